Context: an optimization exercise on an open-source flow, tuned for small area. The choices shown serve that exercise and are no tape-out recipe.
At most, simulation tests tie the RTL to the original design; equivalence was not proved.
The runs stand in the order in which they began. Some may have run side by side, so a run need not build on the results above it, and the first need not be the original design.
Some runs may be left out. An edit can pass the tests and still lose a function that they never use.
For runs 9 to 11 and 25, only the layout was checked, not whether the RTL still works.

--- design/flow/config.mk ---
export PLATFORM = sky130hd
export DESIGN_NAME = commit_trace_unit
export DESIGN_NICKNAME = commit_trace_unit
export VERILOG_FILES = /design/flow/design.v
export SDC_FILE = /design/flow/constraint.sdc
export NUM_CORES = 4
export LEC_CHECK = 0
export CAP_MARGIN = 20
export CORE_MARGIN = 2
export CORE_UTILIZATION = 40
export SLEW_MARGIN = 20
--- design/flow/constraint.sdc ---
create_clock -name core_clock -period 5.0 [get_ports {clk}]
set_input_delay 1.0000 -clock core_clock [delete_from_list [all_inputs] [get_ports {clk}]]
set_output_delay 1.0000 -clock core_clock [all_outputs]
set_load 0.01 [all_outputs]
--- design/flow/design.v ---
`default_nettype none
module commit_trace_unit #(
    parameter int DEPTH = 8,
    parameter int CNT_W = 32
) (
    input  wire logic              clk,
    input  wire logic              rst,
    input  wire logic              reg_wr_i,
    input  wire logic [2:0]        wr_reg_i,
    input  wire logic [15:0]       wr_data_i,
    input  wire logic              mem_rd_i,
    input  wire logic              mem_wr_i,
    input  wire logic [15:0]       mem_addr_i,
    input  wire logic [15:0]       mem_wdata_i,
    input  wire logic [15:0]       mem_rdata_i,
    input  wire logic              halt_i,
    input  wire logic              icache_req_i,
    input  wire logic              icache_hit_i,
    input  wire logic              dcache_req_i,
    input  wire logic              dcache_hit_i,
    output logic                   rec_valid,
    input  wire logic              rec_ready,
    output logic [3:0]             rec_flags,
    output logic [2:0]             rec_reg,
    output logic [15:0]            rec_wdata,
    output logic [15:0]            rec_addr,
    output logic [15:0]            rec_mdata,
    output logic [15:0]            rec_cycle,
    output logic                   full_o,
    output logic                   overflow_o,
    output logic                   done_o,
    output logic [CNT_W-1:0]       cycle_count_o,
    output logic [CNT_W-1:0]       inst_count_o,
    output logic [CNT_W-1:0]       icache_req_cnt_o,
    output logic [CNT_W-1:0]       icache_hit_cnt_o,
    output logic [CNT_W-1:0]       dcache_req_cnt_o,
    output logic [CNT_W-1:0]       dcache_hit_cnt_o
);
    localparam int            AW         = $clog2(DEPTH);
    localparam logic [AW:0]   c_FULL_CNT = (AW+1)'(DEPTH);
    typedef enum logic [0:0] {
        S_RUN    = 1'b0,
        S_HALTED = 1'b1
    } state_t;
    typedef struct packed {
        logic [3:0]  flags;
        logic [2:0]  rreg;
        logic [15:0] wdata;
        logic [15:0] addr;
        logic [15:0] mdata;
        logic [15:0] cyc;
    } rec_t;
    localparam int RW = 4 + 3 + 4*16;    
    state_t            state_q;
    logic [DEPTH-1:0][RW-1:0] fifo_q;
    logic [AW-1:0]     wr_ptr_q, wr_ptr_d;
    logic [AW-1:0]     rd_ptr_q, rd_ptr_d;
    logic [AW:0]       count_q,  count_d;
    logic              overflow_q, overflow_d;
    logic [CNT_W-1:0]  cycle_cnt_q, inst_cnt_q;
    logic [CNT_W-1:0]  ic_req_q, ic_hit_q, dc_req_q, dc_hit_q;
    logic  w_run, w_event, w_valid, w_full, w_pop, w_push, w_drop, w_inst;
    rec_t  w_new_rec, w_head;
    assign w_run   = (state_q == S_RUN);
    assign w_event = w_run & (halt_i | reg_wr_i | mem_rd_i | mem_wr_i);
    assign w_inst  = halt_i | reg_wr_i | mem_wr_i;
    assign w_valid = (count_q != '0);
    assign w_full  = (count_q == c_FULL_CNT);
    assign w_pop   = w_valid & rec_ready;
    assign w_push  = w_event & (~w_full | w_pop);
    assign w_drop  = w_event & w_full & ~w_pop;
    always_comb begin
        w_new_rec.flags = {halt_i, reg_wr_i, mem_rd_i, mem_wr_i};
        w_new_rec.rreg  = wr_reg_i;
        w_new_rec.wdata = wr_data_i;
        w_new_rec.addr  = mem_addr_i;
        w_new_rec.mdata = mem_wr_i ? mem_wdata_i : mem_rdata_i;
        w_new_rec.cyc   = cycle_cnt_q[15:0];
    end
    always_comb begin
        wr_ptr_d   = wr_ptr_q;
        rd_ptr_d   = rd_ptr_q;
        count_d    = count_q;
        overflow_d = overflow_q | w_drop;
        if (w_push) wr_ptr_d = wr_ptr_q + AW'(1);
        if (w_pop)  rd_ptr_d = rd_ptr_q + AW'(1);
        case ({w_push, w_pop})
            2'b10:   count_d = count_q + (AW+1)'(1);
            2'b01:   count_d = count_q - (AW+1)'(1);
            default: count_d = count_q;
        endcase
    end
    for (genvar g = 0; g < DEPTH; g++) begin : g_entry
        always_ff @(posedge clk or posedge rst) begin
            if (rst)                                    fifo_q[g] <= '0;
            else if (w_push && (wr_ptr_q == AW'(g)))    fifo_q[g] <= w_new_rec;
        end
    end
    always_ff @(posedge clk or posedge rst) begin
        if (rst) begin
            wr_ptr_q   <= '0;
            rd_ptr_q   <= '0;
            count_q    <= '0;
            overflow_q <= 1'b0;
        end else begin
            wr_ptr_q   <= wr_ptr_d;
            rd_ptr_q   <= rd_ptr_d;
            count_q    <= count_d;
            overflow_q <= overflow_d;
        end
    end
    always_ff @(posedge clk or posedge rst) begin
        if (rst) begin
            state_q     <= S_RUN;
            cycle_cnt_q <= '0;
            inst_cnt_q  <= '0;
            ic_req_q    <= '0;
            ic_hit_q    <= '0;
            dc_req_q    <= '0;
            dc_hit_q    <= '0;
        end else begin
            case (state_q)
                S_RUN: begin
                    cycle_cnt_q <= cycle_cnt_q + CNT_W'(1);
                    inst_cnt_q  <= inst_cnt_q  + CNT_W'(w_inst);
                    ic_req_q    <= ic_req_q    + CNT_W'(icache_req_i);
                    ic_hit_q    <= ic_hit_q    + CNT_W'(icache_hit_i);
                    dc_req_q    <= dc_req_q    + CNT_W'(dcache_req_i);
                    dc_hit_q    <= dc_hit_q    + CNT_W'(dcache_hit_i);
                    if (halt_i) state_q <= S_HALTED;
                end
                default: state_q <= S_HALTED;
            endcase
        end
    end
    assign w_head        = fifo_q[rd_ptr_q];
    assign rec_valid = w_valid;
    assign rec_flags = w_head.flags;
    assign rec_reg   = w_head.rreg;
    assign rec_wdata = w_head.wdata;
    assign rec_addr  = w_head.addr;
    assign rec_mdata = w_head.mdata;
    assign rec_cycle = w_head.cyc;
    assign full_o           = w_full;
    assign overflow_o       = overflow_q;
    assign done_o           = (state_q == S_HALTED) & (count_q == '0);
    assign cycle_count_o    = cycle_cnt_q;
    assign inst_count_o     = inst_cnt_q;
    assign icache_req_cnt_o = ic_req_q;
    assign icache_hit_cnt_o = ic_hit_q;
    assign dcache_req_cnt_o = dc_req_q;
    assign dcache_hit_cnt_o = dc_hit_q;
endmodule
`default_nettype wire
--- design/flow/run.sh ---
#!/bin/bash
# synth_recipe.tcl (not shown) runs the flow's synth.tcl, then flattens the netlist and writes it again
# the make line also repeats each setting of config.mk as NAME=value (left out here)
make -C /OpenROAD-flow-scripts/flow DESIGN_CONFIG=/design/flow/config.mk WORK_HOME=/design/flow/orfs CLKGATE_MAP_FILE= SYNTH_SCRIPT=/design/flow/synth_recipe.tcl finish
==> flow_metrics.tcl, run 1 <==
set metrics [dict create \
    status "no timing/DRC/antenna violations" \
    finalWorstSetupSlack_ns 0.8760 \
    clock_sinks 772 \
    postCtsSetupBuffers 0 \
    gp_congestion 0.7959 \
    cap_viol_max_count 0 \
    drt_first_pass_iters 5 \
    ant_nets 0 \
    drive_gt1_share_pct 30.83 \
    cts_resized 0 \
    fp-row-count 110 \
    required_ns 4.00 \
    drc 0 \
    hold_path.class "reg2reg" \
    worst-path-max-fanout 80 \
    end_kind "primary output" \
    synth_nets 2561 \
    ys_seq_area_share_pct 53.34 \
    min_period_ns 4.124 \
    grt_pass1_vias 23430 \
    post-place-ws_ns 1.223 \
    drtIter0Drc 1260 \
    setup_viol 0 \
    antenna_found_initial 8 \
    period_share_pct 82.48 \
    grt_pass1_wl_um 141900 \
    start_kind "flip-flop" \
    vias 21280 \
    boundaryPins 345 \
    postCtsHoldBufs 0 \
    syn_area_per_cell_um2 14.70 \
    netlist_area_mm2 0.03622 \
    critPathKind "reg2out" \
    postSynthCellCount 2464 \
    synth.area.top_cells "dfrtp_1 53%, mux2_4 14%, mux4_2 8.8%" \
    yosysMostFrequentCell "dfrtp_1" \
    cts_buffer_depth 3 \
    worstPathArrival_ns 3.12 \
    start_util_pct 40.30 \
    cts_buffers 88 \
    area_growth_pct 20.36 \
    slew_violations 0 \
    clock_skew_ns 0.01026 \
    ys.warnings.count 1 \
    relSlewSlack_pct 26.55 \
    cts_tree "done" \
    dpl.hpwl_um 53520 \
    synth-async-reset-ratio_pct 100.0 \
    grt_max_degree 130 \
    core_mm2 0.08987 \
    htree_levels 3 \
    root_buffer "clkbuf_16" \
    overflow 0 \
    finalHoldViolations 0 \
    fmax_mhz 242.5 \
    yosys-top-cells-count "772 x dfrtp_1, 330 x mux2_4, 189 x mux2_2, 147 x xnor2_1, 142 x mux4_2" \
    synth-edff-count 0 \
    worstMarginPinSlew_ns 1.071 \
    rsz0062_at_grt "no" \
    clk_latency_ns 0.64 \
    vias_per_cell 5.283 \
    grt.total_usage_pct 19.44 \
    numPortBuffers 344 \
    synth_cell_types 49 \
    wirelength_um 89300 \
    num-fill-cells 7691 \
    fin_nets 2874 \
    ys_ff_latch 772 \
    die_area_mm2 0.09297 \
    ys.flop_type "dfrtp_1" \
    yosysTopAreaCellShare_pct 53.34 \
    die_h_um 304.9 \
    wire_per_inst_um 22.17 \
    die_w_um 304.9 \
    clk_pin_slew_ns 0.06 \
    synth_area_leader_cell "dfrtp_1" \
]
## routing by layer
metal	global-route usage, %	up-vias	share of wire (%)
li1	-	9515	-
met1	25.95	11200	44
met2	31.93	402	49
met3	3.713	154	4.3
met4	6.390	6	2.8
met5	0	-	0.036
## critical path: stages, from the launching register on
cell             delay (ns)
dfrtp_4                0.44
buf_12                 0.49
mux4_2                 0.60
mux2_2                 0.30
clkdlybuf4s50_1        0.50
## sequential cells by signal, indices dropped and copies added, names as in the netlist
| name | cells |
|---|---|
| fifo_q | 568 |
| cycle_cnt_q | 32 |
| dc_hit_q | 32 |
| dc_req_q | 32 |
| ic_hit_q | 32 |
| ic_req_q | 32 |
| inst_cnt_q | 32 |
| count_q | 4 |
| rd_ptr_q | 3 |
| wr_ptr_q | 3 |
| overflow_q | 1 |
| state_q | 1 |
## logic make-up (layout without fill, tap and decap cells)
logic type | after synthesis | count (layout) | share of synthesized area (%)
AO/OA/AOI/OAI | 149 | 149 | 2.577
AND/OR/NAND/NOR | 472 | 472 | 6.660
buffers and inverters | 186 | 570 | 3.358
XOR/XNOR | 187 | 187 | 4.522
adder cells (fa/ha/maj) | 19 | 19 | 0.6564
other | 0 | 4 | 0
flip-flops | 772 | 772 | 53.34
multiplexers | 679 | 679 | 28.89
## through the flow
step           instances  TNS [ns]  area (um2)  utilization, %  hold WS, ns
2_1_floorplan       2464  -5086.77       36220               -       0.4448
4_1_cts             4023         0       43580           48.49       0.4750
3_3_place_gp        3862         0       40560           45.13       0.4568
3_5_place_dp        3862         0       40570           45.14       0.4634
6_report            4028         0       43590           48.51       0.4743
5_1_grt             4028         0       43590           48.51       0.4864
## final timing paths
check	to	slack, ns	from	cells after the start
hold reg to reg	dc_req_q[31]$_DFFE_PP0N_	0.47	dc_req_q[31]$_DFFE_PP0N_	1
max in group asynchronous	fifo_q[324]$_DFFE_PP0P_	2.81	rst	4
setup reg to reg	cycle_cnt_q[28]$_DFFE_PP0N_	2.40	cycle_cnt_q[1]$_DFFE_PP0N_	5
setup / recovery	rec_addr[11]	0.88	rd_ptr_q[0]$_DFFE_PP0P_	4
min in group asynchronous	inst_cnt_q[25]$_DFFE_PP0N_	0.88	rst	2
hold / removal	dc_req_q[31]$_DFFE_PP0N_	0.47	dc_req_q[31]$_DFFE_PP0N_	1
## final cells by class
cell class,instances,area (um2),share of cell area [%]
diodes,4,10.01,0.02296
clock buffers,131,2625,6.021
clock inverters,30,386.6,0.8869
inverters,20,78.83,0.1808
multi-input cells,1506,15720,36.05
flip-flops and latches,772,19330,44.34
well taps,1176,1471,3.375
repair buffers,389,3976,9.121
## cell usage in the layout, fill, tap and decap left out, types with 7 or more instances in the layout
master | netlist | layout
nor3_1 | 20 | 20
clkdlybuf4s50_1 | 0 | 343
clkbuf_1 | 53 | 18
nand2_1 | 106 | 106
ha_1 | 19 | 19
dfrtp_1 | 772 | 768
clkbuf_8 | 0 | 24
mux2_4 | 330 | 330
buf_12 | 0 | 16
mux4_2 | 142 | 142
mux2i_1 | 17 | 17
clkbuf_16 | 0 | 89
nand4_1 | 71 | 71
clkinv_2 | 0 | 13
a21oi_1 | 97 | 97
inv_1 | 20 | 19
nand3_1 | 56 | 56
nor2_1 | 134 | 134
mux2_2 | 189 | 189
and4_1 | 12 | 12
buf_4 | 20 | 28
xnor2_1 | 147 | 147
nor4_1 | 7 | 7
bufinv_16 | 0 | 7
o21ai_0 | 37 | 37
and3_1 | 22 | 22
xor2_1 | 40 | 40
nand4b_1 | 8 | 8
Power of run 1 is not shown: the default activity estimate is doubtful for this run.
==> run 2: changes to the inputs <==
==> design/flow/design.v (replaced) <==
`default_nettype none
module ctu_counter #(
    parameter int W = 32,
    parameter int G = 8
) (
    input  wire logic         clk,
    input  wire logic         rst,
    input  wire logic         en,
    output logic [W-1:0]      q
);
    localparam int NG = W / G;
    logic [W-1:0]  cnt_q;
    logic [W-1:0]  c;        
    logic [W-1:0]  s;
    logic [NG-1:0] all1;
    logic [NG-1:0] cin;
    for (genvar g = 0; g < NG; g++) begin : g_grp
        assign all1[g] = &cnt_q[g*G +: G];
        if (g == 0) begin : g_first
            assign cin[g] = en;
        end else begin : g_next
            assign cin[g] = cin[g-1] & all1[g-1];
        end
        for (genvar i = 0; i < G; i++) begin : g_bit
            if (i == 0) begin : g_b0
                assign c[g*G+i] = cin[g];
            end else begin : g_bn
                assign c[g*G+i] = c[g*G+i-1] & cnt_q[g*G+i-1];
            end
            assign s[g*G+i] = cnt_q[g*G+i] ^ c[g*G+i];
        end
    end
    always_ff @(posedge clk or posedge rst) begin
        if (rst) cnt_q <= '0;
        else     cnt_q <= s;
    end
    assign q = cnt_q;
endmodule
module commit_trace_unit #(
    parameter int DEPTH = 8,
    parameter int CNT_W = 32
) (
    input  wire logic              clk,
    input  wire logic              rst,
    input  wire logic              reg_wr_i,
    input  wire logic [2:0]        wr_reg_i,
    input  wire logic [15:0]       wr_data_i,
    input  wire logic              mem_rd_i,
    input  wire logic              mem_wr_i,
    input  wire logic [15:0]       mem_addr_i,
    input  wire logic [15:0]       mem_wdata_i,
    input  wire logic [15:0]       mem_rdata_i,
    input  wire logic              halt_i,
    input  wire logic              icache_req_i,
    input  wire logic              icache_hit_i,
    input  wire logic              dcache_req_i,
    input  wire logic              dcache_hit_i,
    output logic                   rec_valid,
    input  wire logic              rec_ready,
    output logic [3:0]             rec_flags,
    output logic [2:0]             rec_reg,
    output logic [15:0]            rec_wdata,
    output logic [15:0]            rec_addr,
    output logic [15:0]            rec_mdata,
    output logic [15:0]            rec_cycle,
    output logic                   full_o,
    output logic                   overflow_o,
    output logic                   done_o,
    output logic [CNT_W-1:0]       cycle_count_o,
    output logic [CNT_W-1:0]       inst_count_o,
    output logic [CNT_W-1:0]       icache_req_cnt_o,
    output logic [CNT_W-1:0]       icache_hit_cnt_o,
    output logic [CNT_W-1:0]       dcache_req_cnt_o,
    output logic [CNT_W-1:0]       dcache_hit_cnt_o
);
    localparam int CW = $clog2(DEPTH) + 1;      
    localparam int RW = 3 + 3 + 4*16;
    logic              halted_q;      
    logic              halt_rec_q;    
    logic              overflow_q;
    logic [CW-1:0]     count_q;
    logic [DEPTH-1:0][RW-1:0] fifo_q;
    logic              w_run, w_event, w_valid, w_full, w_pop, w_push, w_drop;
    logic [RW-1:0]     w_new_rec, w_head;
    logic [DEPTH-1:0]  w_sel;
    assign w_run   = ~halted_q;
    assign w_event = w_run & (halt_i | reg_wr_i | mem_rd_i | mem_wr_i);
    assign w_valid = (count_q != '0);
    assign w_full  = (count_q == CW'(DEPTH));
    assign w_pop   = w_valid & rec_ready;
    assign w_push  = w_event & (~w_full | w_pop);
    assign w_drop  = w_event & w_full & ~w_pop;
    assign w_new_rec = {reg_wr_i, mem_rd_i, mem_wr_i, wr_reg_i, wr_data_i, mem_addr_i,
                        (mem_wr_i ? mem_wdata_i : mem_rdata_i), cycle_count_o[15:0]};
    for (genvar g = 0; g < DEPTH; g++) begin : g_entry
        always_ff @(posedge clk) begin
            if (w_push) fifo_q[g] <= (g == 0) ? w_new_rec : fifo_q[(g == 0) ? 0 : g-1];
        end
    end
    always_ff @(posedge clk or posedge rst) begin
        if (rst) begin
            count_q    <= '0;
            overflow_q <= 1'b0;
            halted_q   <= 1'b0;
            halt_rec_q <= 1'b0;
        end else begin
            if (w_push & ~w_pop)      count_q <= count_q + CW'(1);
            else if (~w_push & w_pop) count_q <= count_q - CW'(1);
            if (w_drop)               overflow_q <= 1'b1;
            if (w_run & halt_i)       halted_q   <= 1'b1;
            if (w_push & halt_i)      halt_rec_q <= 1'b1;
        end
    end
    always_comb begin
        w_head = '0;
        for (int k = 0; k < DEPTH; k++) begin
            w_sel[k] = (count_q == CW'(k+1));
            w_head   = w_head | ({RW{w_sel[k]}} & fifo_q[k]);
        end
    end
    assign rec_valid = w_valid;
    assign rec_flags = {halt_rec_q & w_sel[0], w_head[RW-1 -: 3]};
    assign rec_reg   = w_head[64 +: 3];
    assign rec_wdata = w_head[48 +: 16];
    assign rec_addr  = w_head[32 +: 16];
    assign rec_mdata = w_head[16 +: 16];
    assign rec_cycle = w_head[0  +: 16];
    assign full_o     = w_full;
    assign overflow_o = overflow_q;
    assign done_o     = halted_q & ~w_valid;
    ctu_counter #(.W(CNT_W)) u_cyc (.clk, .rst, .en(w_run),                  .q(cycle_count_o));
    ctu_counter #(.W(CNT_W)) u_ins (.clk, .rst, .en(w_run & (halt_i | reg_wr_i | mem_wr_i)),
                                                                            .q(inst_count_o));
    ctu_counter #(.W(CNT_W)) u_icr (.clk, .rst, .en(w_run & icache_req_i),   .q(icache_req_cnt_o));
    ctu_counter #(.W(CNT_W)) u_ich (.clk, .rst, .en(w_run & icache_hit_i),   .q(icache_hit_cnt_o));
    ctu_counter #(.W(CNT_W)) u_dcr (.clk, .rst, .en(w_run & dcache_req_i),   .q(dcache_req_cnt_o));
    ctu_counter #(.W(CNT_W)) u_dch (.clk, .rst, .en(w_run & dcache_hit_i),   .q(dcache_hit_cnt_o));
endmodule
`default_nettype wire
==> run 2 against run 1 <==
Against the previous run: clock skew increased by 0.0088 ns; sequential cell count is 13 lower; setup slack got worse by 0.48 ns; register-to-register slack worse by 0.70 ns; maximum frequency decreased by 10%; first-iteration DRC count grew 12%; die area down 20%; design area fell by 18%; largest cell class unchanged; highest routed layer unchanged.
==> flow_metrics.tcl, run 2 <==
set metrics [dict create \
    status "no timing/DRC/antenna violations" \
    worstPathArrival_ns 3.60 \
    required_ns 4.00 \
    final_common_cell "edfxtp_1" \
    synth-async-reset-ratio_pct 26.22 \
    wirelength_um 71280 \
    area_growth_pct 24.40 \
    ys_seq_area_share_pct 75.60 \
    yosysMostFrequentCell "edfxtp_1" \
    num-fill-cells 5979 \
    slew_violations 0 \
    regMostFlops "fifo_q" \
    largest_reg_flops 560 \
    rsz0062_at_grt "no" \
    stdcell_area_mm2 0.03586 \
    vias 16360 \
    drive_gt1_share_pct 8.706 \
    place_area_mm2 0.03335 \
    start_util_pct 40.40 \
    clock_skew_ns 0.01902 \
    synth_nets 1887 \
    postSynthCellCount 1636 \
    fin_nets 2246 \
    synth_area_leader_cell "edfxtp_1" \
    min_period_ns 4.600 \
    core_mm2 0.07136 \
    drtIter0Drc 1409 \
    critPathKind "reg2out" \
    ant_nets 0 \
    utilization_pct 50.25 \
    die_area_mm2 0.07423 \
    synth_cell_types 48 \
    finalSetupTns_ns 0 \
    cts_buffers 83 \
    clk_pin_slew_ns 0.06 \
    postCtsSetupBuffers 0 \
    die_w_um 272.5 \
    gp_congestion 0.8002 \
    drt_first_pass_iters 5 \
    period_share_pct 92.00 \
    syn_area_per_cell_um2 17.62 \
    start_kind "flip-flop" \
    yosysTopAreaCellShare_pct 58.33 \
    grt.total_usage_pct 19.06 \
    ys.flop_type "edfxtp_1" \
    wire_per_inst_um 23.71 \
    netlist_area_mm2 0.02883 \
    fmax_mhz 217.4 \
    die_h_um 272.5 \
    vias_per_cell 5.440 \
    grt_pass1_vias 17100 \
    finalWorstSetupSlack_ns 0.4002 \
    drc 0 \
    overflow 0 \
    end_kind "primary output" \
    cap_viol_max_count 0 \
    hold_path.class "reg2reg" \
    cts_buffer_depth 3 \
    worst-path-max-fanout 34 \
    post-place-ws_ns 0.9621 \
    htree_levels 3 \
    synth.area.top_cells "edfxtp_1 58%, dfrtp_1 17%, ha_1 7.5%" \
    clock_sinks 759 \
    cts_resized 0 \
    relSlewSlack_pct 31.27 \
    cts_tree "done" \
    numPortBuffers 344 \
    boundaryPins 345 \
    ys_ff_latch 759 \
    root_buffer "clkbuf_16" \
    grt_max_degree 161 \
    synth-edff-count 560 \
    setup_viol 0 \
    yosys-top-cells-count "560 x edfxtp_1, 199 x dfrtp_1, 173 x ha_1, 164 x a22oi_1, 73 x nand3_1" \
    ys.warnings.count 2 \
    antenna_found_initial 3 \
    dpl.hpwl_um 43890 \
    finalHoldViolations 0 \
    clk_latency_ns 0.61 \
    grt_pass1_wl_um 107300 \
    worstMarginPinSlew_ns 1.031 \
    fp-row-count 98 \
    final_cell_mix "560 x edfxtp_1, 343 x clkdlybuf4s50_1, 197 x dfrtp_1, 169 x ha_1, 164 x a22oi_1" \
    postCtsHoldBufs 0 \
]
==> run 2: final cells by class <==
class | count | area (um2) | area share (%)
clock inverters | 35 | 219.0 | 0.6106
flip-flops and latches | 759 | 21800 | 60.79
diodes | 1 | 2.502 | 0.006978
repair buffers | 371 | 3716 | 10.36
clock buffers | 111 | 2295 | 6.399
multi-input cells | 770 | 6599 | 18.40
well taps | 950 | 1189 | 3.314
inverters | 10 | 41.29 | 0.1151
==> run 2: critical path: stages, from the launching register on <==
cell             delay, ns
dfrtp_1               0.46
inv_1                 0.15
ha_4                  0.51
and3b_1               0.60
buf_4                 0.36
a22oi_1               0.13
nand4b_1              0.19
clkdlybuf4s50_1       0.57
==> run 2: path summary, 6_finish.rpt <==
path,from,depth (start not counted),endpoint,slack [ns]
max,count_q[1]$_DFFE_PP0P_,7,rec_addr[14],0.40
min reg2reg,fifo_q[91]$_DFFE_PP_,0,fifo_q[161]$_DFFE_PP_,0.43
min,fifo_q[91]$_DFFE_PP_,0,fifo_q[161]$_DFFE_PP_,0.43
max in group asynchronous,rst,3,count_q[2]$_DFFE_PP0P_,3.21
max reg2reg,count_q[2]$_DFFE_PP0P_,4,fifo_q[432]$_DFFE_PP_,1.70
min in group asynchronous,rst,3,u_ich.cnt_q[28]$_DFF_PP0_,0.96
==> run 2: routing by layer <==
layer	share of wire, %	GRT usage, %	vias to the layer above	routed length [um]
li1	-	-	7244	-
met1	41	24.59	8390	29120
met2	47	29.78	611	33320
met3	10	7.485	108	7271
met4	2.2	5.610	4	1544
met5	0.036	0	-	26
==> run 2: logic make-up after synthesis <==
kind of cell	synth area share, %
DFF	75.60
AOI/OAI and AO/OA	7.699
and+or+nand+nor	5.447
adders and majority gates	7.508
buffers and inverters	1.840
xor gates and xnor gates	0.8507
muxes	1.050
==> run 2: through the flow <==
step	cells	hold WS (ns)
6_report	3007	0.4308
5_1_grt	3007	0.4490
4_1_cts	3006	0.4367
3_5_place_dp	2860	0.4290
3_3_place_gp	2860	0.4232
2_1_floorplan	1636	0.4168
Power of run 2 is not shown: the default activity estimate is doubtful for this run.
==> run 3: changes to the inputs <==
--- a/design/flow/config.mk
+++ b/design/flow/config.mk
@@ -8,4 +8,5 @@
 export CAP_MARGIN = 20
 export CORE_MARGIN = 2
 export CORE_UTILIZATION = 40
+export CTS_BUF_LIST = sky130_fd_sc_hd__clkbuf_4
 export SLEW_MARGIN = 20
==> run 3 against run 2 <==
Against the previous run: final cell count grew 7.3%; worst hold slack got worse by 0.012 ns; die area unchanged; first-iteration DRC count is 3.7% lower; count of clock-buffer cells in the layout up 178; global-route usage is 0.60 points higher; clock skew is 0.060 ns higher; sequential cell count is the same; sequential share of layout area down 0.10 points; critical path depth decreased by 2; critical endpoint is now rec_wdata[5].
==> flow_metrics.tcl, run 3 <==
set metrics [dict create \
    critPathKind "reg2out" \
    grt.total_usage_pct 19.66 \
    slew_violations 0 \
    clock_skew_ns 0.07864 \
    grt_max_degree 161 \
    crit_slowest_cell "dfrtp_4" \
    status "no timing/DRC/antenna violations" \
    vias_per_cell 5.302 \
    wirelength_um 73130 \
    period_share_pct 95.88 \
    synth-edff-count 560 \
    hold_path.class "reg2reg" \
    clk_latency_ns 1.03 \
    die_w_um 272.5 \
    start_util_pct 40.40 \
    drc 0 \
    ff_latch_area_mm2 0.02180 \
    ys_seq_area_share_pct 75.60 \
    synth_area_leader_cell "edfxtp_1" \
    boundaryPins 345 \
    overflow 0 \
    area_growth_pct 24.62 \
    final_cell_mix "560 x edfxtp_1, 343 x clkdlybuf4s50_1, 289 x clkbuf_4, 197 x dfrtp_1, 169 x ha_1" \
    numPortBuffers 344 \
    ys_ff_latch 759 \
    htree_levels 4 \
    reg2reg_depth 4 \
    synth-async-reset-ratio_pct 26.22 \
    final_common_cell "edfxtp_1" \
    core_mm2 0.07136 \
    min_path_cells 0 \
    whs_ns 0.4193 \
    root_buffer "clkbuf_4" \
    dp_cells 2860 \
    fmax_mhz 208.6 \
    worstMarginPinSlew_ns 1.022 \
    yosys-top-cells-count "560 x edfxtp_1, 199 x dfrtp_1, 173 x ha_1, 164 x a22oi_1, 73 x nand3_1" \
    fin_cells 3227 \
    grt_pass1_wl_um 110200 \
    drive_gt1_share_pct 16.87 \
    clk_pin_slew_ns 0.07 \
    ys.flop_type "edfxtp_1" \
    yosysMostFrequentCell "edfxtp_1" \
    crit_family "buffers and inverters" \
    finalHoldViolations 0 \
    antenna_found_initial 6 \
    drt_first_pass_iters 7 \
    cts_buffers 201 \
    die_h_um 272.5 \
    postSynthCellCount 1636 \
    setup_viol 0 \
    synth_cell_types 48 \
    gp_congestion 0.8002 \
    rsz0062_at_grt "yes" \
    min_period_ns 4.794 \
    cts_buffer_depth 3 \
    multi_input_area_mm2 0.006616 \
    ys.warnings.count 2 \
    ant_nets 0 \
    synth.area.top_cells "edfxtp_1 58%, dfrtp_1 17%, ha_1 7.5%" \
    netlist_area_mm2 0.02883 \
    worst-path-max-fanout 26 \
    grt_pass1_vias 18190 \
    path_buf_inv 2 \
    drtIter0Drc 1357 \
    clock_sinks 759 \
    cap_viol_max_count 0 \
    vias 17110 \
    fp-row-count 98 \
    synth_nets 1887 \
    cts_tree "done" \
    regMostFlops "fifo_q" \
    worst_path_largest_cell_delay_ns 0.62 \
    largest_reg_flops 560 \
    num-fill-cells 6089 \
    yosysTopAreaCellShare_pct 58.33 \
    path_cells "buf_4, and3b_2, a22o_1, a2111o_1, clkdlybuf4s50_1" \
    die_area_mm2 0.07423 \
    utilization_pct 50.34 \
    dpl.hpwl_um 43890 \
    relSlewSlack_pct 31.58 \
    syn_area_per_cell_um2 17.62 \
    worstPathArrival_ns 3.79 \
    start_kind "flip-flop" \
    finalSetupTns_ns 0 \
    path_depth 5 \
    required_ns 4.00 \
    end_kind "primary output" \
    wire_per_inst_um 22.66 \
    fin_nets 2366 \
]
run 3: cell counts after synthesis:
No cell type changed its count.
run 3: cells by family (layout without fill, tap and decap cells):
logic type,count (synthesis),in the layout,synth area share (%)
and+or+nand+nor,240,241,5.447
muxes,27,27,1.050
DFF,759,759,75.60
buffers and inverters,107,740,1.840
xor gates and xnor gates,28,28,0.8507
adders and majority gates,173,173,7.508
AOI/OAI and AO/OA,302,302,7.699
other,0,7,0
run 3: cell type report:
class	instances	area share [%]
Sequential cell	759	60.69
Multi-Input combinational cell	771	18.42
Timing Repair Buffer	372	10.41
Clock buffer	289	6.039
Tap cell	950	3.309
Clock inverter	69	0.9717
Inverter	10	0.1149
Antenna cell	7	0.04876
run 3: per-layer routing:
metal	GRT usage (%)	wire, um	vias to the layer above
li1	-	-	7637
met1	24.58	29320	8621
met2	30.27	34360	743
met3	8.913	8242	105
met4	6.724	1174	4
met5	0	26	-
run 3: worst paths after layout:
check	endpoint	slack [ns]	from
setup / recovery	rec_wdata[5]	0.21	count_q[3]$_DFFE_PP0P_
hold / removal	fifo_q[214]$_DFFE_PP_	0.42	fifo_q[144]$_DFFE_PP_
setup reg to reg	fifo_q[512]$_DFFE_PP_	1.70	count_q[2]$_DFFE_PP0P_
hold reg to reg	fifo_q[214]$_DFFE_PP_	0.42	fifo_q[144]$_DFFE_PP_
max in group asynchronous	count_q[2]$_DFFE_PP0P_	3.58	rst
min in group asynchronous	u_ich.cnt_q[30]$_DFF_PP0_	0.53	rst
run 3: timing repair:
item,in CTS,in global routing
hold buffers,0,0
setup buffers,1,0
gates cloned,0,1
setup endpoints to repair,29,14
resized for setup,4,3
run 3: stage by stage:
| stage | setup slack, ns | instance area (um2) |
|---|---|---|
| after floorplan | -11.11 | 28880 |
| after global placement | 0.9729 | 33350 |
| after detailed placement | 0.9621 | 33350 |
| after CTS | 0.01379 | 35890 |
| after global routing | -0.05059 | 35930 |
| final | 0.2062 | 35930 |
Power of run 3 is not shown: the default activity estimate is doubtful for this run.
==> run 4: changes to the inputs <==
==> design/flow/flow/run.sh (new file) <==
#!/bin/bash
# Standard ORFS layout; input/output ports are buffered with the smallest buffer.
set -euo pipefail
export BUFFER_PORTS_ARGS="-buffer_cell sky130_fd_sc_hd__buf_1"
bash standard.sh > standard_flow.log 2>&1
==> design/flow/standard.sh (new file) <==
#!/bin/bash
# synth_recipe.tcl (not shown) runs the flow's synth.tcl, then flattens the netlist and writes it again
# the make line also repeats each setting of config.mk as NAME=value (left out here)
make -C /OpenROAD-flow-scripts/flow DESIGN_CONFIG=/design/flow/config.mk WORK_HOME=/design/flow/orfs CLKGATE_MAP_FILE= SYNTH_SCRIPT=/design/flow/synth_recipe.tcl "${@:-finish}"
removed: design/flow/run.sh
==> run 4 against run 3 <==
Against the previous run: sequential share of layout area up 4.0 points; final cell count fell by 0.50%; synthesized cell count did not move; via count about the same; setup slack gained 0.20 ns; critical path depth up 3; count of clock-buffer cells in the layout rose by 3; first-iteration DRC count is 3.2% higher; critical path type unchanged; global-route usage is 0.51 points lower.
==> flow_metrics.tcl, run 4 <==
set metrics [dict create \
    fmax_mhz 217.5 \
    postSynthCellCount 1636 \
    postCtsSetupBuffers 0 \
    ys_ff_latch 759 \
    min_path_cells 1 \
    hold_start "wr_data_i[6]" \
    htree_levels 4 \
    netlist_area_mm2 0.02883 \
    gp_congestion 0.8091 \
    r2r_end "fifo_q[461]$_DFFE_PP_" \
    start_util_pct 40.40 \
    rsz0062_at_grt "no" \
    drive_gt1_share_pct 16.67 \
    ant_nets 0 \
    antenna_found_initial 4 \
    start_kind "flip-flop" \
    cap_viol_max_count 0 \
    status "no timing/DRC/antenna violations" \
    synth_area_leader_cell "edfxtp_1" \
    worst-path-max-fanout 37 \
    wirelength_um 71190 \
    die_h_um 272.5 \
    ys.flop_type "edfxtp_1" \
    synth_cell_types 48 \
    die_area_mm2 0.07423 \
    grt.total_usage_pct 19.15 \
    cts_buffers 197 \
    ys_seq_area_share_pct 75.60 \
    required_ns 4.00 \
    clk_latency_ns 1.04 \
    ys.warnings.count 2 \
    clock_sinks 759 \
    synth-async-reset-ratio_pct 26.22 \
    critPathKind "reg2out" \
    num-fill-cells 6317 \
    vias_per_cell 5.331 \
    die_w_um 272.5 \
    regMostFlops "fifo_q" \
    syn_area_per_cell_um2 17.62 \
    worst_path_largest_cell_delay_ns 0.51 \
    hold_path.class "in2reg" \
    area_growth_pct 16.97 \
    synth-edff-count 560 \
    reg2reg_depth 7 \
    finalHoldViolations 0 \
    yosys-top-cells-count "560 x edfxtp_1, 199 x dfrtp_1, 173 x ha_1, 164 x a22oi_1, 73 x nand3_1" \
    cts_tree "done" \
    cpMostUsedCell "buf_4" \
    drt_first_pass_iters 7 \
    final_common_cell "edfxtp_1" \
    relSlewSlack_pct 27.57 \
    min_period_ns 4.597 \
    finalWorstSetupSlack_ns 0.4027 \
    largest_reg_flops 560 \
    cts_resized 0 \
    fin_nets 2358 \
    root_buffer "clkbuf_4" \
    utilization_pct 47.25 \
    final_cell_mix "560 x edfxtp_1, 343 x buf_1, 292 x clkbuf_4, 197 x dfrtp_1, 169 x ha_1" \
    end_kind "primary output" \
    r2r_start "count_q[0]$_DFFE_PP0P_" \
    synth.area.top_cells "edfxtp_1 58%, dfrtp_1 17%, ha_1 7.5%" \
    drc 0 \
    clk_pin_slew_ns 0.06 \
    wire_per_inst_um 22.17 \
    dpl.hpwl_um 43200 \
    slew_violations 0 \
    yosysMostFrequentCell "edfxtp_1" \
    grt_pass1_vias 17850 \
    clock_skew_ns 0.08328 \
    numPortBuffers 344 \
    fp-row-count 98 \
    crit_slowest_cell "buf_4" \
    grt_pass1_wl_um 107600 \
    synth_nets 1887 \
    cts_buffer_depth 3 \
    period_share_pct 91.95 \
    worstPathArrival_ns 3.60 \
    drtIter0Drc 1400 \
    rrSetupSlack_ns 1.56 \
    worstMarginPinSlew_ns 1.087 \
    overflow 0 \
    post-place-ws_ns 1.239 \
    min_to "fifo_q[54]$_DFFE_PP_" \
    core_mm2 0.07136 \
    path_cells "inv_1, ha_2, buf_4, nor3b_4, buf_4, a22oi_1, nand4_1, buf_1" \
    cp-startpoint "count_q[0]$_DFFE_PP0P_" \
    grt_max_degree 148 \
    postCtsHoldBufs 0 \
    yosysTopAreaCellShare_pct 58.33 \
    boundaryPins 345 \
    vias 17120 \
    setup_viol 0 \
]
[run 4: cell counts after synthesis]
Identical to the previous run, type by type.
[run 4: worst max-delay path by stage]
stage / cells after the start / slack, ns / to
finish: 8 / 0.40 / rec_flags[1]
global route: 8 / 0.009 / rec_mdata[14]
CTS: 6 / 0.15 / rec_cycle[11]
detailed placement: 12 / 1.24 / u_ins.cnt_q[31]$_DFF_PP0_
global placement: 6 / 1.35 / rec_mdata[14]
floorplan: 10 / -11.11 / count_q[2]$_DFFE_PP0P_
[run 4: area by class of cell]
| cell class | count | area [um2] | area share [%] |
|---|---|---|---|
| Sequential cell | 759 | 21800 | 64.66 |
| Tap cell | 950 | 1189 | 3.525 |
| Clock inverter | 56 | 327.8 | 0.9722 |
| Clock buffer | 292 | 2192 | 6.501 |
| Timing Repair Buffer | 369 | 1555 | 4.612 |
| Multi-Input combinational cell | 770 | 6599 | 19.57 |
| Antenna cell | 5 | 12.51 | 0.03711 |
| Inverter | 10 | 41.29 | 0.1224 |
[run 4: logic make-up (layout without fill, tap and decap cells)]
group                      count (synthesis)  after routing  share of synthesized area, %
AOI/OAI and AO/OA                        302            302                         7.699
xor gates and xnor gates                  28             28                        0.8507
adders and majority gates                173            173                         7.508
buffers and inverters                    107            727                         1.840
DFF                                      759            759                         75.60
muxes                                     27             27                         1.050
other                                      0              5                             0
and+or+nand+nor                          240            240                         5.447
[run 4: per-stage QoR]
stage	instance area, um2	hold WS [ns]	std cells	setup TNS [ns]
finish	33720	0.1249	3211	0
global route	33720	0.01591	3211	0
CTS	33700	0.001571	3206	0
detailed placement	31180	0.4268	2858	0
global placement	31180	0.4233	2858	0
floorplan	28880	0.4168	1636	-5556.32
[run 4: worst max-delay path: cells and delay by family (launching register included)]
kind	cells	cell delay, ns
adders and majority gates	1	0.19
and+or+nand+nor	2	0.48
DFF	1	0.49
buffers and inverters	4	1.25
AOI/OAI and AO/OA	1	0.18
[run 4: layer usage]
layer / share of wire [%] / global-route usage (%) / up-vias / wire length, um
met3: 8.9 / 6.630 / 92 / 6363
met2: 47 / 30.02 / 735 / 33780
met4: 1.6 / 6.507 / 2 / 1109
met5: 0.018 / 0 / - / 13
li1: - / - / 7624 / -
met1: 42 / 24.88 / 8666 / 29930
Power of run 4 is not shown: the default activity estimate is doubtful for this run.
==> run 5: changes to the inputs <==
--- a/design/flow/config.mk
+++ b/design/flow/config.mk
@@ -8,5 +8,7 @@
 export CAP_MARGIN = 20
 export CORE_MARGIN = 2
 export CORE_UTILIZATION = 40
-export CTS_BUF_LIST = sky130_fd_sc_hd__clkbuf_4
+export CTS_BUF_LIST = sky130_fd_sc_hd__clkbuf_8
+export CTS_CLUSTER_DIAMETER = 50
+export CTS_CLUSTER_SIZE = 16
 export SLEW_MARGIN = 20
==> run 5 against run 4 <==
Against the previous run: via count decreased by 4.5%; sequential cell count unchanged; final cell count fell by 6.3%; design area decreased by 1.9%.
==> flow_metrics.tcl, run 5 <==
set metrics [dict create \
    htree_levels 3 \
    yosysTopAreaCellShare_pct 58.33 \
    cap_viol_max_count 0 \
    grt.total_usage_pct 18.61 \
    root_buffer "clkbuf_8" \
    r2r_end "count_q[3]$_DFFE_PP0P_" \
    vias_per_cell 5.434 \
    drtIter0Drc 1457 \
    min_period_ns 4.472 \
    drc 0 \
    worstMarginPinSlew_ns 1.126 \
    multi_input_area_mm2 0.006599 \
    finalWorstSetupSlack_ns 0.5277 \
    grt_max_degree 148 \
    wire_per_inst_um 23.25 \
    min_path_cells 0 \
    wirelength_um 69990 \
    synth-edff-count 560 \
    antenna_found_initial 3 \
    regMostFlops "fifo_q" \
    finalHoldViolations 0 \
    dpl.hpwl_um 43200 \
    rsz0062_at_grt "no" \
    crit_slowest_cell "dfrtp_2" \
    final_cell_mix "560 x edfxtp_1, 343 x buf_1, 197 x dfrtp_1, 169 x ha_1, 164 x a22oi_1" \
    start_kind "flip-flop" \
    drive_gt1_share_pct 10.20 \
    setup_viol 0 \
    r2r_start "count_q[3]$_DFFE_PP0P_" \
    fp-row-count 98 \
    clk_latency_ns 0.72 \
    num-fill-cells 6270 \
    path_depth 6 \
    start_util_pct 40.40 \
    grt_pass1_vias 16900 \
    numPortBuffers 344 \
    clock_sinks 759 \
    path_buf_inv 3 \
    ys_seq_area_share_pct 75.60 \
    reg2reg_depth 8 \
    crit_family "flip-flops" \
    hold_path.class "reg2reg" \
    min_to "fifo_q[183]$_DFFE_PP_" \
    final_common_cell "edfxtp_1" \
    status "no timing/DRC/antenna violations" \
    ant_nets 0 \
    cts_buffer_depth 3 \
    synth.area.top_cells "edfxtp_1 58%, dfrtp_1 17%, ha_1 7.5%" \
    synth_nets 1887 \
    cts_resized 0 \
    ys.flop_type "edfxtp_1" \
    stdcell_area_mm2 0.03307 \
    post-place-ws_ns 1.239 \
    boundaryPins 345 \
    postCtsHoldBufs 0 \
    period_share_pct 89.45 \
    core_mm2 0.07136 \
    postCtsSetupBuffers 0 \
    area_growth_pct 14.70 \
    cts_tree "done" \
    postSynthCellCount 1636 \
    clk_pin_slew_ns 0.10 \
    grt_pass1_wl_um 105100 \
    ys.warnings.count 2 \
    cpMostUsedCell "buf_4" \
    cts_buffers 82 \
    fmax_mhz 223.6 \
    required_ns 4.00 \
    worst-path-max-fanout 42 \
    netlist_area_mm2 0.02883 \
    relSlewSlack_pct 24.94 \
    overflow 0 \
    die_h_um 272.5 \
    path_cells "buf_4, nor3b_4, buf_4, a2111oi_0, nand3_1, buf_1" \
    ff_latch_area_mm2 0.02180 \
    syn_area_per_cell_um2 17.62 \
    fin_nets 2243 \
    slew_violations 0 \
    synth_area_leader_cell "edfxtp_1" \
    whs_ns 0.4109 \
    die_w_um 272.5 \
    largest_reg_flops 560 \
    die_area_mm2 0.07423 \
    clock_skew_ns 0.05132 \
    critPathKind "reg2out" \
    yosysMostFrequentCell "edfxtp_1" \
    hold_start "fifo_q[113]$_DFFE_PP_" \
    drt_first_pass_iters 6 \
    worstPathArrival_ns 3.47 \
    worst_path_largest_cell_delay_ns 1.00 \
    synth-async-reset-ratio_pct 26.22 \
    synth_cell_types 48 \
    place_area_mm2 0.03118 \
    end_kind "primary output" \
    vias 16360 \
    gp_congestion 0.8091 \
    rrSetupSlack_ns 1.43 \
    yosys-top-cells-count "560 x edfxtp_1, 199 x dfrtp_1, 173 x ha_1, 164 x a22oi_1, 73 x nand3_1" \
    ys_ff_latch 759 \
]
run 5: cell counts after synthesis:
No cell type changed its count.
run 5: worst reg2reg max path: stages, from the launching register on:
cell and delay (ns):
dfrtp_2 1.00, and3b_4 0.69, buf_12 0.36, nor2b_4 0.27
nor3_4 0.12, ha_1 0.30, or4_1 0.41, a21oi_1 0.19
xor2_1 0.15
run 5: cell families after synthesis:
| logic type | synth area share [%] |
|---|---|
| mux | 1.050 |
| fa+ha+maj | 7.508 |
| flops | 75.60 |
| xor+xnor | 0.8507 |
| simple gates | 5.447 |
| buf+inv | 1.840 |
| compound gates | 7.699 |
run 5: routing by layer:
metal / GRT usage (%) / routed length, um / up-vias
met4: 4.641 / 1353 / 2
met2: 30.05 / 33170 / 621
met3: 5.395 / 5795 / 95
li1: - / - / 7245
met5: 0 / 9 / -
met1: 24.80 / 29660 / 8394
run 5: stage by stage:
stage               std cells  setup TNS [ns]  util [%]
CTS                      3009               0     46.33
floorplan                1636        -5556.32         -
finish                   3010               0     46.34
global placement         2858               0     43.70
global route             3010               0     46.34
detailed placement       2858               0     43.70
run 5: worst max path at each step:
stage	from	to
5_1_grt	count_q[3]$_DFFE_PP0P_	rec_mdata[14]
3_5_place_dp	halt_i	u_ins.cnt_q[31]$_DFF_PP0_
3_3_place_gp	count_q[3]$_DFFE_PP0P_	rec_mdata[14]
2_1_floorplan	count_q[0]$_DFFE_PP0P_	count_q[2]$_DFFE_PP0P_
6_report	count_q[3]$_DFFE_PP0P_	rec_mdata[14]
4_1_cts	count_q[3]$_DFFE_PP0P_	rec_mdata[14]
run 5: cell type report:
class / count / area share [%]
Multi-Input combinational cell: 770 / 19.96
Sequential cell: 759 / 65.93
Tap cell: 950 / 3.595
Timing Repair Buffer: 369 / 4.703
Antenna cell: 1 / 0.007567
Inverter: 10 / 0.1249
Clock buffer: 85 / 3.538
Clock inverter: 66 / 2.149
Power of run 5 is not shown: the default activity estimate is doubtful for this run.
==> run 6: changes to the inputs <==
--- a/design/flow/config.mk
+++ b/design/flow/config.mk
@@ -8,7 +8,7 @@
 export CAP_MARGIN = 20
 export CORE_MARGIN = 2
 export CORE_UTILIZATION = 40
-export CTS_BUF_LIST = sky130_fd_sc_hd__clkbuf_8
-export CTS_CLUSTER_DIAMETER = 50
-export CTS_CLUSTER_SIZE = 16
+export CTS_BUF_LIST = sky130_fd_sc_hd__clkbuf_16
+export CTS_CLUSTER_DIAMETER = 60
+export CTS_CLUSTER_SIZE = 24
 export SLEW_MARGIN = 20
==> run 6 against run 5 <==
Against the previous run: wire length shrank 1.2%; register-to-register slack is essentially flat; via count shrank 1.4%; highest routed layer unchanged.
==> flow_metrics.tcl, run 6 <==
set metrics [dict create \
    ys_seq_area_share_pct 75.60 \
    cpMostUsedCell "buf_4" \
    start_kind "flip-flop" \
    vias_per_cell 5.451 \
    area_growth_pct 14.27 \
    relSlewSlack_pct 26.08 \
    ys.flop_type "edfxtp_1" \
    synth-edff-count 560 \
    synth_nets 1887 \
    diodes 0 \
    synth.area.top_cells "edfxtp_1 58%, dfrtp_1 17%, ha_1 7.5%" \
    cts_buffers 54 \
    min_period_ns 4.376 \
    vias 16130 \
    period_share_pct 87.52 \
    crit_family "flip-flops" \
    synth_cell_types 48 \
    drc 0 \
    worstPathArrival_ns 3.38 \
    drive_gt1_share_pct 7.765 \
    clk_latency_ns 0.64 \
    clock_skew_ns 0.03586 \
    finalHoldViolations 0 \
    cts_buffer_depth 3 \
    path_cells "buf_4, nor3b_4, buf_4, a2111oi_0, nand3_1, buf_1" \
    grt.total_usage_pct 18.35 \
    setup_viol 0 \
    worst_path_largest_cell_delay_ns 1.00 \
    dpl.hpwl_um 43200 \
    wirelength_um 69160 \
    rsz0062_at_grt "no" \
    syn_area_per_cell_um2 17.62 \
    fp-row-count 98 \
    yosysMostFrequentCell "edfxtp_1" \
    yosysTopAreaCellShare_pct 58.33 \
    postSynthCellCount 1636 \
    core_mm2 0.07136 \
    postCtsHoldBufs 0 \
    largest_reg_flops 560 \
    slew_violations 0 \
    fmax_mhz 228.5 \
    cts_resized 0 \
    grt_pass1_vias 16590 \
    die_h_um 272.5 \
    fin_nets 2215 \
    required_ns 4.00 \
    rrSetupSlack_ns 1.42 \
    crit_slowest_cell "dfrtp_2" \
    ys_ff_latch 759 \
    wire_per_inst_um 23.37 \
    cts_tree "done" \
    clk_pin_slew_ns 0.09 \
    worstMarginPinSlew_ns 1.109 \
    grt_pass1_wl_um 103900 \
    overflow 0 \
    antenna_found_initial 2 \
    gp_congestion 0.8091 \
    critPathKind "reg2out" \
    die_area_mm2 0.07423 \
    finalSetupTns_ns 0 \
    path_buf_inv 3 \
    final_cell_mix "560 x edfxtp_1, 343 x buf_1, 197 x dfrtp_1, 169 x ha_1, 164 x a22oi_1" \
    grt_max_degree 148 \
    synth-async-reset-ratio_pct 26.22 \
    htree_levels 2 \
    postCtsSetupBuffers 0 \
    cap_viol_max_count 0 \
    drtIter0Drc 1294 \
    root_buffer "clkbuf_16" \
    ant_nets 0 \
    clock_sinks 759 \
    num-fill-cells 6258 \
    netlist_area_mm2 0.02883 \
    worst-path-max-fanout 42 \
    regMostFlops "fifo_q" \
    drt_first_pass_iters 5 \
    status "no timing/DRC/antenna violations" \
    yosys-top-cells-count "560 x edfxtp_1, 199 x dfrtp_1, 173 x ha_1, 164 x a22oi_1, 73 x nand3_1" \
    die_w_um 272.5 \
    boundaryPins 345 \
    end_kind "primary output" \
    hold_path.class "reg2reg" \
    start_util_pct 40.40 \
    numPortBuffers 344 \
    synth_area_leader_cell "edfxtp_1" \
    ys.warnings.count 2 \
    final_common_cell "edfxtp_1" \
]
run 6: kinds of logic (layout without fill, tap and decap cells):
kind of cell / after synthesis / after routing / synth area share [%]
AO/OA/AOI/OAI: 302 / 302 / 7.699
buffers and inverters: 107 / 480 / 1.840
multiplexers: 27 / 27 / 1.050
XOR/XNOR: 28 / 28 / 0.8507
flip-flops: 759 / 759 / 75.60
AND/OR/NAND/NOR: 240 / 240 / 5.447
adder cells (fa/ha/maj): 173 / 173 / 7.508
run 6: worst paths after layout:
check                                            end  depth (start not counted)                    from
setup / recovery                       rec_mdata[14]                          6  count_q[3]$_DFFE_PP0P_
hold / removal                 fifo_q[307]$_DFFE_PP_                          0   fifo_q[237]$_DFFE_PP_
setup reg to reg              count_q[3]$_DFFE_PP0P_                          8  count_q[3]$_DFFE_PP0P_
hold reg to reg                fifo_q[307]$_DFFE_PP_                          0   fifo_q[237]$_DFFE_PP_
max in group asynchronous  u_dch.cnt_q[29]$_DFF_PP0_                          3                     rst
min in group asynchronous  u_ich.cnt_q[31]$_DFF_PP0_                          3                     rst
run 6: through the flow:
stage	cells	hold WS [ns]	setup WS [ns]	instance area (um2)	util (%)
after floorplan	1636	0.4168	-11.11	28880	-
after global placement	2858	0.4233	1.349	31180	43.70
after detailed placement	2858	0.4268	1.239	31180	43.70
after CTS	2959	0.4098	0.6018	32940	46.16
after global routing	2959	0.4229	0.3779	32940	46.16
final	2959	0.4168	0.6240	32940	46.16
run 6: routing by layer:
layer	up-vias	GRT usage [%]	wire length [um]
met5	-	0	7
met2	605	29.60	32570
met3	86	4.734	5853
li1	7178	-	-
met4	2	4.743	1401
met1	8258	24.81	29320
run 6: area by class of cell:
cell class,instances,area [um2],area share [%]
clock buffers,55,1376,4.178
multi-input cells,770,6599,20.03
clock inverters,46,382.9,1.162
inverters,10,41.29,0.1253
flip-flops and latches,759,21800,66.18
repair buffers,369,1555,4.721
well taps,950,1189,3.608
Power of run 6 is not shown: the default activity estimate is doubtful for this run.
==> run 7: changes to the inputs <==
--- a/design/flow/config.mk
+++ b/design/flow/config.mk
@@ -9,6 +9,6 @@
 export CORE_MARGIN = 2
 export CORE_UTILIZATION = 40
 export CTS_BUF_LIST = sky130_fd_sc_hd__clkbuf_16
-export CTS_CLUSTER_DIAMETER = 60
-export CTS_CLUSTER_SIZE = 24
+export CTS_CLUSTER_DIAMETER = 40
+export CTS_CLUSTER_SIZE = 30
 export SLEW_MARGIN = 20
==> run 7 against run 6 <==
Against the previous run: design area grew 6.4%; first-iteration DRC count up 2.2%; setup slack worse by 0.027 ns; core utilization increased by 2.9 points; count of clock-buffer cells in the layout rose by 53; synthesized cell count unchanged; area after synthesis stayed put; non-clock buffer count stayed put; critical path depth stayed put; global-route usage grew 0.48 points; maximum frequency shrank 0.61%.
==> flow_metrics.tcl, run 7 <==
set metrics [dict create \
    final_common_cell "edfxtp_1" \
    ys_ff_latch 759 \
    postCtsHoldBufs 0 \
    path_cells "buf_4, nor3b_4, buf_4, a222oi_1, nand3_1, buf_1" \
    regMostFlops "fifo_q" \
    drt_first_pass_iters 6 \
    diodes 0 \
    ys_seq_area_share_pct 75.60 \
    fin_cells 3060 \
    clk_latency_ns 0.67 \
    relSlewSlack_pct 24.48 \
    drtIter0Drc 1322 \
    cts_resized 0 \
    synth_cell_types 48 \
    cpMostUsedCell "buf_4" \
    wire_per_inst_um 22.98 \
    crit_slowest_cell "dfrtp_2" \
    worstPathArrival_ns 3.40 \
    r2r_end "count_q[3]$_DFFE_PP0P_" \
    dpl.hpwl_um 43200 \
    core_mm2 0.07136 \
    die_w_um 272.5 \
    setup_viol 0 \
    wirelength_um 70320 \
    gp_congestion 0.8091 \
    grt_pass1_vias 17220 \
    period_share_pct 88.06 \
    synth_nets 1887 \
    critPathKind "reg2out" \
    grt.total_usage_pct 18.83 \
    place_area_mm2 0.03118 \
    status "no timing/DRC/antenna violations" \
    worst-path-max-fanout 42 \
    drive_gt1_share_pct 11.80 \
    synth-async-reset-ratio_pct 26.22 \
    grt_pass1_wl_um 106400 \
    die_h_um 272.5 \
    post-place-ws_ns 1.239 \
    min_to "fifo_q[183]$_DFFE_PP_" \
    rrSetupSlack_ns 1.43 \
    yosysTopAreaCellShare_pct 58.33 \
    cts_tree "done" \
    numPortBuffers 344 \
    min_period_ns 4.403 \
    yosysMostFrequentCell "edfxtp_1" \
    dp_cells 2858 \
    fmax_mhz 227.1 \
    worst_path_largest_cell_delay_ns 0.99 \
    cap_viol_max_count 0 \
    cts_buffers 107 \
    synth-edff-count 560 \
    final_cell_mix "560 x edfxtp_1, 343 x buf_1, 197 x dfrtp_1, 169 x ha_1, 164 x a22oi_1" \
    rsz0062_at_grt "no" \
    required_ns 4.00 \
    vias 16610 \
    clock_sinks 759 \
    end_kind "primary output" \
    clk_pin_slew_ns 0.05 \
    netlist_area_mm2 0.02883 \
    slew_violations 0 \
    yosys-top-cells-count "560 x edfxtp_1, 199 x dfrtp_1, 173 x ha_1, 164 x a22oi_1, 73 x nand3_1" \
    root_buffer "clkbuf_16" \
    hold_path.class "reg2reg" \
    min_path_cells 0 \
    htree_levels 3 \
    start_util_pct 40.40 \
    finalWorstSetupSlack_ns 0.5969 \
    clock_skew_ns 0.03003 \
    syn_area_per_cell_um2 17.62 \
    start_kind "flip-flop" \
    postSynthCellCount 1636 \
    hold_start "fifo_q[113]$_DFFE_PP_" \
    ys.flop_type "edfxtp_1" \
    ant_nets 0 \
    r2r_start "count_q[3]$_DFFE_PP0P_" \
    drc 0 \
    cts_buffer_depth 3 \
    boundaryPins 345 \
    grt_max_degree 148 \
    ys.warnings.count 2 \
    worstMarginPinSlew_ns 1.133 \
    area_growth_pct 21.53 \
    synth.area.top_cells "edfxtp_1 58%, dfrtp_1 17%, ha_1 7.5%" \
    vias_per_cell 5.429 \
    finalHoldViolations 0 \
    overflow 0 \
    fin_nets 2268 \
    antenna_found_initial 2 \
    fp-row-count 98 \
    postCtsSetupBuffers 0 \
    largest_reg_flops 560 \
    die_area_mm2 0.07423 \
    reg2reg_depth 8 \
    synth_area_leader_cell "edfxtp_1" \
    stdcell_area_mm2 0.03504 \
]
[run 7: changes by cell type in the layout (fill, tap and decap cells not counted)]
cell,delta
inv_16,+1
clkinv_16,+2
clkbuf_16,+53
inv_8,+2
clkinv_1,+7
inv_6,+3
clkinv_4,+9
clkinv_8,-3
clkinvlp_4,+3
inv_1,+1
clkinv_2,+6
bufinv_16,+18
inv_12,-1
[run 7: layer usage]
metal | up-vias | track usage, % | wire, um
met5 | - | 0 | 13
met4 | 2 | 5.552 | 1668
met3 | 117 | 5.695 | 5802
met2 | 655 | 30.11 | 33270
met1 | 8508 | 24.86 | 29560
li1 | 7330 | - | -
[run 7: worst max-delay path by stage]
stage | from | to | slack (ns) | depth (start not counted)
2_1_floorplan | count_q[0]$_DFFE_PP0P_ | count_q[2]$_DFFE_PP0P_ | -11.11 | 10
3_3_place_gp | count_q[3]$_DFFE_PP0P_ | rec_mdata[14] | 1.35 | 6
3_5_place_dp | halt_i | u_ins.cnt_q[31]$_DFF_PP0_ | 1.24 | 12
4_1_cts | count_q[3]$_DFFE_PP0P_ | rec_cycle[11] | 0.55 | 6
5_1_grt | count_q[3]$_DFFE_PP0P_ | rec_mdata[14] | 0.32 | 6
6_report | count_q[3]$_DFFE_PP0P_ | rec_cycle[11] | 0.60 | 6
[run 7: cell families after synthesis]
| logic type | after synthesis | synth area share, % |
|---|---|---|
| adders and majority gates | 173 | 7.508 |
| buffers and inverters | 107 | 1.840 |
| and+or+nand+nor | 240 | 5.447 |
| AOI/OAI and AO/OA | 302 | 7.699 |
| xor gates and xnor gates | 28 | 0.8507 |
| muxes | 27 | 1.050 |
| DFF | 759 | 75.60 |
[run 7: metrics by stage]
stage,hold WS [ns],TNS [ns],util (%)
after floorplan,0.4168,-5556.32,-
after global placement,0.4233,0,43.70
after detailed placement,0.4268,0,43.70
after CTS,0.4285,0,49.10
after global routing,0.4391,0,49.10
final,0.4242,0,49.10
[run 7: area by class of cell]
class | instances | area [um2]
fillers | 6046 | 36330
flip-flops and latches | 759 | 21800
multi-input cells | 770 | 6599
clock buffers | 108 | 2703
repair buffers | 369 | 1555
well taps | 950 | 1189
clock inverters | 94 | 1149
inverters | 10 | 41.29
[run 7: worst max-delay path: cells and delay by family (launching register included)]
family	cells	cell delay [ns]
AOI/OAI and AO/OA	1	0.42
DFF	1	0.99
buffers and inverters	3	0.93
and+or+nand+nor	2	0.35
Power of run 7 is not shown: the default activity estimate is doubtful for this run.
==> run 8: changes to the inputs <==
--- a/design/flow/config.mk
+++ b/design/flow/config.mk
@@ -7,8 +7,9 @@
 export LEC_CHECK = 0
 export CAP_MARGIN = 20
 export CORE_MARGIN = 2
-export CORE_UTILIZATION = 40
+export CORE_UTILIZATION = 65
 export CTS_BUF_LIST = sky130_fd_sc_hd__clkbuf_16
-export CTS_CLUSTER_DIAMETER = 40
+export CTS_CLUSTER_DIAMETER = 50
 export CTS_CLUSTER_SIZE = 30
+export PLACE_DENSITY = 0.8
 export SLEW_MARGIN = 20
==> run 8 against run 7 <==
Against the previous run: register-to-register slack improved by 0.12 ns; wire length fell by 9.2%; maximum frequency fell by 1.3%; core utilization rose by 25 points; critical path depth rose by 1; worst hold slack improved by 0.018 ns; area after synthesis did not move; via count fell by 0.95%; sequential share of layout area rose by 4.7 points; final cell count fell by 15%; design area fell by 7.0%; clock skew fell by 0.0021 ns.
==> flow_metrics.tcl, run 8 <==
set metrics [dict create \
    core_mm2 0.04403 \
    required_ns 4.00 \
    numPortBuffers 344 \
    finalWorstSetupSlack_ns 0.5385 \
    yosys-top-cells-count "560 x edfxtp_1, 199 x dfrtp_1, 173 x ha_1, 164 x a22oi_1, 73 x nand3_1" \
    grt_max_degree 214 \
    postSynthCellCount 1636 \
    cap_viol_max_count 0 \
    fp-row-count 77 \
    wire_per_inst_um 24.55 \
    grt_pass1_vias 16540 \
    start_util_pct 65.48 \
    synth-async-reset-ratio_pct 26.22 \
    slew_violations 0 \
    largest_reg_flops 560 \
    setup_viol 0 \
    wirelength_um 63860 \
    start_kind "flip-flop" \
    postCtsHoldBufs 0 \
    cts_resized 0 \
    yosysTopAreaCellShare_pct 58.33 \
    root_buffer "clkbuf_16" \
    worstPathArrival_ns 3.46 \
    fmax_mhz 224.1 \
    hold_path.class "in2async" \
    end_kind "primary output" \
    vias 16450 \
    post-place-ws_ns 1.254 \
    synth_area_leader_cell "edfxtp_1" \
    rsz0062_at_grt "no" \
    syn_area_per_cell_um2 17.62 \
    overflow 0 \
    status "no timing/DRC/antenna violations" \
    ys_ff_latch 759 \
    netlist_area_mm2 0.02883 \
    cts_buffer_depth 3 \
    die_area_mm2 0.04605 \
    die_h_um 214.6 \
    drive_gt1_share_pct 7.964 \
    synth.area.top_cells "edfxtp_1 58%, dfrtp_1 17%, ha_1 7.5%" \
    grt_pass1_wl_um 97690 \
    diodes 0 \
    dpl.hpwl_um 39750 \
    place_area_mm2 0.03070 \
    ant_nets 0 \
    grt.total_usage_pct 27.73 \
    fin_nets 2216 \
    cts_buffers 53 \
    clock_skew_ns 0.02790 \
    clock_sinks 759 \
    die_w_um 214.6 \
    stdcell_area_mm2 0.03259 \
    gp_congestion 0.8438 \
    ys_seq_area_share_pct 75.60 \
    clk_pin_slew_ns 0.09 \
    synth-edff-count 560 \
    worstMarginPinSlew_ns 1.061 \
    cts_tree "done" \
    drc 0 \
    ys.flop_type "edfxtp_1" \
    area_growth_pct 13.06 \
    final_cell_mix "560 x edfxtp_1, 343 x buf_1, 197 x dfrtp_1, 169 x ha_1, 164 x a22oi_1" \
    ys.warnings.count 2 \
    drt_first_pass_iters 9 \
    synth_cell_types 48 \
    boundaryPins 345 \
    antenna_found_initial 1 \
    relSlewSlack_pct 29.29 \
    htree_levels 2 \
    drtIter0Drc 1954 \
    final_common_cell "edfxtp_1" \
    period_share_pct 89.23 \
    postCtsSetupBuffers 0 \
    regMostFlops "fifo_q" \
    finalHoldViolations 0 \
    worst-path-max-fanout 32 \
    critPathKind "reg2out" \
    min_period_ns 4.462 \
    clk_latency_ns 0.62 \
    yosysMostFrequentCell "edfxtp_1" \
    vias_per_cell 6.326 \
    synth_nets 1887 \
]
## run 8: cell counts after synthesis
Identical to the previous run, type by type.
## run 8: cell type report
type,instances,area [um2]
tap,592,740.7
fill,2674,11430
inverter,10,41.29
multi-input combinational,770,6573
clock buffer,56,1401
sequential,759,21800
timing repair buffer,371,1578
clock inverter,43,461.7
## run 8: critical path: stages, from the launching register on
cell      delay (ns)
dfrtp_1         0.46
inv_1           0.12
ha_2            0.54
buf_4           0.54
nor2b_1         0.56
a222oi_1        0.22
nand3_1         0.22
buf_1           0.18
## run 8: cell families after synthesis
group,count (synthesis),synth area share (%)
DFF,759,75.60
adders and majority gates,173,7.508
xor gates and xnor gates,28,0.8507
and+or+nand+nor,240,5.447
buffers and inverters,107,1.840
muxes,27,1.050
AOI/OAI and AO/OA,302,7.699
## run 8: routing by layer
| layer | wire length (um) | global-route usage (%) | share of wire [%] | vias to the layer above |
|---|---|---|---|---|
| li1 | - | - | - | 7181 |
| met1 | 25510 | 39.60 | 40 | 8359 |
| met2 | 30780 | 44.06 | 48 | 823 |
| met3 | 6342 | 6.482 | 9.9 | 89 |
| met4 | 1208 | 6.991 | 1.9 | 2 |
| met5 | 13 | 0 | 0.020 | - |
## run 8: per-stage QoR
| step | hold slack [ns] | instances | util (%) | setup TNS (ns) |
|---|---|---|---|---|
| after floorplan | 0.4168 | 1636 | - | -5556.32 |
| after global placement | 0.4221 | 2501 | 69.73 | 0 |
| after detailed placement | 0.4295 | 2501 | 69.73 | 0 |
| after CTS | 0.4244 | 2600 | 73.97 | 0 |
| after global routing | 0.4530 | 2601 | 74.03 | 0 |
| final | 0.4425 | 2601 | 74.03 | 0 |
## run 8: worst paths after layout
kind | from | to | slack (ns) | cells past startpoint
worst max-delay path | count_q[0]$_DFFE_PP0P_ | rec_cycle[11] | 0.54 | 7
worst min-delay path | rst | u_dcr.cnt_q[17]$_DFF_PP0_ | 0.44 | 2
worst max register to register | count_q[3]$_DFFE_PP0P_ | count_q[3]$_DFFE_PP0P_ | 1.55 | 7
worst min register to register | fifo_q[368]$_DFFE_PP_ | fifo_q[438]$_DFFE_PP_ | 0.44 | 0
max in group asynchronous | rst | u_dch.cnt_q[30]$_DFF_PP0_ | 3.36 | 3
min in group core_clock | fifo_q[368]$_DFFE_PP_ | fifo_q[438]$_DFFE_PP_ | 0.44 | 0
Power of run 8 is not shown: the default activity estimate is doubtful for this run.
==> run 9: changes to the inputs <==
--- a/design/flow/design.v
+++ b/design/flow/design.v
@@ -73,20 +73,19 @@
     output logic [CNT_W-1:0]       dcache_req_cnt_o,
     output logic [CNT_W-1:0]       dcache_hit_cnt_o
 );
-    localparam int CW = $clog2(DEPTH) + 1;      
     localparam int RW = 3 + 3 + 4*16;
     logic              halted_q;      
     logic              halt_rec_q;    
     logic              overflow_q;
-    logic [CW-1:0]     count_q;
+    logic [DEPTH-1:0]  occ_q;         
     logic [DEPTH-1:0][RW-1:0] fifo_q;
     logic              w_run, w_event, w_valid, w_full, w_pop, w_push, w_drop;
     logic [RW-1:0]     w_new_rec, w_head;
     logic [DEPTH-1:0]  w_sel;
     assign w_run   = ~halted_q;
     assign w_event = w_run & (halt_i | reg_wr_i | mem_rd_i | mem_wr_i);
-    assign w_valid = (count_q != '0);
-    assign w_full  = (count_q == CW'(DEPTH));
+    assign w_valid = occ_q[0];
+    assign w_full  = occ_q[DEPTH-1];
     assign w_pop   = w_valid & rec_ready;
     assign w_push  = w_event & (~w_full | w_pop);
     assign w_drop  = w_event & w_full & ~w_pop;
@@ -99,13 +98,13 @@
     end
     always_ff @(posedge clk or posedge rst) begin
         if (rst) begin
-            count_q    <= '0;
+            occ_q      <= '0;
             overflow_q <= 1'b0;
             halted_q   <= 1'b0;
             halt_rec_q <= 1'b0;
         end else begin
-            if (w_push & ~w_pop)      count_q <= count_q + CW'(1);
-            else if (~w_push & w_pop) count_q <= count_q - CW'(1);
+            if (w_push & ~w_pop)      occ_q <= {occ_q[DEPTH-2:0], 1'b1};
+            else if (~w_push & w_pop) occ_q <= {1'b0, occ_q[DEPTH-1:1]};
             if (w_drop)               overflow_q <= 1'b1;
             if (w_run & halt_i)       halted_q   <= 1'b1;
             if (w_push & halt_i)      halt_rec_q <= 1'b1;
@@ -114,7 +113,7 @@
     always_comb begin
         w_head = '0;
         for (int k = 0; k < DEPTH; k++) begin
-            w_sel[k] = (count_q == CW'(k+1));
+            w_sel[k] = occ_q[k] & ((k == DEPTH-1) ? 1'b1 : ~occ_q[(k == DEPTH-1) ? k : k+1]);
             w_head   = w_head | ({RW{w_sel[k]}} & fifo_q[k]);
         end
     end
==> design/flow/flow/run.sh (replaced) <==
#!/bin/bash
# Own layout flow: the standard ORFS flow (standard.sh) with three changes.
#  1. Synthesis: synth_recipe.tcl unchanged, except that Yosys's abc call for the
#     combinational logic uses an area-oriented script (flow/abc_area.script).
#     Flip-flop mapping (dfflibmap) runs before abc and is untouched, so the
#     registers, their names and cell types are those of the standard synthesis.
#  2. Every input and output port still gets a buffer, but the smallest one (buf_1).
#  3. CTS: larger sink clusters driven by clkbuf_16 and no dummy clock loads.
# Each tool's full output goes to ORFS's own logs under orfs/logs; make's output
# goes to flow_make.log.
set -euo pipefail
here=$(pwd)
{
  echo 'proc abc {args} {'
  echo '  set i [lsearch -exact $args -script]'
  echo '  if {$i >= 0} { lset args [expr {$i+1}] $::env(OWN_ABC_SCRIPT) }'
  echo '  yosys abc {*}$args'
  echo '}'
  cat synth_recipe.tcl
} > own_synth.tcl
sed "s#SYNTH_SCRIPT=[^ ]*synth_recipe.tcl#SYNTH_SCRIPT=$here/own_synth.tcl#" standard.sh > own_standard.sh
grep -q "own_synth.tcl" own_standard.sh
export OWN_ABC_SCRIPT=$here/flow/abc_area.script
export BUFFER_PORTS_ARGS="-buffer_cell sky130_fd_sc_hd__buf_1"
export CTS_ARGS="-sink_clustering_enable -repair_clock_nets -dont_use_dummy_load -buf_list sky130_fd_sc_hd__clkbuf_16 -sink_clustering_size 24 -sink_clustering_max_diameter 60"
bash own_standard.sh > flow_make.log 2>&1
==> design/flow/flow/abc_area.script (new file) <==
strash
dch -f
amap
topo
stime -c
==> design/flow/config.mk (replaced) <==
export PLATFORM = sky130hd
export DESIGN_NAME = commit_trace_unit
export DESIGN_NICKNAME = commit_trace_unit
export VERILOG_FILES = /design/flow/design.v
export SDC_FILE = /design/flow/constraint.sdc
export NUM_CORES = 4
export LEC_CHECK = 0
export CAP_MARGIN = 20
export CORE_MARGIN = 2
export CORE_UTILIZATION = 40
export SLEW_MARGIN = 20
==> run 9 against run 8 <==
Against the previous run: maximum frequency is 6.8% higher; final cell count rose by 5.5%; register-to-register slack better by 0.28 ns; count of clock-buffer cells in the layout fell by 2; wire length is 1.5% lower; synthesized cell count is 11% lower.
==> flow_metrics.tcl, run 9 <==
set metrics [dict create \
    status "no timing/DRC/antenna violations" \
    yosysTopAreaCellShare_pct 61.17 \
    yosys-top-cells-count "560 x edfxtp_1, 203 x dfrtp_1, 169 x ha_1, 109 x a222oi_1, 72 x a22oi_1" \
    drc 0 \
    rrSetupSlack_ns 1.83 \
    postSynthCellCount 1452 \
    ant_nets 0 \
    ys_ff_latch 763 \
    area_growth_pct 14.58 \
    clock_sinks 763 \
    dpl.hpwl_um 39450 \
    synth_cell_types 26 \
    die_area_mm2 0.07084 \
    grt_pass1_wl_um 95520 \
    start_kind "flip-flop" \
    root_buffer "clkbuf_16" \
    fmax_mhz 239.3 \
    muxShareOfSynthArea_pct 0 \
    largest_reg_flops 560 \
    endpoint "rec_mdata[15]" \
    cts_tree "done" \
    syn_area_per_cell_um2 18.93 \
    post-place-ws_ns 1.341 \
    synth_comb_area_leader "compound AO/OA/AOI/OAI gates" \
    setup_viol 0 \
    regMostFlops "fifo_q" \
    drt_first_pass_iters 7 \
    worstPathArrival_ns 3.18 \
    relSlewSlack_pct 38.70 \
    vias_per_cell 5.622 \
    drive_gt1_share_pct 5.156 \
    clk_pin_slew_ns 0.07 \
    grt_max_degree 161 \
    htree_levels 2 \
    stdcell_area_mm2 0.03150 \
    rsz0062_at_grt "no" \
    grt.total_usage_pct 17.37 \
    clk_latency_ns 0.62 \
    synth-async-reset-ratio_pct 26.61 \
    finalHoldViolations 0 \
    hold_path.class "reg2reg" \
    cts_buffer_depth 3 \
    start_util_pct 40.23 \
    die_h_um 266.2 \
    overflow 0 \
    grt_pass1_vias 15780 \
    wire_per_inst_um 22.91 \
    drtIter0Drc 1615 \
    required_ns 4.00 \
    period_share_pct 83.58 \
    final_common_cell "edfxtp_1" \
    num-fill-cells 5891 \
    reg2reg_depth 14 \
    netlist_area_mm2 0.02749 \
    synth_fa_ha_area_share_pct 7.691 \
    synth_area_leader_cell "edfxtp_1" \
    finalSetupTns_ns 0 \
    cap_viol_max_count 0 \
    cts_resized 0 \
    postCtsHoldBufs 0 \
    ff_latch_area_mm2 0.02190 \
    boundaryPins 345 \
    final_cell_mix "560 x edfxtp_1, 344 x buf_1, 202 x dfrtp_1, 169 x ha_1, 109 x a222oi_1" \
    synth-simple-area-share_pct 3.837 \
    die_w_um 266.2 \
    r2r_start "halted_q$_DFFE_PP0P_" \
    worstMarginPinSlew_ns 0.9195 \
    numPortBuffers 344 \
    ys.warnings.count 2 \
    postCtsSetupBuffers 0 \
    yosysMostFrequentCell "edfxtp_1" \
    core_mm2 0.06835 \
    synth-edff-count 560 \
    yosys.area_share.xor_xnor_pct 0 \
    ys.flop_type "edfxtp_1" \
    min_period_ns 4.179 \
    slew_violations 0 \
    vias 15430 \
    cp-startpoint "occ_q[4]$_DFFE_PP0P_" \
    synth.area.top_cells "edfxtp_1 61%, dfrtp_1 18%, ha_1 7.7%" \
    wirelength_um 62900 \
    antenna_found_initial 4 \
    finalWorstSetupSlack_ns 0.8208 \
    end_kind "primary output" \
    cts_buffers 54 \
    clock_skew_ns 0.05223 \
    synth_compound_area_share_pct 8.064 \
    fin_nets 2111 \
    worst-path-max-fanout 38 \
    synth_nets 1699 \
    r2r_end "u_ins.cnt_q[23]$_DFF_PP0_" \
    critPathKind "reg2out" \
    ys_seq_area_share_pct 79.64 \
    multi_input_area_mm2 0.005444 \
    gp_congestion 0.8407 \
    place_area_mm2 0.03012 \
    fp-row-count 96 \
    dp_cells 2689 \
    fin_cells 2745 \
]
run 9: layout make-up:
type | count | area share [%]
Inverter | 24 | 0.3257
Multi-Input combinational cell | 649 | 17.28
Timing Repair Buffer | 372 | 5.068
Sequential cell | 763 | 69.52
Antenna cell | 1 | 0.007944
Tap cell | 882 | 3.503
Clock buffer | 54 | 4.290
run 9: routing by layer:
layer,wire length (um),global-route usage [%],vias up
met5,41,0,-
met2,29710,27.75,561
met4,1085,3.978,6
li1,-,-,6842
met1,26180,23.34,7954
met3,5875,5.388,70
run 9: worst min path at each step:
stage               slack [ns]                  start  cells after the start                     to
floorplan                 0.42  fifo_q[393]$_DFFE_PP_                      0  fifo_q[463]$_DFFE_PP_
global placement          0.43  fifo_q[361]$_DFFE_PP_                      0  fifo_q[431]$_DFFE_PP_
detailed placement        0.43  fifo_q[335]$_DFFE_PP_                      0  fifo_q[405]$_DFFE_PP_
CTS                       0.41   fifo_q[75]$_DFFE_PP_                      0  fifo_q[145]$_DFFE_PP_
global route              0.40   fifo_q[75]$_DFFE_PP_                      0  fifo_q[145]$_DFFE_PP_
finish                    0.41   fifo_q[75]$_DFFE_PP_                      0  fifo_q[145]$_DFFE_PP_
run 9: critical path, cell delays in order (launching register included):
cell and delay [ns]:
dfrtp_1 0.38, clkinv_1 0.17, nand2_1 0.13, clkinv_2 0.51, buf_4 0.56, a222oi_1 0.38, nand3_1 0.19, buf_1 0.19
run 9: per-stage QoR:
step / hold slack [ns] / utilization [%]
finish: 0.4098 / 46.09
global route: 0.4038 / 46.09
CTS: 0.4051 / 46.05
detailed placement: 0.4319 / 44.07
global placement: 0.4260 / 44.07
floorplan: 0.4188 / -
run 9: kinds of logic (layout without fill, tap and decap cells):
| kind of cell | after synthesis | after routing |
|---|---|---|
| buffers and inverters | 40 | 450 |
| adder cells (fa/ha/maj) | 169 | 169 |
| AO/OA/AOI/OAI | 265 | 265 |
| other | 0 | 1 |
| AND/OR/NAND/NOR | 215 | 215 |
| flip-flops | 763 | 763 |
Power of run 9 is not shown: the default activity estimate is doubtful for this run.
==> run 10: changes to the inputs <==
--- a/design/flow/flow/run.sh
+++ b/design/flow/flow/run.sh
@@ -22,5 +22,5 @@
 grep -q "own_synth.tcl" own_standard.sh
 export OWN_ABC_SCRIPT=$here/flow/abc_area.script
 export BUFFER_PORTS_ARGS="-buffer_cell sky130_fd_sc_hd__buf_1"
-export CTS_ARGS="-sink_clustering_enable -repair_clock_nets -dont_use_dummy_load -buf_list sky130_fd_sc_hd__clkbuf_16 -sink_clustering_size 24 -sink_clustering_max_diameter 60"
+export CTS_ARGS="-sink_clustering_enable -repair_clock_nets -dont_use_dummy_load -buf_list sky130_fd_sc_hd__clkbuf_16 -sink_clustering_size 30 -sink_clustering_max_diameter 60"
 bash own_standard.sh > flow_make.log 2>&1
==> run 10 against run 9 <==
Against the previous run: area after synthesis did not move; first-iteration DRC count rose by 4.0%; largest cell class unchanged; critical path depth did not move; die area stayed put; count of clock-buffer cells in the layout shrank 1; worst hold slack improved by 0.0021 ns; synthesized cell count unchanged; critical path type unchanged; global-route usage barely moved; setup slack lost 0.017 ns.
==> flow_metrics.tcl, run 10 <==
set metrics [dict create \
    diodes 0 \
    wire_per_inst_um 22.96 \
    min_path_cells 0 \
    htree_levels 2 \
    cts_resized 0 \
    period_share_pct 83.93 \
    critPathKind "reg2out" \
    finalSetupTns_ns 0 \
    rrSetupSlack_ns 1.83 \
    reg2reg_depth 14 \
    final_cell_mix "560 x edfxtp_1, 344 x buf_1, 202 x dfrtp_1, 169 x ha_1, 109 x a222oi_1" \
    grt.busiest_layer "met2" \
    required_ns 4.00 \
    worstPathArrival_ns 3.20 \
    synth-async-reset-ratio_pct 26.61 \
    min_to "fifo_q[198]$_DFFE_PP_" \
    root_buffer "clkbuf_16" \
    postCtsHoldBufs 0 \
    multi_input_area_mm2 0.005444 \
    drt_first_pass_iters 6 \
    netlist_area_mm2 0.02749 \
    die_h_um 266.2 \
    vias_per_cell 5.624 \
    postSynthCellCount 1452 \
    worst-path-max-fanout 38 \
    start_util_pct 40.23 \
    ys.warnings.count 2 \
    hold_path.class "reg2reg" \
    yosys-top-cells-count "560 x edfxtp_1, 203 x dfrtp_1, 169 x ha_1, 109 x a222oi_1, 72 x a22oi_1" \
    grt_max_degree 161 \
    worst_path_largest_cell_delay_ns 0.57 \
    cts_buffer_depth 3 \
    min_period_ns 4.197 \
    cts_buffers 53 \
    synth_nets 1699 \
    met1_usage_pct 23.37 \
    final_common_cell "edfxtp_1" \
    clk_pin_slew_ns 0.11 \
    regMostFlops "fifo_q" \
    die_area_mm2 0.07084 \
    grt_pass1_wl_um 95340 \
    r2r_start "halted_q$_DFFE_PP0P_" \
    ant_nets 0 \
    antenna_found_initial 4 \
    hold_start "fifo_q[128]$_DFFE_PP_" \
    wirelength_um 62970 \
    whs_ns 0.4119 \
    ys.flop_type "edfxtp_1" \
    boundaryPins 345 \
    gp_congestion 0.8407 \
    largest_reg_flops 560 \
    met2_usage_pct 27.67 \
    grt_pass1_vias 15710 \
    fin_cells 2743 \
    path_cells "clkinv_1, nand2_1, clkinv_2, buf_4, a222oi_1, nand3_1, buf_1" \
    die_w_um 266.2 \
    syn_area_per_cell_um2 18.93 \
    utilization_pct 46.05 \
    met3_usage_pct 5.203 \
    ff_latch_area_mm2 0.02190 \
    ys_seq_area_share_pct 79.64 \
    rsz0062_at_grt "no" \
    yosysTopAreaCellShare_pct 61.17 \
    numPortBuffers 344 \
    end_kind "primary output" \
    slew_violations 0 \
    num-fill-cells 5893 \
    synth_area_leader_cell "edfxtp_1" \
    ys_ff_latch 763 \
    drive_gt1_share_pct 5.105 \
    worstMarginPinSlew_ns 0.9340 \
    clock_skew_ns 0.05410 \
    cp-startpoint "occ_q[4]$_DFFE_PP0P_" \
    r2r_end "u_ins.cnt_q[23]$_DFF_PP0_" \
    synth_cell_types 26 \
    clk_latency_ns 0.62 \
    crit_slowest_cell "buf_4" \
    vias 15430 \
    cap_viol_max_count 0 \
    overflow 0 \
    yosysMostFrequentCell "edfxtp_1" \
    dpl.hpwl_um 39450 \
    core_mm2 0.06835 \
    fin_nets 2110 \
    fp-row-count 96 \
    finalHoldViolations 0 \
    area_growth_pct 14.48 \
    cts_tree "done" \
    synth-edff-count 560 \
    drc 0 \
    synth.area.top_cells "edfxtp_1 61%, dfrtp_1 18%, ha_1 7.7%" \
    setup_viol 0 \
    drtIter0Drc 1679 \
    grt.total_usage_pct 17.35 \
    fmax_mhz 238.3 \
    clock_sinks 763 \
    start_kind "flip-flop" \
    dp_cells 2689 \
    status "no timing/DRC/antenna violations" \
    relSlewSlack_pct 37.73 \
    postCtsSetupBuffers 0 \
]
==> run 10: cell type report <==
class	instances	share of cell area, %
Multi-Input combinational cell	649	17.30
Tap cell	882	3.506
Sequential cell	763	69.58
Inverter	24	0.3260
Clock buffer	53	4.214
Timing Repair Buffer	372	5.073
==> run 10: stage by stage <==
step / instance area [um2] / setup slack (ns)
finish: 31470 / 0.8033
global route: 31470 / 0.5872
CTS: 31450 / 0.7660
detailed placement: 30120 / 1.341
global placement: 30120 / 1.381
floorplan: 27500 / -26.92
==> run 10: worst max-delay path, delay by kind of cell, from the launching register on <==
kind,cells,cell delay (ns)
AOI/OAI and AO/OA,1,0.38
DFF,1,0.38
buffers and inverters,4,1.44
and+or+nand+nor,2,0.32
==> run 10: layer usage <==
layer / share of wire, % / wire length, um / vias up
li1: - / - / 6835
met1: 41 / 26120 / 7966
met2: 47 / 29820 / 545
met3: 9.2 / 5797 / 74
met4: 1.9 / 1181 / 8
met5: 0.089 / 56 / -
==> run 10: how the worst max path moves through the flow <==
stage / endpoint / cells past startpoint
finish: rec_mdata[15] / 7
global route: rec_mdata[15] / 7
CTS: rec_mdata[15] / 7
detailed placement: u_dcr.cnt_q[31]$_DFF_PP0_ / 14
global placement: u_dcr.cnt_q[31]$_DFF_PP0_ / 14
floorplan: occ_q[0]$_DFFE_PP0P_ / 6
==> run 10: cells by family (layout without fill, tap and decap cells) <==
| logic type | after synthesis | count (layout) | synth area share, % |
|---|---|---|---|
| compound gates | 265 | 265 | 8.064 |
| fa+ha+maj | 169 | 169 | 7.691 |
| buf+inv | 40 | 449 | 0.7646 |
| flops | 763 | 763 | 79.64 |
| simple gates | 215 | 215 | 3.837 |
Power of run 10 is not shown: the default activity estimate is doubtful for this run.
==> run 11: changes to the inputs <==
--- a/design/flow/flow/run.sh
+++ b/design/flow/flow/run.sh
@@ -22,5 +22,5 @@
 grep -q "own_synth.tcl" own_standard.sh
 export OWN_ABC_SCRIPT=$here/flow/abc_area.script
 export BUFFER_PORTS_ARGS="-buffer_cell sky130_fd_sc_hd__buf_1"
-export CTS_ARGS="-sink_clustering_enable -repair_clock_nets -dont_use_dummy_load -buf_list sky130_fd_sc_hd__clkbuf_16 -sink_clustering_size 30 -sink_clustering_max_diameter 60"
+export CTS_ARGS="-sink_clustering_enable -repair_clock_nets -dont_use_dummy_load -buf_list sky130_fd_sc_hd__clkbuf_16 -sink_clustering_size 36 -sink_clustering_max_diameter 70"
 bash own_standard.sh > flow_make.log 2>&1
==> run 11 against run 10 <==
Against the previous run: largest cell class unchanged; core utilization fell by 0.25 points; final cell count fell by 0.22%; highest routed layer unchanged; maximum frequency fell by 0.98%; sequential cell count did not move; non-clock buffer count did not move; still clean on timing, DRC and antenna; sequential share of layout area rose by 0.38 points.
==> flow_metrics.tcl, run 11 <==
set metrics [dict create \
    status "no timing/DRC/antenna violations" \
    min_period_ns 4.238 \
    synth_nets 1699 \
    clk_pin_slew_ns 0.10 \
    root_buffer "clkbuf_16" \
    critPathKind "reg2out" \
    synth-edff-count 560 \
    setup_viol 0 \
    syn_area_per_cell_um2 18.93 \
    met1_usage_pct 23.64 \
    netlist_area_mm2 0.02749 \
    yosys-top-cells-count "560 x edfxtp_1, 203 x dfrtp_1, 169 x ha_1, 109 x a222oi_1, 72 x a22oi_1" \
    met2_usage_pct 27.65 \
    grt_pass1_vias 15620 \
    drc 0 \
    required_ns 4.00 \
    cts_buffer_depth 3 \
    synth.area.top_cells "edfxtp_1 61%, dfrtp_1 18%, ha_1 7.7%" \
    largest_reg_flops 560 \
    finalSetupTns_ns 0 \
    final_cell_mix "560 x edfxtp_1, 344 x buf_1, 202 x dfrtp_1, 169 x ha_1, 109 x a222oi_1" \
    worstPathArrival_ns 3.24 \
    vias 15370 \
    stdcell_area_mm2 0.03130 \
    place_area_mm2 0.03012 \
    postCtsSetupBuffers 0 \
    wirelength_um 62650 \
    fin_nets 2103 \
    grt.busiest_layer "met2" \
    gp_congestion 0.8407 \
    worstMarginPinSlew_ns 0.8786 \
    htree_levels 2 \
    start_util_pct 40.23 \
    hold_path.class "reg2reg" \
    cap_viol_max_count 0 \
    worst_path_largest_cell_delay_ns 0.57 \
    clk_latency_ns 0.61 \
    relSlewSlack_pct 41.43 \
    postSynthCellCount 1452 \
    cts_resized 0 \
    crit_slowest_cell "buf_4" \
    antenna_found_initial 4 \
    ys.flop_type "edfxtp_1" \
    yosysMostFrequentCell "edfxtp_1" \
    end_kind "primary output" \
    die_w_um 266.2 \
    path_cells "clkinv_1, nand2_1, clkinv_2, buf_4, a222oi_1, nand3_1, buf_1" \
    fmax_mhz 235.9 \
    grt.total_usage_pct 17.38 \
    rsz0062_at_grt "no" \
    numPortBuffers 344 \
    finalHoldViolations 0 \
    die_area_mm2 0.07084 \
    core_mm2 0.06835 \
    ys_seq_area_share_pct 79.64 \
    wire_per_inst_um 22.89 \
    ant_nets 0 \
    slew_violations 0 \
    boundaryPins 345 \
    cts_tree "done" \
    grt_max_degree 161 \
    overflow 0 \
    ys_ff_latch 763 \
    grt_pass1_wl_um 95500 \
    yosysTopAreaCellShare_pct 61.17 \
    synth_area_leader_cell "edfxtp_1" \
    clock_skew_ns 0.05308 \
    met3_usage_pct 5.139 \
    fp-row-count 96 \
    ys.warnings.count 2 \
    drtIter0Drc 1495 \
    period_share_pct 84.77 \
    regMostFlops "fifo_q" \
    start_kind "flip-flop" \
    postCtsHoldBufs 0 \
    die_h_um 266.2 \
    drt_first_pass_iters 7 \
    final_common_cell "edfxtp_1" \
    dpl.hpwl_um 39450 \
    synth-async-reset-ratio_pct 26.61 \
    clock_sinks 763 \
    area_growth_pct 13.85 \
    synth_cell_types 26 \
    vias_per_cell 5.615 \
    cts_buffers 46 \
    drive_gt1_share_pct 4.746 \
    worst-path-max-fanout 38 \
]
==> run 11: changes by cell type in the layout (fill, tap and decap cells not counted) <==
cell       before  now
clkbuf_16      53   46
diode_2         0    1
==> run 11: cells by family (layout without fill, tap and decap cells) <==
logic type / count (synthesis) / after routing / synth area share (%)
AOI/OAI and AO/OA: 265 / 265 / 8.064
other: 0 / 1 / 0
buffers and inverters: 40 / 442 / 0.7646
adders and majority gates: 169 / 169 / 7.691
and+or+nand+nor: 215 / 215 / 3.837
DFF: 763 / 763 / 79.64
==> run 11: per-layer routing <==
metal | vias up | part of all wire (%)
met2 | 537 | 47
li1 | 6816 | -
met1 | 7930 | 42
met5 | - | 0.085
met3 | 78 | 8.7
met4 | 8 | 1.9
==> run 11: worst paths after layout <==
path                                  startpoint                         to  slack (ns)  cells after the start
max                         occ_q[4]$_DFFE_PP0P_              rec_mdata[10]        0.76                      7
min                        fifo_q[182]$_DFFE_PP_      fifo_q[252]$_DFFE_PP_        0.42                      0
max reg2reg                 halted_q$_DFFE_PP0P_  u_ins.cnt_q[23]$_DFF_PP0_        1.84                     14
min reg2reg                fifo_q[182]$_DFFE_PP_      fifo_q[252]$_DFFE_PP_        0.42                      0
max in group asynchronous                    rst  u_dch.cnt_q[22]$_DFF_PP0_        3.22                      3
min in group asynchronous                    rst  u_cyc.cnt_q[31]$_DFF_PP0_        0.58                      2
==> run 11: per-stage QoR <==
step / cells / util, % / hold WS, ns / setup slack (ns)
2_1_floorplan: 1452 / - / 0.4188 / -26.92
3_3_place_gp: 2689 / 44.07 / 0.4260 / 1.381
3_5_place_dp: 2689 / 44.07 / 0.4319 / 1.341
4_1_cts: 2735 / 45.75 / 0.4188 / 0.7561
5_1_grt: 2736 / 45.79 / 0.4261 / 0.5713
6_report: 2737 / 45.80 / 0.4212 / 0.7616
==> run 11: final cells by class <==
type	instances	area [um2]
multi-input combinational	649	5444
fill	5908	37050
antenna	1	2.502
tap	882	1104
inverter	24	102.6
clock buffer	46	1151
sequential	763	21900
timing repair buffer	372	1597
==> run 11: critical path, delay by kind of cell (launching register included) <==
kind,cells,cell delay (ns)
buf+inv,4,1.44
compound gates,1,0.45
flops,1,0.39
simple gates,2,0.28
Power of run 11 is not shown: the default activity estimate is doubtful for this run.
==> run 12: changes to the inputs <==
--- a/design/flow/design.v
+++ b/design/flow/design.v
@@ -1,7 +1,7 @@
 `default_nettype none
 module ctu_counter #(
     parameter int W = 32,
-    parameter int G = 8
+    parameter int G = 16
 ) (
     input  wire logic         clk,
     input  wire logic         rst,
@@ -73,19 +73,20 @@
     output logic [CNT_W-1:0]       dcache_req_cnt_o,
     output logic [CNT_W-1:0]       dcache_hit_cnt_o
 );
+    localparam int CW = $clog2(DEPTH) + 1;      
     localparam int RW = 3 + 3 + 4*16;
     logic              halted_q;      
     logic              halt_rec_q;    
     logic              overflow_q;
-    logic [DEPTH-1:0]  occ_q;         
+    logic [CW-1:0]     count_q;
     logic [DEPTH-1:0][RW-1:0] fifo_q;
     logic              w_run, w_event, w_valid, w_full, w_pop, w_push, w_drop;
     logic [RW-1:0]     w_new_rec, w_head;
     logic [DEPTH-1:0]  w_sel;
     assign w_run   = ~halted_q;
     assign w_event = w_run & (halt_i | reg_wr_i | mem_rd_i | mem_wr_i);
-    assign w_valid = occ_q[0];
-    assign w_full  = occ_q[DEPTH-1];
+    assign w_valid = (count_q != '0);
+    assign w_full  = (count_q == CW'(DEPTH));
     assign w_pop   = w_valid & rec_ready;
     assign w_push  = w_event & (~w_full | w_pop);
     assign w_drop  = w_event & w_full & ~w_pop;
@@ -98,13 +99,13 @@
     end
     always_ff @(posedge clk or posedge rst) begin
         if (rst) begin
-            occ_q      <= '0;
+            count_q    <= '0;
             overflow_q <= 1'b0;
             halted_q   <= 1'b0;
             halt_rec_q <= 1'b0;
         end else begin
-            if (w_push & ~w_pop)      occ_q <= {occ_q[DEPTH-2:0], 1'b1};
-            else if (~w_push & w_pop) occ_q <= {1'b0, occ_q[DEPTH-1:1]};
+            if (w_push & ~w_pop)      count_q <= count_q + CW'(1);
+            else if (~w_push & w_pop) count_q <= count_q - CW'(1);
             if (w_drop)               overflow_q <= 1'b1;
             if (w_run & halt_i)       halted_q   <= 1'b1;
             if (w_push & halt_i)      halt_rec_q <= 1'b1;
@@ -113,7 +114,7 @@
     always_comb begin
         w_head = '0;
         for (int k = 0; k < DEPTH; k++) begin
-            w_sel[k] = occ_q[k] & ((k == DEPTH-1) ? 1'b1 : ~occ_q[(k == DEPTH-1) ? k : k+1]);
+            w_sel[k] = (count_q == CW'(k+1));
             w_head   = w_head | ({RW{w_sel[k]}} & fifo_q[k]);
         end
     end
--- a/design/flow/flow/run.sh
+++ b/design/flow/flow/run.sh
@@ -22,5 +22,5 @@
 grep -q "own_synth.tcl" own_standard.sh
 export OWN_ABC_SCRIPT=$here/flow/abc_area.script
 export BUFFER_PORTS_ARGS="-buffer_cell sky130_fd_sc_hd__buf_1"
-export CTS_ARGS="-sink_clustering_enable -repair_clock_nets -dont_use_dummy_load -buf_list sky130_fd_sc_hd__clkbuf_16 -sink_clustering_size 36 -sink_clustering_max_diameter 70"
+export CTS_ARGS="-sink_clustering_enable -repair_clock_nets -dont_use_dummy_load -buf_list {sky130_fd_sc_hd__clkbuf_8 sky130_fd_sc_hd__clkbuf_16} -sink_clustering_buffer sky130_fd_sc_hd__clkbuf_8 -tree_buf sky130_fd_sc_hd__clkbuf_16 -root_buf sky130_fd_sc_hd__clkbuf_16 -sink_clustering_size 20 -sink_clustering_max_diameter 50"
 bash own_standard.sh > flow_make.log 2>&1
==> run 12 against run 11 <==
Against the previous run: still clean; wire length down 0.59%; count of clock-buffer cells in the layout up 39; critical path depth unchanged; global-route usage up 0.11 points; synthesized cell count down 1.2%; highest routed layer unchanged.
==> flow_metrics.tcl, run 12 <==
set metrics [dict create \
    status "no timing/DRC/antenna violations" \
    fp-row-count 95 \
    relSlewSlack_pct 30.68 \
    regMostFlops "fifo_q" \
    final_common_cell "edfxtp_1" \
    critPathKind "reg2out" \
    netlist_area_mm2 0.02738 \
    clock_sinks 759 \
    synth-edff-count 560 \
    numPortBuffers 344 \
    worstMarginPinSlew_ns 1.040 \
    period_share_pct 90.06 \
    cap_viol_max_count 0 \
    finalSetupTns_ns 0 \
    antenna_found_initial 5 \
    finalHoldViolations 0 \
    diodes 0 \
    ys.flop_type "edfxtp_1" \
    drive_gt1_share_pct 6.834 \
    ys_seq_area_share_pct 79.61 \
    largest_reg_flops 560 \
    stdcell_area_mm2 0.03129 \
    worstPathArrival_ns 3.50 \
    die_w_um 265.6 \
    start_util_pct 40.55 \
    grt_pass1_vias 15970 \
    cts_resized 0 \
    place_area_mm2 0.03002 \
    grt_pass1_wl_um 95390 \
    hold_path.class "reg2reg" \
    yosysTopAreaCellShare_pct 61.42 \
    vias 15430 \
    path_cells "clkinv_1, nand3_1, clkinv_2, buf_4, a222oi_1, o2111ai_1, buf_1" \
    grt.total_usage_pct 17.49 \
    drt_first_pass_iters 6 \
    yosys-top-cells-count "560 x edfxtp_1, 199 x dfrtp_1, 185 x ha_1, 118 x a222oi_1, 101 x nand2_1" \
    boundaryPins 345 \
    syn_area_per_cell_um2 19.08 \
    drc 0 \
    area_growth_pct 14.30 \
    whs_ns 0.3890 \
    clock_skew_ns 0.05864 \
    end_kind "primary output" \
    fmax_mhz 222.1 \
    cts_tree "done" \
    vias_per_cell 5.621 \
    ant_nets 0 \
    htree_levels 3 \
    required_ns 4.00 \
    cts_buffer_depth 3 \
    die_h_um 265.6 \
    wirelength_um 62270 \
    worst_path_largest_cell_delay_ns 0.62 \
    postSynthCellCount 1435 \
    utilization_pct 46.35 \
    root_buffer "clkbuf_16" \
    multi_input_area_mm2 0.005426 \
    drtIter0Drc 1599 \
    rsz0062_at_grt "no" \
    clk_pin_slew_ns 0.08 \
    clk_latency_ns 0.59 \
    synth-async-reset-ratio_pct 26.22 \
    setup_viol 0 \
    crit_slowest_cell "clkinv_2" \
    num-fill-cells 5816 \
    ys.warnings.count 2 \
    synth_nets 1698 \
    yosysMostFrequentCell "edfxtp_1" \
    start_kind "flip-flop" \
    wire_per_inst_um 22.68 \
    ys_ff_latch 759 \
    synth_area_leader_cell "edfxtp_1" \
    slew_violations 0 \
    dpl.hpwl_um 37710 \
    synth.area.top_cells "edfxtp_1 61%, dfrtp_1 18%, ha_1 8.5%" \
    grt_max_degree 173 \
    worst-path-max-fanout 31 \
    synth_cell_types 27 \
    core_mm2 0.06751 \
    final_cell_mix "560 x edfxtp_1, 344 x buf_1, 199 x dfrtp_1, 185 x ha_1, 118 x a222oi_1" \
    postCtsSetupBuffers 0 \
    ff_latch_area_mm2 0.02180 \
    fin_nets 2138 \
    overflow 0 \
    cts_buffers 85 \
    postCtsHoldBufs 0 \
    die_area_mm2 0.07055 \
    min_period_ns 4.503 \
    gp_congestion 0.8714 \
]
[run 12: changes by cell type after synthesis, sizes merged, moves of 17 or more]
cell	before	now
nor2	42	16
nand3	46	9
a22oi	72	49
a21oi	32	15
o2111ai	0	17
nand2	47	101
[run 12: stage by stage]
step | cells | setup slack, ns
finish | 2746 | 0.4972
global route | 2746 | 0.2198
CTS | 2746 | 0.4326
detailed placement | 2661 | 0.2535
global placement | 2661 | 0.2545
floorplan | 1435 | -27.28
[run 12: final timing paths]
check	startpoint	depth (start not counted)	endpoint	slack, ns
max	count_q[2]$_DFFE_PP0P_	7	rec_cycle[10]	0.50
min	fifo_q[418]$_DFFE_PP_	0	fifo_q[488]$_DFFE_PP_	0.39
max reg2reg	halted_q$_DFFE_PP0P_	20	u_dcr.cnt_q[31]$_DFF_PP0_	0.65
min reg2reg	fifo_q[418]$_DFFE_PP_	0	fifo_q[488]$_DFFE_PP_	0.39
max in group asynchronous	rst	3	u_ins.cnt_q[27]$_DFF_PP0_	3.33
min in group asynchronous	rst	2	u_icr.cnt_q[6]$_DFF_PP0_	0.63
[run 12: final cells by class]
type	count	share of cell area [%]
Tap cell	873	3.491
Timing Repair Buffer	369	5.006
Multi-Input combinational cell	626	17.34
Clock buffer	85	4.063
Inverter	34	0.4438
Sequential cell	759	69.65
[run 12: cells by family (layout without fill, tap and decap cells)]
kind of cell / after synthesis / after routing / synth area share, %
DFF: 759 / 759 / 79.61
AOI/OAI and AO/OA: 224 / 224 / 7.212
and+or+nand+nor: 217 / 217 / 3.816
adders and majority gates: 185 / 185 / 8.455
buffers and inverters: 50 / 488 / 0.9049
[run 12: critical path, delay by kind of cell (launching register included)]
kind | cells | cell delay (ns)
compound gates | 2 | 0.51
buf+inv | 4 | 1.64
flops | 1 | 0.52
simple gates | 1 | 0.21
[run 12: metal layers]
metal,global-route usage (%),routed length (um)
met1,24.24,26660
met2,27.15,28370
met3,4.897,5813
met4,4.874,1363
met5,0,66
Power of run 12 is not shown: the default activity estimate is doubtful for this run.
==> run 13: changes to the inputs <==
--- a/design/flow/flow/run.sh
+++ b/design/flow/flow/run.sh
@@ -22,5 +22,5 @@
 grep -q "own_synth.tcl" own_standard.sh
 export OWN_ABC_SCRIPT=$here/flow/abc_area.script
 export BUFFER_PORTS_ARGS="-buffer_cell sky130_fd_sc_hd__buf_1"
-export CTS_ARGS="-sink_clustering_enable -repair_clock_nets -dont_use_dummy_load -buf_list {sky130_fd_sc_hd__clkbuf_8 sky130_fd_sc_hd__clkbuf_16} -sink_clustering_buffer sky130_fd_sc_hd__clkbuf_8 -tree_buf sky130_fd_sc_hd__clkbuf_16 -root_buf sky130_fd_sc_hd__clkbuf_16 -sink_clustering_size 20 -sink_clustering_max_diameter 50"
+export CTS_ARGS="-sink_clustering_enable -repair_clock_nets -dont_use_dummy_load -buf_list sky130_fd_sc_hd__clkbuf_16 -sink_clustering_size 36 -sink_clustering_max_diameter 70"
 bash own_standard.sh > flow_make.log 2>&1
==> run 13 against run 12 <==
Against the previous run: area after synthesis unchanged; register-to-register slack improved by 0.02 ns; clock skew increased by 0.0023 ns; non-clock buffer count unchanged; sequential share of layout area increased by 0.32 points; design area decreased by 0.46%; sequential cell count unchanged; worst hold slack improved by 0.0073 ns; wire length decreased by 1.1%; critical endpoint unchanged; largest cell class unchanged.
==> flow_metrics.tcl, run 13 <==
set metrics [dict create \
    drt_first_pass_iters 9 \
    synth_area_leader_cell "edfxtp_1" \
    final_cell_mix "560 x edfxtp_1, 344 x buf_1, 199 x dfrtp_1, 185 x ha_1, 118 x a222oi_1" \
    path_cells "clkinv_1, nand3_1, clkinv_2, buf_4, a222oi_1, o2111ai_1, buf_1" \
    clock_sinks 759 \
    whs_ns 0.3964 \
    yosys-top-cells-count "560 x edfxtp_1, 199 x dfrtp_1, 185 x ha_1, 118 x a222oi_1, 101 x nand2_1" \
    dpl.hpwl_um 37710 \
    end_kind "primary output" \
    clk_pin_slew_ns 0.11 \
    crit_slowest_cell "clkinv_2" \
    die_h_um 265.6 \
    cts_tree "done" \
    finalHoldViolations 0 \
    yosysTopAreaCellShare_pct 61.42 \
    diodes 0 \
    core_mm2 0.06751 \
    grt.total_usage_pct 17.22 \
    clock_skew_ns 0.06090 \
    worst_path_largest_cell_delay_ns 0.61 \
    antenna_found_initial 4 \
    largest_reg_flops 560 \
    ff_latch_area_mm2 0.02180 \
    syn_area_per_cell_um2 19.08 \
    synth_cell_types 27 \
    drive_gt1_share_pct 4.801 \
    rsz0062_at_grt "no" \
    gp_congestion 0.8714 \
    vias_per_cell 5.602 \
    crit_family "buffers and inverters" \
    cts_resized 0 \
    postCtsSetupBuffers 0 \
    setup_viol 0 \
    numPortBuffers 344 \
    ant_nets 0 \
    final_common_cell "edfxtp_1" \
    hold_start "fifo_q[158]$_DFFE_PP_" \
    multi_input_area_mm2 0.005426 \
    worst-path-max-fanout 31 \
    clk_latency_ns 0.61 \
    cap_viol_max_count 0 \
    ys_ff_latch 759 \
    grt_pass1_vias 15600 \
    worstMarginPinSlew_ns 1.037 \
    rrSetupSlack_ns 0.67 \
    cts_buffers 45 \
    synth-async-reset-ratio_pct 26.22 \
    num-fill-cells 5800 \
    drc 0 \
    slew_violations 0 \
    ys_seq_area_share_pct 79.61 \
    finalSetupTns_ns 0 \
    start_util_pct 40.55 \
    fmax_mhz 224.8 \
    synth_nets 1698 \
    regMostFlops "fifo_q" \
    die_area_mm2 0.07055 \
    fin_nets 2098 \
    synth.area.top_cells "edfxtp_1 61%, dfrtp_1 18%, ha_1 8.5%" \
    path_buf_inv 4 \
    boundaryPins 345 \
    yosysMostFrequentCell "edfxtp_1" \
    hold_path.class "reg2reg" \
    overflow 0 \
    r2r_start "halted_q$_DFFE_PP0P_" \
    netlist_area_mm2 0.02738 \
    grt_max_degree 173 \
    drtIter0Drc 1588 \
    relSlewSlack_pct 30.90 \
    status "no timing/DRC/antenna violations" \
    htree_levels 2 \
    min_period_ns 4.449 \
    start_kind "flip-flop" \
    synth-edff-count 560 \
    area_growth_pct 13.77 \
    critPathKind "reg2out" \
    worstPathArrival_ns 3.45 \
    postCtsHoldBufs 0 \
    wire_per_inst_um 22.76 \
    cp-startpoint "count_q[2]$_DFFE_PP0P_" \
    ys.flop_type "edfxtp_1" \
    vias 15160 \
    die_w_um 265.6 \
    fp-row-count 95 \
    wirelength_um 61600 \
    ys.warnings.count 2 \
    grt_pass1_wl_um 94300 \
    period_share_pct 88.98 \
    root_buffer "clkbuf_16" \
    postSynthCellCount 1435 \
    required_ns 4.00 \
    cts_buffer_depth 3 \
]
==> run 13: cell counts after synthesis <==
Identical to the previous run, type by type.
==> run 13: cell type report <==
class / count / area share [%]
Tap cell: 873 / 3.507
Sequential cell: 759 / 69.98
Multi-Input combinational cell: 626 / 17.42
Timing Repair Buffer: 369 / 5.030
Clock buffer: 45 / 3.615
Inverter: 34 / 0.4459
==> run 13: worst paths after layout <==
path / to / cells past startpoint
setup / recovery: rec_cycle[10] / 7
hold / removal: fifo_q[228]$_DFFE_PP_ / 0
setup reg to reg: u_dcr.cnt_q[31]$_DFF_PP0_ / 20
hold reg to reg: fifo_q[228]$_DFFE_PP_ / 0
max in group asynchronous: count_q[3]$_DFFE_PP0P_ / 3
min in group asynchronous: u_cyc.cnt_q[12]$_DFF_PP0_ / 2
==> run 13: logic make-up (layout without fill, tap and decap cells) <==
logic type	count (synthesis)	in the layout	share of synthesized area, %
AOI/OAI and AO/OA	224	224	7.212
and+or+nand+nor	217	217	3.816
buffers and inverters	50	448	0.9049
DFF	759	759	79.61
adders and majority gates	185	185	8.455
==> run 13: metrics by stage <==
stage | instances | setup slack (ns) | utilization (%) | instance area, um2
2_1_floorplan | 1435 | -27.28 | - | 27430
3_3_place_gp | 2661 | 0.2545 | 44.46 | 30020
3_5_place_dp | 2661 | 0.2535 | 44.46 | 30020
4_1_cts | 2706 | 0.4861 | 46.13 | 31150
5_1_grt | 2706 | 0.2859 | 46.13 | 31150
6_report | 2706 | 0.5509 | 46.13 | 31150
==> run 13: per-layer routing <==
metal  vias to the layer above  GRT usage (%)  part of all wire [%]
li1                       6705              -                     -
met1                      7789          24.20                    43
met2                       582          27.03                    46
met3                        75          4.323                   9.2
met4                         8          4.176                   1.9
met5                         -              0                 0.084
Power of run 13 is not shown: the default activity estimate is doubtful for this run.
==> run 14: changes to the inputs <==
--- a/design/flow/flow/run.sh
+++ b/design/flow/flow/run.sh
@@ -22,5 +22,5 @@
 grep -q "own_synth.tcl" own_standard.sh
 export OWN_ABC_SCRIPT=$here/flow/abc_area.script
 export BUFFER_PORTS_ARGS="-buffer_cell sky130_fd_sc_hd__buf_1"
-export CTS_ARGS="-sink_clustering_enable -repair_clock_nets -dont_use_dummy_load -buf_list sky130_fd_sc_hd__clkbuf_16 -sink_clustering_size 36 -sink_clustering_max_diameter 70"
+export CTS_ARGS="-sink_clustering_enable -repair_clock_nets -dont_use_dummy_load -buf_list sky130_fd_sc_hd__clkbuf_16 -sink_clustering_size 40 -sink_clustering_max_diameter 60"
 bash own_standard.sh > flow_make.log 2>&1
--- a/design/flow/config.mk
+++ b/design/flow/config.mk
@@ -8,4 +8,5 @@
 export CAP_MARGIN = 20
 export CORE_MARGIN = 2
 export CORE_UTILIZATION = 40
+export PLACE_DENSITY = 0.8
 export SLEW_MARGIN = 20
==> run 14 against run 13 <==
Against the previous run: die area unchanged; area after synthesis unchanged; largest cell class unchanged; sequential share of layout area shrank 0.45 points; maximum frequency up 1.3%; highest routed layer unchanged.
==> flow_metrics.tcl, run 14 <==
set metrics [dict create \
    min_period_ns 4.391 \
    fin_cells 2715 \
    synth_area_leader_cell "edfxtp_1" \
    grt.total_usage_pct 17.18 \
    end_kind "primary output" \
    ys_ff_latch 759 \
    dpl.hpwl_um 38600 \
    cap_viol_max_count 0 \
    yosys-top-cells-count "560 x edfxtp_1, 199 x dfrtp_1, 185 x ha_1, 118 x a222oi_1, 101 x nand2_1" \
    wl_met3_um 6114 \
    utilization_pct 46.43 \
    status "no timing/DRC/antenna violations" \
    ant_nets 0 \
    postCtsSetupBuffers 0 \
    netlist_area_mm2 0.02738 \
    grt_max_degree 160 \
    overflow 0 \
    final_common_cell "edfxtp_1" \
    required_ns 4.00 \
    htree_levels 2 \
    fmax_mhz 227.7 \
    fin_nets 2107 \
    wire_per_inst_um 22.78 \
    setup_viol 0 \
    worstPathArrival_ns 3.39 \
    die_area_mm2 0.07055 \
    relSlewSlack_pct 36.67 \
    wirelength_um 61840 \
    reg2reg_depth 21 \
    synth-edff-count 560 \
    num-fill-cells 5686 \
    hold_start "fifo_q[378]$_DFFE_PP_" \
    worst_path_largest_cell_delay_ns 0.57 \
    synth-async-reset-ratio_pct 26.22 \
    regMostFlops "fifo_q" \
    wl_met2_um 29710 \
    clock_sinks 759 \
    period_share_pct 87.83 \
    drc 0 \
    clk_pin_slew_ns 0.07 \
    dp_cells 2663 \
    ys.warnings.count 2 \
    finalHoldViolations 0 \
    vias_per_cell 5.692 \
    min_path_cells 0 \
    whs_ns 0.3769 \
    area_growth_pct 14.51 \
    vias 15450 \
    grt_pass1_vias 16080 \
    synth.area.top_cells "edfxtp_1 61%, dfrtp_1 18%, ha_1 8.5%" \
    rsz0062_at_grt "no" \
    drive_gt1_share_pct 5.266 \
    worst-path-max-fanout 44 \
    start_kind "flip-flop" \
    min_to "fifo_q[448]$_DFFE_PP_" \
    postSynthCellCount 1435 \
    synth_nets 1698 \
    rrSetupSlack_ns 1.02 \
    r2r_start "halted_q$_DFFE_PP0P_" \
    synth_cell_types 27 \
    ys.flop_type "edfxtp_1" \
    drtIter0Drc 1699 \
    postCtsHoldBufs 0 \
    cts_buffers 52 \
    ys_seq_area_share_pct 79.61 \
    path_cells "clkinv_1, nand3_1, clkinv_2, buf_12, a222oi_1, nand4_1, buf_1" \
    boundaryPins 345 \
    largest_reg_flops 560 \
    antenna_found_initial 2 \
    die_w_um 265.6 \
    clock_skew_ns 0.07355 \
    cts_buffer_depth 3 \
    crit_slowest_cell "clkinv_2" \
    critPathKind "reg2out" \
    final_cell_mix "560 x edfxtp_1, 344 x buf_1, 199 x dfrtp_1, 185 x ha_1, 118 x a222oi_1" \
    yosysTopAreaCellShare_pct 61.42 \
    root_buffer "clkbuf_16" \
    diodes 0 \
    grt_pass1_wl_um 94010 \
    drt_first_pass_iters 9 \
    gp_congestion 0.8766 \
    syn_area_per_cell_um2 19.08 \
    core_mm2 0.06751 \
    die_h_um 265.6 \
    worstMarginPinSlew_ns 0.9499 \
    numPortBuffers 344 \
    hold_path.class "reg2reg" \
    start_util_pct 40.55 \
    met1Wirelength_um 23960 \
    cts_tree "done" \
    r2r_end "u_ich.cnt_q[15]$_DFF_PP0_" \
    top_layer_used "met5" \
    yosysMostFrequentCell "edfxtp_1" \
    finalSetupTns_ns 0 \
    fp-row-count 95 \
    clk_latency_ns 0.62 \
    cts_resized 0 \
    slew_violations 0 \
]
## run 14: cell counts after synthesis
No cell type changed its count.
## run 14: metrics by stage
step,worst slack [ns],instance area (um2)
after floorplan,-27.28,27430
after global placement,0.2868,30050
after detailed placement,0.2029,30050
after CTS,0.5693,31350
after global routing,0.3813,31350
final,0.6085,31350
## run 14: worst max-delay path: cells and delay by family, from the launching register on
kind                   cells  cell delay [ns]
buffers and inverters      4             1.48
flip-flops                 1             0.53
AO/OA/AOI/OAI              1             0.43
AND/OR/NAND/NOR            2             0.36
## run 14: kinds of logic after synthesis
kind of cell / share of synthesized area, %
adder cells (fa/ha/maj): 8.455
buffers and inverters: 0.9049
AND/OR/NAND/NOR: 3.816
AO/OA/AOI/OAI: 7.212
flip-flops: 79.61
## run 14: per-layer routing
metal  vias to the layer above  GRT usage (%)
met5                         -              0
met4                         4          6.301
met3                       103          4.703
met2                       757          28.32
met1                      7870          21.80
li1                       6719              -
## run 14: worst max-delay path by stage
stage,start,end,slack [ns],depth (start not counted)
after CTS,count_q[2]$_DFFE_PP0P_,rec_reg[0],0.57,7
after global routing,count_q[2]$_DFFE_PP0P_,rec_wdata[7],0.38,7
final,count_q[2]$_DFFE_PP0P_,rec_reg[0],0.61,7
after detailed placement,mem_wr_i,u_ins.cnt_q[31]$_DFF_PP0_,0.20,20
after global placement,mem_wr_i,u_ins.cnt_q[31]$_DFF_PP0_,0.29,20
after floorplan,mem_wr_i,count_q[3]$_DFFE_PP0P_,-27.28,9
## run 14: layout make-up
cell class | count | area, um2 | share of cell area, %
Tap cell | 873 | 1092 | 3.484
Timing Repair Buffer | 371 | 1594 | 5.085
Clock buffer | 52 | 1301 | 4.151
Inverter | 34 | 138.9 | 0.4430
Multi-Input combinational cell | 626 | 5426 | 17.31
Sequential cell | 759 | 21800 | 69.53
Power of run 14 is not shown: the default activity estimate is doubtful for this run.
==> run 15: changes to the inputs <==
--- a/design/flow/flow/run.sh
+++ b/design/flow/flow/run.sh
@@ -22,5 +22,5 @@
 grep -q "own_synth.tcl" own_standard.sh
 export OWN_ABC_SCRIPT=$here/flow/abc_area.script
 export BUFFER_PORTS_ARGS="-buffer_cell sky130_fd_sc_hd__buf_1"
-export CTS_ARGS="-sink_clustering_enable -repair_clock_nets -dont_use_dummy_load -buf_list sky130_fd_sc_hd__clkbuf_16 -sink_clustering_size 40 -sink_clustering_max_diameter 60"
+export CTS_ARGS="-sink_clustering_enable -repair_clock_nets -dont_use_dummy_load -buf_list sky130_fd_sc_hd__clkbuf_16 -sink_clustering_size 44 -sink_clustering_max_diameter 70"
 bash own_standard.sh > flow_make.log 2>&1
--- a/design/flow/config.mk
+++ b/design/flow/config.mk
@@ -8,5 +8,4 @@
 export CAP_MARGIN = 20
 export CORE_MARGIN = 2
 export CORE_UTILIZATION = 40
-export PLACE_DENSITY = 0.8
 export SLEW_MARGIN = 20
==> run 15 against run 14 <==
Against the previous run: register-to-register slack worse by 0.33 ns; worst hold slack improved by 0.020 ns; synthesized cell count did not move; still clean; first-iteration DRC count fell by 4.1%; via count decreased by 2.0%.
==> flow_metrics.tcl, run 15 <==
set metrics [dict create \
    hold_path.class "reg2reg" \
    cts_buffer_depth 3 \
    synth_area_leader_cell "edfxtp_1" \
    grt_pass1_wl_um 94340 \
    ys.flop_type "edfxtp_1" \
    yosys-top-cells-count "560 x edfxtp_1, 199 x dfrtp_1, 185 x ha_1, 118 x a222oi_1, 101 x nand2_1" \
    postCtsHoldBufs 0 \
    finalSetupTns_ns 0 \
    largest_reg_flops 560 \
    path_cells "clkinv_1, nand3_1, clkinv_2, buf_4, a222oi_1, o2111ai_1, buf_1" \
    die_w_um 265.6 \
    start_kind "flip-flop" \
    netlist_area_mm2 0.02738 \
    crit_family "buffers and inverters" \
    worst-path-max-fanout 31 \
    clk_pin_slew_ns 0.11 \
    die_h_um 265.6 \
    r2r_end "u_dcr.cnt_q[31]$_DFF_PP0_" \
    clk_latency_ns 0.61 \
    grt.total_usage_pct 17.23 \
    status "no timing/DRC/antenna violations" \
    multi_input_area_mm2 0.005426 \
    core_mm2 0.06751 \
    period_share_pct 89.20 \
    synth.area.top_cells "edfxtp_1 61%, dfrtp_1 18%, ha_1 8.5%" \
    gp_congestion 0.8714 \
    numPortBuffers 344 \
    synth_nets 1698 \
    crit_slowest_cell "clkinv_2" \
    end_kind "primary output" \
    grt_pass1_vias 15590 \
    yosysMostFrequentCell "edfxtp_1" \
    yosysTopAreaCellShare_pct 61.42 \
    rsz0062_at_grt "no" \
    setup_viol 0 \
    worst_path_largest_cell_delay_ns 0.63 \
    ys.warnings.count 2 \
    drt_first_pass_iters 9 \
    fp-row-count 95 \
    overflow 0 \
    ys_seq_area_share_pct 79.61 \
    fin_nets 2098 \
    whs_ns 0.3965 \
    clock_sinks 759 \
    diodes 0 \
    cap_viol_max_count 0 \
    die_area_mm2 0.07055 \
    min_period_ns 4.460 \
    boundaryPins 345 \
    cts_tree "done" \
    finalHoldViolations 0 \
    slew_violations 0 \
    cts_buffers 45 \
    dpl.hpwl_um 37710 \
    fmax_mhz 224.2 \
    antenna_found_initial 4 \
    ys_ff_latch 759 \
    num-fill-cells 5801 \
    regMostFlops "fifo_q" \
    postSynthCellCount 1435 \
    synth-edff-count 560 \
    wire_per_inst_um 22.73 \
    min_to "fifo_q[228]$_DFFE_PP_" \
    drive_gt1_share_pct 4.801 \
    reg2reg_depth 20 \
    relSlewSlack_pct 29.63 \
    clock_skew_ns 0.06288 \
    cts_resized 0 \
    place_area_mm2 0.03002 \
    synth_cell_types 27 \
    worstPathArrival_ns 3.46 \
    rrSetupSlack_ns 0.69 \
    path_buf_inv 4 \
    stdcell_area_mm2 0.03115 \
    vias_per_cell 5.596 \
    vias 15140 \
    root_buffer "clkbuf_16" \
    worstMarginPinSlew_ns 1.056 \
    drtIter0Drc 1629 \
    syn_area_per_cell_um2 19.08 \
    r2r_start "halted_q$_DFFE_PP0P_" \
    critPathKind "reg2out" \
    min_path_cells 0 \
    htree_levels 2 \
    wirelength_um 61520 \
    postCtsSetupBuffers 0 \
    final_common_cell "edfxtp_1" \
    cp-startpoint "count_q[2]$_DFFE_PP0P_" \
    area_growth_pct 13.77 \
    hold_start "fifo_q[158]$_DFFE_PP_" \
    start_util_pct 40.55 \
    required_ns 4.00 \
    grt_max_degree 173 \
    synth-async-reset-ratio_pct 26.22 \
    ant_nets 0 \
    final_cell_mix "560 x edfxtp_1, 344 x buf_1, 199 x dfrtp_1, 185 x ha_1, 118 x a222oi_1" \
    drc 0 \
    ff_latch_area_mm2 0.02180 \
]
[run 15: worst register-to-register path: cells and delay by family (launching register included)]
kind                     cells  cell delay [ns]
AO/OA/AOI/OAI                1             0.05
adder cells (fa/ha/maj)     15             2.82
buffers and inverters        1             0.48
flip-flops                   1             0.35
AND/OR/NAND/NOR              3             0.51
[run 15: per-layer routing]
layer | vias to the layer above | part of all wire, % | track usage (%)
li1 | 6704 | - | -
met1 | 7795 | 43 | 24.28
met2 | 562 | 46 | 27.00
met3 | 74 | 9.1 | 4.305
met4 | 8 | 1.9 | 4.130
met5 | - | 0.085 | 0
[run 15: through the flow]
stage	instances	worst slack [ns]	util (%)
floorplan	1435	-27.28	-
global placement	2661	0.2545	44.46
detailed placement	2661	0.2535	44.46
CTS	2706	0.4862	46.13
global route	2706	0.2860	46.13
finish	2706	0.5400	46.13
[run 15: worst max path at each step]
| stage | to | slack [ns] | depth (start not counted) |
|---|---|---|---|
| final | rec_cycle[10] | 0.54 | 7 |
| after global routing | rec_wdata[12] | 0.29 | 7 |
| after CTS | rec_cycle[15] | 0.49 | 7 |
| after detailed placement | u_ins.cnt_q[15]$_DFF_PP0_ | 0.25 | 20 |
| after global placement | u_ins.cnt_q[15]$_DFF_PP0_ | 0.25 | 20 |
| after floorplan | count_q[3]$_DFFE_PP0P_ | -27.28 | 9 |
[run 15: area by class of cell]
type / instances / area share (%)
flip-flops and latches: 759 / 69.98
multi-input cells: 626 / 17.42
repair buffers: 369 / 5.030
clock buffers: 45 / 3.615
well taps: 873 / 3.507
inverters: 34 / 0.4459
[run 15: logic make-up after synthesis]
family          synth area share (%)
fa+ha+maj                      8.455
flops                          79.61
simple gates                   3.816
compound gates                 7.212
buf+inv                       0.9049
Power of run 15 is not shown: the default activity estimate is doubtful for this run.
==> run 16: changes to the inputs <==
--- a/design/flow/flow/run.sh
+++ b/design/flow/flow/run.sh
@@ -22,5 +22,5 @@
 grep -q "own_synth.tcl" own_standard.sh
 export OWN_ABC_SCRIPT=$here/flow/abc_area.script
 export BUFFER_PORTS_ARGS="-buffer_cell sky130_fd_sc_hd__buf_1"
-export CTS_ARGS="-sink_clustering_enable -repair_clock_nets -dont_use_dummy_load -buf_list sky130_fd_sc_hd__clkbuf_16 -sink_clustering_size 44 -sink_clustering_max_diameter 70"
+export CTS_ARGS="-sink_clustering_enable -repair_clock_nets -dont_use_dummy_load -buf_list sky130_fd_sc_hd__clkbuf_16 -sink_clustering_size 36 -sink_clustering_max_diameter 70"
 bash own_standard.sh > flow_make.log 2>&1
--- a/design/flow/config.mk
+++ b/design/flow/config.mk
@@ -5,7 +5,7 @@
 export SDC_FILE = /design/flow/constraint.sdc
 export NUM_CORES = 4
 export LEC_CHECK = 0
-export CAP_MARGIN = 20
+export CAP_MARGIN = 0
 export CORE_MARGIN = 2
 export CORE_UTILIZATION = 40
-export SLEW_MARGIN = 20
+export SLEW_MARGIN = 0
==> run 16 against run 15 <==
Against the previous run: still clean; worst hold slack is essentially flat; global-route usage is essentially flat; sequential share of layout area is the same; register-to-register slack lost 0.02 ns; clock skew shrank 0.0020 ns; synthesized cell count is the same; sequential cell count is the same; critical path depth is the same; area after synthesis is the same; count of clock-buffer cells in the layout is the same; highest routed layer unchanged.
==> flow_metrics.tcl, run 16 <==
set metrics [dict create \
    final_cell_mix "560 x edfxtp_1, 344 x buf_1, 199 x dfrtp_1, 185 x ha_1, 118 x a222oi_1" \
    critPathKind "reg2out" \
    stdcell_area_mm2 0.03115 \
    hold_path.class "reg2reg" \
    setup_viol 0 \
    drive_gt1_share_pct 4.801 \
    post-place-ws_ns 0.2535 \
    ys_seq_area_share_pct 79.61 \
    start_util_pct 40.55 \
    required_ns 4.00 \
    vias_per_cell 5.602 \
    hold_start "fifo_q[158]$_DFFE_PP_" \
    clk_pin_slew_ns 0.11 \
    largest_reg_flops 560 \
    r2r_end "u_dcr.cnt_q[31]$_DFF_PP0_" \
    ys.warnings.count 2 \
    root_buffer "clkbuf_16" \
    antenna_found_initial 4 \
    postCtsSetupBuffers 0 \
    core_mm2 0.06751 \
    drt_first_pass_iters 9 \
    cts_buffers 45 \
    end_kind "primary output" \
    htree_levels 2 \
    worstPathArrival_ns 3.45 \
    grt_pass1_wl_um 94300 \
    finalHoldViolations 0 \
    die_w_um 265.6 \
    clock_sinks 759 \
    synth.area.top_cells "edfxtp_1 61%, dfrtp_1 18%, ha_1 8.5%" \
    netlist_area_mm2 0.02738 \
    grt_max_degree 173 \
    status "no timing/DRC/antenna violations" \
    min_path_cells 0 \
    start_kind "flip-flop" \
    finalWorstSetupSlack_ns 0.5509 \
    dpl.hpwl_um 37710 \
    slew_violations 0 \
    rsz0062_at_grt "no" \
    drc 0 \
    vias 15160 \
    boundaryPins 345 \
    min_to "fifo_q[228]$_DFFE_PP_" \
    cap_viol_max_count 0 \
    min_period_ns 4.449 \
    postSynthCellCount 1435 \
    area_growth_pct 13.77 \
    postCtsHoldBufs 0 \
    synth_nets 1698 \
    cts_resized 0 \
    place_area_mm2 0.03002 \
    gp_congestion 0.8714 \
    yosysTopAreaCellShare_pct 61.42 \
    syn_area_per_cell_um2 19.08 \
    clock_skew_ns 0.06090 \
    ys.flop_type "edfxtp_1" \
    relSlewSlack_pct 30.90 \
    ant_nets 0 \
    ys_ff_latch 759 \
    utilization_pct 46.13 \
    fmax_mhz 224.8 \
    clk_latency_ns 0.61 \
    overflow 0 \
    fp-row-count 95 \
    wirelength_um 61600 \
    final_common_cell "edfxtp_1" \
    fin_nets 2098 \
    wire_per_inst_um 22.76 \
    r2r_start "halted_q$_DFFE_PP0P_" \
    regMostFlops "fifo_q" \
    synth-async-reset-ratio_pct 26.22 \
    synth_area_leader_cell "edfxtp_1" \
    yosys-top-cells-count "560 x edfxtp_1, 199 x dfrtp_1, 185 x ha_1, 118 x a222oi_1, 101 x nand2_1" \
    grt_pass1_vias 15600 \
    yosysMostFrequentCell "edfxtp_1" \
    cts_buffer_depth 3 \
    rrSetupSlack_ns 0.67 \
    diodes 0 \
    cts_tree "done" \
    worst-path-max-fanout 31 \
    die_area_mm2 0.07055 \
    die_h_um 265.6 \
    period_share_pct 88.98 \
    numPortBuffers 344 \
    finalSetupTns_ns 0 \
    drtIter0Drc 1588 \
    worstMarginPinSlew_ns 1.037 \
    synth_cell_types 27 \
    reg2reg_depth 20 \
    grt.total_usage_pct 17.22 \
    synth-edff-count 560 \
]
## run 16: worst max path at each step
stage                                 startpoint                   endpoint  slack, ns  depth (start not counted)
after CTS                 count_q[2]$_DFFE_PP0P_              rec_cycle[15]       0.49                          7
after detailed placement                mem_wr_i  u_ins.cnt_q[15]$_DFF_PP0_       0.25                         20
after global routing      count_q[2]$_DFFE_PP0P_              rec_wdata[12]       0.29                          7
final                     count_q[2]$_DFFE_PP0P_              rec_cycle[10]       0.55                          7
after global placement                  mem_wr_i  u_ins.cnt_q[15]$_DFF_PP0_       0.25                         20
after floorplan                         mem_wr_i     count_q[3]$_DFFE_PP0P_     -27.28                          9
## run 16: per-stage QoR
stage,cells,hold slack [ns]
after global placement,2661,0.4285
after CTS,2706,0.3945
final,2706,0.3964
after global routing,2706,0.3962
after floorplan,1435,0.4202
after detailed placement,2661,0.4320
## run 16: metal layers
metal / vias to the layer above / global-route usage, % / wire length (um) / part of all wire, %
met5: - / 0 / 52 / 0.084
met4: 8 / 4.176 / 1200 / 1.9
met3: 75 / 4.323 / 5674 / 9.2
met2: 582 / 27.03 / 28260 / 46
met1: 7789 / 24.20 / 26410 / 43
li1: 6705 / - / - / -
## run 16: final cells by class
cell class | count | area (um2)
clock buffers | 45 | 1126
fillers | 5800 | 36370
inverters | 34 | 138.9
multi-input cells | 626 | 5426
flip-flops and latches | 759 | 21800
well taps | 873 | 1092
repair buffers | 369 | 1567
## run 16: worst max-delay path: stages, from the launching register on
cell and delay (ns):
dfrtp_1 0.51, clkinv_1 0.30, nand3_1 0.21, clkinv_2 0.61, buf_4 0.51, a222oi_1 0.32
o2111ai_1 0.20, buf_1 0.21
## run 16: kinds of logic after synthesis
logic type      count (synthesis)  share of synthesized area, %
fa+ha+maj                     185                         8.455
flops                         759                         79.61
simple gates                  217                         3.816
buf+inv                        50                        0.9049
compound gates                224                         7.212
Power of run 16 is not shown: the default activity estimate is doubtful for this run.
==> run 17: changes to the inputs <==
==> design/flow/config.mk (replaced) <==
export PLATFORM = sky130hd
export DESIGN_NAME = commit_trace_unit
export DESIGN_NICKNAME = commit_trace_unit
export VERILOG_FILES = /design/flow/design.v
export SDC_FILE = /design/flow/constraint.sdc
export NUM_CORES = 4
export LEC_CHECK = 0
export CAP_MARGIN = 20
export CORE_MARGIN = 2
export CORE_UTILIZATION = 70
export PLACE_DENSITY = 0.85
export SLEW_MARGIN = 20
==> run 17 against run 16 <==
Against the previous run: final cell count decreased by 14%; setup slack better by 0.18 ns; worst hold slack gained 0.0044 ns; core utilization rose by 32 points; clock skew rose by 0.012 ns; count of clock-buffer cells in the layout fell by 9; register-to-register slack improved by 0.06 ns; area after synthesis unchanged; wire length decreased by 6.2%; critical path depth is 13 higher; non-clock buffer count down 10.
==> flow_metrics.tcl, run 17 <==
set metrics [dict create \
    grt.total_usage_pct 28.56 \
    ys.flop_type "edfxtp_1" \
    finalWorstSetupSlack_ns 0.7264 \
    min_period_ns 4.274 \
    finalHoldViolations 0 \
    grt_pass1_wl_um 88820 \
    die_h_um 201.8 \
    cap_viol_max_count 0 \
    grt_pass1_vias 15600 \
    netlist_area_mm2 0.02738 \
    worst-path-max-fanout 9 \
    post-place-ws_ns 0.3180 \
    area_growth_pct 10.90 \
    worstPathArrival_ns 4.70 \
    worstMarginPinSlew_ns 1.079 \
    cts_resized 0 \
    fmax_mhz 234.0 \
    synth_cell_types 27 \
    dpl.hpwl_um 36220 \
    syn_area_per_cell_um2 19.08 \
    largest_reg_flops 560 \
    yosysMostFrequentCell "edfxtp_1" \
    fp-row-count 72 \
    relSlewSlack_pct 28.09 \
    cts_tree "done" \
    synth_nets 1698 \
    overflow 0 \
    hold_start "fifo_q[1]$_DFFE_PP_" \
    fin_nets 2079 \
    num-fill-cells 2033 \
    synth-edff-count 560 \
    start_kind "flip-flop" \
    cp-startpoint "halted_q$_DFFE_PP0P_" \
    rrSetupSlack_ns 0.73 \
    setup_viol 0 \
    boundaryPins 345 \
    end_kind "flip-flop" \
    required_ns 5.43 \
    cts_buffers 36 \
    core_mm2 0.03865 \
    postSynthCellCount 1435 \
    period_share_pct 85.47 \
    yosysTopAreaCellShare_pct 61.42 \
    numPortBuffers 344 \
    ys.warnings.count 2 \
    final_cell_mix "560 x edfxtp_1, 344 x buf_1, 199 x dfrtp_1, 185 x ha_1, 118 x a222oi_1" \
    htree_levels 2 \
    wire_per_inst_um 24.78 \
    clk_latency_ns 0.57 \
    slew_violations 0 \
    start_util_pct 70.84 \
    synth_area_leader_cell "edfxtp_1" \
    vias_per_cell 6.552 \
    critPathKind "reg2reg" \
    cts_buffer_depth 3 \
    clock_sinks 759 \
    drc 0 \
    synth.area.top_cells "edfxtp_1 61%, dfrtp_1 18%, ha_1 8.5%" \
    ys_ff_latch 759 \
    place_area_mm2 0.02946 \
    clk_pin_slew_ns 0.11 \
    postCtsSetupBuffers 0 \
    rsz0062_at_grt "no" \
    drt_first_pass_iters 9 \
    die_area_mm2 0.04071 \
    status "no timing/DRC/antenna violations" \
    whs_ns 0.4008 \
    drtIter0Drc 1774 \
    finalSetupTns_ns 0 \
    grt_max_degree 190 \
    stdcell_area_mm2 0.03036 \
    ys_seq_area_share_pct 79.61 \
    regMostFlops "fifo_q" \
    gp_congestion 0.9123 \
    root_buffer "clkbuf_16" \
    die_w_um 201.8 \
    r2r_start "halted_q$_DFFE_PP0P_" \
    wirelength_um 57810 \
    drive_gt1_share_pct 3.749 \
    yosys-top-cells-count "560 x edfxtp_1, 199 x dfrtp_1, 185 x ha_1, 118 x a222oi_1, 101 x nand2_1" \
    ant_nets 0 \
    clock_skew_ns 0.07303 \
    antenna_found_initial 1 \
    synth-async-reset-ratio_pct 26.22 \
    vias 15290 \
    final_common_cell "edfxtp_1" \
    postCtsHoldBufs 0 \
    hold_path.class "reg2reg" \
]
[run 17: cell counts after synthesis]
Identical to the previous run, type by type.
[run 17: cell families (layout without fill, tap and decap cells)]
| kind of cell | count (synthesis) | count (layout) | synth area share (%) |
|---|---|---|---|
| AOI/OAI and AO/OA | 224 | 224 | 7.212 |
| other | 0 | 1 | 0 |
| adders and majority gates | 185 | 185 | 8.455 |
| and+or+nand+nor | 217 | 217 | 3.816 |
| DFF | 759 | 759 | 79.61 |
| buffers and inverters | 50 | 429 | 0.9049 |
[run 17: critical path: stages (launching register included)]
cell      delay [ns]
dfrtp_1         0.36
clkinv_1        0.42
nand2_1         0.28
clkinv_1        0.10
ha_1            0.19
ha_1            0.19
ha_1            0.20
ha_1            0.19
ha_1            0.18
ha_1            0.19
ha_1            0.20
ha_1            0.19
ha_1            0.18
ha_1            0.18
ha_1            0.19
ha_1            0.19
ha_1            0.18
ha_1            0.18
ha_1            0.19
nor2_1          0.11
a21oi_1         0.05
[run 17: worst paths after layout]
kind                                        endpoint  cells after the start
max in group asynchronous  u_dcr.cnt_q[30]$_DFF_PP0_                      3
max                        u_icr.cnt_q[15]$_DFF_PP0_                     20
max reg2reg                u_icr.cnt_q[15]$_DFF_PP0_                     20
min in group asynchronous  u_dch.cnt_q[27]$_DFF_PP0_                      2
min                             fifo_q[71]$_DFFE_PP_                      0
min reg2reg                     fifo_q[71]$_DFFE_PP_                      0
[run 17: metrics by stage]
step | instances | util [%]
global placement | 2296 | 76.22
floorplan | 1435 | -
detailed placement | 2296 | 76.22
finish | 2333 | 78.56
CTS | 2332 | 78.55
global route | 2332 | 78.55
[run 17: layout make-up]
class,instances,area [um2],area share [%]
Clock buffer,36,900.9,2.967
Sequential cell,759,21800,71.79
Multi-Input combinational cell,626,5421,17.86
Inverter,34,137.6,0.4533
Tap cell,518,648.1,2.135
Timing Repair Buffer,359,1454,4.789
Antenna cell,1,2.502,0.008242
[run 17: metal layers]
| layer | vias up | track usage (%) | part of all wire, % |
|---|---|---|---|
| met3 | 89 | 6.997 | 11 |
| met2 | 789 | 46.88 | 50 |
| met5 | - | 0 | 0.024 |
| met1 | 7766 | 38.88 | 37 |
| met4 | 2 | 8.272 | 2.5 |
| li1 | 6640 | - | - |
Power of run 17 is not shown: the default activity estimate is doubtful for this run.
==> run 18: changes to the inputs <==
--- a/design/flow/flow/run.sh
+++ b/design/flow/flow/run.sh
@@ -22,5 +22,5 @@
 grep -q "own_synth.tcl" own_standard.sh
 export OWN_ABC_SCRIPT=$here/flow/abc_area.script
 export BUFFER_PORTS_ARGS="-buffer_cell sky130_fd_sc_hd__buf_1"
-export CTS_ARGS="-sink_clustering_enable -repair_clock_nets -dont_use_dummy_load -buf_list sky130_fd_sc_hd__clkbuf_16 -sink_clustering_size 36 -sink_clustering_max_diameter 70"
+export CTS_ARGS="-sink_clustering_enable -repair_clock_nets -dont_use_dummy_load -buf_list sky130_fd_sc_hd__clkbuf_16 -sink_clustering_size 36 -sink_clustering_max_diameter 60"
 bash own_standard.sh > flow_make.log 2>&1
--- a/design/flow/config.mk
+++ b/design/flow/config.mk
@@ -7,6 +7,6 @@
 export LEC_CHECK = 0
 export CAP_MARGIN = 20
 export CORE_MARGIN = 2
-export CORE_UTILIZATION = 70
-export PLACE_DENSITY = 0.85
+export CORE_UTILIZATION = 75
+export PLACE_DENSITY = 0.9
 export SLEW_MARGIN = 20
==> run 18 against run 17 <==
Against the previous run: clock skew fell by 0.018 ns; critical path depth did not move; register-to-register slack got worse by 0.04 ns; core utilization rose by 6.5 points; die area fell by 6.5%; count of clock-buffer cells in the layout rose by 1; final cell count fell by 2.1%; area after synthesis did not move; highest routed layer unchanged.
==> flow_metrics.tcl, run 18 <==
set metrics [dict create \
    finalHoldViolations 0 \
    crit_family "adder cells" \
    muxShareOfSynthArea_pct 0 \
    wirelength_um 60380 \
    period_share_pct 86.29 \
    path_buf_inv 1 \
    synth.area.top_cells "edfxtp_1 61%, dfrtp_1 18%, ha_1 8.5%" \
    required_ns 5.43 \
    diodes 0 \
    worst-path-max-fanout 9 \
    post-place-ws_ns 0.3292 \
    start_util_pct 76.60 \
    cpMostUsedCell "ha_1" \
    ant_nets 0 \
    synth_nets 1698 \
    ys_seq_area_share_pct 79.61 \
    die_h_um 195.1 \
    ys_ff_latch 759 \
    synth-simple-area-share_pct 3.816 \
    vias_per_cell 6.830 \
    postCtsSetupBuffers 0 \
    synth_comb_area_leader "adder cells" \
    hold_path.class "reg2reg" \
    area_growth_pct 11.08 \
    synth_area_leader_cell "edfxtp_1" \
    status "no timing/DRC/antenna violations" \
    clk_latency_ns 0.56 \
    fin_nets 2087 \
    critPathKind "reg2reg" \
    rrSetupSlack_ns 0.69 \
    drt_first_pass_iters 7 \
    clock_sinks 759 \
    synth-async-reset-ratio_pct 26.22 \
    worst_path_largest_cell_delay_ns 0.45 \
    ys.warnings.count 2 \
    yosysTopAreaCellShare_pct 61.42 \
    cts_buffers 37 \
    yosys.area_share.xor_xnor_pct 0 \
    gp_congestion 0.8406 \
    cts_buffer_depth 3 \
    fp-row-count 69 \
    drtIter0Drc 2053 \
    grt_pass1_wl_um 91830 \
    synth_compound_area_share_pct 7.212 \
    relSlewSlack_pct 20.91 \
    syn_area_per_cell_um2 19.08 \
    largest_reg_flops 560 \
    min_period_ns 4.314 \
    end_kind "flip-flop" \
    grt.total_usage_pct 31.84 \
    worstPathArrival_ns 4.74 \
    vias 15590 \
    wire_per_inst_um 26.45 \
    numPortBuffers 344 \
    setup_viol 0 \
    ys.flop_type "edfxtp_1" \
    clk_pin_slew_ns 0.11 \
    postCtsHoldBufs 0 \
    cts_resized 0 \
    dpl.hpwl_um 38310 \
    whs_ns 0.4306 \
    start_kind "flip-flop" \
    overflow 0 \
    htree_levels 2 \
    die_area_mm2 0.03805 \
    cts_tree "done" \
    yosysMostFrequentCell "edfxtp_1" \
    finalWorstSetupSlack_ns 0.6857 \
    clock_skew_ns 0.05485 \
    drive_gt1_share_pct 4.171 \
    antenna_found_initial 3 \
    die_w_um 195.1 \
    cap_viol_max_count 0 \
    drc 0 \
    path_cells "clkinv_1, nand2_1, nor3_1, ha_1, ha_1, ha_1, ha_1, ha_1, ha_1, ha_1, ha_1, ha_1, ha_1, ha_1, ha_1, ha_1, ha_1, ha_1, nor2_1, a21oi_1" \
    regMostFlops "fifo_q" \
    boundaryPins 345 \
    finalSetupTns_ns 0 \
    worstMarginPinSlew_ns 1.186 \
    yosys-top-cells-count "560 x edfxtp_1, 199 x dfrtp_1, 185 x ha_1, 118 x a222oi_1, 101 x nand2_1" \
    final_cell_mix "560 x edfxtp_1, 344 x buf_1, 199 x dfrtp_1, 185 x ha_1, 118 x a222oi_1" \
    postSynthCellCount 1435 \
    fmax_mhz 231.8 \
    crit_slowest_cell "clkinv_1" \
    synth-edff-count 560 \
    synth_cell_types 27 \
    grt_pass1_vias 16270 \
    grt_max_degree 150 \
    core_mm2 0.03574 \
    synth_fa_ha_area_share_pct 8.455 \
    final_common_cell "edfxtp_1" \
    netlist_area_mm2 0.02738 \
    root_buffer "clkbuf_16" \
    slew_violations 0 \
    rsz0062_at_grt "no" \
]
==> run 18: changes by cell type in the layout (fill, tap and decap cells not counted) <==
cell / change
diode_2: -1
buf_12: +5
and3_4: -4
and3_2: +4
buf_4: +2
clkbuf_16: +1
==> run 18: cell families (layout without fill, tap and decap cells) <==
family | Yosys count | count (layout)
AO/OA/AOI/OAI | 224 | 224
adder cells (fa/ha/maj) | 185 | 185
buffers and inverters | 50 | 437
flip-flops | 759 | 759
AND/OR/NAND/NOR | 217 | 217
==> run 18: metal layers <==
metal  part of all wire, %  up-vias  global-route usage, %  wire length (um)
met3                    12      162                  8.083              7105
met4                   3.9        6                  11.87              2334
met5                 0.068        -                      0                41
met2                    50     1012                  54.01             30120
met1                    34     7753                  40.41             20780
li1                      -     6661                      -                 -
==> run 18: path summary, 6_finish.rpt <==
path | start | to | cells after the start
max | halted_q$_DFFE_PP0P_ | u_dcr.cnt_q[31]$_DFF_PP0_ | 20
min | fifo_q[215]$_DFFE_PP_ | fifo_q[285]$_DFFE_PP_ | 0
max reg2reg | halted_q$_DFFE_PP0P_ | u_dcr.cnt_q[31]$_DFF_PP0_ | 20
min reg2reg | fifo_q[215]$_DFFE_PP_ | fifo_q[285]$_DFFE_PP_ | 0
max in group asynchronous | rst | u_dch.cnt_q[12]$_DFF_PP0_ | 3
min in group asynchronous | rst | u_cyc.cnt_q[31]$_DFF_PP0_ | 2
==> run 18: area by class of cell <==
| type | instances | area [um2] |
|---|---|---|
| repair buffers | 366 | 1569 |
| flip-flops and latches | 759 | 21800 |
| multi-input cells | 626 | 5406 |
| inverters | 34 | 137.6 |
| fillers | 1533 | 5330 |
| well taps | 461 | 576.8 |
| clock buffers | 37 | 925.9 |
==> run 18: through the flow <==
stage | cells | util [%] | area [um2]
finish | 2283 | 85.09 | 30410
global route | 2283 | 85.09 | 30410
CTS | 2283 | 85.09 | 30410
detailed placement | 2246 | 82.50 | 29490
global placement | 2246 | 82.50 | 29490
floorplan | 1435 | - | 27430
Power of run 18 is not shown: the default activity estimate is doubtful for this run.
==> run 19: changes to the inputs <==
--- a/design/flow/config.mk
+++ b/design/flow/config.mk
@@ -7,6 +7,6 @@
 export LEC_CHECK = 0
 export CAP_MARGIN = 20
 export CORE_MARGIN = 2
-export CORE_UTILIZATION = 75
-export PLACE_DENSITY = 0.9
+export CORE_UTILIZATION = 70
+export PLACE_DENSITY = 0.85
 export SLEW_MARGIN = 20
==> run 19 against run 18 <==
Against the previous run: worst hold slack got worse by 0.014 ns; area after synthesis unchanged; global-route usage fell by 2.8 points; critical endpoint is now u_icr.cnt_q[15]$_DFF_PP0_; largest cell class unchanged.
==> flow_metrics.tcl, run 19 <==
set metrics [dict create \
    ys_ff_latch 759 \
    yosys-top-cells-count "560 x edfxtp_1, 199 x dfrtp_1, 185 x ha_1, 118 x a222oi_1, 101 x nand2_1" \
    boundaryPins 345 \
    slew_violations 0 \
    wire_per_inst_um 25.11 \
    start_util_pct 70.84 \
    clock_sinks 759 \
    postSynthCellCount 1435 \
    place_area_mm2 0.02946 \
    grt_pass1_wl_um 89960 \
    die_w_um 201.8 \
    r2r_end "u_icr.cnt_q[15]$_DFF_PP0_" \
    synth-edff-count 560 \
    num-fill-cells 2028 \
    setup_viol 0 \
    area_growth_pct 11.18 \
    synth_nets 1698 \
    htree_levels 2 \
    root_buffer "clkbuf_16" \
    cts_tree "done" \
    synth-async-reset-ratio_pct 26.22 \
    grt_pass1_vias 15710 \
    worst-path-max-fanout 9 \
    ys_seq_area_share_pct 79.61 \
    ant_nets 0 \
    synth_area_leader_cell "edfxtp_1" \
    ys.flop_type "edfxtp_1" \
    multi_input_area_mm2 0.005421 \
    stdcell_area_mm2 0.03044 \
    finalSetupTns_ns 0 \
    worstMarginPinSlew_ns 1.090 \
    ys.warnings.count 2 \
    final_cell_mix "560 x edfxtp_1, 344 x buf_1, 199 x dfrtp_1, 185 x ha_1, 118 x a222oi_1" \
    fp-row-count 72 \
    core_mm2 0.03865 \
    rrSetupSlack_ns 0.66 \
    antenna_found_initial 3 \
    yosysTopAreaCellShare_pct 61.42 \
    cts_buffers 39 \
    final_common_cell "edfxtp_1" \
    vias 15290 \
    min_to "fifo_q[532]$_DFFE_PP_" \
    rsz0062_at_grt "no" \
    overflow 0 \
    hold_start "fifo_q[462]$_DFFE_PP_" \
    drive_gt1_share_pct 3.908 \
    relSlewSlack_pct 27.33 \
    finalHoldViolations 0 \
    min_path_cells 0 \
    drtIter0Drc 1942 \
    numPortBuffers 344 \
    fin_nets 2082 \
    largest_reg_flops 560 \
    end_kind "flip-flop" \
    cts_resized 0 \
    grt.total_usage_pct 29.01 \
    grt_max_degree 190 \
    reg2reg_depth 20 \
    cap_viol_max_count 0 \
    critPathKind "reg2reg" \
    status "no timing/DRC/antenna violations" \
    clk_latency_ns 0.60 \
    gp_congestion 0.9123 \
    synth.area.top_cells "edfxtp_1 61%, dfrtp_1 18%, ha_1 8.5%" \
    netlist_area_mm2 0.02738 \
    min_period_ns 4.340 \
    syn_area_per_cell_um2 19.08 \
    period_share_pct 86.80 \
    yosysMostFrequentCell "edfxtp_1" \
    worstPathArrival_ns 4.81 \
    fmax_mhz 230.4 \
    hold_path.class "reg2reg" \
    postCtsSetupBuffers 0 \
    regMostFlops "fifo_q" \
    start_kind "flip-flop" \
    post-place-ws_ns 0.3180 \
    clock_skew_ns 0.05571 \
    vias_per_cell 6.543 \
    required_ns 5.47 \
    die_h_um 201.8 \
    synth_cell_types 27 \
    finalWorstSetupSlack_ns 0.6600 \
    clk_pin_slew_ns 0.11 \
    dpl.hpwl_um 36220 \
    wirelength_um 58680 \
    r2r_start "halted_q$_DFFE_PP0P_" \
    drt_first_pass_iters 8 \
    whs_ns 0.4161 \
    cts_buffer_depth 3 \
    ff_latch_area_mm2 0.02180 \
    drc 0 \
    die_area_mm2 0.04071 \
    postCtsHoldBufs 0 \
]
-- run 19: cell counts after synthesis --
Identical to the previous run, type by type.
-- run 19: worst max path at each step --
stage                         startpoint                   endpoint  cells after the start
floorplan                       mem_wr_i     count_q[3]$_DFFE_PP0P_                      9
finish              halted_q$_DFFE_PP0P_  u_icr.cnt_q[15]$_DFF_PP0_                     20
global route        halted_q$_DFFE_PP0P_  u_icr.cnt_q[15]$_DFF_PP0_                     20
global placement                mem_wr_i  u_ins.cnt_q[15]$_DFF_PP0_                     20
CTS                 halted_q$_DFFE_PP0P_  u_icr.cnt_q[15]$_DFF_PP0_                     20
detailed placement              mem_wr_i  u_ins.cnt_q[15]$_DFF_PP0_                     20
-- run 19: cell type report --
cell class | count | area share (%)
antenna | 2 | 0.01644
inverter | 34 | 0.4522
sequential | 759 | 71.61
clock buffer | 39 | 3.206
timing repair buffer | 359 | 4.777
multi-input combinational | 626 | 17.81
tap | 518 | 2.129
-- run 19: worst max-delay path, cell delays in order, from the launching register on --
cell      delay (ns)
dfrtp_1         0.36
clkinv_1        0.44
nand2_1         0.28
clkinv_1        0.12
ha_1            0.21
ha_1            0.20
ha_1            0.21
ha_1            0.19
ha_1            0.18
ha_1            0.19
ha_1            0.20
ha_1            0.19
ha_1            0.18
ha_1            0.18
ha_1            0.19
ha_1            0.19
ha_1            0.18
ha_1            0.18
ha_1            0.19
nor2_1          0.11
a21oi_1         0.05
-- run 19: metal layers --
layer | GRT usage (%) | vias up | share of wire (%)
li1 | - | 6653 | -
met4 | 9.007 | 4 | 2.6
met1 | 38.53 | 7777 | 37
met5 | 0 | - | 0.048
met3 | 7.110 | 94 | 10
met2 | 48.31 | 764 | 50
-- run 19: metrics by stage --
stage	util, %	std cells
global route	78.75	2335
CTS	78.75	2335
floorplan	-	1435
finish	78.76	2337
global placement	76.22	2296
detailed placement	76.22	2296
-- run 19: kinds of logic after synthesis --
group	Yosys count	share of synthesized area, %
buf+inv	50	0.9049
compound gates	224	7.212
simple gates	217	3.816
fa+ha+maj	185	8.455
flops	759	79.61
Power of run 19 is not shown: the default activity estimate is doubtful for this run.
==> run 20: changes to the inputs <==
--- a/design/flow/flow/run.sh
+++ b/design/flow/flow/run.sh
@@ -22,5 +22,5 @@
 grep -q "own_synth.tcl" own_standard.sh
 export OWN_ABC_SCRIPT=$here/flow/abc_area.script
 export BUFFER_PORTS_ARGS="-buffer_cell sky130_fd_sc_hd__buf_1"
-export CTS_ARGS="-sink_clustering_enable -repair_clock_nets -dont_use_dummy_load -buf_list sky130_fd_sc_hd__clkbuf_16 -sink_clustering_size 36 -sink_clustering_max_diameter 60"
+export CTS_ARGS="-sink_clustering_enable -repair_clock_nets -dont_use_dummy_load -buf_list {sky130_fd_sc_hd__clkbuf_4 sky130_fd_sc_hd__clkbuf_16} -sink_clustering_buffer sky130_fd_sc_hd__clkbuf_4 -tree_buf sky130_fd_sc_hd__clkbuf_16 -root_buf sky130_fd_sc_hd__clkbuf_16 -sink_clustering_size 10 -sink_clustering_max_diameter 35"
 bash own_standard.sh > flow_make.log 2>&1
==> run 20 against run 19 <==
Against the previous run: core utilization fell by 0.12 points; final cell count rose by 2.7%; design area fell by 0.16%; critical path depth did not move; maximum frequency rose by 1.7%; register-to-register slack improved by 0.07 ns; still clean on timing, DRC and antenna.
==> flow_metrics.tcl, run 20 <==
set metrics [dict create \
    finalSetupTns_ns 0 \
    wirelength_um 58140 \
    grt_pass1_wl_um 90040 \
    worst-path-max-fanout 9 \
    num-fill-cells 2055 \
    final_cell_mix "560 x edfxtp_1, 344 x buf_1, 199 x dfrtp_1, 185 x ha_1, 118 x a222oi_1" \
    worst_path_largest_cell_delay_ns 0.42 \
    drive_gt1_share_pct 7.177 \
    netlist_area_mm2 0.02738 \
    largest_reg_flops 560 \
    reg2reg_depth 20 \
    overflow 0 \
    worstMarginPinSlew_ns 1.086 \
    clock_skew_ns 0.05419 \
    numPortBuffers 344 \
    grt_max_degree 190 \
    die_h_um 201.8 \
    crit_family "adder cells" \
    hold_path.class "reg2reg" \
    area_growth_pct 11.00 \
    path_depth 20 \
    yosysMostFrequentCell "edfxtp_1" \
    synth_fa_ha_area_share_pct 8.455 \
    final_common_cell "edfxtp_1" \
    die_w_um 201.8 \
    ys_seq_area_share_pct 79.61 \
    yosys.area_share.xor_xnor_pct 0 \
    muxShareOfSynthArea_pct 0 \
    crit_slowest_cell "clkinv_1" \
    cts_resized 0 \
    cts_buffer_depth 3 \
    core_mm2 0.03865 \
    drt_first_pass_iters 9 \
    finalHoldViolations 0 \
    clk_pin_slew_ns 0.10 \
    worstPathArrival_ns 4.71 \
    synth-async-reset-ratio_pct 26.22 \
    cts_tree "done" \
    synth_comb_area_leader "adder cells" \
    fin_nets 2146 \
    antenna_found_initial 2 \
    grt_pass1_vias 16160 \
    regMostFlops "fifo_q" \
    path_buf_inv 2 \
    cpMostUsedCell "ha_1" \
    drc 0 \
    vias_per_cell 6.505 \
    cts_buffers 103 \
    synth-simple-area-share_pct 3.816 \
    postCtsHoldBufs 0 \
    synth_nets 1698 \
    synth-edff-count 560 \
    dpl.hpwl_um 36220 \
    ys.warnings.count 2 \
    cap_viol_max_count 0 \
    root_buffer "clkbuf_16" \
    critPathKind "reg2reg" \
    synth.area.top_cells "edfxtp_1 61%, dfrtp_1 18%, ha_1 8.5%" \
    yosys-top-cells-count "560 x edfxtp_1, 199 x dfrtp_1, 185 x ha_1, 118 x a222oi_1, 101 x nand2_1" \
    boundaryPins 345 \
    rsz0062_at_grt "no" \
    vias 15610 \
    ys_ff_latch 759 \
    setup_viol 0 \
    synth_compound_area_share_pct 7.212 \
    synth_area_leader_cell "edfxtp_1" \
    wire_per_inst_um 24.22 \
    grt.total_usage_pct 29.00 \
    start_util_pct 70.84 \
    syn_area_per_cell_um2 19.08 \
    path_cells "clkinv_1, nand2_1, clkinv_1, ha_1, ha_1, ha_1, ha_1, ha_1, ha_1, ha_1, ha_1, ha_1, ha_1, ha_1, ha_1, ha_1, ha_1, ha_1, nor2_1, a21oi_1" \
    slew_violations 0 \
    drtIter0Drc 1971 \
    fp-row-count 72 \
    end_kind "flip-flop" \
    htree_levels 3 \
    min_path_cells 0 \
    die_area_mm2 0.04071 \
    synth_cell_types 27 \
    postCtsSetupBuffers 0 \
    relSlewSlack_pct 27.57 \
    min_period_ns 4.267 \
    fmax_mhz 234.4 \
    required_ns 5.44 \
    status "no timing/DRC/antenna violations" \
    ys.flop_type "edfxtp_1" \
    gp_congestion 0.9123 \
    start_kind "flip-flop" \
    ant_nets 0 \
    yosysTopAreaCellShare_pct 61.42 \
    postSynthCellCount 1435 \
    clk_latency_ns 0.58 \
    clock_sinks 759 \
    period_share_pct 85.34 \
]
==> run 20: changes by cell type in the layout (fill, tap and decap cells not counted), sizes merged <==
cell	before	now
clkbuf	39	103
diode	2	1
==> run 20: routing by layer <==
layer  track usage (%)  wire length, um  vias up
met3             7.904             6218      115
met5                 0               18        -
li1                  -                -     6811
met2             46.15            28480      834
met4             10.71             1652        2
met1             39.24            21770     7850
==> run 20: cell families after synthesis <==
| group | after synthesis |
|---|---|
| AO/OA/AOI/OAI | 224 |
| adder cells (fa/ha/maj) | 185 |
| buffers and inverters | 50 |
| flip-flops | 759 |
| AND/OR/NAND/NOR | 217 |
==> run 20: through the flow <==
step                      hold slack (ns)  setup slack [ns]  instances  area [um2]  util (%)
final                              0.3904            0.7329       2400       30390     78.64
after floorplan                    0.4202            -27.28       1435       27430         -
after global routing               0.4016            0.5069       2399       30390     78.63
after global placement             0.4287            0.4319       2296       29460     76.22
after detailed placement           0.4320            0.3180       2296       29460     76.22
after CTS                          0.3897            0.5990       2399       30390     78.63
==> run 20: path summary, 6_finish.rpt <==
check,start,slack (ns),endpoint
max,halted_q$_DFFE_PP0P_,0.73,u_icr.cnt_q[15]$_DFF_PP0_
min in group asynchronous,rst,0.55,u_dch.cnt_q[28]$_DFF_PP0_
min reg2reg,fifo_q[144]$_DFFE_PP_,0.39,fifo_q[214]$_DFFE_PP_
max reg2reg,halted_q$_DFFE_PP0P_,0.73,u_icr.cnt_q[15]$_DFF_PP0_
min,fifo_q[144]$_DFFE_PP_,0.39,fifo_q[214]$_DFFE_PP_
max in group asynchronous,rst,3.30,u_cyc.cnt_q[4]$_DFF_PP0_
==> run 20: area by class of cell <==
type | instances | area (um2) | area share [%]
Sequential cell | 759 | 21800 | 71.72
Multi-Input combinational cell | 626 | 5421 | 17.84
Timing Repair Buffer | 359 | 1454 | 4.784
Clock buffer | 103 | 930.9 | 3.063
Tap cell | 518 | 648.1 | 2.133
Inverter | 34 | 137.6 | 0.4529
Antenna cell | 1 | 2.502 | 0.008234
Power of run 20 is not shown: the default activity estimate is doubtful for this run.
==> run 21: changes to the inputs <==
--- a/design/flow/flow/run.sh
+++ b/design/flow/flow/run.sh
@@ -22,5 +22,5 @@
 grep -q "own_synth.tcl" own_standard.sh
 export OWN_ABC_SCRIPT=$here/flow/abc_area.script
 export BUFFER_PORTS_ARGS="-buffer_cell sky130_fd_sc_hd__buf_1"
-export CTS_ARGS="-sink_clustering_enable -repair_clock_nets -dont_use_dummy_load -buf_list {sky130_fd_sc_hd__clkbuf_4 sky130_fd_sc_hd__clkbuf_16} -sink_clustering_buffer sky130_fd_sc_hd__clkbuf_4 -tree_buf sky130_fd_sc_hd__clkbuf_16 -root_buf sky130_fd_sc_hd__clkbuf_16 -sink_clustering_size 10 -sink_clustering_max_diameter 35"
+export CTS_ARGS="-sink_clustering_enable -repair_clock_nets -dont_use_dummy_load -buf_list {sky130_fd_sc_hd__clkbuf_8 sky130_fd_sc_hd__clkbuf_16} -sink_clustering_buffer sky130_fd_sc_hd__clkbuf_8 -tree_buf sky130_fd_sc_hd__clkbuf_16 -root_buf sky130_fd_sc_hd__clkbuf_16 -sink_clustering_size 18 -sink_clustering_max_diameter 45"
 bash own_standard.sh > flow_make.log 2>&1
==> run 21 against run 20 <==
Against the previous run: non-clock buffer count unchanged; global-route usage decreased by 0.58 points; wire length decreased by 1.1%; setup slack got worse by 0.032 ns; die area unchanged; design area decreased by 0.21%; count of clock-buffer cells in the layout decreased by 44; core utilization decreased by 0.16 points; register-to-register slack got worse by 0.03 ns; first-iteration DRC count decreased by 0.30%.
==> flow_metrics.tcl, run 21 <==
set metrics [dict create \
    status "no timing/DRC/antenna violations" \
    regMostFlops "fifo_q" \
    worst-path-max-fanout 9 \
    num-fill-cells 2057 \
    path_buf_inv 2 \
    path_depth 20 \
    cts_tree "done" \
    relSlewSlack_pct 25.70 \
    wirelength_um 57470 \
    netlist_area_mm2 0.02738 \
    drtIter0Drc 1965 \
    numPortBuffers 344 \
    cts_buffers 59 \
    grt_max_degree 190 \
    cap_viol_max_count 0 \
    required_ns 5.44 \
    wire_per_inst_um 24.39 \
    cts_resized 0 \
    dpl.hpwl_um 36220 \
    die_h_um 201.8 \
    largest_reg_flops 560 \
    start_util_pct 70.84 \
    grt_pass1_vias 15680 \
    clk_latency_ns 0.56 \
    end_kind "flip-flop" \
    synth-edff-count 560 \
    worst_path_largest_cell_delay_ns 0.44 \
    synth-async-reset-ratio_pct 26.22 \
    vias_per_cell 6.514 \
    slew_violations 0 \
    synth.area.top_cells "edfxtp_1 61%, dfrtp_1 18%, ha_1 8.5%" \
    min_period_ns 4.299 \
    synth_nets 1698 \
    finalSetupTns_ns 0 \
    grt.total_usage_pct 28.42 \
    yosysTopAreaCellShare_pct 61.42 \
    die_w_um 201.8 \
    vias 15350 \
    clk_pin_slew_ns 0.10 \
    postCtsHoldBufs 0 \
    area_growth_pct 10.78 \
    min_to "fifo_q[304]$_DFFE_PP_" \
    grt_pass1_wl_um 88570 \
    drive_gt1_share_pct 4.954 \
    postSynthCellCount 1435 \
    cpMostUsedCell "ha_1" \
    period_share_pct 85.97 \
    drt_first_pass_iters 7 \
    crit_family "adder cells" \
    finalHoldViolations 0 \
    rrSetupSlack_ns 0.70 \
    reg2reg_depth 20 \
    core_mm2 0.03865 \
    root_buffer "clkbuf_16" \
    clock_sinks 759 \
    start_kind "flip-flop" \
    critPathKind "reg2reg" \
    synth_cell_types 27 \
    clock_skew_ns 0.05283 \
    cts_buffer_depth 3 \
    ys.warnings.count 2 \
    r2r_end "u_icr.cnt_q[15]$_DFF_PP0_" \
    htree_levels 2 \
    boundaryPins 345 \
    r2r_start "halted_q$_DFFE_PP0P_" \
    gp_congestion 0.9123 \
    min_path_cells 0 \
    ant_nets 0 \
    fp-row-count 72 \
    crit_slowest_cell "clkinv_1" \
    worstMarginPinSlew_ns 1.115 \
    fin_nets 2102 \
    yosysMostFrequentCell "edfxtp_1" \
    worstPathArrival_ns 4.74 \
    setup_viol 0 \
    yosys-top-cells-count "560 x edfxtp_1, 199 x dfrtp_1, 185 x ha_1, 118 x a222oi_1, 101 x nand2_1" \
    ys.flop_type "edfxtp_1" \
    ys_seq_area_share_pct 79.61 \
    postCtsSetupBuffers 0 \
    syn_area_per_cell_um2 19.08 \
    rsz0062_at_grt "no" \
    synth_area_leader_cell "edfxtp_1" \
    fmax_mhz 232.6 \
    final_common_cell "edfxtp_1" \
    final_cell_mix "560 x edfxtp_1, 344 x buf_1, 199 x dfrtp_1, 185 x ha_1, 118 x a222oi_1" \
    path_cells "clkinv_1, nand2_1, clkinv_1, ha_1, ha_1, ha_1, ha_1, ha_1, ha_1, ha_1, ha_1, ha_1, ha_1, ha_1, ha_1, ha_1, ha_1, ha_1, nor2_1, a21oi_1" \
    hold_path.class "reg2reg" \
    overflow 0 \
    drc 0 \
    hold_start "fifo_q[234]$_DFFE_PP_" \
    die_area_mm2 0.04071 \
    ys_ff_latch 759 \
    antenna_found_initial 1 \
]
[run 21: cell counts after synthesis]
Identical to the previous run, type by type.
[run 21: metrics by stage]
stage / worst slack, ns / utilization (%) / instance area (um2) / cells / hold slack [ns]
after floorplan: -27.28 / - / 27430 / 1435 / 0.4202
final: 0.7013 / 78.47 / 30330 / 2356 / 0.4153
after CTS: 0.5904 / 78.47 / 30330 / 2355 / 0.4208
after global routing: 0.4795 / 78.47 / 30330 / 2355 / 0.4242
after detailed placement: 0.3180 / 76.22 / 29460 / 2296 / 0.4320
after global placement: 0.4319 / 76.22 / 29460 / 2296 / 0.4287
[run 21: cells by family (layout without fill, tap and decap cells)]
family	Yosys count	after routing	share of synthesized area, %
flops	759	759	79.61
compound gates	224	224	7.212
buf+inv	50	452	0.9049
simple gates	217	217	3.816
fa+ha+maj	185	185	8.455
other cells	0	1	0
[run 21: worst max-delay path by stage]
| stage | startpoint | to | slack (ns) |
|---|---|---|---|
| 2_1_floorplan | mem_wr_i | count_q[3]$_DFFE_PP0P_ | -27.28 |
| 6_report | halted_q$_DFFE_PP0P_ | u_icr.cnt_q[15]$_DFF_PP0_ | 0.70 |
| 3_3_place_gp | mem_wr_i | u_ins.cnt_q[15]$_DFF_PP0_ | 0.43 |
| 3_5_place_dp | mem_wr_i | u_ins.cnt_q[15]$_DFF_PP0_ | 0.32 |
| 4_1_cts | halted_q$_DFFE_PP0P_ | u_icr.cnt_q[15]$_DFF_PP0_ | 0.59 |
| 5_1_grt | halted_q$_DFFE_PP0P_ | u_icr.cnt_q[15]$_DFF_PP0_ | 0.48 |
[run 21: area by class of cell]
| type | instances | area, um2 | area share, % |
|---|---|---|---|
| multi-input combinational | 626 | 5421 | 17.88 |
| sequential | 759 | 21800 | 71.87 |
| tap | 518 | 648.1 | 2.137 |
| antenna | 1 | 2.502 | 0.008251 |
| clock buffer | 59 | 868.3 | 2.863 |
| inverter | 34 | 137.6 | 0.4538 |
| timing repair buffer | 359 | 1454 | 4.794 |
[run 21: routing by layer]
layer,vias up,GRT usage (%),routed length [um]
met5,-,0,0
met4,0,9.086,1564
met3,104,7.434,6060
met2,812,45.68,28280
met1,7749,38.88,21570
li1,6681,-,-
[run 21: worst reg2reg max path: stages, from the launching register on]
cell and delay [ns]:
dfrtp_1 0.35, clkinv_1 0.44, nand2_1 0.30, clkinv_1 0.10, ha_1 0.19, ha_1 0.19
ha_1 0.19, ha_1 0.19, ha_1 0.19, ha_1 0.19, ha_1 0.19, ha_1 0.19
ha_1 0.18, ha_1 0.19, ha_1 0.21, ha_1 0.19, ha_1 0.18, ha_1 0.18
ha_1 0.19, nor2_1 0.11, a21oi_1 0.05
Power of run 21 is not shown: the default activity estimate is doubtful for this run.
==> run 22: changes to the inputs <==
==> design/flow/run.sh (new file) <==
#!/bin/bash
# synth_recipe.tcl (not shown) runs the flow's synth.tcl, then flattens the netlist and writes it again
# the make line also repeats each setting of config.mk as NAME=value (left out here)
make -C /OpenROAD-flow-scripts/flow DESIGN_CONFIG=/design/flow/config.mk WORK_HOME=/design/flow/orfs CLKGATE_MAP_FILE= SYNTH_SCRIPT=/design/flow/synth_recipe.tcl finish
--- a/design/flow/config.mk
+++ b/design/flow/config.mk
@@ -8,5 +8,8 @@
 export CAP_MARGIN = 20
 export CORE_MARGIN = 2
 export CORE_UTILIZATION = 70
+export CTS_BUF_LIST = sky130_fd_sc_hd__clkbuf_16
+export CTS_CLUSTER_DIAMETER = 60
+export CTS_CLUSTER_SIZE = 24
 export PLACE_DENSITY = 0.85
 export SLEW_MARGIN = 20
removed: design/flow/flow/run.sh
removed: design/flow/flow/abc_area.script
removed: design/flow/standard.sh
==> run 22 against run 21 <==
Against the previous run: still clean; via count rose by 11%; register-to-register slack improved by 0.08 ns; die area up 6.9%; area after synthesis rose by 7.1%; critical path type is now reg2out.
==> flow_metrics.tcl, run 22 <==
set metrics [dict create \
    grt_pass1_vias 17580 \
    synth-async-reset-ratio_pct 26.22 \
    syn_area_per_cell_um2 16.97 \
    required_ns 4.00 \
    met1_usage_pct 40.62 \
    ys_seq_area_share_pct 74.35 \
    synth.area.top_cells "edfxtp_1 57%, dfrtp_1 17%, ha_1 7.9%" \
    drc 0 \
    fmax_mhz 212.0 \
    core_mm2 0.04111 \
    start_util_pct 71.31 \
    cts_tree "done" \
    drtIter0Drc 2116 \
    postCtsHoldBufs 0 \
    num-fill-cells 1962 \
    fp-row-count 74 \
    postSynthCellCount 1727 \
    finalWorstSetupSlack_ns 0.2825 \
    grt_pass1_wl_um 100100 \
    met2_usage_pct 47.95 \
    hold_path.class "reg2reg" \
    finalHoldViolations 0 \
    hold_start "fifo_q[36]$_DFFE_PP_" \
    grt_max_degree 185 \
    r2r_end "u_cyc.cnt_q[31]$_DFF_PP0_" \
    ys.warnings.count 2 \
    crit_slowest_cell "clkdlybuf4s50_1" \
    final_cell_mix "560 x edfxtp_1, 343 x clkdlybuf4s50_1, 197 x dfrtp_1, 181 x ha_1, 99 x a22oi_1" \
    rrSetupSlack_ns 0.78 \
    path_cells "inv_1, ha_4, buf_4, a22oi_1, and3_1, o32ai_1, clkdlybuf4s50_1" \
    wirelength_um 64620 \
    drive_gt1_share_pct 6.080 \
    cts_buffer_depth 3 \
    antenna_found_initial 5 \
    setup_viol 0 \
    regMostFlops "fifo_q" \
    numPortBuffers 344 \
    vias_per_cell 6.558 \
    start_kind "flip-flop" \
    status "no timing/DRC/antenna violations" \
    worstMarginPinSlew_ns 1.032 \
    reg2reg_depth 19 \
    r2r_start "halted_q$_DFFE_PP0P_" \
    htree_levels 2 \
    die_h_um 208.6 \
    drt_first_pass_iters 5 \
    worst_path_largest_cell_delay_ns 0.66 \
    netlist_area_mm2 0.02931 \
    area_growth_pct 17.97 \
    boundaryPins 345 \
    vias 16990 \
    cap_viol_max_count 0 \
    synth-edff-count 560 \
    min_path_cells 0 \
    synth_area_leader_cell "edfxtp_1" \
    fin_nets 2291 \
    grt.total_usage_pct 29.78 \
    ff_latch_area_mm2 0.02180 \
    min_to "fifo_q[106]$_DFFE_PP_" \
    root_buffer "clkbuf_16" \
    multi_input_area_mm2 0.006920 \
    yosys-top-cells-count "560 x edfxtp_1, 199 x dfrtp_1, 185 x ha_1, 99 x a22oi_1, 77 x nand2_1" \
    clk_latency_ns 0.60 \
    clk_pin_slew_ns 0.09 \
    largest_reg_flops 560 \
    yosysTopAreaCellShare_pct 57.36 \
    synth_nets 1990 \
    met3_usage_pct 8.371 \
    cts_buffers 44 \
    rsz0062_at_grt "no" \
    ys_ff_latch 759 \
    ant_nets 0 \
    min_period_ns 4.718 \
    finalSetupTns_ns 0 \
    clock_skew_ns 0.02770 \
    relSlewSlack_pct 31.18 \
    final_common_cell "edfxtp_1" \
    overflow 0 \
    worst-path-max-fanout 46 \
    synth_cell_types 50 \
    post-place-ws_ns 0.1071 \
    worstPathArrival_ns 3.72 \
    grt.busiest_layer "met2" \
    wire_per_inst_um 24.94 \
    dpl.hpwl_um 40430 \
    yosysMostFrequentCell "edfxtp_1" \
    gp_congestion 0.8358 \
    ys.flop_type "edfxtp_1" \
    critPathKind "reg2out" \
    cp-startpoint "count_q[0]$_DFFE_PP0P_" \
    end_kind "primary output" \
    period_share_pct 94.35 \
    clock_sinks 759 \
    die_w_um 208.6 \
    die_area_mm2 0.04353 \
    slew_violations 0 \
]
## run 22: critical path: cells and delay by family, from the launching register on
| family | cells | cell delay, ns |
|---|---|---|
| flip-flops | 1 | 0.51 |
| adder cells (fa/ha/maj) | 1 | 0.58 |
| AO/OA/AOI/OAI | 2 | 0.52 |
| AND/OR/NAND/NOR | 1 | 0.20 |
| buffers and inverters | 3 | 1.29 |
## run 22: kinds of logic (layout without fill, tap and decap cells)
| family | Yosys count | in the layout | share of synthesized area, % |
|---|---|---|---|
| XOR/XNOR | 16 | 16 | 0.4781 |
| buffers and inverters | 121 | 450 | 2.275 |
| AND/OR/NAND/NOR | 234 | 234 | 4.319 |
| multiplexers | 35 | 35 | 1.263 |
| adder cells (fa/ha/maj) | 185 | 185 | 7.896 |
| AO/OA/AOI/OAI | 377 | 377 | 9.416 |
| flip-flops | 759 | 759 | 74.35 |
| other | 0 | 3 | 0 |
## run 22: worst max path at each step
stage	cells past startpoint	endpoint
floorplan	6	count_q[2]$_DFFE_PP0P_
global placement	19	u_ins.cnt_q[31]$_DFF_PP0_
detailed placement	19	u_ins.cnt_q[31]$_DFF_PP0_
CTS	6	rec_cycle[1]
global route	7	rec_cycle[1]
finish	7	rec_cycle[1]
## run 22: final cells by class
cell class / count / share of cell area, %
multi-input combinational: 847 / 20.01
clock inverter: 28 / 0.7851
antenna: 3 / 0.02171
timing repair buffer: 371 / 10.82
inverter: 5 / 0.06512
clock buffer: 46 / 3.328
tap: 532 / 1.925
sequential: 759 / 63.05
## run 22: timing repair
action                                  4_1_cts  5_1_grt
setup buffers                                 0        0
resized for setup                             0        1
endpoints found under the setup margin        0        2
## run 22: layer usage
| layer | wire, um | vias up |
|---|---|---|
| li1 | - | 7403 |
| met1 | 24990 | 8672 |
| met2 | 31310 | 812 |
| met3 | 6798 | 102 |
| met4 | 1483 | 4 |
| met5 | 27 | - |
## run 22: stage by stage
| step | hold slack [ns] | instance area (um2) | instances | utilization, % |
|---|---|---|---|---|
| 3_3_place_gp | 0.4265 | 33150 | 2514 | 80.63 |
| 6_report | 0.4449 | 34580 | 2591 | 84.12 |
| 4_1_cts | 0.4444 | 34570 | 2588 | 84.09 |
| 3_5_place_dp | 0.4340 | 33150 | 2514 | 80.63 |
| 2_1_floorplan | 0.4257 | 29330 | 1727 | - |
| 5_1_grt | 0.4574 | 34580 | 2590 | 84.12 |
Power of run 22 is not shown: the default activity estimate is doubtful for this run.
==> run 23: changes to the inputs <==
--- a/design/flow/design.v
+++ b/design/flow/design.v
@@ -111,12 +111,15 @@
             if (w_push & halt_i)      halt_rec_q <= 1'b1;
         end
     end
+    logic [RW-1:0] w_term [DEPTH];
     always_comb begin
-        w_head = '0;
         for (int k = 0; k < DEPTH; k++) begin
-            w_sel[k] = (count_q == CW'(k+1));
-            w_head   = w_head | ({RW{w_sel[k]}} & fifo_q[k]);
+            w_sel[k]  = (count_q == CW'(k+1));
+            w_term[k] = {RW{w_sel[k]}} & fifo_q[k];
         end
+        w_head = (w_term[0] | w_term[1] | w_term[2]) |
+                 (w_term[3] | w_term[4] | w_term[5]) |
+                 (w_term[6] | w_term[7]);
     end
     assign rec_valid = w_valid;
     assign rec_flags = {halt_rec_q & w_sel[0], w_head[RW-1 -: 3]};
==> design/flow/flow/run.sh (new file) <==
#!/bin/bash
# Own layout flow: the standard ORFS flow (standard.sh) with three changes.
#  1. Synthesis: synth_recipe.tcl unchanged, except that Yosys's abc call for the
#     combinational logic uses an area-oriented script (flow/abc_area.script).
#     Flip-flop mapping (dfflibmap) runs before abc and is untouched, so the
#     registers, their names and cell types are those of the standard synthesis.
#  2. Every input and output port still gets a buffer, but the smallest one (buf_1).
#  3. CTS: larger sink clusters driven by clkbuf_16 and no dummy clock loads.
# Each tool's full output goes to ORFS's own logs under orfs/logs; make's output
# goes to flow_make.log.
set -euo pipefail
here=$(pwd)
{
  echo 'proc abc {args} {'
  echo '  set i [lsearch -exact $args -script]'
  echo '  if {$i >= 0} { lset args [expr {$i+1}] $::env(OWN_ABC_SCRIPT) }'
  echo '  yosys abc {*}$args'
  echo '}'
  cat synth_recipe.tcl
} > own_synth.tcl
sed "s#SYNTH_SCRIPT=[^ ]*synth_recipe.tcl#SYNTH_SCRIPT=$here/own_synth.tcl#" standard.sh > own_standard.sh
grep -q "own_synth.tcl" own_standard.sh
export OWN_ABC_SCRIPT=$here/flow/abc_area.script
export BUFFER_PORTS_ARGS="-buffer_cell sky130_fd_sc_hd__buf_1"
export CTS_ARGS="-sink_clustering_enable -repair_clock_nets -dont_use_dummy_load -buf_list {sky130_fd_sc_hd__clkbuf_8 sky130_fd_sc_hd__clkbuf_16} -sink_clustering_buffer sky130_fd_sc_hd__clkbuf_8 -tree_buf sky130_fd_sc_hd__clkbuf_16 -root_buf sky130_fd_sc_hd__clkbuf_16 -sink_clustering_size 18 -sink_clustering_max_diameter 45"
bash own_standard.sh > flow_make.log 2>&1
==> design/flow/flow/abc_area.script (new file) <==
strash
dch -f
amap
topo
stime -c
==> design/flow/standard.sh (new file) <==
#!/bin/bash
# synth_recipe.tcl (not shown) runs the flow's synth.tcl, then flattens the netlist and writes it again
# the make line also repeats each setting of config.mk as NAME=value (left out here)
make -C /OpenROAD-flow-scripts/flow DESIGN_CONFIG=/design/flow/config.mk WORK_HOME=/design/flow/orfs CLKGATE_MAP_FILE= SYNTH_SCRIPT=/design/flow/synth_recipe.tcl "${@:-finish}"
==> design/flow/config.mk (replaced) <==
export PLATFORM = sky130hd
export DESIGN_NAME = commit_trace_unit
export DESIGN_NICKNAME = commit_trace_unit
export VERILOG_FILES = /design/flow/design.v
export SDC_FILE = /design/flow/constraint.sdc
export NUM_CORES = 4
export LEC_CHECK = 0
export CAP_MARGIN = 0
export CORE_MARGIN = 2
export CORE_UTILIZATION = 70
export PLACE_DENSITY = 0.85
export SLEW_MARGIN = 0
removed: design/flow/run.sh
==> run 23 against run 22 <==
Against the previous run: sequential cell count is the same; design area fell by 13%; critical path depth increased by 13; register-to-register slack got worse by 0.16 ns; die area shrank 7.0%; maximum frequency up 7.7%; wire length fell by 11%; core utilization shrank 5.7 points; clock skew up 0.026 ns; count of clock-buffer cells in the layout up 14.
==> flow_metrics.tcl, run 23 <==
set metrics [dict create \
    dpl.hpwl_um 35870 \
    cts_buffers 60 \
    clock_skew_ns 0.05349 \
    gp_congestion 0.8657 \
    wl_met2_um 27670 \
    setup_viol 0 \
    clk_pin_slew_ns 0.11 \
    rrSetupSlack_ns 0.62 \
    largest_reg_flops 560 \
    antenna_found_initial 0 \
    diodes 0 \
    worstPathArrival_ns 4.86 \
    drive_gt1_share_pct 5.405 \
    root_buffer "clkbuf_16" \
    wirelength_um 57460 \
    min_to "fifo_q[348]$_DFFE_PP_" \
    vias_per_cell 6.613 \
    met1Wirelength_um 21670 \
    drtIter0Drc 2153 \
    synth.area.top_cells "edfxtp_1 62%, dfrtp_1 18%, ha_1 8.5%" \
    status "no timing/DRC/antenna violations" \
    hold_path.class "reg2reg" \
    grt_max_degree 169 \
    drt_first_pass_iters 9 \
    crit_slowest_cell "clkinv_1" \
    start_util_pct 70.61 \
    yosys-top-cells-count "560 x edfxtp_1, 199 x dfrtp_1, 185 x ha_1, 140 x a222oi_1, 73 x nand3_1" \
    vias 15170 \
    utilization_pct 78.46 \
    synth_comb_area_leader "adder cells" \
    min_path_cells 0 \
    relSlewSlack_pct 33.59 \
    cts_tree "done" \
    top_layer_used "met4" \
    required_ns 5.48 \
    synth_nets 1632 \
    muxShareOfSynthArea_pct 0 \
    final_common_cell "edfxtp_1" \
    synth-edff-count 560 \
    ys_ff_latch 759 \
    overflow 0 \
    syn_area_per_cell_um2 19.89 \
    critPathKind "reg2reg" \
    ant_nets 0 \
    post-place-ws_ns 0.3049 \
    cts_buffer_depth 3 \
    htree_levels 2 \
    worst_path_largest_cell_delay_ns 0.47 \
    slew_violations 0 \
    clk_latency_ns 0.58 \
    wire_per_inst_um 25.05 \
    period_share_pct 87.59 \
    start_kind "flip-flop" \
    r2r_start "halted_q$_DFFE_PP0P_" \
    die_area_mm2 0.04048 \
    synth_area_leader_cell "edfxtp_1" \
    clock_sinks 759 \
    area_growth_pct 11.12 \
    fin_nets 2041 \
    grt.total_usage_pct 28.64 \
    ys_seq_area_share_pct 80.06 \
    drc 0 \
    wl_met3_um 6489 \
    finalHoldViolations 0 \
    cpMostUsedCell "ha_1" \
    postSynthCellCount 1369 \
    synth_compound_area_share_pct 8.094 \
    cap_viol_max_count 0 \
    yosysTopAreaCellShare_pct 61.77 \
    synth_fa_ha_area_share_pct 8.503 \
    finalWorstSetupSlack_ns 0.6207 \
    boundaryPins 345 \
    die_h_um 201.2 \
    worst-path-max-fanout 9 \
    hold_start "fifo_q[278]$_DFFE_PP_" \
    min_period_ns 4.379 \
    postCtsSetupBuffers 0 \
    path_buf_inv 2 \
    worstMarginPinSlew_ns 0.9962 \
    yosys.area_share.xor_xnor_pct 0 \
    ys.warnings.count 3 \
    finalSetupTns_ns 0 \
    r2r_end "u_dch.cnt_q[15]$_DFF_PP0_" \
    cts_resized 0 \
    path_cells "clkinv_1, nand2_1, clkinv_1, ha_1, ha_1, ha_1, ha_1, ha_1, ha_1, ha_1, ha_1, ha_1, ha_1, ha_1, ha_1, ha_1, ha_1, ha_1, nor2_1, a21oi_1" \
    regMostFlops "fifo_q" \
    numPortBuffers 344 \
    netlist_area_mm2 0.02722 \
    synth_cell_types 26 \
    synth-simple-area-share_pct 2.679 \
    die_w_um 201.2 \
    fmax_mhz 228.3 \
    fp-row-count 72 \
    end_kind "flip-flop" \
    ys.flop_type "edfxtp_1" \
    postCtsHoldBufs 0 \
    core_mm2 0.03856 \
    synth-async-reset-ratio_pct 26.22 \
    reg2reg_depth 20 \
    final_cell_mix "560 x edfxtp_1, 344 x buf_1, 199 x dfrtp_1, 185 x ha_1, 140 x a222oi_1" \
    grt_pass1_wl_um 88550 \
    rsz0062_at_grt "no" \
    grt_pass1_vias 15580 \
    yosysMostFrequentCell "edfxtp_1" \
    crit_family "adder cells" \
]
[run 23: cell types whose count changed after synthesis, sizes merged, moves of 32 or more]
cell    before  now
o21ai       45    3
a222oi       0  140
a221oi      32    0
buf         99   16
nand2       77   10
nand3       33   73
a21oi       67   15
[run 23: logic make-up (layout without fill, tap and decap cells)]
logic type                 count (synthesis)  after routing
buffers and inverters                     32            439
and+or+nand+nor                          143            143
adders and majority gates                185            185
DFF                                      759            759
AOI/OAI and AO/OA                        250            250
[run 23: worst max-delay path by stage]
stage / from / to / slack [ns] / cells after the start
floorplan: mem_wr_i / count_q[3]$_DFFE_PP0P_ / -27.28 / 9
global placement: mem_wr_i / u_ins.cnt_q[31]$_DFF_PP0_ / 0.38 / 20
detailed placement: mem_wr_i / u_ins.cnt_q[31]$_DFF_PP0_ / 0.30 / 20
CTS: halted_q$_DFFE_PP0P_ / u_dch.cnt_q[15]$_DFF_PP0_ / 0.60 / 20
global route: halted_q$_DFFE_PP0P_ / u_dch.cnt_q[15]$_DFF_PP0_ / 0.43 / 20
finish: halted_q$_DFFE_PP0P_ / u_dch.cnt_q[15]$_DFF_PP0_ / 0.62 / 20
[run 23: final cells by class]
cell class | count | area (um2)
Sequential cell | 759 | 21800
Fill cell | 2112 | 8305
Multi-Input combinational cell | 578 | 5321
Timing Repair Buffer | 363 | 1534
Clock buffer | 60 | 882.1
Tap cell | 518 | 648.1
Inverter | 16 | 70.07
[run 23: metrics by stage]
step	area, um2	std cells	hold slack [ns]
finish	30250	2294	0.4029
detailed placement	29370	2234	0.4325
CTS	30250	2294	0.4053
floorplan	27280	1369	0.4202
global placement	29370	2234	0.4278
global route	30250	2294	0.4012
[run 23: worst register-to-register path, delay by kind of cell, from the launching register on]
kind	cells	cell delay, ns
flops	1	0.37
simple gates	2	0.37
compound gates	1	0.05
fa+ha+maj	15	2.88
buf+inv	2	0.62
[run 23: routing by layer]
layer	vias up	track usage, %
met2	906	45.87
li1	6575	-
met4	0	9.848
met1	7596	39.23
met3	94	7.337
met5	-	0
Power of run 23 is not shown: the default activity estimate is doubtful for this run.
==> run 24: changes to the inputs <==
--- a/design/flow/config.mk
+++ b/design/flow/config.mk
@@ -5,8 +5,8 @@
 export SDC_FILE = /design/flow/constraint.sdc
 export NUM_CORES = 4
 export LEC_CHECK = 0
-export CAP_MARGIN = 0
+export CAP_MARGIN = 20
 export CORE_MARGIN = 2
 export CORE_UTILIZATION = 70
 export PLACE_DENSITY = 0.85
-export SLEW_MARGIN = 0
+export SLEW_MARGIN = 20
==> run 24 against run 23 <==
Against the previous run: still clean; worst hold slack is the same; global-route usage stayed put; die area unchanged; synthesized cell count unchanged; maximum frequency is the same; setup slack stayed put; core utilization unchanged; count of clock-buffer cells in the layout did not move; critical path depth unchanged; wire length unchanged; critical endpoint unchanged.
==> flow_metrics.tcl, run 24 <==
set metrics [dict create \
    muxShareOfSynthArea_pct 0 \
    crit_family "adder cells" \
    end_kind "flip-flop" \
    worstPathArrival_ns 4.86 \
    rrSetupSlack_ns 0.62 \
    worstMarginPinSlew_ns 0.9962 \
    clk_pin_slew_ns 0.11 \
    synth-simple-area-share_pct 2.679 \
    start_kind "flip-flop" \
    relSlewSlack_pct 33.59 \
    slew_violations 0 \
    synth_compound_area_share_pct 8.094 \
    cts_tree "done" \
    path_cells "clkinv_1, nand2_1, clkinv_1, ha_1, ha_1, ha_1, ha_1, ha_1, ha_1, ha_1, ha_1, ha_1, ha_1, ha_1, ha_1, ha_1, ha_1, ha_1, nor2_1, a21oi_1" \
    vias 15170 \
    yosysMostFrequentCell "edfxtp_1" \
    clock_skew_ns 0.05349 \
    rsz0062_at_grt "no" \
    grt.total_usage_pct 28.64 \
    yosysTopAreaCellShare_pct 61.77 \
    start_util_pct 70.61 \
    dpl.hpwl_um 35870 \
    syn_area_per_cell_um2 19.89 \
    synth-edff-count 560 \
    finalHoldViolations 0 \
    wirelength_um 57460 \
    synth_comb_area_leader "adder cells" \
    cpMostUsedCell "ha_1" \
    cts_buffer_depth 3 \
    postCtsSetupBuffers 0 \
    grt_pass1_vias 15580 \
    critPathKind "reg2reg" \
    drt_first_pass_iters 9 \
    area_growth_pct 11.12 \
    status "no timing/DRC/antenna violations" \
    yosys-top-cells-count "560 x edfxtp_1, 199 x dfrtp_1, 185 x ha_1, 140 x a222oi_1, 73 x nand3_1" \
    cp-startpoint "halted_q$_DFFE_PP0P_" \
    ys.warnings.count 3 \
    final_cell_mix "560 x edfxtp_1, 344 x buf_1, 199 x dfrtp_1, 185 x ha_1, 140 x a222oi_1" \
    core_mm2 0.03856 \
    hold_start "fifo_q[278]$_DFFE_PP_" \
    min_period_ns 4.379 \
    synth_fa_ha_area_share_pct 8.503 \
    cap_viol_max_count 0 \
    vias_per_cell 6.613 \
    ys_seq_area_share_pct 80.06 \
    diodes 0 \
    clk_latency_ns 0.58 \
    ys_ff_latch 759 \
    numPortBuffers 344 \
    synth_cell_types 26 \
    grt_pass1_wl_um 88550 \
    root_buffer "clkbuf_16" \
    synth_nets 1632 \
    synth.area.top_cells "edfxtp_1 62%, dfrtp_1 18%, ha_1 8.5%" \
    drc 0 \
    antenna_found_initial 0 \
    grt_max_degree 169 \
    postSynthCellCount 1369 \
    largest_reg_flops 560 \
    period_share_pct 87.59 \
    die_h_um 201.2 \
    finalSetupTns_ns 0 \
    r2r_start "halted_q$_DFFE_PP0P_" \
    yosys.area_share.xor_xnor_pct 0 \
    cts_buffers 60 \
    die_area_mm2 0.04048 \
    synth-async-reset-ratio_pct 26.22 \
    postCtsHoldBufs 0 \
    final_common_cell "edfxtp_1" \
    clock_sinks 759 \
    boundaryPins 345 \
    stdcell_area_mm2 0.03025 \
    htree_levels 2 \
    path_buf_inv 2 \
    required_ns 5.48 \
    cts_resized 0 \
    crit_slowest_cell "clkinv_1" \
    regMostFlops "fifo_q" \
    fmax_mhz 228.3 \
    fp-row-count 72 \
    place_area_mm2 0.02937 \
    ys.flop_type "edfxtp_1" \
    met3_usage_pct 7.337 \
    drtIter0Drc 2153 \
    die_w_um 201.2 \
    wire_per_inst_um 25.05 \
    met1_usage_pct 39.23 \
    overflow 0 \
    gp_congestion 0.8657 \
    hold_path.class "reg2reg" \
    setup_viol 0 \
    grt.busiest_layer "met2" \
    worst_path_largest_cell_delay_ns 0.47 \
    met2_usage_pct 45.87 \
    num-fill-cells 2112 \
    ant_nets 0 \
    worst-path-max-fanout 9 \
    fin_nets 2041 \
    synth_area_leader_cell "edfxtp_1" \
    drive_gt1_share_pct 5.405 \
    netlist_area_mm2 0.02722 \
]
==> run 24: area by class of cell <==
type	count	area, um2	area share [%]
flip-flops and latches	759	21800	72.05
multi-input cells	578	5321	17.59
repair buffers	363	1534	5.071
clock buffers	60	882.1	2.916
well taps	518	648.1	2.142
inverters	16	70.07	0.2316
==> run 24: worst paths after layout <==
kind,endpoint,cells past startpoint
setup / recovery,u_dch.cnt_q[15]$_DFF_PP0_,20
hold reg to reg,fifo_q[348]$_DFFE_PP_,0
hold / removal,fifo_q[348]$_DFFE_PP_,0
min in group asynchronous,u_icr.cnt_q[19]$_DFF_PP0_,2
max in group asynchronous,u_dch.cnt_q[18]$_DFF_PP0_,3
setup reg to reg,u_dch.cnt_q[15]$_DFF_PP0_,20
==> run 24: through the flow <==
step | std cells | hold slack [ns] | util [%] | setup WS [ns]
after global routing | 2294 | 0.4012 | 78.46 | 0.4304
after CTS | 2294 | 0.4053 | 78.46 | 0.5981
after floorplan | 1369 | 0.4202 | - | -27.28
final | 2294 | 0.4029 | 78.46 | 0.6207
after global placement | 2234 | 0.4278 | 76.17 | 0.3821
after detailed placement | 2234 | 0.4325 | 76.17 | 0.3049
==> run 24: routing by layer <==
| metal | part of all wire, % | vias to the layer above |
|---|---|---|
| met5 | 0 | - |
| met2 | 48 | 906 |
| met3 | 11 | 94 |
| li1 | - | 6575 |
| met1 | 38 | 7596 |
| met4 | 2.8 | 0 |
==> run 24: logic make-up (layout without fill, tap and decap cells) <==
kind of cell	count (synthesis)	after routing
fa+ha+maj	185	185
simple gates	143	143
buf+inv	32	439
flops	759	759
compound gates	250	250
==> run 24: worst reg2reg max path, cell delays in order, from the launching register on <==
cell      delay (ns)
dfrtp_1         0.37
clkinv_1        0.47
nand2_1         0.27
clkinv_1        0.15
ha_1            0.24
ha_1            0.21
ha_1            0.19
ha_1            0.18
ha_1            0.20
ha_1            0.20
ha_1            0.20
ha_1            0.19
ha_1            0.18
ha_1            0.18
ha_1            0.18
ha_1            0.18
ha_1            0.18
ha_1            0.18
ha_1            0.19
nor2_1          0.10
a21oi_1         0.05
Power of run 24 is not shown: the default activity estimate is doubtful for this run.
==> run 25: changes to the inputs <==
--- a/design/flow/design.v
+++ b/design/flow/design.v
@@ -131,7 +131,7 @@
     assign full_o     = w_full;
     assign overflow_o = overflow_q;
     assign done_o     = halted_q & ~w_valid;
-    ctu_counter #(.W(CNT_W)) u_cyc (.clk, .rst, .en(w_run),                  .q(cycle_count_o));
+    ctu_counter #(.W(CNT_W), .G(CNT_W)) u_cyc (.clk, .rst, .en(w_run),                  .q(cycle_count_o));
     ctu_counter #(.W(CNT_W)) u_ins (.clk, .rst, .en(w_run & (halt_i | reg_wr_i | mem_wr_i)),
                                                                             .q(inst_count_o));
     ctu_counter #(.W(CNT_W)) u_icr (.clk, .rst, .en(w_run & icache_req_i),   .q(icache_req_cnt_o));
==> run 25 against run 24 <==
Against the previous run: now fails the layout checks on setup timing; worst hold slack improved by 0.016 ns; design area up 1.3%; non-clock buffer count rose by 11; global-route usage grew 0.091 points; core utilization increased by 1.2 points; die area shrank 0.12%; sequential share of layout area shrank 0.92 points; via count about the same; setup slack worse by 1.3 ns.
==> flow_metrics.tcl, run 25 <==
set metrics [dict create \
    fin_nets 2043 \
    fp-row-count 72 \
    synth_area_leader_cell "edfxtp_1" \
    final_common_cell "edfxtp_1" \
    die_w_um 201.1 \
    syn_area_per_cell_um2 19.98 \
    grt_pass1_wl_um 88680 \
    place_area_mm2 0.02939 \
    regMostFlops "fifo_q" \
    cpMostUsedCell "ha_4" \
    area_growth_pct 12.71 \
    die_area_mm2 0.04044 \
    start_util_pct 70.68 \
    critPathKind "reg2reg" \
    ys.warnings.count 4 \
    die_h_um 201.1 \
    worst-path-max-fanout 2 \
    wire_per_inst_um 25.19 \
    end_kind "flip-flop" \
    yosys-top-cells-count "560 x edfxtp_1, 199 x dfrtp_1, 186 x ha_1, 140 x a222oi_1, 73 x nand3_1" \
    synth-edff-count 560 \
    ant_nets 0 \
    failed_checks "setup timing" \
    vias 15180 \
    hold_path.class "reg2reg" \
    clk_latency_ns 0.58 \
    drtIter0Drc 2096 \
    rsz0062_at_grt "yes" \
    drt_first_pass_iters 9 \
    setup_viol 5 \
    postSynthCellCount 1361 \
    synth_nets 1625 \
    ys_seq_area_share_pct 80.16 \
    core_mm2 0.03847 \
    grt.total_usage_pct 28.73 \
    grt_pass1_vias 15590 \
    utilization_pct 79.66 \
    htree_levels 2 \
    cap_viol_max_count 0 \
    status "complete, but fails checks" \
    final_cell_mix "560 x edfxtp_1, 344 x buf_1, 199 x dfrtp_1, 155 x ha_1, 140 x a222oi_1" \
    crit_slowest_cell "dfrtp_1" \
    required_ns 5.45 \
    rrSetupSlack_ns -0.64 \
    synth_cell_types 26 \
    worst_path_largest_cell_delay_ns 0.38 \
    gp_congestion 0.8641 \
    dpl.hpwl_um 34430 \
    finalSetupTns_ns -1.856 \
    synth-async-reset-ratio_pct 26.22 \
    overflow 0 \
    cts_tree "done" \
    diodes 0 \
    vias_per_cell 6.614 \
    worstMarginPinSlew_ns 1.123 \
    fmax_mhz 177.4 \
    finalWorstSetupSlack_ns -0.6379 \
    clock_skew_ns 0.05162 \
    drc 0 \
    clk_pin_slew_ns 0.10 \
    clock_sinks 759 \
    ys.flop_type "edfxtp_1" \
    ys_ff_latch 759 \
    boundaryPins 345 \
    numPortBuffers 344 \
    dp_cells 2235 \
    finalHoldViolations 0 \
    yosysTopAreaCellShare_pct 61.85 \
    antenna_found_initial 1 \
    stdcell_area_mm2 0.03064 \
    largest_reg_flops 560 \
    yosysMostFrequentCell "edfxtp_1" \
    cts_buffer_depth 3 \
    fin_cells 2295 \
    start_kind "flip-flop" \
    relSlewSlack_pct 25.11 \
    drive_gt1_share_pct 7.653 \
    cts_buffers 58 \
    period_share_pct 112.8 \
    worstPathArrival_ns 6.08 \
    min_period_ns 5.638 \
    slew_violations 0 \
    synth.area.top_cells "edfxtp_1 62%, dfrtp_1 18%, ha_1 8.6%" \
    root_buffer "clkbuf_16" \
    wirelength_um 57800 \
    netlist_area_mm2 0.02719 \
    grt_max_degree 145 \
]
-- run 25: cell types whose count changed after synthesis, sizes merged --
cell | previous run | this run
nand4 | 24 | 20
nor2 | 16 | 14
a21oi | 15 | 14
ha | 185 | 186
nand2 | 10 | 9
nor3 | 8 | 7
-- run 25: area by class of cell --
class                   count  area, um2
inverters                  16      70.07
clock buffers              58      854.6
multi-input cells         570       5672
well taps                 518      648.1
flip-flops and latches    759      21800
repair buffers            374       1604
fillers                  2035       7823
-- run 25: per-stage QoR --
stage / hold slack [ns] / worst slack, ns
global placement: 0.4282 / -1.199
floorplan: 0.4202 / -27.27
detailed placement: 0.4313 / -1.400
finish: 0.4191 / -0.6379
global route: 0.4244 / -0.7250
CTS: 0.4170 / -0.4903
-- run 25: critical path: cells and delay by family, from the launching register on --
| kind | cells | cell delay [ns] |
|---|---|---|
| fa+ha+maj | 31 | 4.95 |
| buf+inv | 1 | 0.09 |
| simple gates | 1 | 0.08 |
| flops | 1 | 0.38 |
| compound gates | 1 | 0.04 |
-- run 25: worst paths after layout --
path,startpoint,end,cells after the start
worst max-delay path,halted_q$_DFFE_PP0P_,u_cyc.cnt_q[31]$_DFF_PP0_,34
worst min-delay path,fifo_q[212]$_DFFE_PP_,fifo_q[282]$_DFFE_PP_,0
worst min register to register,fifo_q[212]$_DFFE_PP_,fifo_q[282]$_DFFE_PP_,0
min in group asynchronous,rst,u_cyc.cnt_q[29]$_DFF_PP0_,2
worst max register to register,halted_q$_DFFE_PP0P_,u_cyc.cnt_q[31]$_DFF_PP0_,34
max in group asynchronous,rst,u_icr.cnt_q[12]$_DFF_PP0_,3
-- run 25: logic make-up after synthesis --
logic type	after synthesis	synth area share, %
adder cells (fa/ha/maj)	186	8.559
flip-flops	759	80.16
AND/OR/NAND/NOR	135	2.531
AO/OA/AOI/OAI	249	8.085
buffers and inverters	32	0.6627
-- run 25: layer usage --
metal / GRT usage, % / wire (um) / up-vias
li1: - / - / 6554
met1: 38.94 / 21380 / 7627
met2: 46.33 / 28240 / 888
met3: 7.565 / 6372 / 107
met4: 9.709 / 1804 / 2
met5: 0 / 13 / -
-- run 25: timing repair --
action	4_1_cts	5_1_grt
setup endpoints to repair	9	5
hold buffers	0	0
gates cloned	0	0
setup buffers	2	0
pin swaps	2	0
gates resized for setup	63	0
Power of run 25 is not shown: the default activity estimate is doubtful for this run.
==> run 26: changes to the inputs <==
--- a/design/flow/design.v
+++ b/design/flow/design.v
@@ -131,7 +131,7 @@
     assign full_o     = w_full;
     assign overflow_o = overflow_q;
     assign done_o     = halted_q & ~w_valid;
-    ctu_counter #(.W(CNT_W), .G(CNT_W)) u_cyc (.clk, .rst, .en(w_run),                  .q(cycle_count_o));
+    ctu_counter #(.W(CNT_W)) u_cyc (.clk, .rst, .en(w_run),                  .q(cycle_count_o));
     ctu_counter #(.W(CNT_W)) u_ins (.clk, .rst, .en(w_run & (halt_i | reg_wr_i | mem_wr_i)),
                                                                             .q(inst_count_o));
     ctu_counter #(.W(CNT_W)) u_icr (.clk, .rst, .en(w_run & icache_req_i),   .q(icache_req_cnt_o));
--- a/design/flow/flow/run.sh
+++ b/design/flow/flow/run.sh
@@ -22,5 +22,5 @@
 grep -q "own_synth.tcl" own_standard.sh
 export OWN_ABC_SCRIPT=$here/flow/abc_area.script
 export BUFFER_PORTS_ARGS="-buffer_cell sky130_fd_sc_hd__buf_1"
-export CTS_ARGS="-sink_clustering_enable -repair_clock_nets -dont_use_dummy_load -buf_list {sky130_fd_sc_hd__clkbuf_8 sky130_fd_sc_hd__clkbuf_16} -sink_clustering_buffer sky130_fd_sc_hd__clkbuf_8 -tree_buf sky130_fd_sc_hd__clkbuf_16 -root_buf sky130_fd_sc_hd__clkbuf_16 -sink_clustering_size 18 -sink_clustering_max_diameter 45"
+export CTS_ARGS="-sink_clustering_enable -repair_clock_nets -dont_use_dummy_load -buf_list {sky130_fd_sc_hd__clkbuf_8 sky130_fd_sc_hd__clkbuf_16} -sink_clustering_buffer sky130_fd_sc_hd__clkbuf_8 -tree_buf sky130_fd_sc_hd__clkbuf_16 -root_buf sky130_fd_sc_hd__clkbuf_16 -sink_clustering_size 20 -sink_clustering_max_diameter 48"
 bash own_standard.sh > flow_make.log 2>&1
==> run 26 against run 25 <==
Against the previous run: core utilization is 1.5 points lower; wire length is 1.7% lower; critical path type unchanged; die area grew 0.12%; maximum frequency increased by 31%; largest cell class unchanged; area after synthesis up 0.12%; first-iteration DRC count rose by 1.8%; synthesized cell count rose by 0.59%; highest routed layer is now met4; now clean on timing, DRC and antenna.
==> flow_metrics.tcl, run 26 <==
set metrics [dict create \
    start_util_pct 70.61 \
    yosys-top-cells-count "560 x edfxtp_1, 199 x dfrtp_1, 185 x ha_1, 140 x a222oi_1, 73 x nand3_1" \
    synth-edff-count 560 \
    crit_family "adder cells" \
    rrSetupSlack_ns 0.71 \
    postCtsSetupBuffers 0 \
    worstMarginPinSlew_ns 1.011 \
    slew_violations 0 \
    ys_ff_latch 759 \
    required_ns 5.45 \
    end_kind "flip-flop" \
    fp-row-count 72 \
    cpMostUsedCell "ha_1" \
    r2r_start "halted_q$_DFFE_PP0P_" \
    worst_path_largest_cell_delay_ns 0.46 \
    regMostFlops "fifo_q" \
    gp_congestion 0.8657 \
    wirelength_um 56800 \
    ant_nets 0 \
    synth-async-reset-ratio_pct 26.22 \
    grt_pass1_wl_um 88040 \
    htree_levels 2 \
    cts_buffers 52 \
    overflow 0 \
    worstPathArrival_ns 4.74 \
    crit_slowest_cell "clkinv_1" \
    worst-path-max-fanout 9 \
    hold_start "fifo_q[289]$_DFFE_PP_" \
    start_kind "flip-flop" \
    wire_per_inst_um 24.84 \
    fmax_mhz 233.1 \
    numPortBuffers 344 \
    final_common_cell "edfxtp_1" \
    critPathKind "reg2reg" \
    min_period_ns 4.291 \
    path_buf_inv 1 \
    fin_nets 2033 \
    whs_ns 0.4366 \
    min_to "fifo_q[359]$_DFFE_PP_" \
    postCtsHoldBufs 0 \
    synth.area.top_cells "edfxtp_1 62%, dfrtp_1 18%, ha_1 8.5%" \
    root_buffer "clkbuf_16" \
    cts_buffer_depth 3 \
    grt.total_usage_pct 28.36 \
    status "no timing/DRC/antenna violations" \
    grt_pass1_vias 15570 \
    cts_tree "done" \
    die_h_um 201.2 \
    clk_pin_slew_ns 0.11 \
    ys.warnings.count 3 \
    drt_first_pass_iters 6 \
    synth_nets 1632 \
    finalSetupTns_ns 0 \
    core_mm2 0.03856 \
    clock_sinks 759 \
    yosysMostFrequentCell "edfxtp_1" \
    cap_viol_max_count 0 \
    multi_input_area_mm2 0.005321 \
    grt_max_degree 169 \
    final_cell_mix "560 x edfxtp_1, 344 x buf_1, 199 x dfrtp_1, 185 x ha_1, 140 x a222oi_1" \
    clock_skew_ns 0.05166 \
    drive_gt1_share_pct 4.977 \
    largest_reg_flops 560 \
    setup_viol 0 \
    finalHoldViolations 0 \
    rsz0062_at_grt "no" \
    min_path_cells 0 \
    drtIter0Drc 2134 \
    reg2reg_depth 20 \
    num-fill-cells 2144 \
    period_share_pct 85.82 \
    syn_area_per_cell_um2 19.89 \
    boundaryPins 345 \
    ys.flop_type "edfxtp_1" \
    r2r_end "u_ich.cnt_q[31]$_DFF_PP0_" \
    relSlewSlack_pct 32.59 \
    netlist_area_mm2 0.02722 \
    ff_latch_area_mm2 0.02180 \
    vias 15080 \
    postSynthCellCount 1369 \
    die_w_um 201.2 \
    ys_seq_area_share_pct 80.06 \
    yosysTopAreaCellShare_pct 61.77 \
    path_cells "clkinv_1, nand2_1, nor3_1, ha_1, ha_1, ha_1, ha_1, ha_1, ha_1, ha_1, ha_1, ha_1, ha_1, ha_1, ha_1, ha_1, ha_1, ha_1, nor2_1, a21oi_1" \
    clk_latency_ns 0.58 \
    vias_per_cell 6.592 \
    cts_resized 0 \
    hold_path.class "reg2reg" \
    dpl.hpwl_um 35870 \
    synth_cell_types 26 \
    antenna_found_initial 1 \
    area_growth_pct 10.73 \
    drc 0 \
    synth_area_leader_cell "edfxtp_1" \
    die_area_mm2 0.04048 \
]
==> run 26: metrics by stage <==
stage	setup slack [ns]	cell area, um2	utilization, %	std cells
after floorplan	-27.28	27280	-	1369
after detailed placement	0.3049	29370	76.17	2234
after global placement	0.3821	29370	76.17	2234
final	0.7092	30140	78.18	2287
after CTS	0.6360	30140	78.17	2286
after global routing	0.4123	30140	78.18	2287
==> run 26: area by class of cell <==
type / instances / area share [%]
flip-flops and latches: 759 / 72.31
multi-input cells: 578 / 17.65
repair buffers: 363 / 5.089
clock buffers: 52 / 2.561
well taps: 518 / 2.150
inverters: 16 / 0.2324
diodes: 1 / 0.008302
==> run 26: worst register-to-register path, cell delays in order, from the launching register on <==
cell and delay (ns):
dfrtp_1 0.38, clkinv_1 0.46, nand2_1 0.26, nor3_1 0.10, ha_1 0.21, ha_1 0.18, ha_1 0.19, ha_1 0.18
ha_1 0.18, ha_1 0.18, ha_1 0.18, ha_1 0.18, ha_1 0.18, ha_1 0.18, ha_1 0.19, ha_1 0.19
ha_1 0.18, ha_1 0.18, ha_1 0.20, nor2_1 0.14, a21oi_1 0.06
==> run 26: worst max-delay path by stage <==
stage / start / slack [ns] / cells past startpoint / to
after floorplan: mem_wr_i / -27.28 / 9 / count_q[3]$_DFFE_PP0P_
after global routing: halted_q$_DFFE_PP0P_ / 0.41 / 20 / u_ich.cnt_q[31]$_DFF_PP0_
after CTS: halted_q$_DFFE_PP0P_ / 0.64 / 20 / u_dcr.cnt_q[31]$_DFF_PP0_
final: halted_q$_DFFE_PP0P_ / 0.71 / 20 / u_ich.cnt_q[31]$_DFF_PP0_
after detailed placement: mem_wr_i / 0.30 / 20 / u_ins.cnt_q[31]$_DFF_PP0_
after global placement: mem_wr_i / 0.38 / 20 / u_ins.cnt_q[31]$_DFF_PP0_
==> run 26: routing by layer <==
layer / GRT usage, % / vias to the layer above / wire (um)
met1: 38.89 / 7558 / 21470
met4: 8.640 / 0 / 1611
met5: 0.1190 / - / 0
li1: - / 6552 / -
met3: 7.856 / 95 / 6216
met2: 45.45 / 872 / 27500
==> run 26: kinds of logic (layout without fill, tap and decap cells) <==
logic type	count (synthesis)	after routing	share of synthesized area, %
flops	759	759	80.06
other cells	0	1	0
simple gates	143	143	2.680
compound gates	250	250	8.094
fa+ha+maj	185	185	8.503
buf+inv	32	431	0.6619
Power of run 26 is not shown: the default activity estimate is doubtful for this run.
==> run 27: changes to the inputs <==
--- a/design/flow/flow/run.sh
+++ b/design/flow/flow/run.sh
@@ -1,13 +1,4 @@
 #!/bin/bash
-# Own layout flow: the standard ORFS flow (standard.sh) with three changes.
-#  1. Synthesis: synth_recipe.tcl unchanged, except that Yosys's abc call for the
-#     combinational logic uses an area-oriented script (flow/abc_area.script).
-#     Flip-flop mapping (dfflibmap) runs before abc and is untouched, so the
-#     registers, their names and cell types are those of the standard synthesis.
-#  2. Every input and output port still gets a buffer, but the smallest one (buf_1).
-#  3. CTS: larger sink clusters driven by clkbuf_16 and no dummy clock loads.
-# Each tool's full output goes to ORFS's own logs under orfs/logs; make's output
-# goes to flow_make.log.
 set -euo pipefail
 here=$(pwd)
 {
==> run 27 against run 26 <==
Against the previous run: sequential cell count is the same; wire length is the same; core utilization is the same; still clean; count of clock-buffer cells in the layout is the same; via count is the same; critical path depth is the same; first-iteration DRC count is the same; global-route usage is the same; critical endpoint unchanged; die area is the same; register-to-register slack is essentially flat; sequential share of layout area is the same.
==> flow_metrics.tcl, run 27 <==
set metrics [dict create \
    status "no timing/DRC/antenna violations" \
    htree_levels 2 \
    drc 0 \
    ff_latch_area_mm2 0.02180 \
    final_common_cell "edfxtp_1" \
    grt_max_degree 169 \
    vias 15080 \
    worstPathArrival_ns 4.74 \
    cts_tree "done" \
    wire_per_inst_um 24.84 \
    core_mm2 0.03856 \
    die_area_mm2 0.04048 \
    stdcell_area_mm2 0.03014 \
    place_area_mm2 0.02937 \
    start_kind "flip-flop" \
    finalHoldViolations 0 \
    rsz0062_at_grt "no" \
    clk_latency_ns 0.58 \
    drt_first_pass_iters 6 \
    antenna_found_initial 1 \
    relSlewSlack_pct 32.59 \
    ant_nets 0 \
    synth_nets 1632 \
    postCtsSetupBuffers 0 \
    overflow 0 \
    grt_pass1_vias 15570 \
    yosys-top-cells-count "560 x edfxtp_1, 199 x dfrtp_1, 185 x ha_1, 140 x a222oi_1, 73 x nand3_1" \
    syn_area_per_cell_um2 19.89 \
    cts_buffers 52 \
    start_util_pct 70.61 \
    gp_congestion 0.8657 \
    fmax_mhz 233.1 \
    drive_gt1_share_pct 4.977 \
    area_growth_pct 10.73 \
    ys.warnings.count 3 \
    clock_skew_ns 0.05166 \
    period_share_pct 85.82 \
    drtIter0Drc 2134 \
    vias_per_cell 6.592 \
    yosysMostFrequentCell "edfxtp_1" \
    worst-path-max-fanout 9 \
    cap_viol_max_count 0 \
    postSynthCellCount 1369 \
    ys_ff_latch 759 \
    final_cell_mix "560 x edfxtp_1, 344 x buf_1, 199 x dfrtp_1, 185 x ha_1, 140 x a222oi_1" \
    required_ns 5.45 \
    multi_input_area_mm2 0.005321 \
    fin_nets 2033 \
    synth-async-reset-ratio_pct 26.22 \
    synth.area.top_cells "edfxtp_1 62%, dfrtp_1 18%, ha_1 8.5%" \
    ys.flop_type "edfxtp_1" \
    fp-row-count 72 \
    setup_viol 0 \
    synth_area_leader_cell "edfxtp_1" \
    worstMarginPinSlew_ns 1.011 \
    yosysTopAreaCellShare_pct 61.77 \
    utilization_pct 78.18 \
    grt_pass1_wl_um 88040 \
    wirelength_um 56800 \
    dpl.hpwl_um 35870 \
    regMostFlops "fifo_q" \
    hold_path.class "reg2reg" \
    end_kind "flip-flop" \
    min_period_ns 4.291 \
    cts_buffer_depth 3 \
    die_w_um 201.2 \
    postCtsHoldBufs 0 \
    synth_cell_types 26 \
    grt.total_usage_pct 28.36 \
    clock_sinks 759 \
    numPortBuffers 344 \
    largest_reg_flops 560 \
    slew_violations 0 \
    synth-edff-count 560 \
    ys_seq_area_share_pct 80.06 \
    boundaryPins 345 \
    critPathKind "reg2reg" \
    num-fill-cells 2144 \
    clk_pin_slew_ns 0.11 \
    die_h_um 201.2 \
    cts_resized 0 \
    root_buffer "clkbuf_16" \
    netlist_area_mm2 0.02722 \
    finalSetupTns_ns 0 \
]
run 27: cell counts in the layout (fill, tap and decap cells not counted):
Identical to the previous run, type by type.
run 27: worst paths after layout:
check / startpoint / slack (ns) / cells past startpoint / to
hold / removal: fifo_q[289]$_DFFE_PP_ / 0.44 / 0 / fifo_q[359]$_DFFE_PP_
max in group asynchronous: rst / 3.31 / 3 / u_ich.cnt_q[9]$_DFF_PP0_
min in group asynchronous: rst / 0.61 / 2 / u_cyc.cnt_q[4]$_DFF_PP0_
setup / recovery: halted_q$_DFFE_PP0P_ / 0.71 / 20 / u_ich.cnt_q[31]$_DFF_PP0_
setup reg to reg: halted_q$_DFFE_PP0P_ / 0.71 / 20 / u_ich.cnt_q[31]$_DFF_PP0_
hold reg to reg: fifo_q[289]$_DFFE_PP_ / 0.44 / 0 / fifo_q[359]$_DFFE_PP_
run 27: area by class of cell:
class                   instances  area share (%)
flip-flops and latches        759           72.31
multi-input cells             578           17.65
repair buffers                363           5.089
clock buffers                  52           2.561
well taps                     518           2.150
inverters                      16          0.2324
diodes                          1        0.008302
run 27: stage by stage:
stage | cells | worst slack, ns | hold slack [ns]
floorplan | 1369 | -27.28 | 0.4202
global route | 2287 | 0.4123 | 0.4347
detailed placement | 2234 | 0.3049 | 0.4325
finish | 2287 | 0.7092 | 0.4366
CTS | 2286 | 0.6360 | 0.4307
global placement | 2234 | 0.3821 | 0.4278
run 27: per-layer routing:
layer  vias up  share of wire (%)  routed length (um)  track usage, %
met5         -                  0                   0          0.1190
met4         0                2.8                1611           8.640
met3        95                 11                6216           7.856
met2       872                 48               27500           45.45
met1      7558                 38               21470           38.89
li1       6552                  -                   -               -
run 27: logic make-up (layout without fill, tap and decap cells):
kind of cell    count (synthesis)  count (layout)  share of synthesized area (%)
buf+inv                        32             431                         0.6619
flops                         759             759                          80.06
compound gates                250             250                          8.094
simple gates                  143             143                          2.680
other cells                     0               1                              0
fa+ha+maj                     185             185                          8.503
run 27: critical path, cell delays in order, from the launching register on:
cell,delay [ns]
dfrtp_1,0.38
clkinv_1,0.46
nand2_1,0.25
nor3_1,0.10
ha_1,0.21
ha_1,0.18
ha_1,0.19
ha_1,0.18
ha_1,0.18
ha_1,0.18
ha_1,0.18
ha_1,0.18
ha_1,0.18
ha_1,0.18
ha_1,0.19
ha_1,0.19
ha_1,0.18
ha_1,0.18
ha_1,0.20
nor2_1,0.14
a21oi_1,0.06
Power of run 27 is not shown: the default activity estimate is doubtful for this run.

afterwards: timing with drivers on the ports:
How much do the figures lean on ideal ports? The routed layouts below were timed once more, with nothing changed but the port constraints. Step 1: set_driving_cell puts a clkbuf_16 on clk and a buf_2 on each other input, an assumption about the parent block. Step 2, shift: input delay + t, output delay - t, t = (earliest + latest rising clock arrival at the registers) / 2. This alone moves slack from input paths to output paths. Three values: no drivers, after step 1, after step 2; two values: the first two.
run	shift t [ns]	setup WS [ns]	worst setup path at the end	slew at the worst register clock pin (ns)
run 1	0.703	0.876 / 0.809 / 1.181	input to register	0.06 / 0.06
run 2	0.669	0.400 / 0.336 / 0.984	input to register	0.06 / 0.06
run 3	1.049	0.206 / 0.144 / 0.990	input to register	0.07 / 0.07
run 4	1.058	0.403 / 0.340 / 1.309	input to register	0.07 / 0.07
run 5	0.748	0.528 / 0.463 / 1.210	register to output	0.10 / 0.10
run 6	0.683	0.624 / 0.558 / 1.242	register to output	0.09 / 0.09
run 7	0.724	0.597 / 0.530 / 1.254	register to output	0.06 / 0.06
run 8	0.671	0.538 / 0.482 / 1.153	register to output	0.10 / 0.10
run 9	0.654	0.821 / 0.760 / 1.414	register to output	0.09 / 0.09
run 10	0.653	0.803 / 0.743 / 1.396	register to output	0.11 / 0.11
run 11	0.639	0.762 / 0.702 / 1.341	register to output	0.11 / 0.11
run 12	0.625	0.497 / 0.440 / 0.252	input to register	0.11 / 0.11
run 13	0.637	0.551 / 0.492 / 0.263	input to register	0.12 / 0.12
run 14	0.625	0.609 / 0.552 / 0.312	input to register	0.10 / 0.10
run 15	0.639	0.540 / 0.482 / 0.263	input to register	0.12 / 0.12
run 16	0.637	0.551 / 0.492 / 0.263	input to register	0.12 / 0.12
run 17	0.595	0.726 / 0.721 / 0.357	input to register	0.12 / 0.12
run 18	0.596	0.686 / 0.686 / 0.300	input to register	0.12 / 0.12
run 19	0.626	0.660 / 0.646 / 0.286	input to register	0.11 / 0.11
run 20	0.610	0.733 / 0.714 / 0.282	input to register	0.11 / 0.11
run 21	0.602	0.701 / 0.701 / 0.307	input to register	0.10 / 0.10
run 22	0.643	0.282 / 0.226 / 0.088	input to register	0.10 / 0.10
run 23	0.615	0.621 / 0.621 / 0.279	input to register	0.11 / 0.11
run 24	0.615	0.621 / 0.621 / 0.279	input to register	0.11 / 0.11
run 25	0.611	-0.638 / -0.638 / -0.638	register to register	0.11 / 0.11
run 26	0.618	0.709 / 0.709 / 0.323	input to register	0.12 / 0.12
run 27	0.618	0.709 / 0.709 / 0.323	input to register	0.12 / 0.12
The setup slack of run 20, which loses most, moves by -0.019 ns with the drivers and by -0.451 ns with both steps.
